From an optimization exercise on the open Yosys and OpenROAD flow, aimed at small area and a short achievable clock period; shortcuts taken in it are not production practice. RTL that was checked went through simulation tests only; none was proved equivalent to the original. Runs are listed by start time; runs that overlapped did not see each other's results, and the first one shown may already differ from the original design. Some runs may be left out. An edit can pass the tests and still lose a function that they never use. The RTL of runs 2 to 12 was laid out without a check of its function. Power and IR drop assume default switching activity.

==> flow/design.v <==
module tlc5955_gs_buffer #(
    parameter int DaisyChain = 2,
    parameter int AddrWidth  = 7
) (
    input  logic                 clk,
    input  logic                 reset,
    input  logic                 wr_en,
    input  logic [AddrWidth-1:0] wr_addr,
    input  logic [15:0]          wr_data,
    input  logic                 swap,
    output logic                 swap_pending,
    output logic                 front_bank,
    output logic                 spi_transfer,
    input  logic                 spi_busy,
    input  logic                 next_data,
    output logic [15:0]          data_out,
    output logic                 underrun
);
    localparam int Words = 48 * DaisyChain;
    localparam logic [AddrWidth-1:0] LastAddr = AddrWidth'(Words - 1);
    typedef enum logic [1:0] {IDLE, ARM, STREAM} state_t;
    state_t               state_q;
    state_t               state_d;
    logic                 start;
    logic                 active;
    logic                 drained;
    logic                 pop;
    logic                 last_pop;
    logic [AddrWidth-1:0] rd_ptr;
    logic [AddrWidth-1:0] rd_addr;
    logic [15:0]          ram [2][Words];
    always_comb begin
        state_d = state_q;
        start   = 1'b0;
        unique case (state_q)
            IDLE: begin
                if (swap_pending || swap) begin
                    start   = 1'b1;
                    state_d = ARM;
                end
            end
            ARM: begin
                if (spi_busy) state_d = STREAM;
            end
            STREAM: begin
                if (!spi_busy) state_d = IDLE;
            end
            default: state_d = IDLE;
        endcase
    end
    always_comb begin
        active   = (state_q != IDLE);
        pop      = next_data && active && !drained;
        last_pop = pop && (rd_ptr == '0);
        rd_addr  = rd_ptr;
        if (pop && !last_pop) rd_addr = rd_ptr - 1'b1;
    end
    always_ff @(posedge clk) begin
        if (wr_en && (wr_addr <= LastAddr)) begin
            ram[!front_bank][wr_addr] <= wr_data;
        end
    end
    always_ff @(posedge clk) begin
        if (reset) begin
            state_q      <= IDLE;
            front_bank   <= 1'b0;
            swap_pending <= 1'b0;
            spi_transfer <= 1'b0;
            underrun     <= 1'b0;
            rd_ptr       <= LastAddr;
            drained      <= 1'b0;
            data_out     <= '0;
        end else begin
            state_q      <= state_d;
            spi_transfer <= start;
            if (start) begin
                front_bank   <= ~front_bank;
                swap_pending <= 1'b0;
                rd_ptr       <= LastAddr;
                drained      <= 1'b0;
            end else begin
                if (swap) swap_pending <= 1'b1;
                if (pop) begin
                    if (last_pop) drained <= 1'b1;
                    else          rd_ptr  <= rd_ptr - 1'b1;
                end
            end
            if (next_data && (!active || drained)) underrun <= 1'b1;
            if (!active || drained || last_pop) data_out <= '0;
            else                                data_out <= ram[front_bank][rd_addr];
        end
    end
endmodule
==> flow/run.sh <==
#!/bin/bash
# synth_recipe.tcl (not shown) runs the flow's synth.tcl, then flattens the netlist and writes it again
# the make line also repeats each setting of config.mk as NAME=value (left out here)
make -C /OpenROAD-flow-scripts/flow DESIGN_CONFIG=/design/flow/config.mk WORK_HOME=/design/flow/orfs CLKGATE_MAP_FILE= SYNTH_SCRIPT=/design/flow/synth_recipe.tcl finish
==> flow/config.mk <==
export PLATFORM = sky130hd
export DESIGN_NAME = tlc5955_gs_buffer
export DESIGN_NICKNAME = tlc5955_gs_buffer
export VERILOG_FILES = /design/flow/design.v
export SDC_FILE = /design/flow/constraint.sdc
export NUM_CORES = 4
export LEC_CHECK = 0
export CAP_MARGIN = 20
export CORE_MARGIN = 2
export CORE_UTILIZATION = 40
export SETUP_SLACK_MARGIN = 0.25
export SLEW_MARGIN = 20
==> flow/constraint.sdc <==
create_clock -name core_clock -period 5.2 [get_ports {clk}]
set_input_delay 1.0400 -clock core_clock [delete_from_list [all_inputs] [get_ports {clk}]]
set_output_delay 1.0400 -clock core_clock [all_outputs]
set_load 0.01 [all_outputs]
==> flow_summary.toml, run 1 <==
[run_status]
status = "complete, no violations"

[detailed_routing]
drtAntennaViolNets = 0
drt-initial-drc-count = 11200
drt_pre_antenna_iters = 8
wl_per_cell_um = 31.8
post-route-drc-count = 0
via_per_inst = 6.05
vias = 77100
routed_wl_um = 405000

[finish]
multiInputGateArea_um2 = 27800
nNetsFinal = 8421
final_cells = 12700
drive_above_1_share = 0.206
layout_commonest_cell = "edfxtp_1"
fillCellCount = 25800
layout_common_cells = "edfxtp_1, nand2_1, buf_4, mux2i_1, a21oi_1"
area_growth_pct = 18.0
ff_latch_area_um2 = 92800

[timing]
fmax_ghz = 0.202
setup_violations = 0
fin_ws_ns = 0.261
max-slew-margin-rel = 0.133
finalHoldViolations = 0
fin_crit_sh = 0.950
tightest_slew_ns = 1.30
rsz0062_at_grt = "true"
clock_skew_ns = 0.0650
maxSlewViolCount = 0
min_period_ns = 4.94

[worst_setup_path]
worstSetupStartpoint = "rd_ptr[1]"
r2r_setup_slack_ns = 0.26
worstSetupPathType = "reg -> reg"
crit_path_end_kind = "flop"
timing.reg2reg.worst_path_depth = 13
required_ns = 5.96
worst_setup_path_start_kind = "flop"
reg2reg_to = "data_out[2]"
critPathCapture = "data_out[2]"
worstPathArrival_ns = 5.70
path_max_fanout = 9
r2r-start = "rd_ptr[1]"

[placement]
dpl.cell_count = 12200
routabilityCongestion = 0.936
port_buffers = 48
place_hpwl_um = 251000
pre_cts_ws_ns = -0.664

[pwr]
leakage_nw = 47.8
power_mw = 54.6
power_density_nw_per_um2 = 377
peakVddDrop_uv = 225

[synth]
synth_edf_count = 3072
synth_warnings = 1
synthArstFlopShare = 0
synth_top_area_share = 0.750
synth_nets = 7643
ys_ff_latch = 3102
synth-seq-area-share = 0.755
ys.flop_type = "edfxtp_1"
yosys-top-cells-area = "edfxtp_1, mux2i_1, nand2_1, mux4_2, a21oi_1"
syn_area_um2 = 123000
synth_top_cell_by_area = "edfxtp_1"
synthCells = 7607
ys_types = 97
synth_area_per_cell_um2 = 16.2

[floorplan]
core_um2 = 306000
die_width_um = 558
die_h_um = 558
fp.dieArea_um2 = 312000
rows = 203
io_pins = 49
initial_core_util = 0.402

[global_route]
busiest_layer = "met2"
grt_usage = 0.255
antenna_found_initial = 24
gr-total-overflow = 0
grt_use_met1 = 0.345
use_met3 = 0.0465
met2_usage = 0.399
grt_max_degree = 148
grt_pass1_wl_um = 567000
first_global_vias = 74000

[clocking]
cts_tree = "done"
clk_pin_slew_worst_paths_ns = 0.06
cts_sinks = 3102
worst_skew_pair.late_latency_ns = 0.91
hold_buffers = 0
clockBufferDepth = 4
cts_buffers = 319
h-tree-depth = 5
cts-root-buf = "clkbuf_16"

[min_path]
min_path_type = "reg -> reg"

[flow_run]
drv_cap = 0
-- what timing repair did --
item,4_1_cts,5_1_grt
pin swaps,1,0
gates resized for setup,0,8
cloned,0,0
setup buffers,3,0
setup endpoints to repair,5,7
-- Yosys cell counts, types with 11 or more instances --
library cell,instances
buf_1,57
a32oi_1,24
o22ai_1,142
o31ai_1,61
nor4_1,39
a32o_1,15
o22a_1,16
a211oi_1,28
edfxtp_1,3072
a2111oi_0,43
nand2_1,1076
nand4_1,80
mux4_2,158
a221oi_1,39
nor2_1,239
a41oi_1,13
buf_6,47
o211ai_1,20
a211o_1,11
nor3_1,79
a311oi_1,23
clkbuf_1,236
inv_1,13
a21boi_0,11
o211a_1,12
and2_1,20
buf_2,114
a21oi_1,335
o221a_2,16
o221ai_1,160
mux2i_1,554
buf_4,62
dfxtp_1,30
o21ai_0,93
mux2_2,70
a22oi_1,33
a31oi_1,79
nand3_1,250
and3_1,42
o41ai_1,13
-- layer usage --
metal	vias up	part of all wire
li1	31700	-
met1	39600	0.38
met2	4824	0.46
met3	850	0.10
met4	8	0.055
met5	-	0.00014
-- worst max-delay path, cell delays in order (launching register included) --
cell and delay, ns:
dfxtp_1 0.31, inv_1 0.20, ha_1 0.21, or3b_1 0.55, nor2_2 0.67, o22ai_4 0.39
a2111oi_0 0.76, a221oi_1 0.18, a221oi_1 0.64, o31ai_1 0.27, buf_4 0.23, o211ai_1 0.11
buf_4 0.21, a211oi_1 0.09
-- through the flow --
stage | area [um2] | TNS (ns) | util | hold WS, ns
after floorplan | 123000 | 0 | - | 0.440
after global routing | 145000 | 0 | 0.474 | 0.510
final | 145000 | 0 | 0.474 | 0.492
after global placement | 135000 | -5.99 | 0.441 | 0.461
after CTS | 145000 | 0 | 0.474 | 0.498
after detailed placement | 135000 | -5.20 | 0.441 | 0.485
-- kinds of logic (layout without fill, tap and decap cells) --
group | count (synthesis) | after routing | synth area share
flops | 3102 | 3102 | 0.755
simple gates | 1872 | 1872 | 0.0657
compound gates | 1304 | 1304 | 0.0748
mux | 784 | 784 | 0.0808
buf+inv | 534 | 1555 | 0.0224
fa+ha+maj | 7 | 7 | 0.000835
xor+xnor | 4 | 4 | 0.000285
other cells | 0 | 9 | 0
-- cell type report --
class	count	share of cell area
antenna	9	0.000155
clock buffer	384	0.0579
clock inverter	180	0.0123
inverter	15	0.000388
multi-input combinational	3971	0.192
sequential	3102	0.640
tap	4100	0.0354
timing repair buffer	976	0.0624
-- registers in the layout (all words and copies together) (netlist names) --
register      count
data_out         16
front_bank        1
rd_ptr            7
ram            3072
drained           1
state_q           2
swap_pending      1
underrun          1
spi_transfer      1
-- worst min-delay path by stage --
stage                        from      end  slack (ns)  depth (start not counted)
after detailed placement  drained  drained        0.48                          2
final                     drained  drained        0.49                          2
after floorplan           drained  drained        0.44                          2
after global routing      drained  drained        0.51                          2
after CTS                 drained  drained        0.50                          2
after global placement    drained  drained        0.46                          2
-- where the power goes --
part,switching [mW],internal (mW)
Sequential,0.0612,27.5
Combinational,2.84,1.57
Clock,9.68,13.0
Total,12.6,42.1
==> run 2, diff against run 1 <==
--- a/flow/design.v
+++ b/flow/design.v
@@ -27,7 +27,9 @@
     logic                 pop;
     logic                 last_pop;
-    logic [AddrWidth-1:0] rd_ptr;
-    logic [AddrWidth-1:0] rd_addr;
+    logic                 at_zero;     
+    logic [AddrWidth-1:0] nxt_addr;    
     logic [15:0]          ram [2][Words];
+    logic [15:0]          nxt_word;
+    logic [15:0]          top_word;
     always_comb begin
         state_d = state_q;
@@ -52,7 +54,7 @@
         active   = (state_q != IDLE);
         pop      = next_data && active && !drained;
-        last_pop = pop && (rd_ptr == '0);
-        rd_addr  = rd_ptr;
-        if (pop && !last_pop) rd_addr = rd_ptr - 1'b1;
+        last_pop = pop && at_zero;
+        nxt_word = ram[front_bank][nxt_addr];
+        top_word = ram[front_bank][LastAddr];
     end
     always_ff @(posedge clk) begin
@@ -68,5 +70,6 @@
             spi_transfer <= 1'b0;
             underrun     <= 1'b0;
-            rd_ptr       <= LastAddr;
+            nxt_addr     <= LastAddr - 1'b1;
+            at_zero      <= 1'b0;
             drained      <= 1'b0;
             data_out     <= '0;
@@ -77,16 +80,21 @@
                 front_bank   <= ~front_bank;
                 swap_pending <= 1'b0;
-                rd_ptr       <= LastAddr;
+                nxt_addr     <= LastAddr - 1'b1;
+                at_zero      <= 1'b0;
                 drained      <= 1'b0;
             end else begin
                 if (swap) swap_pending <= 1'b1;
                 if (pop) begin
-                    if (last_pop) drained <= 1'b1;
-                    else          rd_ptr  <= rd_ptr - 1'b1;
+                    if (at_zero) drained <= 1'b1;
+                    else begin
+                        nxt_addr <= nxt_addr - 1'b1;
+                        at_zero  <= (nxt_addr == '0);
+                    end
                 end
             end
             if (next_data && (!active || drained)) underrun <= 1'b1;
             if (!active || drained || last_pop) data_out <= '0;
-            else                                data_out <= ram[front_bank][rd_addr];
+            else if (pop)                       data_out <= nxt_word;
+            else if (spi_transfer)              data_out <= top_word;
         end
     end
==> flow_summary.toml, run 2 <==
[synth]
synth_warnings = 1
synthArstFlopShare = 0
yosys-top-cells-area = "edfxtp_1, mux4_2, mux2i_1, nor2_1, mux4_1"
synth_top_area_share = 0.764
synth-seq-area-share = 0.769
synth_common_cells = "edfxtp_1, mux4_2, mux2i_1, nor2_1, nand2_1"
ys_ff_latch = 3103
ys_types = 80
ys.flop_type = "edfxtp_1"
yosysMostFrequentCell = "edfxtp_1"
synthCells = 5574
synth_area_per_cell_um2 = 21.7
synth_nets = 5609
synth_edf_count = 3072
syn_area_um2 = 121000
synth_top_cell_by_area = "edfxtp_1"

[floorplan]
fp.dieArea_um2 = 306000
core_um2 = 300000
die_h_um = 553
io_pins = 49
initial_core_util = 0.402
rows = 201
die_width_um = 553

[min_path]
min-delay-start = "swap_pending"
min_path_type = "reg -> reg"

[placement]
placed_area_um2 = 128000
place_hpwl_um = 217000
port_buffers = 48
pre_cts_ws_ns = 0.842
routabilityCongestion = 0.939

[timing]
maxSlewViolCount = 0
setup_violations = 0
finalHoldViolations = 0
fmax_ghz = 0.219
setup_tns_ns = 0
tightest_slew_ns = 1.16
min_period_ns = 4.56
fin_hold_ws_ns = 0.506
fin_ws_ns = 0.639
max-slew-margin-rel = 0.227
rsz0062_at_grt = "false"
fin_crit_sh = 0.877
clock_skew_ns = 0.0771

[worst_setup_path]
crit_path_end_kind = "flop"
r2r-start = "nxt_addr[0]"
crit_slowest_cell = "dfxtp_4"
cpMostUsedCell = "nor2_1"
required_ns = 5.93
crit_family = "compound AO/OA/AOI/OAI gates"
worstPathArrival_ns = 5.29
path_cells = "buf_4 -> mux4_2 -> nor2_1 -> nor2_1 -> a221oi_1 -> o21ai_0 -> o31ai_1 -> a221oi_2"
path_max_fanout = 34
worstSetupPathType = "reg -> reg"
worst_setup_path_start_kind = "flop"
cp_slowest_stage_delay_ns = 1.07
cp_num_buf_inv = 1
worstSetupStartpoint = "nxt_addr[0]"

[finish]
nNetsFinal = 6123
fillCellCount = 24700
reg_top3 = "ram x3072, data_out x16, nxt_addr x7"
ff_latch_area_um2 = 92900
largest-register = "ram"
layout_commonest_cell = "edfxtp_1"
layout_common_cells = "edfxtp_1, mux4_2, buf_4, clkbuf_16, mux2i_1"
largest_reg_flops = 3072
drive_above_1_share = 0.274
multiInputGateArea_um2 = 25600
stdcell_area_um2 = 138000
area_growth_pct = 14.3

[detailed_routing]
routed_wl_um = 353000
post-route-drc-count = 0
vias = 61800
wl_per_cell_um = 34.3
drt_pre_antenna_iters = 12
via_per_inst = 6.00
drt-initial-drc-count = 9228
drtAntennaViolNets = 0

[global_route]
gr-total-overflow = 0
busiest_layer = "met2"
met2_usage = 0.349
grt_use_met1 = 0.314
first_global_vias = 60600
grt_pass1_wl_um = 490000
grt_max_degree = 138
use_met3 = 0.0452
antenna_found_initial = 28
grt_usage = 0.227

[run_status]
status = "complete, no violations"

[clocking]
worst_skew_pair.late_latency_ns = 0.90
clockBufferDepth = 4
cts_sinks = 3103
hold_buffers = 0
cts_resized = 0
cts_setup_buffers = 0
cts_buffers = 321
cts-root-buf = "clkbuf_16"
h-tree-depth = 5
cts_tree = "done"
clk_pin_slew_worst_paths_ns = 0.06

[pwr]
peakVddDrop_uv = 271
power_density_nw_per_um2 = 379
leakage_nw = 44.2
power_mw = 52.3

[flow_run]
drv_cap = 0
[run 2: cell types whose count changed after synthesis, sizes merged, moves of 73 or more]
cell / before / now
nand2: 1076 / 210
mux4: 159 / 707
mux2i: 554 / 301
a21oi: 335 / 88
nand3: 251 / 26
clkbuf: 238 / 89
o22ai: 142 / 28
o221ai: 160 / 70
nand4: 80 / 7
[run 2: cell type report]
cell class / count / area share
Clock buffer: 398 / 0.0606
Sequential cell: 3103 / 0.673
Antenna cell: 9 / 0.000163
Timing Repair Buffer: 518 / 0.0337
Tap cell: 3958 / 0.0359
Inverter: 11 / 0.000390
Multi-Input combinational cell: 2133 / 0.186
Clock inverter: 164 / 0.0101
[run 2: cell families after synthesis]
| group | after synthesis | share of synthesized area |
|---|---|---|
| AO/OA/AOI/OAI | 469 | 0.0272 |
| XOR/XNOR | 6 | 0.000435 |
| adder cells (fa/ha/maj) | 6 | 0.000746 |
| buffers and inverters | 338 | 0.0212 |
| flip-flops | 3103 | 0.769 |
| multiplexers | 1025 | 0.160 |
| AND/OR/NAND/NOR | 627 | 0.0217 |
[run 2: final timing paths]
path,endpoint,depth (start not counted),slack (ns)
min,swap_pending,2,0.51
max,data_out[11],8,0.64
max reg2reg,data_out[11],8,0.64
min reg2reg,swap_pending,2,0.51
[run 2: tightest hold or removal path: stages (launching register included)]
cell and delay (ns):
dfxtp_1 0.32, nor2_1 0.10, nor2_1 0.05
[run 2: metrics by stage]
stage / instances / util
floorplan: 5574 / -
global placement: 9723 / 0.427
detailed placement: 9723 / 0.427
CTS: 10300 / 0.460
global route: 10300 / 0.460
finish: 10300 / 0.460
[run 2: report_power, final]
part | internal [mW] | switching (mW)
Clock | 12.3 | 9.54
Sequential | 27.5 | 0.0629
Combinational | 0.952 | 1.90
[run 2: metal layers]
metal	wire [um]	part of all wire
met1	139000	0.39
met2	163000	0.46
met3	33100	0.094
met4	18300	0.052
met5	298	0.00084
==> run 3, diff against run 2 <==
--- a/flow/design.v
+++ b/flow/design.v
@@ -17,19 +17,23 @@
     output logic                 underrun
 );
-    localparam int Words = 48 * DaisyChain;
+    localparam int Words  = 48 * DaisyChain;
+    localparam int Groups = Words / 8;
     localparam logic [AddrWidth-1:0] LastAddr = AddrWidth'(Words - 1);
+    localparam int NxtStart = Words - 2;    
     typedef enum logic [1:0] {IDLE, ARM, STREAM} state_t;
-    state_t               state_q;
-    state_t               state_d;
-    logic                 start;
-    logic                 active;
-    logic                 drained;
-    logic                 pop;
-    logic                 last_pop;
-    logic                 at_zero;     
-    logic [AddrWidth-1:0] nxt_addr;    
-    logic [15:0]          ram [2][Words];
-    logic [15:0]          nxt_word;
-    logic [15:0]          top_word;
+    state_t      state_q;
+    state_t      state_d;
+    logic        start;
+    logic        active;
+    logic        drained;
+    logic        pop;
+    logic        last_pop;
+    logic        at_zero;            
+    logic [Groups-1:0] grp_q;        
+    logic [7:0]        sub_q [2];    
+    logic [15:0] ram [2][Words];
+    logic [15:0] grp_word [Groups];
+    logic [15:0] nxt_word;
+    logic [15:0] top_word;
     always_comb begin
         state_d = state_q;
@@ -55,10 +59,37 @@
         pop      = next_data && active && !drained;
         last_pop = pop && at_zero;
-        nxt_word = ram[front_bank][nxt_addr];
-        top_word = ram[front_bank][LastAddr];
+        for (int g = 0; g < Groups; g++) begin
+            grp_word[g] = '0;
+            for (int s = 0; s < 8; s++) begin
+                grp_word[g] = grp_word[g] | ({16{sub_q[0][s]}} & ram[0][8*g+s])
+                                          | ({16{sub_q[1][s]}} & ram[1][8*g+s]);
+            end
+        end
+        nxt_word = '0;
+        for (int g = 0; g < Groups; g++) begin
+            nxt_word = nxt_word | ({16{grp_q[g]}} & grp_word[g]);
+        end
+        top_word = front_bank ? ram[1][Words-1] : ram[0][Words-1];
     end
     always_ff @(posedge clk) begin
         if (wr_en && (wr_addr <= LastAddr)) begin
             ram[!front_bank][wr_addr] <= wr_data;
+        end
+    end
+    always_ff @(posedge clk) begin
+        if (start) begin
+            grp_q    <= Groups'(1) << (NxtStart / 8);
+            sub_q[0] <= front_bank ? 8'(1) << (NxtStart % 8) : 8'h00;
+            sub_q[1] <= front_bank ? 8'h00 : 8'(1) << (NxtStart % 8);
+            at_zero  <= 1'b0;
+            drained  <= 1'b0;
+        end else if (pop) begin
+            if (at_zero) drained <= 1'b1;
+            else begin
+                at_zero  <= grp_q[0] && (sub_q[0][0] || sub_q[1][0]);
+                sub_q[0] <= {sub_q[0][0], sub_q[0][7:1]};
+                sub_q[1] <= {sub_q[1][0], sub_q[1][7:1]};
+                if (sub_q[0][0] || sub_q[1][0]) grp_q <= grp_q >> 1;
+            end
         end
     end
@@ -70,7 +101,4 @@
             spi_transfer <= 1'b0;
             underrun     <= 1'b0;
-            nxt_addr     <= LastAddr - 1'b1;
-            at_zero      <= 1'b0;
-            drained      <= 1'b0;
             data_out     <= '0;
         end else begin
@@ -80,16 +108,6 @@
                 front_bank   <= ~front_bank;
                 swap_pending <= 1'b0;
-                nxt_addr     <= LastAddr - 1'b1;
-                at_zero      <= 1'b0;
-                drained      <= 1'b0;
-            end else begin
-                if (swap) swap_pending <= 1'b1;
-                if (pop) begin
-                    if (at_zero) drained <= 1'b1;
-                    else begin
-                        nxt_addr <= nxt_addr - 1'b1;
-                        at_zero  <= (nxt_addr == '0);
-                    end
-                end
+            end else if (swap) begin
+                swap_pending <= 1'b1;
             end
             if (next_data && (!active || drained)) underrun <= 1'b1;
--- a/flow/config.mk
+++ b/flow/config.mk
@@ -9,4 +9,4 @@
 export CORE_MARGIN = 2
 export CORE_UTILIZATION = 40
-export SETUP_SLACK_MARGIN = 0.25
+export SETUP_SLACK_MARGIN = 2.8
 export SLEW_MARGIN = 20
==> flow_summary.toml, run 3 <==
[placement]
routabilityCongestion = 0.940
place_hpwl_um = 207000
port_buffers = 48

[floorplan]
die_h_um = 535
core_um2 = 280000
rows = 194
fp.dieArea_um2 = 286000
die_width_um = 535
initial_core_util = 0.403
io_pins = 49

[detailed_routing]
drt-initial-drc-count = 12400
routed_wl_um = 385000
drtAntennaViolNets = 0
wl_per_cell_um = 37.3
drt_pre_antenna_iters = 7
post-route-drc-count = 0
via_per_inst = 6.45
vias = 66600

[global_route]
grt_max_degree = 131
grt_usage = 0.249
grt_pass1_wl_um = 499000
first_global_vias = 62100
antenna_found_initial = 14
gr-total-overflow = 0

[timing]
rsz0062_at_grt = "true"
clock_skew_ns = 0.0557
finalHoldViolations = 0
maxSlewViolCount = 0
setup_violations = 0
tightest_slew_ns = 1.21
fin_hold_ws_ns = 0.451
setup_tns_ns = 0
fmax_ghz = 0.320
min_period_ns = 3.13
max-slew-margin-rel = 0.193
fin_crit_sh = 0.602

[finish]
largest-register = "ram"
nNetsFinal = 6373
fillCellCount = 21900
layout_commonest_cell = "edfxtp_1"
largest_reg_flops = 3072
area_growth_pct = 24.6
drive_above_1_share = 0.268
reg_top3 = "ram x3072, data_out x16, sub_q x16"
layout_common_cells = "edfxtp_1, a22o_1, a221oi_1, clkbuf_16, a221oi_2"

[worst_setup_path]
path_cells = "buf_6 -> buf_4 -> buf_6 -> a22o_1 -> a221oi_1 -> nand4_1 -> a22oi_2 -> and3_2 -> a31oi_1"
crit_slowest_cell = "edfxtp_1"
crit_path_end_kind = "flop"
path_max_fanout = 10
worstPathArrival_ns = 3.93
crit_family = "compound AO/OA/AOI/OAI gates"
cpMostUsedCell = "buf_6"
cp_num_buf_inv = 3
worstSetupPathType = "reg -> reg"
cp_slowest_stage_delay_ns = 0.51
worst_setup_path_start_kind = "flop"
required_ns = 6.00

[clocking]
cts_sinks = 3124
cts-root-buf = "clkbuf_16"
clk_pin_slew_worst_paths_ns = 0.06
hold_buffers = 0
clockBufferDepth = 4
cts_tree = "done"
worst_skew_pair.late_latency_ns = 0.94
h-tree-depth = 5
cts_buffers = 320

[pwr]
power_mw = 58.2
peakVddDrop_uv = 276
power_density_nw_per_um2 = 414
leakage_nw = 44.2

[synth]
synth_top_area_share = 0.823
ys_types = 34
yosys-top-cells-area = "edfxtp_1, a22o_1, a221oi_1, nand4_1, nor2_1"
synth-seq-area-share = 0.829
synthArstFlopShare = 0
ys.flop_type = "edfxtp_1"
yosysMostFrequentCell = "edfxtp_1"
ys_ff_latch = 3124
synth_area_per_cell_um2 = 19.6
synth_common_cells = "edfxtp_1, a22o_1, a221oi_1, nor2_1, nand4_1"
synthCells = 5760
synth_warnings = 3
synth_top_cell_by_area = "edfxtp_1"
syn_area_um2 = 113000
synth_nets = 5792
synth_edf_count = 3088

[min_path]
min_path_type = "reg -> reg"

[flow_run]
drv_cap = 0

[run_status]
status = "complete, no violations"
-- run 3: cell types whose count changed in the layout (fill, tap and decap cells not counted), sizes merged, moves of 58 or more --
cell / before / now
mux2i: 301 / 27
a22o: 2 / 784
nand2: 210 / 29
nand4: 7 / 192
a221oi: 56 / 784
nor2: 293 / 233
o21ai: 80 / 22
o221ai: 70 / 0
buf: 486 / 610
mux4: 707 / 0
-- run 3: where the power goes --
group | switching [mW] | internal [mW] | leakage [nW] | total, mW
combinational | 5.06 | 2.43 | 11.0 | 7.49
sequential | 0.0867 | 27.7 | 28.1 | 27.8
clock | 9.43 | 13.5 | 5.05 | 22.9
total | 14.6 | 43.6 | 44.2 | 58.2
-- run 3: metal layers --
| metal | up-vias | routed length, um | share of wire | GRT usage |
|---|---|---|---|---|
| li1 | 26300 | - | - | - |
| met4 | 6 | 20600 | 0.054 | 0.107 |
| met5 | - | 31 | 0.000081 | 0 |
| met1 | 34500 | 144000 | 0.37 | 0.341 |
| met2 | 4947 | 176000 | 0.46 | 0.387 |
| met3 | 844 | 44500 | 0.12 | 0.0521 |
-- run 3: path summary, 6_finish.rpt --
kind                               endpoint         from  depth (start not counted)  slack, ns
worst max-delay path            data_out[4]  sub_q[0][1]                          9       2.07
worst min-delay path               underrun     underrun                          2       0.45
worst max register to register  data_out[4]  sub_q[0][1]                          9       2.07
worst min register to register     underrun     underrun                          2       0.45
-- run 3: repair_timing --
action | in CTS | in global routing
endpoints found under the setup margin | 3136 | 1154
setup buffers | 297 | 59
resized for setup | 472 | 464
pin swaps | 221 | 166
hold endpoints to repair | 0 | 0
gates cloned | 31 | 47
-- run 3: area by class of cell --
| class | instances | area (um2) | share of cell area |
|---|---|---|---|
| sequential | 3124 | 93500 | 0.666 |
| antenna | 11 | 27.5 | 0.000196 |
| clock inverter | 167 | 1720 | 0.0122 |
| inverter | 5 | 21.3 | 0.000151 |
| tap | 3724 | 4660 | 0.0332 |
| timing repair buffer | 662 | 9550 | 0.0680 |
| multi-input combinational | 2228 | 22300 | 0.159 |
| clock buffer | 397 | 8580 | 0.0611 |
-- run 3: cells by family after synthesis --
logic type,count (synthesis),share of synthesized area
AO/OA/AOI/OAI,1691,0.129
XOR/XNOR,2,0.000155
multiplexers,27,0.00240
buffers and inverters,408,0.0163
adder cells (fa/ha/maj),3,0.000400
AND/OR/NAND/NOR,505,0.0222
flip-flops,3124,0.829
-- run 3: worst reg2reg max path: stages (launching register included) --
cell	delay (ns)
edfxtp_1	0.51
buf_6	0.19
buf_4	0.17
buf_6	0.21
a22o_1	0.27
a221oi_1	0.38
nand4_1	0.29
a22oi_2	0.44
and3_2	0.42
a31oi_1	0.12
-- run 3: metrics by stage --
stage	cell area (um2)	setup WS, ns	utilization	instances
2_1_floorplan	115000	2.18	-	5760
3_3_place_gp	120000	0.875	0.427	9309
3_5_place_dp	120000	0.886	0.427	9309
4_1_cts	136000	2.21	0.487	10200
5_1_grt	140000	2.14	0.502	10300
6_report	140000	2.07	0.502	10300
==> run 4, diff against run 3 <==
--- a/flow/config.mk
+++ b/flow/config.mk
@@ -9,4 +9,4 @@
 export CORE_MARGIN = 2
 export CORE_UTILIZATION = 40
-export SETUP_SLACK_MARGIN = 2.8
+export SETUP_SLACK_MARGIN = 0.25
 export SLEW_MARGIN = 20
==> flow_summary.toml, run 4 <==
[clocking]
cts_tree = "done"
cts_setup_buffers = 0
cts_resized = 0
h-tree-depth = 5
worst_skew_pair.late_latency_ns = 0.94
clk_pin_slew_worst_paths_ns = 0.06
cts_sinks = 3124
cts-root-buf = "clkbuf_16"
clockBufferDepth = 4
hold_buffers = 0
cts_buffers = 314

[floorplan]
initial_core_util = 0.403
core_um2 = 280000
die_h_um = 535
fp.dieArea_um2 = 286000
die_width_um = 535
rows = 194
io_pins = 49

[pwr]
peakVddDrop_uv = 263
power_density_nw_per_um2 = 424
leakage_nw = 40.2

[synth]
synth_common_cells = "edfxtp_1, a22o_1, a221oi_1, nor2_1, nand4_1"
synth-seq-area-share = 0.829
synth_edf_count = 3088
synthArstFlopShare = 0
synth_area_per_cell_um2 = 19.6
yosys-top-cells-area = "edfxtp_1, a22o_1, a221oi_1, nand4_1, nor2_1"
synth_compound_area_frac = 0.129
synth_top_cell_by_area = "edfxtp_1"
synthCells = 5760
synth_nets = 5792
synth_simple_gate_area_share = 0.0222
synth_comb_area_leader = "compound AO/OA/AOI/OAI gates"
synthXorXnorAreaFrac = 0.000155
ys_types = 34
synth_warnings = 3
syn_area_um2 = 113000
ys_ff_latch = 3124
synth_top_area_share = 0.823
synth.area.mux_share = 0.00240
ys.flop_type = "edfxtp_1"
synthAdderAreaFrac = 0.000400
yosysMostFrequentCell = "edfxtp_1"

[global_route]
gr-total-overflow = 0
grt_max_degree = 130
grt_pass1_wl_um = 470000
grt_usage = 0.232
antenna_found_initial = 9
first_global_vias = 60000

[finish]
layout_common_cells = "edfxtp_1, a22o_1, a221oi_1, clkbuf_16, buf_4"
ff_latch_area_um2 = 93500
largest-register = "ram"
reg_top3 = "ram x3072, data_out x16, sub_q x16"
drive_above_1_share = 0.141
fillCellCount = 23200
largest_reg_flops = 3072
multiInputGateArea_um2 = 17700
layout_commonest_cell = "edfxtp_1"
area_growth_pct = 14.4
nNetsFinal = 6100
final_cells = 10000

[worst_setup_path]
required_ns = 5.98
worstPathArrival_ns = 4.67
worst_setup_path_start_kind = "flop"
crit_family = "compound AO/OA/AOI/OAI gates"
worstSetupPathType = "reg -> reg"
cp_num_buf_inv = 1
path_cells = "buf_12 -> a22o_1 -> a221oi_1 -> nand4_1 -> a22oi_1 -> and3_1 -> a31oi_1"
cp_slowest_stage_delay_ns = 0.83
crit_slowest_cell = "edfxtp_1"
crit_path_end_kind = "flop"
path_max_fanout = 92

[timing]
setup_violations = 0
clock_skew_ns = 0.0574
rsz0062_at_grt = "false"
setup_tns_ns = 0
finalHoldViolations = 0
maxSlewViolCount = 0
fin_hold_ws_ns = 0.454
fmax_ghz = 0.257
max-slew-margin-rel = 0.180
fin_crit_sh = 0.747
tightest_slew_ns = 1.23
min_period_ns = 3.88

[placement]
routabilityCongestion = 0.908
place_hpwl_um = 206000
port_buffers = 48
dpl.cell_count = 9476

[detailed_routing]
drt_pre_antenna_iters = 8
drtAntennaViolNets = 0
via_per_inst = 6.30
drt-initial-drc-count = 10400
wl_per_cell_um = 33.9
post-route-drc-count = 0
vias = 63100
routed_wl_um = 340000

[flow_run]
drv_cap = 0

[min_path]
min_path_type = "reg -> reg"

[run_status]
status = "complete, no violations"
[run 4: cell counts after synthesis]
Identical to the previous run, type by type.
[run 4: worst paths after layout]
| check | start | depth (start not counted) | end | slack, ns |
|---|---|---|---|---|
| max reg2reg | sub_q[0][3] | 7 | data_out[8] | 1.32 |
| min reg2reg | underrun | 2 | underrun | 0.45 |
| max | sub_q[0][3] | 7 | data_out[8] | 1.32 |
| min | underrun | 2 | underrun | 0.45 |
[run 4: report_power, final]
part           leakage, nW  total (mW)  internal (mW)  switching (mW)
sequential            28.1        27.8           27.7          0.0951
clock                 4.67        21.5           12.3            9.17
combinational         7.43        5.31           1.45            3.85
total                 40.2        54.6           41.5            13.1
[run 4: area by class of cell]
cell class	instances	share of cell area
antenna	5	0.0000970
clock buffer	391	0.0641
clock inverter	148	0.0101
inverter	5	0.000146
multi-input combinational	2228	0.137
sequential	3124	0.725
tap	3724	0.0361
timing repair buffer	395	0.0276
[run 4: logic make-up (layout without fill, tap and decap cells)]
group	after synthesis	count (layout)
XOR/XNOR	2	2
multiplexers	27	27
other	0	5
flip-flops	3124	3124
buffers and inverters	408	939
AO/OA/AOI/OAI	1691	1691
AND/OR/NAND/NOR	505	505
adder cells (fa/ha/maj)	3	3
[run 4: worst reg2reg max path, stage by stage, from the launching register on]
cell and delay, ns:
edfxtp_1 0.83, buf_12 0.43, a22o_1 0.43, a221oi_1 0.44, nand4_1 0.22, a22oi_1 0.70
and3_1 0.54, a31oi_1 0.14
[run 4: per-layer routing]
| layer | vias up | global-route usage | share of wire |
|---|---|---|---|
| li1 | 25600 | - | - |
| met1 | 32900 | 0.323 | 0.39 |
| met2 | 4052 | 0.362 | 0.46 |
| met3 | 573 | 0.0479 | 0.11 |
| met4 | 0 | 0.0825 | 0.038 |
| met5 | - | 0 | 0 |
[run 4: per-stage QoR]
stage                util  total power [mW]  cell area (um2)  setup WS (ns)
detailed placement  0.427              33.6           119000          0.656
global route        0.461              56.0           129000           1.27
CTS                 0.461              54.8           129000           1.47
global placement    0.426              33.5           119000          0.651
floorplan               -              31.0           113000           1.74
finish              0.461              54.6           129000           1.32
==> run 5, diff against run 4 <==
--- a/flow/design.v
+++ b/flow/design.v
@@ -1,2 +1,40 @@
+module gs_aoi222 (
+    input  logic a0, b0, a1, b1, a2, b2,
+    output logic y
+);
+    assign y = ~((a0 & b0) | (a1 & b1) | (a2 & b2));
+endmodule
+module gs_nand4 (
+    input  logic a, b, c, d,
+    output logic y
+);
+    assign y = ~(a & b & c & d);
+endmodule
+module gs_nor4 (
+    input  logic a, b, c, d,
+    output logic y
+);
+    assign y = ~(a | b | c | d);
+endmodule
+module gs_read_bit (
+    input  logic [191:0] sel,
+    input  logic [191:0] d,
+    output logic         y
+);
+    logic [63:0] l1;
+    logic [15:0] l2;
+    logic [3:0]  l3;
+    for (genvar i = 0; i < 64; i++) begin : g_l1
+        gs_aoi222 u (.a0(sel[3*i]), .b0(d[3*i]), .a1(sel[3*i+1]), .b1(d[3*i+1]),
+                     .a2(sel[3*i+2]), .b2(d[3*i+2]), .y(l1[i]));
+    end
+    for (genvar i = 0; i < 16; i++) begin : g_l2
+        gs_nand4 u (.a(l1[4*i]), .b(l1[4*i+1]), .c(l1[4*i+2]), .d(l1[4*i+3]), .y(l2[i]));
+    end
+    for (genvar i = 0; i < 4; i++) begin : g_l3
+        gs_nor4 u (.a(l2[4*i]), .b(l2[4*i+1]), .c(l2[4*i+2]), .d(l2[4*i+3]), .y(l3[i]));
+    end
+    gs_nand4 u_l4 (.a(l3[0]), .b(l3[1]), .c(l3[2]), .d(l3[3]), .y(y));
+endmodule
 module tlc5955_gs_buffer #(
     parameter int DaisyChain = 2,
@@ -17,5 +55,5 @@
     output logic                 underrun
 );
-    localparam int Words  = 48 * DaisyChain;
+    localparam int Words  = 48 * DaisyChain;    
     localparam int Groups = Words / 8;
     localparam logic [AddrWidth-1:0] LastAddr = AddrWidth'(Words - 1);
@@ -33,5 +71,5 @@
     logic [7:0]        sub_q [2];    
     logic [15:0] ram [2][Words];
-    logic [15:0] grp_word [Groups];
+    logic [2*Words-1:0] rd_sel;      
     logic [15:0] nxt_word;
     logic [15:0] top_word;
@@ -59,16 +97,17 @@
         pop      = next_data && active && !drained;
         last_pop = pop && at_zero;
-        for (int g = 0; g < Groups; g++) begin
-            grp_word[g] = '0;
-            for (int s = 0; s < 8; s++) begin
-                grp_word[g] = grp_word[g] | ({16{sub_q[0][s]}} & ram[0][8*g+s])
-                                          | ({16{sub_q[1][s]}} & ram[1][8*g+s]);
-            end
-        end
-        nxt_word = '0;
-        for (int g = 0; g < Groups; g++) begin
-            nxt_word = nxt_word | ({16{grp_q[g]}} & grp_word[g]);
+        for (int w = 0; w < Words; w++) begin
+            rd_sel[2*w]   = grp_q[w/8] & sub_q[0][w%8];
+            rd_sel[2*w+1] = grp_q[w/8] & sub_q[1][w%8];
         end
         top_word = front_bank ? ram[1][Words-1] : ram[0][Words-1];
+    end
+    for (genvar j = 0; j < 16; j++) begin : g_rd
+        logic [2*Words-1:0] d;
+        for (genvar w = 0; w < Words; w++) begin : g_w
+            assign d[2*w]   = ram[0][w][j];
+            assign d[2*w+1] = ram[1][w][j];
+        end
+        gs_read_bit u_bit (.sel(rd_sel), .d(d), .y(nxt_word[j]));
     end
     always_ff @(posedge clk) begin
--- a/flow/config.mk
+++ b/flow/config.mk
@@ -8,5 +8,9 @@
 export CAP_MARGIN = 20
 export CORE_MARGIN = 2
-export CORE_UTILIZATION = 40
-export SETUP_SLACK_MARGIN = 0.25
+export CORE_UTILIZATION = 60
+export CTS_CLUSTER_DIAMETER = 100
+export CTS_CLUSTER_SIZE = 30
+export SETUP_SLACK_MARGIN = 2.6
 export SLEW_MARGIN = 20
+export SYNTH_HIERARCHICAL = 1
+export SYNTH_MINIMUM_KEEP_SIZE = 0
==> flow_summary.toml, run 5 <==
[synth]
synth_nets = 5209
ys_ff_latch = 3124
synth_top_area_share = 0.845
synth_area_per_cell_um2 = 21.2
ys.flop_type = "edfxtp_1"
synth_common_cells = "edfxtp_1, a222oi_1, nand4_1, and2_1, nor2_1"
yosys-top-cells-area = "edfxtp_1, a222oi_1, nand4_1, and2_1, nor4_2"
synth_edf_count = 3088
syn_area_um2 = 110000
ys_types = 38
synth-seq-area-share = 0.852
synth_warnings = 8
synth_top_cell_by_area = "edfxtp_1"
synthArstFlopShare = 0
synthCells = 5177
yosysMostFrequentCell = "edfxtp_1"

[worst_setup_path]
worst_setup_path_start_kind = "flop"
crit_path_end_kind = "flop"
path_max_fanout = 16
worstPathArrival_ns = 4.03
worstSetupPathType = "reg -> reg"
required_ns = 5.89

[placement]
placed_area_um2 = 116000
port_buffers = 48
place_hpwl_um = 198000
routabilityCongestion = 0.897

[finish]
drive_above_1_share = 0.188
stdcell_area_um2 = 124000
area_growth_pct = 13.3
reg_top3 = "ram x3072, data_out x16, sub_q x16"
largest-register = "ram"
largest_reg_flops = 3072
layout_commonest_cell = "edfxtp_1"
nNetsFinal = 5781
layout_common_cells = "edfxtp_1, a222oi_1, nand4_1, buf_4, buf_12"

[clocking]
cts_tree = "done"
h-tree-depth = 3
cts-root-buf = "clkbuf_16"
cts_sinks = 3124
clockBufferDepth = 3
clk_pin_slew_worst_paths_ns = 0.12
hold_buffers = 0
cts_buffers = 114
worst_skew_pair.late_latency_ns = 0.82

[floorplan]
rows = 156
io_pins = 49
die_h_um = 432
die_width_um = 432
core_um2 = 181000
fp.dieArea_um2 = 186000
initial_core_util = 0.605

[detailed_routing]
vias = 61900
via_per_inst = 7.55
routed_wl_um = 322000
drt_pre_antenna_iters = 10
post-route-drc-count = 0
drtAntennaViolNets = 0
drt-initial-drc-count = 14100
wl_per_cell_um = 39.4

[pwr]
power_density_nw_per_um2 = 337
comb_power_share = 0.062
leakage_nw = 37.5
p_sw_frac = 0.218
switching_power_mw = 9.12
peakVddDrop_uv = 282
p_clk_frac = 0.274
p_int_mw = 32.7
p_seq_frac = 0.664

[timing]
tightest_slew_ns = 1.29
clock_skew_ns = 0.0336
setup_violations = 0
maxSlewViolCount = 0
setup_tns_ns = 0
fin_crit_sh = 0.643
rsz0062_at_grt = "true"
finalHoldViolations = 0
min_period_ns = 3.35
max-slew-margin-rel = 0.142
fmax_ghz = 0.299

[global_route]
gr-total-overflow = 0
use_met3 = 0.0519
grt_use_met1 = 0.503
first_global_vias = 56900
met2_usage = 0.530
antenna_found_initial = 13
grt_usage = 0.341
grt_max_degree = 102
grt_pass1_wl_um = 443000
busiest_layer = "met2"

[min_path]
min_path_type = "reg -> reg"

[run_status]
status = "complete, no violations"

[flow_run]
drv_cap = 0
run 5: changes by cell type in the layout (fill, tap and decap cells not counted), moves of 71 or more:
cell,before,now
a221oi_1,779,0
a222oi_1,16,1024
a22o_1,784,0
and2_2,0,71
and2_4,0,76
buf_12,35,164
buf_4,309,235
clkbuf_16,318,123
nand4_1,192,273
nor2_1,138,10
nor2_4,0,146
run 5: final cells by class:
cell class / instances / area (um2)
Fill cell: 11500 / 57000
Sequential cell: 3124 / 93500
Tap cell: 2370 / 2970
Antenna cell: 10 / 25.0
Clock inverter: 5 / 56.3
Multi-Input combinational cell: 1988 / 18100
Timing Repair Buffer: 515 / 6470
Inverter: 6 / 27.5
Clock buffer: 174 / 3230
run 5: metrics by stage:
stage	hold WS [ns]	utilization	cells	power, mW	setup slack (ns)
after floorplan	0.445	-	5177	29.1	2.16
after global placement	0.439	0.639	7723	30.6	0.911
after detailed placement	0.455	0.639	7723	30.6	0.926
after CTS	0.472	0.680	8135	41.8	1.91
after global routing	0.480	0.686	8184	42.7	1.93
final	0.465	0.686	8192	41.8	1.85
run 5: kinds of logic after synthesis:
group / share of synthesized area
DFF: 0.852
muxes: 0.00146
AOI/OAI and AO/OA: 0.0966
xor gates and xnor gates: 0.000160
and+or+nand+nor: 0.0470
adders and majority gates: 0.000410
buffers and inverters: 0.00288
run 5: worst max-delay path, stage by stage (launching register included):
cell	delay, ns
edfxtp_1	0.47
buf_12	0.19
and2_4	0.24
a222oi_1	0.56
nand4_1	0.56
nor4_4	0.48
buf_4	0.22
nand4_1	0.27
nand2_1	0.14
a21oi_1	0.07
run 5: worst paths after layout:
path                    start      endpoint  slack [ns]  cells after the start
setup reg to reg  sub_q[1][6]  data_out[10]        1.85                      9
setup / recovery  sub_q[1][6]  data_out[10]        1.85                      9
hold / removal       underrun      underrun        0.46                      2
hold reg to reg      underrun      underrun        0.46                      2
run 5: timing repair:
action | 4_1_cts | 5_1_grt
setup buffers | 228 | 39
gates cloned | 5 | 8
gates resized for setup | 358 | 110
pin swaps | 351 | 129
endpoints found under the setup margin | 3108 | 1729
run 5: modules after synthesis (local to each module, per instance), a selection:
module / times used / cells inside
gs_aoi222: 1024 / 1
gs_nand4: 272 / 1
tlc5955_gs_buffer: 1 / 3817
gs_nor4: 64 / 1
run 5: power by group through the flow:
stage                     Combinational [mW]  Clock (mW)  Sequential, mW
after floorplan                        0.789           0            28.3
after global placement                  2.21           0            28.4
after detailed placement                2.24           0            28.4
after CTS                               2.50        11.6            27.8
after global routing                    2.62        12.3            27.8
final                                   2.60        11.5            27.8
run 5: metal layers:
| layer | vias up | share of wire |
|---|---|---|
| li1 | 24800 | - |
| met1 | 32300 | 0.38 |
| met2 | 4338 | 0.47 |
| met3 | 437 | 0.11 |
| met4 | 10 | 0.036 |
| met5 | - | 0.00020 |
==> run 6, diff against run 5 <==
--- a/flow/config.mk
+++ b/flow/config.mk
@@ -8,5 +8,5 @@
 export CAP_MARGIN = 20
 export CORE_MARGIN = 2
-export CORE_UTILIZATION = 60
+export CORE_UTILIZATION = 40
 export CTS_CLUSTER_DIAMETER = 100
 export CTS_CLUSTER_SIZE = 30
==> flow_summary.toml, run 6 <==
[detailed_routing]
wl_per_cell_um = 35.5
routed_wl_um = 336000
vias = 61900
drt_pre_antenna_iters = 14
post-route-drc-count = 0
drtAntennaViolNets = 0
via_per_inst = 6.53
drt-initial-drc-count = 14200

[worst_setup_path]
timing.reg2reg.worst_path_depth = 9
cp_slowest_stage_delay_ns = 0.81
crit_slowest_cell = "a222oi_1"
path_cells = "buf_6 -> buf_6 -> and2_4 -> a222oi_1 -> nand4_1 -> nor4_4 -> nand4_1 -> nand2_1 -> a21oi_1"
cp_num_buf_inv = 2
crit_family = "simple AND/OR/NAND/NOR gates"
worst_setup_path_start_kind = "flop"
required_ns = 5.92
worstSetupPathType = "reg -> reg"
worstPathArrival_ns = 3.88
crit_path_end_kind = "flop"
worst-path-stages = 9
path_max_fanout = 6

[floorplan]
die_width_um = 528
fp.dieArea_um2 = 279000
io_pins = 49
initial_core_util = 0.402
core_um2 = 273000
die_h_um = 528
rows = 192

[pwr]
leakage_nw = 38.0
comb_power_share = 0.066
p_int_mw = 32.8
peakVddDrop_uv = 352
p_clk_frac = 0.275
switching_power_mw = 9.41
p_seq_frac = 0.659
p_sw_frac = 0.223
power_density_nw_per_um2 = 331

[finish]
area_growth_pct = 15.9
reg_top3 = "ram x3072, data_out x16, sub_q x16"
nNetsFinal = 5837
largest_reg_flops = 3072
drive_above_1_share = 0.204
layout_commonest_cell = "edfxtp_1"
largest-register = "ram"
final_cells = 9467
layout_common_cells = "edfxtp_1, a222oi_1, nand4_1, buf_4, buf_12"

[timing]
tightest_slew_ns = 1.10
fin_crit_sh = 0.607
fin_ws_ns = 2.04
setup_violations = 0
fmax_ghz = 0.317
max-slew-margin-rel = 0.268
clock_skew_ns = 0.0815
finalHoldViolations = 0
rsz0062_at_grt = "true"
setup_tns_ns = 0
maxSlewViolCount = 0
min_period_ns = 3.16

[placement]
pre_cts_ws_ns = 0.803
routabilityCongestion = 0.902
place_hpwl_um = 203000
dpl.cell_count = 8935
port_buffers = 48

[synth]
synth_area_per_cell_um2 = 21.2
yosysMostFrequentCell = "edfxtp_1"
ys.flop_type = "edfxtp_1"
synth_nets = 5209
synth_edf_count = 3088
synth_common_cells = "edfxtp_1, a222oi_1, nand4_1, and2_1, nor2_1"
synthCells = 5177
synth_top_area_share = 0.845
yosys-top-cells-area = "edfxtp_1, a222oi_1, nand4_1, and2_1, nor4_2"
synth_warnings = 8
ys_types = 38
ys_ff_latch = 3124
synthArstFlopShare = 0
synth_top_cell_by_area = "edfxtp_1"
synth-seq-area-share = 0.852
syn_area_um2 = 110000

[global_route]
antenna_found_initial = 21
grt_pass1_wl_um = 456000
grt_usage = 0.232
gr-total-overflow = 0
first_global_vias = 57200
grt_max_degree = 109

[clocking]
cts_buffers = 116
cts_sinks = 3124
cts_tree = "done"
worst_skew_pair.late_latency_ns = 0.87
h-tree-depth = 3
hold_buffers = 0
cts-root-buf = "clkbuf_16"
clockBufferDepth = 3
clk_pin_slew_worst_paths_ns = 0.11

[min_path]
min_path_type = "reg -> reg"
hold_path_depth = 2

[flow_run]
drv_cap = 0

[run_status]
status = "complete, no violations"
[run 6: cell counts after synthesis]
Identical to the previous run, type by type.
[run 6: Yosys stat by module (local to each module, per instance), a selection]
| module | cells inside | cell area, um2 | flip-flops and latches |
|---|---|---|---|
| gs_aoi222 | 1 | 10.0 | 0 |
| gs_nor4 | 1 | 12.5 | 0 |
| gs_nand4 | 1 | 6.26 | 0 |
| tlc5955_gs_buffer | 3817 | 97000 | 3124 |
[run 6: final timing paths]
kind	startpoint	end	slack, ns
max	sub_q[0][1]	data_out[3]	2.04
min	underrun	underrun	0.45
min reg2reg	underrun	underrun	0.45
max reg2reg	sub_q[0][1]	data_out[3]	2.04
[run 6: logic make-up after synthesis]
group	synth area share
mux	0.00146
xor+xnor	0.000160
buf+inv	0.00288
compound gates	0.0966
fa+ha+maj	0.000410
simple gates	0.0470
flops	0.852
[run 6: area by class of cell]
type | instances | area (um2)
fill | 22200 | 146000
clock inverter | 19 | 264
sequential | 3124 | 93500
clock buffer | 156 | 3080
multi-input combinational | 1994 | 18400
timing repair buffer | 563 | 7380
inverter | 6 | 27.5
antenna | 16 | 40.0
tap | 3589 | 4490
[run 6: worst min-delay path, delay by kind of cell, from the launching register on]
| family | cells | cell delay, ns |
|---|---|---|
| buf+inv | 1 | 0.04 |
| compound gates | 1 | 0.05 |
| flops | 1 | 0.32 |
[run 6: power by group through the flow]
stage          registers [mW]  logic, mW  clock network [mW]
2_1_floorplan            28.3      0.789                   0
3_3_place_gp             28.4       2.28                   0
3_5_place_dp             28.4       2.31                   0
4_1_cts                  27.8       2.65                11.7
5_1_grt                  27.8       2.83                12.5
6_report                 27.8       2.80                11.6
[run 6: metal layers]
metal,up-vias,global-route usage,share of wire
met3,489,0.0440,0.11
met4,8,0.0911,0.045
met2,4322,0.367,0.47
li1,24900,-,-
met5,-,0,0.00016
met1,32100,0.318,0.37
[run 6: what timing repair did]
item,in CTS,in global routing
pin swaps,373,236
setup buffers,216,81
resized for setup,462,198
endpoints found under the setup margin,3108,1946
cloned,17,27
[run 6: stage by stage]
step,instance area (um2),util,hold WS [ns],power [mW]
CTS,125000,0.458,0.459,42.2
global route,127000,0.466,0.497,43.1
global placement,117000,0.430,0.450,30.7
finish,127000,0.466,0.451,42.2
floorplan,111000,-,0.445,29.1
detailed placement,117000,0.430,0.446,30.7
==> run 7, diff against run 6 <==
--- a/flow/design.v
+++ b/flow/design.v
@@ -11,18 +11,19 @@
     assign y = ~(a & b & c & d);
 endmodule
-module gs_nor4 (
-    input  logic a, b, c, d,
+module gs_nor2 (
+    input  logic a, b,
     output logic y
 );
-    assign y = ~(a | b | c | d);
+    assign y = ~(a | b);
 endmodule
 module gs_read_bit (
     input  logic [191:0] sel,
     input  logic [191:0] d,
-    output logic         y
+    output logic         y_n
 );
     logic [63:0] l1;
     logic [15:0] l2;
-    logic [3:0]  l3;
+    logic [7:0]  l3;
+    logic [1:0]  l4;
     for (genvar i = 0; i < 64; i++) begin : g_l1
         gs_aoi222 u (.a0(sel[3*i]), .b0(d[3*i]), .a1(sel[3*i+1]), .b1(d[3*i+1]),
@@ -32,8 +33,43 @@
         gs_nand4 u (.a(l1[4*i]), .b(l1[4*i+1]), .c(l1[4*i+2]), .d(l1[4*i+3]), .y(l2[i]));
     end
-    for (genvar i = 0; i < 4; i++) begin : g_l3
-        gs_nor4 u (.a(l2[4*i]), .b(l2[4*i+1]), .c(l2[4*i+2]), .d(l2[4*i+3]), .y(l3[i]));
-    end
-    gs_nand4 u_l4 (.a(l3[0]), .b(l3[1]), .c(l3[2]), .d(l3[3]), .y(y));
+    for (genvar i = 0; i < 8; i++) begin : g_l3
+        gs_nor2 u (.a(l2[2*i]), .b(l2[2*i+1]), .y(l3[i]));
+    end
+    for (genvar i = 0; i < 2; i++) begin : g_l4
+        gs_nand4 u (.a(l3[4*i]), .b(l3[4*i+1]), .c(l3[4*i+2]), .d(l3[4*i+3]), .y(l4[i]));
+    end
+    gs_nor2 u_l5 (.a(l4[0]), .b(l4[1]), .y(y_n));
+endmodule
+module gs_rd_ptr_next #(
+    parameter int Groups = 12
+) (
+    input  logic              load,       
+    input  logic              step,       
+    input  logic              new_bank,   
+    input  logic [Groups-1:0] grp_q,
+    input  logic [7:0]        sub0_q,
+    input  logic [7:0]        sub1_q,
+    output logic [Groups-1:0] grp_d,
+    output logic [7:0]        sub0_d,
+    output logic [7:0]        sub1_d
+);
+    localparam int NxtStart = 8 * Groups - 2;
+    logic wrap;
+    always_comb begin
+        wrap = sub0_q[0] | sub1_q[0];
+        if (load) begin
+            grp_d  = Groups'(1) << (NxtStart / 8);
+            sub0_d = new_bank ? 8'h00 : 8'(1) << (NxtStart % 8);
+            sub1_d = new_bank ? 8'(1) << (NxtStart % 8) : 8'h00;
+        end else if (step) begin
+            grp_d  = wrap ? grp_q >> 1 : grp_q;
+            sub0_d = {sub0_q[0], sub0_q[7:1]};
+            sub1_d = {sub1_q[0], sub1_q[7:1]};
+        end else begin
+            grp_d  = grp_q;
+            sub0_d = sub0_q;
+            sub1_d = sub1_q;
+        end
+    end
 endmodule
 module tlc5955_gs_buffer #(
@@ -71,6 +107,11 @@
     logic [7:0]        sub_q [2];    
     logic [15:0] ram [2][Words];
+    logic [15:0] wr_grp;
+    logic [7:0]  wr_sub [2];
+    logic        fb_int;             
     logic [2*Words-1:0] rd_sel;      
-    logic [15:0] nxt_word;
+    logic [15:0] nxt_word_n;        
+    logic [Groups-1:0] grp_d;
+    logic [7:0]        sub_d [2];
     logic [15:0] top_word;
     always_comb begin
@@ -101,5 +142,5 @@
             rd_sel[2*w+1] = grp_q[w/8] & sub_q[1][w%8];
         end
-        top_word = front_bank ? ram[1][Words-1] : ram[0][Words-1];
+        top_word = fb_int ? ram[1][Words-1] : ram[0][Words-1];
     end
     for (genvar j = 0; j < 16; j++) begin : g_rd
@@ -109,26 +150,35 @@
             assign d[2*w+1] = ram[1][w][j];
         end
-        gs_read_bit u_bit (.sel(rd_sel), .d(d), .y(nxt_word[j]));
-    end
+        gs_read_bit u_bit (.sel(rd_sel), .d(d), .y_n(nxt_word_n[j]));
+    end
+    always_comb begin
+        for (int g = 0; g < 16; g++) wr_grp[g] = wr_en && (wr_addr[6:3] == 4'(g));
+        for (int s = 0; s < 8; s++) begin
+            wr_sub[0][s] = fb_int && (wr_addr[2:0] == 3'(s));
+            wr_sub[1][s] = !fb_int && (wr_addr[2:0] == 3'(s));
+        end
+    end
+    for (genvar b = 0; b < 2; b++) begin : g_bank
+        for (genvar w = 0; w < Words; w++) begin : g_word
+            always_ff @(posedge clk) begin
+                if (wr_grp[w/8] && wr_sub[b][w%8]) ram[b][w] <= wr_data;
+            end
+        end
+    end
+    gs_rd_ptr_next #(.Groups(Groups)) u_ptr_next (
+        .load(start), .step(pop && !at_zero), .new_bank(!fb_int),
+        .grp_q(grp_q), .sub0_q(sub_q[0]), .sub1_q(sub_q[1]),
+        .grp_d(grp_d), .sub0_d(sub_d[0]), .sub1_d(sub_d[1])
+    );
     always_ff @(posedge clk) begin
-        if (wr_en && (wr_addr <= LastAddr)) begin
-            ram[!front_bank][wr_addr] <= wr_data;
-        end
-    end
-    always_ff @(posedge clk) begin
+        grp_q    <= grp_d;
+        sub_q[0] <= sub_d[0];
+        sub_q[1] <= sub_d[1];
         if (start) begin
-            grp_q    <= Groups'(1) << (NxtStart / 8);
-            sub_q[0] <= front_bank ? 8'(1) << (NxtStart % 8) : 8'h00;
-            sub_q[1] <= front_bank ? 8'h00 : 8'(1) << (NxtStart % 8);
             at_zero  <= 1'b0;
             drained  <= 1'b0;
         end else if (pop) begin
             if (at_zero) drained <= 1'b1;
-            else begin
-                at_zero  <= grp_q[0] && (sub_q[0][0] || sub_q[1][0]);
-                sub_q[0] <= {sub_q[0][0], sub_q[0][7:1]};
-                sub_q[1] <= {sub_q[1][0], sub_q[1][7:1]};
-                if (sub_q[0][0] || sub_q[1][0]) grp_q <= grp_q >> 1;
-            end
+            else         at_zero <= grp_q[0] && (sub_q[0][0] || sub_q[1][0]);
         end
     end
@@ -137,4 +187,5 @@
             state_q      <= IDLE;
             front_bank   <= 1'b0;
+            fb_int       <= 1'b0;
             swap_pending <= 1'b0;
             spi_transfer <= 1'b0;
@@ -146,4 +197,5 @@
             if (start) begin
                 front_bank   <= ~front_bank;
+                fb_int       <= ~fb_int;
                 swap_pending <= 1'b0;
             end else if (swap) begin
@@ -152,5 +204,5 @@
             if (next_data && (!active || drained)) underrun <= 1'b1;
             if (!active || drained || last_pop) data_out <= '0;
-            else if (pop)                       data_out <= nxt_word;
+            else if (pop)                       data_out <= ~nxt_word_n;
             else if (spi_transfer)              data_out <= top_word;
         end
--- a/flow/config.mk
+++ b/flow/config.mk
@@ -9,7 +9,7 @@
 export CORE_MARGIN = 2
 export CORE_UTILIZATION = 40
-export CTS_CLUSTER_DIAMETER = 100
-export CTS_CLUSTER_SIZE = 30
-export SETUP_SLACK_MARGIN = 2.6
+export CTS_CLUSTER_DIAMETER = 80
+export CTS_CLUSTER_SIZE = 24
+export SETUP_SLACK_MARGIN = 2.8
 export SLEW_MARGIN = 20
 export SYNTH_HIERARCHICAL = 1
==> flow_summary.toml, run 7 <==
[synth]
yosysMostFrequentCell = "edfxtp_1"
synth_common_cells = "edfxtp_1, a222oi_1, nor2_1, nand4_1, and2_1"
ys_ff_latch = 3125
synth_warnings = 15
ys_types = 37
synth_top_area_share = 0.842
syn_area_um2 = 110000
synth-seq-area-share = 0.852
synthArstFlopShare = 0
synthCells = 5244
synth_top_cell_by_area = "edfxtp_1"
ys.flop_type = "edfxtp_1"
synth_nets = 5273
synth_edf_count = 3072
yosys-top-cells-area = "edfxtp_1, a222oi_1, nand4_1, nor2_1, and2_1"
synth_area_per_cell_um2 = 20.9

[finish]
largest_reg_flops = 3072
largest-register = "ram"
nNetsFinal = 5865
reg_top3 = "ram x3072, data_out x16, sub_q x16"
drive_above_1_share = 0.193
fillCellCount = 22500
final_core_util = 0.462
layout_common_cells = "edfxtp_1, a222oi_1, nand4_1, buf_4, nor2_4"
area_growth_pct = 15.2
layout_commonest_cell = "edfxtp_1"

[clocking]
cts-root-buf = "clkbuf_16"
clockBufferDepth = 3
clk_pin_slew_worst_paths_ns = 0.10
worst_skew_pair.late_latency_ns = 0.86
cts_buffers = 154
hold_buffers = 0
cts_tree = "done"
cts_sinks = 3125
h-tree-depth = 4

[min_path]
min-delay-start = "drained"
min_path_type = "reg -> reg"
holdPathEnd = "drained"
hold_path_depth = 2

[global_route]
grt_usage = 0.231
first_global_vias = 58100
grt_pass1_wl_um = 455000
antenna_found_initial = 16
grt_max_degree = 149
gr-total-overflow = 0

[placement]
routabilityCongestion = 0.926
port_buffers = 48
pre_cts_ws_ns = 0.896
place_hpwl_um = 200000

[detailed_routing]
vias = 62400
drtAntennaViolNets = 0
drt-initial-drc-count = 14200
wl_per_cell_um = 35.0
routed_wl_um = 333000
drt_pre_antenna_iters = 13
post-route-drc-count = 0
via_per_inst = 6.57

[timing]
finalHoldViolations = 0
tightest_slew_ns = 1.14
fin_ws_ns = 2.00
min_period_ns = 3.20
fmax_ghz = 0.313
fin_crit_sh = 0.615
rsz0062_at_grt = "true"
clock_skew_ns = 0.0472
max-slew-margin-rel = 0.238
setup_violations = 0
maxSlewViolCount = 0
setup_tns_ns = 0

[worst_setup_path]
path_max_fanout = 13
timing.reg2reg.worst_path_depth = 9
reg2reg_to = "data_out[0]"
worstSetupPathType = "reg -> reg"
r2r_setup_slack_ns = 2.00
worstPathArrival_ns = 3.90
required_ns = 5.90
r2r-start = "sub_q[0][2]"
crit_path_end_kind = "flop"
worst_setup_path_start_kind = "flop"

[pwr]
power_density_nw_per_um2 = 338
peakVddDrop_uv = 356
power_mw = 42.7
leakage_nw = 38.0

[floorplan]
die_width_um = 527
io_pins = 49
core_um2 = 273000
die_h_um = 527
rows = 192
fp.dieArea_um2 = 278000
initial_core_util = 0.401

[flow_run]
drv_cap = 0

[run_status]
status = "complete, no violations"
## run 7: changes by cell type after synthesis, sizes merged, moves of 5 or more
| cell | before | now |
|---|---|---|
| nor2 | 206 | 364 |
| buf | 20 | 25 |
| o21ai | 17 | 2 |
| nand2b | 4 | 28 |
| edfxtp | 3088 | 3072 |
| dfxtp | 36 | 53 |
| nand3 | 2 | 9 |
| nand4 | 273 | 289 |
| and2 | 208 | 193 |
| mux2i | 16 | 42 |
| inv | 6 | 1 |
| nor4 | 64 | 1 |
| nand2 | 109 | 37 |
## run 7: worst max-delay path by stage
| stage | cells after the start | slack, ns | to | start |
|---|---|---|---|---|
| 6_report | 9 | 2.00 | data_out[0] | sub_q[0][2] |
| 5_1_grt | 9 | 2.08 | data_out[1] | sub_q[1][7] |
| 4_1_cts | 9 | 2.14 | data_out[10] | sub_q[1][7] |
| 3_5_place_dp | 5 | 0.90 | ram[30][4] | wr_addr[0] |
| 3_3_place_gp | 5 | 0.95 | ram[22][10] | wr_addr[0] |
| 2_1_floorplan | 4 | 2.54 | ram[101][0] | wr_addr[0] |
## run 7: kinds of logic (layout without fill, tap and decap cells)
family	after synthesis	after routing	synth area share
AOI/OAI and AO/OA	1064	1064	0.0961
xor gates and xnor gates	3	3	0.000240
buffers and inverters	74	715	0.00319
DFF	3125	3125	0.852
muxes	43	43	0.00398
other	0	8	0
and+or+nand+nor	935	945	0.0444
## run 7: report_power, final
| group | internal [mW] | switching [mW] | leakage [nW] |
|---|---|---|---|
| sequential | 27.7 | 0.0439 | 28.1 |
| combinational | 0.364 | 1.19 | 7.78 |
| clock | 5.75 | 7.68 | 2.14 |
| total | 33.8 | 8.91 | 38.0 |
## run 7: worst max-delay path, cell delays in order (launching register included)
cell and delay [ns]:
dfxtp_4 0.37, buf_6 0.16, and2_4 0.21, a222oi_1 0.68
nand4_1 0.36, nor2_4 0.32, nand4_1 0.44, nor2_1 0.26
nand2b_4 0.16, a21oi_1 0.06
## run 7: metrics by stage
stage	instance area, um2	std cells	hold WS [ns]
final	126000	9492	0.484
after CTS	125000	9421	0.486
after global routing	126000	9485	0.508
after floorplan	111000	5244	0.438
after detailed placement	117000	8968	0.462
after global placement	117000	8968	0.455
## run 7: cell type report
class | count | area, um2 | share of cell area
diodes | 8 | 20.0 | 0.000159
clock buffers | 194 | 4120 | 0.0327
clock inverters | 21 | 315 | 0.00250
inverters | 1 | 3.75 | 0.0000298
multi-input cells | 2055 | 17900 | 0.142
flip-flops and latches | 3125 | 93500 | 0.741
well taps | 3589 | 4490 | 0.0356
repair buffers | 499 | 5880 | 0.0466
## run 7: repair_timing
item,CTS,global route
pin swaps,336,147
setup buffers,224,62
resized for setup,621,53
setup endpoints to repair,2792,1127
cloned,14,1
## run 7: Yosys stat by module (local to each module, per instance), excerpt
module	cells	cell area, um2	flip-flops and latches
tlc5955_gs_buffer	3724	96400	3125
gs_aoi222	1	10.0	0
gs_nand4	1	6.26	0
gs_nor2	1	3.75	0
## run 7: metal layers
metal / wire [um] / track usage
met1: 126000 / 0.325
met2: 155000 / 0.361
met3: 39200 / 0.0436
met4: 12900 / 0.0829
met5: 68 / 0
==> run 8, diff against run 7 <==
--- a/flow/config.mk
+++ b/flow/config.mk
@@ -8,5 +8,5 @@
 export CAP_MARGIN = 20
 export CORE_MARGIN = 2
-export CORE_UTILIZATION = 40
+export CORE_UTILIZATION = 55
 export CTS_CLUSTER_DIAMETER = 80
 export CTS_CLUSTER_SIZE = 24
==> flow_summary.toml, run 8 <==
[run_status]
status = "complete, no violations"

[pwr]
leakage_nw = 37.7
p_clk_frac = 0.312
peakVddDrop_uv = 377
p_int_mw = 33.7
p_seq_frac = 0.654
power_density_nw_per_um2 = 341
switching_power_mw = 8.69
p_sw_frac = 0.205
comb_power_share = 0.034
power_mw = 42.4

[timing]
setup_violations = 0
clock_skew_ns = 0.0353
tightest_slew_ns = 1.14
fmax_ghz = 0.318
max-slew-margin-rel = 0.239
min_period_ns = 3.15
maxSlewViolCount = 0
rsz0062_at_grt = "true"
fin_crit_sh = 0.606
setup_tns_ns = 0
finalHoldViolations = 0
fin_hold_ws_ns = 0.482

[detailed_routing]
drt_pre_antenna_iters = 11
drt-initial-drc-count = 14100
drtAntennaViolNets = 0
wl_met1_um = 126000
routed_wl_um = 327000
post-route-drc-count = 0
wl_met3_um = 41100
vias = 61900
wl_per_cell_um = 38.4
top_layer = "met4"
via_per_inst = 7.29
wl_met2_um = 148000

[synth]
synth-seq-area-share = 0.852
synthCells = 5244
ys_ff_latch = 3125
synth_top_cell_by_area = "edfxtp_1"
synth_warnings = 15
ys.flop_type = "edfxtp_1"
synth_simple_gate_area_share = 0.0444
synthXorXnorAreaFrac = 0.000240
syn_area_um2 = 110000
synth_edf_count = 3072
synth_area_per_cell_um2 = 20.9
synth.area.mux_share = 0.00398
synth_comb_area_leader = "compound AO/OA/AOI/OAI gates"
synthArstFlopShare = 0
synth_top_area_share = 0.842
yosys-top-cells-area = "edfxtp_1, a222oi_1, nand4_1, nor2_1, and2_1"
ys_types = 37
synth_compound_area_frac = 0.0961
yosysMostFrequentCell = "edfxtp_1"
synth_common_cells = "edfxtp_1, a222oi_1, nor2_1, nand4_1, and2_1"
synthAdderAreaFrac = 0
synth_nets = 5273

[floorplan]
die_width_um = 450
initial_core_util = 0.554
core_um2 = 198000
fp.dieArea_um2 = 203000
rows = 163
io_pins = 49
die_h_um = 450

[finish]
stdcell_area_um2 = 125000
layout_common_cells = "edfxtp_1, a222oi_1, nand4_1, buf_4, nor2_4"
final_core_util = 0.630
largest_reg_flops = 3072
layout_commonest_cell = "edfxtp_1"
reg_top3 = "ram x3072, data_out x16, sub_q x16"
nNetsFinal = 5821
area_growth_pct = 13.7
largest-register = "ram"
drive_above_1_share = 0.187

[clocking]
cts_tree = "done"
clockBufferDepth = 3
clk_pin_slew_worst_paths_ns = 0.09
cts-root-buf = "clkbuf_16"
cts_buffers = 151
cts_sinks = 3125
h-tree-depth = 4
worst_skew_pair.late_latency_ns = 0.84

[worst_setup_path]
path_max_fanout = 9
crit_path_end_kind = "flop"
path_cells = "buf_6 -> buf_4 -> and2_4 -> a222oi_1 -> nand4_1 -> nor2_4 -> nand4_1 -> nor2_1 -> nand2b_1 -> a21oi_1"
crit_slowest_cell = "a222oi_1"
worstPathArrival_ns = 3.83
worst_setup_path_start_kind = "flop"
cp_slowest_stage_delay_ns = 0.66
worstSetupPathType = "reg -> reg"
required_ns = 5.89
cpMostUsedCell = "nand4_1"

[flow_run]
drv_cap = 0

[global_route]
grt_usage = 0.315
grt_pass1_wl_um = 447000
grt_max_degree = 116
antenna_found_initial = 14
gr-total-overflow = 0
first_global_vias = 57200

[placement]
routabilityCongestion = 0.929
placed_area_um2 = 115000
port_buffers = 48
place_hpwl_um = 198000

[min_path]
min_path_type = "reg -> reg"
[run 8: changes by cell type in the layout (fill, tap and decap cells not counted), sizes merged]
cell,delta
bufinv,+4
buf,-40
clkdlybuf4s15,+2
clkinvlp,-1
dlygate4sd2,+2
clkdlybuf4s50,-4
diode,+3
inv,-6
clkbuf,-3
bufbuf,-1
clkinv,+3
[run 8: worst paths after layout]
check             cells after the start  startpoint  slack, ns           to
hold / removal                        2     drained       0.48      drained
setup reg to reg                     10    grp_q[5]       2.05  data_out[5]
setup / recovery                     10    grp_q[5]       2.05  data_out[5]
hold reg to reg                       2     drained       0.48      drained
[run 8: power by group through the flow]
stage / combinational, mW / clock (mW) / sequential (mW)
5_1_grt: 1.48 / 14.2 / 27.7
3_5_place_dp: 1.27 / 0 / 28.3
2_1_floorplan: 0.363 / 0 / 28.3
3_3_place_gp: 1.25 / 0 / 28.3
6_report: 1.45 / 13.2 / 27.7
4_1_cts: 1.40 / 13.4 / 27.7
[run 8: per-module statistics from Yosys, one instance, submodules excluded, a selection]
module             cell area (um2)  flops+latches
tlc5955_gs_buffer            96400           3125
gs_aoi222                     10.0              0
gs_nand4                      6.26              0
gs_nor2                       3.75              0
[run 8: critical path, delay by kind of cell (launching register included)]
kind                   cells  cell delay, ns
AO/OA/AOI/OAI              2            0.72
flip-flops                 1            0.42
AND/OR/NAND/NOR            6            1.48
buffers and inverters      2            0.35
[run 8: layout make-up]
cell class,instances,area (um2)
fillers,13500,73100
repair buffers,458,5480
diodes,11,27.5
clock inverters,21,277
inverters,1,3.75
well taps,2640,3300
flip-flops and latches,3125,93500
multi-input cells,2055,18000
clock buffers,191,4010
[run 8: through the flow]
step           setup slack, ns  instances
2_1_floorplan             2.54       5244
3_3_place_gp             0.977       8020
3_5_place_dp             0.978       8020
4_1_cts                   2.17       8396
5_1_grt                   2.11       8492
6_report                  2.05       8502
[run 8: cell families (layout without fill, tap and decap cells)]
family,count (synthesis),count (layout)
AOI/OAI and AO/OA,1064,1064
xor gates and xnor gates,3,3
buffers and inverters,74,671
DFF,3125,3125
muxes,43,43
other,0,11
and+or+nand+nor,935,945
[run 8: repair_timing]
item                                    in CTS  in global routing
cloned                                       5                  7
hold buffers                                 0                  0
endpoints found under the setup margin    2939               1324
pin swaps                                  267                133
resized for setup                          565                104
setup buffers                              159                 87
[run 8: layer usage]
metal  vias to the layer above  GRT usage
met3                       405     0.0655
li1                      24900          -
met2                      4182      0.469
met4                         0      0.101
met1                     32500      0.472
met5                         -          0
==> run 9, diff against run 8 <==
--- a/flow/design.v
+++ b/flow/design.v
@@ -41,33 +41,17 @@
     gs_nor2 u_l5 (.a(l4[0]), .b(l4[1]), .y(y_n));
 endmodule
-module gs_rd_ptr_next #(
-    parameter int Groups = 12
+module gs_rd_sel_next #(
+    parameter int Words = 96
 ) (
-    input  logic              load,       
-    input  logic              step,       
-    input  logic              new_bank,   
-    input  logic [Groups-1:0] grp_q,
-    input  logic [7:0]        sub0_q,
-    input  logic [7:0]        sub1_q,
-    output logic [Groups-1:0] grp_d,
-    output logic [7:0]        sub0_d,
-    output logic [7:0]        sub1_d
+    input  logic             load,       
+    input  logic             step,       
+    input  logic [Words-1:0] sel_q,
+    output logic [Words-1:0] sel_d
 );
-    localparam int NxtStart = 8 * Groups - 2;
-    logic wrap;
     always_comb begin
-        wrap = sub0_q[0] | sub1_q[0];
-        if (load) begin
-            grp_d  = Groups'(1) << (NxtStart / 8);
-            sub0_d = new_bank ? 8'h00 : 8'(1) << (NxtStart % 8);
-            sub1_d = new_bank ? 8'(1) << (NxtStart % 8) : 8'h00;
-        end else if (step) begin
-            grp_d  = wrap ? grp_q >> 1 : grp_q;
-            sub0_d = {sub0_q[0], sub0_q[7:1]};
-            sub1_d = {sub1_q[0], sub1_q[7:1]};
-        end else begin
-            grp_d  = grp_q;
-            sub0_d = sub0_q;
-            sub1_d = sub1_q;
+        for (int i = 0; i < Words; i++) begin
+            if (load)      sel_d[i] = (i == Words - 2);
+            else if (step) sel_d[i] = (i + 1 < Words) ? sel_q[i+1] : 1'b0;
+            else           sel_d[i] = sel_q[i];
         end
     end
@@ -92,7 +76,5 @@
 );
     localparam int Words  = 48 * DaisyChain;    
-    localparam int Groups = Words / 8;
     localparam logic [AddrWidth-1:0] LastAddr = AddrWidth'(Words - 1);
-    localparam int NxtStart = Words - 2;    
     typedef enum logic [1:0] {IDLE, ARM, STREAM} state_t;
     state_t      state_q;
@@ -104,14 +86,13 @@
     logic        last_pop;
     logic        at_zero;            
-    logic [Groups-1:0] grp_q;        
-    logic [7:0]        sub_q [2];    
+    logic [Words-1:0]   rd_sel_q;    
+    logic [Words-1:0]   rd_sel_d;
+    logic [2*Words-1:0] rd_sel;      
+    logic        pulse;              
     logic [15:0] ram [2][Words];
     logic [15:0] wr_grp;
     logic [7:0]  wr_sub [2];
     logic        fb_int;             
-    logic [2*Words-1:0] rd_sel;      
     logic [15:0] nxt_word_n;        
-    logic [Groups-1:0] grp_d;
-    logic [7:0]        sub_d [2];
     logic [15:0] top_word;
     always_comb begin
@@ -139,6 +120,6 @@
         last_pop = pop && at_zero;
         for (int w = 0; w < Words; w++) begin
-            rd_sel[2*w]   = grp_q[w/8] & sub_q[0][w%8];
-            rd_sel[2*w+1] = grp_q[w/8] & sub_q[1][w%8];
+            rd_sel[2*w]   = rd_sel_q[w] & !fb_int;
+            rd_sel[2*w+1] = rd_sel_q[w] &  fb_int;
         end
         top_word = fb_int ? ram[1][Words-1] : ram[0][Words-1];
@@ -166,13 +147,11 @@
         end
     end
-    gs_rd_ptr_next #(.Groups(Groups)) u_ptr_next (
-        .load(start), .step(pop && !at_zero), .new_bank(!fb_int),
-        .grp_q(grp_q), .sub0_q(sub_q[0]), .sub1_q(sub_q[1]),
-        .grp_d(grp_d), .sub0_d(sub_d[0]), .sub1_d(sub_d[1])
+    gs_rd_sel_next #(.Words(Words)) u_sel_next (
+        .load(start), .step(pop && !at_zero),
+        .sel_q(rd_sel_q), .sel_d(rd_sel_d)
     );
     always_ff @(posedge clk) begin
-        grp_q    <= grp_d;
-        sub_q[0] <= sub_d[0];
-        sub_q[1] <= sub_d[1];
+        rd_sel_q <= rd_sel_d;
+        pulse    <= start;
         if (start) begin
             at_zero  <= 1'b0;
@@ -180,5 +159,5 @@
         end else if (pop) begin
             if (at_zero) drained <= 1'b1;
-            else         at_zero <= grp_q[0] && (sub_q[0][0] || sub_q[1][0]);
+            else         at_zero <= rd_sel_q[0];
         end
     end
@@ -205,5 +184,5 @@
             if (!active || drained || last_pop) data_out <= '0;
             else if (pop)                       data_out <= ~nxt_word_n;
-            else if (spi_transfer)              data_out <= top_word;
+            else if (pulse)                     data_out <= top_word;
         end
     end
==> flow_summary.toml, run 9 <==
[placement]
routabilityCongestion = 0.895
place_hpwl_um = 191000
port_buffers = 48
dpl.cell_count = 8295
placed_area_um2 = 118000

[finish]
area_growth_pct = 14.1
drive_above_1_share = 0.169
layout_common_cells = "edfxtp_1, a222oi_1, nand4_1, buf_4, nor2_1"
largest_reg_flops = 3072
reg_top3 = "ram x3072, rd_sel_q x96, data_out x16"
layout_commonest_cell = "edfxtp_1"
fillCellCount = 14000
final_cells = 8853
nNetsFinal = 6078
largest-register = "ram"
stdcell_area_um2 = 128000

[synth]
ys_ff_latch = 3194
synth_nets = 5482
ys.flop_type = "edfxtp_1"
synth_top_area_share = 0.825
synth_edf_count = 3072
synth_common_cells = "edfxtp_1, a222oi_1, nor2_1, nand4_1, dfxtp_1"
synth-seq-area-share = 0.847
synth_area_per_cell_um2 = 20.5
synthArstFlopShare = 0
synthCells = 5453
synth_warnings = 10
syn_area_um2 = 112000
yosysMostFrequentCell = "edfxtp_1"
ys_types = 32
yosys-top-cells-area = "edfxtp_1, a222oi_1, dfxtp_1, nand4_1, nor2_1"
synth_top_cell_by_area = "edfxtp_1"

[flow_run]
drv_cap = 0

[worst_setup_path]
worstSetupStartpoint = "fb_int"
crit_family = "simple AND/OR/NAND/NOR gates"
timing.reg2reg.worst_path_depth = 10
path_max_fanout = 9
cpMostUsedCell = "nand4_1"
cp_num_buf_inv = 2
worstSetupPathType = "reg -> reg"
required_ns = 5.89
crit_slowest_cell = "a222oi_1"
crit_path_end_kind = "flop"
path_cells = "buf_12 -> buf_16 -> and2_4 -> a222oi_1 -> nand4_1 -> nor2_2 -> nand4_1 -> nor2_1 -> nand2b_1 -> a21oi_2"
worst_setup_path_start_kind = "flop"
worstPathArrival_ns = 4.09
r2r-start = "fb_int"
cp_slowest_stage_delay_ns = 0.87
worst-path-stages = 10

[min_path]
hold_path_depth = 2
min_path_type = "reg -> reg"
min-delay-start = "underrun"

[detailed_routing]
routed_wl_um = 322000
vias = 62600
via_per_inst = 7.08
post-route-drc-count = 0
drtAntennaViolNets = 0
drt-initial-drc-count = 13200
wl_per_cell_um = 36.3
drt_pre_antenna_iters = 10

[global_route]
first_global_vias = 58100
grt_max_degree = 128
gr-total-overflow = 0
grt_pass1_wl_um = 443000
antenna_found_initial = 12
grt_usage = 0.305

[timing]
max-slew-margin-rel = 0.176
finalHoldViolations = 0
tightest_slew_ns = 1.24
rsz0062_at_grt = "true"
fmax_ghz = 0.294
maxSlewViolCount = 0
fin_hold_ws_ns = 0.464
clock_skew_ns = 0.0404
setup_violations = 0
min_period_ns = 3.40
fin_crit_sh = 0.653
setup_tns_ns = 0

[clocking]
clockBufferDepth = 3
cts_buffers = 153
cts-root-buf = "clkbuf_16"
clk_pin_slew_worst_paths_ns = 0.10
h-tree-depth = 4
worst_skew_pair.late_latency_ns = 0.85
cts_tree = "done"
cts_sinks = 3194

[pwr]
leakage_nw = 38.9
peakVddDrop_uv = 342
power_density_nw_per_um2 = 342
power_mw = 43.7

[floorplan]
initial_core_util = 0.553
die_h_um = 455
core_um2 = 202000
rows = 165
die_width_um = 455
io_pins = 49
fp.dieArea_um2 = 207000

[run_status]
status = "complete, no violations"
## run 9: cell count changes after synthesis, sizes merged, moves of 12 or more
cell and delta:
dfxtp +69, nor2b +98, nor2 +79, nand2b -12, mux2i +68, and2 -96
## run 9: worst min-delay path, delay by kind of cell, from the launching register on
family	cells	cell delay, ns
flip-flops	1	0.33
AND/OR/NAND/NOR	2	0.10
## run 9: cells by family after synthesis
kind of cell,share of synthesized area
xor+xnor,0.000235
mux,0.00984
buf+inv,0.00406
simple gates,0.0455
flops,0.847
compound gates,0.0938
## run 9: metrics by stage
step	util	setup WS (ns)
after floorplan	-	2.54
after global placement	0.584	0.956
after detailed placement	0.584	0.789
after CTS	0.627	1.91
after global routing	0.631	1.89
final	0.631	1.80
## run 9: final timing paths
kind                            slack, ns           to
worst max register to register       1.80  data_out[7]
worst max-delay path                 1.80  data_out[7]
worst min register to register       0.46     underrun
worst min-delay path                 0.46     underrun
## run 9: what timing repair did
item,CTS,global route
hold buffers,0,0
cloned,11,11
pin swaps,273,113
setup buffers,204,45
setup endpoints to repair,3191,1470
resized for setup,395,83
## run 9: cell type report
type | count | area [um2] | share of cell area
Clock inverter | 18 | 148 | 0.00116
Antenna cell | 3 | 7.51 | 0.0000588
Tap cell | 2672 | 3340 | 0.0262
Sequential cell | 3194 | 94800 | 0.743
Timing Repair Buffer | 515 | 6250 | 0.0490
Multi-Input combinational cell | 2185 | 18700 | 0.146
Clock buffer | 266 | 4440 | 0.0348
## run 9: power breakdown
| part | switching, mW | total (mW) | internal [mW] |
|---|---|---|---|
| Combinational | 1.28 | 1.75 | 0.469 |
| Clock | 7.77 | 13.7 | 5.92 |
| Sequential | 0.0548 | 28.2 | 28.2 |
| Total | 9.11 | 43.7 | 34.6 |
## run 9: metal layers
metal / wire length, um / vias up / global-route usage
met5: 20 / - / 0
met4: 8220 / 4 / 0.0758
met3: 35600 / 339 / 0.0458
met2: 151000 / 3776 / 0.470
met1: 127000 / 32800 / 0.462
li1: - / 25700 / -
## run 9: per-module statistics from Yosys (local to each module, per instance), excerpt
| module | times used | cells |
|---|---|---|
| tlc5955_gs_buffer | 1 | 3784 |
| gs_aoi222 | 1024 | 1 |
| gs_nor2 | 144 | 1 |
| gs_nand4 | 288 | 1 |
==> run 10, diff against run 9 <==
--- a/flow/design.v
+++ b/flow/design.v
@@ -44,13 +44,14 @@
     parameter int Words = 96
 ) (
-    input  logic             load,       
-    input  logic             step,       
-    input  logic [Words-1:0] sel_q,
-    output logic [Words-1:0] sel_d
+    input  logic               load,       
+    input  logic               step,       
+    input  logic               new_bank,   
+    input  logic [2*Words-1:0] sel_q,
+    output logic [2*Words-1:0] sel_d
 );
     always_comb begin
-        for (int i = 0; i < Words; i++) begin
-            if (load)      sel_d[i] = (i == Words - 2);
-            else if (step) sel_d[i] = (i + 1 < Words) ? sel_q[i+1] : 1'b0;
+        for (int i = 0; i < 2 * Words; i++) begin
+            if (load)      sel_d[i] = (i == 2 * (Words - 2) + int'(new_bank));
+            else if (step) sel_d[i] = (i + 2 < 2 * Words) ? sel_q[i+2] : 1'b0;
             else           sel_d[i] = sel_q[i];
         end
@@ -86,7 +87,6 @@
     logic        last_pop;
     logic        at_zero;            
-    logic [Words-1:0]   rd_sel_q;    
-    logic [Words-1:0]   rd_sel_d;
-    logic [2*Words-1:0] rd_sel;      
+    logic [2*Words-1:0] rd_sel_q;    
+    logic [2*Words-1:0] rd_sel_d;
     logic        pulse;              
     logic [15:0] ram [2][Words];
@@ -119,8 +119,4 @@
         pop      = next_data && active && !drained;
         last_pop = pop && at_zero;
-        for (int w = 0; w < Words; w++) begin
-            rd_sel[2*w]   = rd_sel_q[w] & !fb_int;
-            rd_sel[2*w+1] = rd_sel_q[w] &  fb_int;
-        end
         top_word = fb_int ? ram[1][Words-1] : ram[0][Words-1];
     end
@@ -131,5 +127,5 @@
             assign d[2*w+1] = ram[1][w][j];
         end
-        gs_read_bit u_bit (.sel(rd_sel), .d(d), .y_n(nxt_word_n[j]));
+        gs_read_bit u_bit (.sel(rd_sel_q), .d(d), .y_n(nxt_word_n[j]));
     end
     always_comb begin
@@ -148,5 +144,5 @@
     end
     gs_rd_sel_next #(.Words(Words)) u_sel_next (
-        .load(start), .step(pop && !at_zero),
+        .load(start), .step(pop && !at_zero), .new_bank(!fb_int),
         .sel_q(rd_sel_q), .sel_d(rd_sel_d)
     );
@@ -159,5 +155,5 @@
         end else if (pop) begin
             if (at_zero) drained <= 1'b1;
-            else         at_zero <= rd_sel_q[0];
+            else         at_zero <= rd_sel_q[0] || rd_sel_q[1];
         end
     end
==> flow_summary.toml, run 10 <==
[run_status]
status = "complete, no violations"

[clocking]
worst_skew_pair.late_latency_ns = 0.87
cts-root-buf = "clkbuf_16"
hold_buffers = 0
clk_pin_slew_worst_paths_ns = 0.09
clockBufferDepth = 3
cts_buffers = 158
cts_tree = "done"
cts_sinks = 3290
h-tree-depth = 4

[synth]
synth_top_cell_by_area = "edfxtp_1"
ys_types = 33
ys.flop_type = "edfxtp_1"
synth_area_per_cell_um2 = 20.6
synth_nets = 5582
syn_area_um2 = 114000
ys_ff_latch = 3290
synth_top_area_share = 0.808
synth_warnings = 10
yosys-top-cells-area = "edfxtp_1, a222oi_1, dfxtp_1, mux2i_1, nor2_1"
synth_common_cells = "edfxtp_1, a222oi_1, nor2_1, nand4_1, dfxtp_1"
yosysMostFrequentCell = "edfxtp_1"
synthCells = 5553
synthArstFlopShare = 0
synth_edf_count = 3072
synth-seq-area-share = 0.846

[finish]
stdcell_area_um2 = 128000
layout_common_cells = "edfxtp_1, a222oi_1, nor2_1, nand4_1, mux2i_1"
largest_reg_flops = 3072
reg_top3 = "ram x3072, rd_sel_q x192, data_out x16"
ff_latch_area_um2 = 96800
layout_commonest_cell = "edfxtp_1"
largest-register = "ram"
fillCellCount = 14400
nNetsFinal = 6044
multiInputGateArea_um2 = 18500
area_growth_pct = 12.4
drive_above_1_share = 0.150

[worst_setup_path]
required_ns = 5.92
timing.reg2reg.worst_path_depth = 7
worstPathArrival_ns = 3.73
worstSetupPathType = "reg -> reg"
r2r_setup_slack_ns = 2.19
worstSetupStartpoint = "ram[136][12]"
path_max_fanout = 1
worst_setup_path_start_kind = "flop"
r2r-start = "ram[136][12]"
reg2reg_to = "data_out[12]"
crit_path_end_kind = "flop"
critPathCapture = "data_out[12]"

[detailed_routing]
routed_wl_um = 317000
wl_per_cell_um = 35.7
via_per_inst = 7.06
drt-initial-drc-count = 12700
drtAntennaViolNets = 0
drt_pre_antenna_iters = 14
post-route-drc-count = 0
vias = 62500

[pwr]
switching_power_mw = 9.07
comb_power_share = 0.031
p_sw_frac = 0.203
peakVddDrop_uv = 368
power_mw = 44.6
p_clk_frac = 0.319
p_int_mw = 35.6
p_seq_frac = 0.649
leakage_nw = 38.7
power_density_nw_per_um2 = 348

[timing]
fin_hold_ws_ns = 0.479
min_period_ns = 3.01
setup_violations = 0
finalHoldViolations = 0
maxSlewViolCount = 0
max-slew-margin-rel = 0.290
fin_crit_sh = 0.579
rsz0062_at_grt = "true"
tightest_slew_ns = 1.06
clock_skew_ns = 0.0454
fmax_ghz = 0.332
setup_tns_ns = 0

[floorplan]
die_h_um = 460
fp.dieArea_um2 = 211000
io_pins = 49
core_um2 = 207000
rows = 167
initial_core_util = 0.552
die_width_um = 460

[global_route]
grt_max_degree = 98
gr-total-overflow = 0
grt_usage = 0.294
first_global_vias = 58000
antenna_found_initial = 9
grt_pass1_wl_um = 438000

[placement]
placed_area_um2 = 120000
port_buffers = 48
routabilityCongestion = 0.903
place_hpwl_um = 187000

[min_path]
min_path_type = "reg -> reg"

[flow_run]
drv_cap = 0
-- run 10: cell count changes in the layout (fill, tap and decap cells not counted), sizes merged, moves of 3 or more --
cell / before / now
and2: 105 / 1
buf: 482 / 354
bufinv: 0 / 3
clkbuf: 288 / 295
clkinvlp: 0 / 3
dfxtp: 122 / 218
diode: 3 / 7
inv: 11 / 7
mux2i: 110 / 205
nor2: 443 / 536
nor2b: 103 / 3
o21ai: 0 / 4
-- run 10: power groups by stage --
stage / registers [mW] / clock network, mW / logic, mW
2_1_floorplan: 29.6 / 0 / 0.482
3_3_place_gp: 29.6 / 0 / 1.30
3_5_place_dp: 29.6 / 0 / 1.32
4_1_cts: 29.0 / 14.5 / 1.37
5_1_grt: 29.0 / 15.3 / 1.44
6_report: 29.0 / 14.3 / 1.39
-- run 10: metal layers --
metal	global-route usage	vias to the layer above	part of all wire
met1	0.444	32700	0.39
met2	0.453	3652	0.47
met4	0.0827	8	0.029
li1	-	25900	-
met5	0	-	0.00015
met3	0.0423	356	0.11
-- run 10: timing repair --
item / CTS / global route
pin swaps: 228 / 104
gates cloned: 1 / 1
setup buffers: 125 / 59
resized for setup: 358 / 53
setup endpoints to repair: 2968 / 1591
-- run 10: cell type report --
class / instances / share of cell area
clock inverter: 17 / 0.00155
antenna: 7 / 0.000136
inverter: 4 / 0.000322
tap: 2704 / 0.0264
multi-input combinational: 2177 / 0.144
timing repair buffer: 384 / 0.0370
clock buffer: 276 / 0.0366
sequential: 3290 / 0.754
-- run 10: worst min-delay path by stage --
stage	startpoint	endpoint	slack, ns	depth (start not counted)
finish	underrun	underrun	0.48	2
floorplan	drained	drained	0.44	2
detailed placement	underrun	underrun	0.45	2
global placement	underrun	underrun	0.44	2
CTS	underrun	underrun	0.47	2
global route	underrun	underrun	0.51	2
-- run 10: critical path: stages, from the launching register on --
cell and delay, ns:
edfxtp_1 0.38, a222oi_1 0.64, nand4_1 0.52, nor2_4 0.30
nand4_1 0.49, nor2_4 0.32, nand2b_4 0.16, a21oi_2 0.05
-- run 10: per-stage QoR --
step                worst slack, ns   util  instances
global route                   2.32  0.621       8856
floorplan                      2.55      -       5553
finish                         2.19  0.621       8859
detailed placement             1.15  0.579       8373
CTS                            2.35  0.615       8792
global placement               1.26  0.579       8373
-- run 10: modules after synthesis (local to each module, per instance), excerpt --
module | flops+latches | area, um2 | copies in the design
gs_aoi222 | 0 | 10.0 | 1024
gs_nor2 | 0 | 3.75 | 144
tlc5955_gs_buffer | 3290 | 98400 | 1
gs_nand4 | 0 | 6.26 | 288
-- run 10: logic make-up after synthesis --
| logic type | Yosys count | share of synthesized area |
|---|---|---|
| flip-flops | 3290 | 0.846 |
| AO/OA/AOI/OAI | 1067 | 0.0921 |
| multiplexers | 206 | 0.0181 |
| buffers and inverters | 86 | 0.00644 |
| AND/OR/NAND/NOR | 901 | 0.0369 |
| XOR/XNOR | 3 | 0.000230 |
==> run 11, diff against run 10 <==
--- a/flow/config.mk
+++ b/flow/config.mk
@@ -8,7 +8,8 @@
 export CAP_MARGIN = 20
 export CORE_MARGIN = 2
-export CORE_UTILIZATION = 55
+export CORE_UTILIZATION = 75
 export CTS_CLUSTER_DIAMETER = 80
 export CTS_CLUSTER_SIZE = 24
+export PLACE_DENSITY = 0.9
 export SETUP_SLACK_MARGIN = 2.8
 export SLEW_MARGIN = 20
==> flow_summary.toml, run 11 <==
[run_status]
status = "stopped before the end"
stop_stage = "global routing"
error_line = "[ERROR GRT-0232] Routing congestion too high. Check the congestion heatmap in the GUI."

[clocking]
h-tree-depth = 4
cts_buffers = 155
cts-root-buf = "clkbuf_16"
clockBufferDepth = 3
cts_sinks = 3290
hold_buffers = 0

[global_route]
antenna_found_initial = 69
gr-total-overflow = 159
grt_max_degree = 136
grt_usage = 0.787

[synth]
synth_warnings = 10
yosysMostFrequentCell = "edfxtp_1"
synth_area_per_cell_um2 = 20.6
synth_comb_area_leader = "compound AO/OA/AOI/OAI gates"
ys_ff_latch = 3290
synthCells = 5553
synthXorXnorAreaFrac = 0.000230
yosys-top-cells-area = "edfxtp_1, a222oi_1, dfxtp_1, mux2i_1, nor2_1"
synth_nets = 5582
synth.area.mux_share = 0.0181
ys_types = 33
syn_area_um2 = 114000
synthAdderAreaFrac = 0
ys.flop_type = "edfxtp_1"
synth-seq-area-share = 0.846
synth_top_cell_by_area = "edfxtp_1"
synthArstFlopShare = 0
synth_top_area_share = 0.808
synth_simple_gate_area_share = 0.0369
synth_common_cells = "edfxtp_1, a222oi_1, nor2_1, nand4_1, dfxtp_1"
synth_edf_count = 3072
synth_compound_area_frac = 0.0921

[placement]
placed_area_um2 = 119000
port_buffers = 48
routabilityCongestion = 0.983
place_hpwl_um = 185000

[floorplan]
rows = 143
die_width_um = 394
initial_core_util = 0.753
die_h_um = 394
io_pins = 49

[timing]
crit_endpoint = "data_out[2]$_SDFFE_PP0P_/D"
endpoint_type = "register data pin"
-- run 11: cell counts after synthesis --
Identical to the previous run, type by type.
-- run 11: worst max path at each step --
stage | from | end | slack, ns
after CTS | ram[51][8] | data_out[8] | 2.38
after detailed placement | wr_addr[0] | ram[14][6] | 0.99
after global placement | wr_addr[5] | ram[146][4] | 1.13
after floorplan | wr_addr[0] | ram[103][0] | 2.55
-- run 11: logic make-up after synthesis --
group / count (synthesis)
AO/OA/AOI/OAI: 1067
AND/OR/NAND/NOR: 901
flip-flops: 3290
XOR/XNOR: 3
multiplexers: 206
buffers and inverters: 86
-- run 11: what timing repair did --
item,in CTS
setup buffers,227
gates cloned,3
endpoints found under the setup margin,3166
pin swaps,319
gates resized for setup,511
endpoints found under the hold margin,0
-- run 11: power groups by stage --
| stage | Sequential, mW | Combinational, mW | Clock [mW] |
|---|---|---|---|
| after detailed placement | 29.6 | 1.31 | 0 |
| after floorplan | 29.6 | 0.482 | 0 |
| after CTS | 29.0 | 1.44 | 13.9 |
| after global placement | 29.6 | 1.24 | 0 |
-- run 11: stage by stage --
step / util / total power [mW] / instances / worst slack, ns
4_1_cts: 0.841 / 44.3 / 8185 / 2.38
2_1_floorplan: - / 30.1 / 5553 / 2.55
3_5_place_dp: 0.783 / 30.9 / 7665 / 0.990
3_3_place_gp: 0.783 / 30.8 / 7665 / 1.13
-- run 11: modules after synthesis, one instance, submodules excluded, excerpt --
| module | times used | flip-flops and latches | cell area, um2 | cells |
|---|---|---|---|---|
| tlc5955_gs_buffer | 1 | 3290 | 98400 | 3671 |
| gs_nand4 | 288 | 0 | 6.26 | 1 |
| gs_nor2 | 144 | 0 | 3.75 | 1 |
| gs_aoi222 | 1024 | 0 | 10.0 | 1 |
-- run 11: routing by layer --
layer	GRT overflow	global-route usage
met1	1	0.765
met2	87	0.885
met3	4	0.746
met4	67	0.744
met5	0	0.541
==> run 12, diff against run 11 <==
--- a/flow/config.mk
+++ b/flow/config.mk
@@ -8,8 +8,8 @@
 export CAP_MARGIN = 20
 export CORE_MARGIN = 2
-export CORE_UTILIZATION = 75
+export CORE_UTILIZATION = 65
 export CTS_CLUSTER_DIAMETER = 80
 export CTS_CLUSTER_SIZE = 24
-export PLACE_DENSITY = 0.9
+export PLACE_DENSITY = 0.75
 export SETUP_SLACK_MARGIN = 2.8
 export SLEW_MARGIN = 20
==> flow_summary.toml, run 12 <==
[finish]
largest-register = "ram"
nNetsFinal = 6051
reg_top3 = "ram x3072, rd_sel_q x192, data_out x16"
fillCellCount = 9710
layout_common_cells = "edfxtp_1, a222oi_1, nor2_1, nand4_1, mux2i_1"
drive_above_1_share = 0.151
area_growth_pct = 12.1
largest_reg_flops = 3072
layout_commonest_cell = "edfxtp_1"

[min_path]
min_path_type = "reg -> reg"

[synth]
synth_edf_count = 3072
synth_common_cells = "edfxtp_1, a222oi_1, nor2_1, nand4_1, dfxtp_1"
ys.flop_type = "edfxtp_1"
synth_top_cell_by_area = "edfxtp_1"
synth-seq-area-share = 0.846
yosysMostFrequentCell = "edfxtp_1"
ys_types = 33
synth_area_per_cell_um2 = 20.6
yosys-top-cells-area = "edfxtp_1, a222oi_1, dfxtp_1, mux2i_1, nor2_1"
synthArstFlopShare = 0
synth_nets = 5582
synthCells = 5553
syn_area_um2 = 114000
synth_top_area_share = 0.808
synth_warnings = 10
ys_ff_latch = 3290

[detailed_routing]
drt_pre_antenna_iters = 12
vias = 64100
wl_per_cell_um = 35.9
routed_wl_um = 305000
via_per_inst = 7.56
drtAntennaViolNets = 0
post-route-drc-count = 0
drt-initial-drc-count = 15900

[timing]
max-slew-margin-rel = 0.239
clock_skew_ns = 0.0301
setup_tns_ns = 0
setup_violations = 0
rsz0062_at_grt = "true"
fin_crit_sh = 0.574
finalHoldViolations = 0
min_period_ns = 2.99
tightest_slew_ns = 1.14
fmax_ghz = 0.335
maxSlewViolCount = 0

[global_route]
first_global_vias = 59600
grt_max_degree = 125
grt_usage = 0.333
gr-total-overflow = 0
grt_pass1_wl_um = 425000
antenna_found_initial = 13

[floorplan]
die_width_um = 423
fp.dieArea_um2 = 179000
die_h_um = 423
rows = 153
io_pins = 49
initial_core_util = 0.655
core_um2 = 174000

[clocking]
clk_pin_slew_worst_paths_ns = 0.09
h-tree-depth = 4
hold_buffers = 0
clockBufferDepth = 3
cts_tree = "done"
worst_skew_pair.late_latency_ns = 0.85
cts-root-buf = "clkbuf_16"
cts_sinks = 3290
cts_buffers = 158

[worst_setup_path]
timing.reg2reg.worst_path_depth = 7
worst_setup_path_start_kind = "flop"
critPathCapture = "data_out[9]"
reg2reg_to = "data_out[9]"
path_max_fanout = 12
r2r-start = "rd_sel_q[72]"
worstSetupStartpoint = "rd_sel_q[72]"
r2r_setup_slack_ns = 2.21
worstSetupPathType = "reg -> reg"
crit_path_end_kind = "flop"
required_ns = 5.89
worstPathArrival_ns = 3.68

[placement]
place_hpwl_um = 175000
routabilityCongestion = 0.936
port_buffers = 48

[pwr]
p_seq_frac = 0.655
p_clk_frac = 0.315
power_density_nw_per_um2 = 346
p_int_mw = 35.3
comb_power_share = 0.030
power_mw = 44.3
peakVddDrop_uv = 386
p_sw_frac = 0.202
leakage_nw = 38.7
switching_power_mw = 8.94

[run_status]
status = "complete, no violations"

[flow_run]
drv_cap = 0
run 12: cell counts after synthesis:
Identical to the previous run, type by type.
run 12: area by class of cell:
type                            count  area (um2)  area share
Antenna cell                        4        10.0   0.0000782
Timing Repair Buffer              391        4960      0.0388
Sequential cell                  3290       96800       0.756
Clock inverter                     16         198     0.00154
Clock buffer                      275        4540      0.0355
Inverter                            4        41.3    0.000323
Multi-Input combinational cell   2177       18500       0.145
Tap cell                         2325        2910      0.0227
run 12: critical path, cell delays in order, from the launching register on:
cell and delay (ns):
dfxtp_4 0.41, a222oi_1 0.66, nand4_1 0.47, nor2_4 0.30, nand4_1 0.38, nor2_2 0.36
nand2b_1 0.17, a21oi_1 0.08
run 12: worst min path at each step:
| stage | slack (ns) | depth (start not counted) | from | to |
|---|---|---|---|---|
| 2_1_floorplan | 0.44 | 2 | drained | drained |
| 3_3_place_gp | 0.44 | 2 | underrun | underrun |
| 3_5_place_dp | 0.45 | 2 | underrun | underrun |
| 4_1_cts | 0.46 | 2 | underrun | underrun |
| 5_1_grt | 0.49 | 2 | underrun | underrun |
| 6_report | 0.46 | 2 | underrun | underrun |
run 12: per-module statistics from Yosys, one instance, submodules excluded, a selection:
module             cell area, um2  flip-flops and latches  cells inside  times used
gs_aoi222                    10.0                       0             1        1024
gs_nand4                     6.26                       0             1         288
tlc5955_gs_buffer           98400                    3290          3671           1
gs_nor2                      3.75                       0             1         144
run 12: repair_timing:
item / 4_1_cts / 5_1_grt
pin swaps: 256 / 105
endpoints found under the setup margin: 3023 / 1573
setup buffers: 153 / 65
resized for setup: 390 / 59
gates cloned: 1 / 3
endpoints found under the hold margin: 0 / 0
run 12: per-stage QoR:
step                instance area (um2)  utilization  std cells  setup slack (ns)  hold WS [ns]
floorplan                        115000            -       5553              2.55         0.445
global placement                 119000        0.683       7964             0.879         0.437
detailed placement               119000        0.683       7964             0.774         0.447
CTS                              127000        0.728       8409              2.45         0.457
global route                     128000        0.735       8480              2.30         0.489
finish                           128000        0.735       8482              2.21         0.461
run 12: routing by layer:
layer,global-route usage,vias to the layer above,part of all wire
met3,0.0772,620,0.14
met4,0.135,6,0.049
met2,0.507,5287,0.47
met1,0.473,32300,0.34
met5,0,-,0.00016
li1,-,25800,-
run 12: logic make-up after synthesis:
group / share of synthesized area
DFF: 0.846
AOI/OAI and AO/OA: 0.0921
and+or+nand+nor: 0.0369
muxes: 0.0181
buffers and inverters: 0.00644
xor gates and xnor gates: 0.000230
run 12: power groups by stage:
stage          Combinational, mW  Clock, mW  Sequential (mW)
2_1_floorplan              0.482          0             29.6
3_3_place_gp                1.21          0             29.6
3_5_place_dp                1.24          0             29.6
4_1_cts                     1.29       14.0             29.0
5_1_grt                     1.38       14.8             29.0
6_report                    1.35       13.9             29.0
==> run 13, diff against run 12 <==
--- a/flow/design.v
+++ b/flow/design.v
@@ -17,13 +17,11 @@
     assign y = ~(a | b);
 endmodule
-module gs_read_bit (
+module gs_read_part (
     input  logic [191:0] sel,
     input  logic [191:0] d,
-    output logic         y_n
+    output logic [7:0]   part_n
 );
     logic [63:0] l1;
     logic [15:0] l2;
-    logic [7:0]  l3;
-    logic [1:0]  l4;
     for (genvar i = 0; i < 64; i++) begin : g_l1
         gs_aoi222 u (.a0(sel[3*i]), .b0(d[3*i]), .a1(sel[3*i+1]), .b1(d[3*i+1]),
@@ -34,10 +32,6 @@
     end
     for (genvar i = 0; i < 8; i++) begin : g_l3
-        gs_nor2 u (.a(l2[2*i]), .b(l2[2*i+1]), .y(l3[i]));
-    end
-    for (genvar i = 0; i < 2; i++) begin : g_l4
-        gs_nand4 u (.a(l3[4*i]), .b(l3[4*i+1]), .c(l3[4*i+2]), .d(l3[4*i+3]), .y(l4[i]));
-    end
-    gs_nor2 u_l5 (.a(l4[0]), .b(l4[1]), .y(y_n));
+        gs_nor2 u (.a(l2[2*i]), .b(l2[2*i+1]), .y(part_n[i]));
+    end
 endmodule
 module gs_rd_sel_next #(
@@ -52,8 +46,34 @@
     always_comb begin
         for (int i = 0; i < 2 * Words; i++) begin
-            if (load)      sel_d[i] = (i == 2 * (Words - 2) + int'(new_bank));
+            if (load)      sel_d[i] = (i == 2 * (Words - 4) + int'(new_bank));
             else if (step) sel_d[i] = (i + 2 < 2 * Words) ? sel_q[i+2] : 1'b0;
             else           sel_d[i] = sel_q[i];
         end
+    end
+endmodule
+module gs_rd_pipe_next (
+    input  logic             pop,
+    input  logic             pulse,      
+    input  logic [15:0]      w94,        
+    input  logic [15:0]      w93,        
+    input  logic [8*16-1:0]  tree_n,     
+    input  logic [8*16-1:0]  part_q,
+    input  logic [15:0]      nxt_q,
+    output logic [8*16-1:0]  part_d,
+    output logic [15:0]      nxt_d
+);
+    logic [15:0] part_word;
+    always_comb begin
+        for (int j = 0; j < 16; j++) part_word[j] = ~&part_q[8*j +: 8];
+        for (int j = 0; j < 16; j++) begin
+            for (int k = 0; k < 8; k++) begin
+                if (pop)        part_d[8*j+k] = tree_n[8*j+k];
+                else if (pulse) part_d[8*j+k] = (k == 0) ? ~w93[j] : 1'b1;
+                else            part_d[8*j+k] = part_q[8*j+k];
+            end
+        end
+        if (pulse)    nxt_d = pop ? w93 : w94;
+        else if (pop) nxt_d = part_word;
+        else          nxt_d = nxt_q;
     end
 endmodule
@@ -77,5 +97,4 @@
 );
     localparam int Words  = 48 * DaisyChain;    
-    localparam logic [AddrWidth-1:0] LastAddr = AddrWidth'(Words - 1);
     typedef enum logic [1:0] {IDLE, ARM, STREAM} state_t;
     state_t      state_q;
@@ -87,13 +106,19 @@
     logic        last_pop;
     logic        at_zero;            
-    logic [2*Words-1:0] rd_sel_q;    
-    logic [2*Words-1:0] rd_sel_d;
+    logic        at_one;             
+    logic        at_two;             
     logic        pulse;              
+    logic        fb_int;             
     logic [15:0] ram [2][Words];
     logic [15:0] wr_grp;
     logic [7:0]  wr_sub [2];
-    logic        fb_int;             
-    logic [15:0] nxt_word_n;        
-    logic [15:0] top_word;
+    logic [2*Words-1:0] rd_sel_q;    
+    logic [2*Words-1:0] rd_sel_d;
+    logic [8*16-1:0]    tree_n;      
+    logic [8*16-1:0]    part_q;      
+    logic [8*16-1:0]    part_d;
+    logic [15:0]        nxt_q;       
+    logic [15:0]        nxt_d;
+    logic [15:0]        w95, w94, w93;
     always_comb begin
         state_d = state_q;
@@ -119,5 +144,21 @@
         pop      = next_data && active && !drained;
         last_pop = pop && at_zero;
-        top_word = fb_int ? ram[1][Words-1] : ram[0][Words-1];
+        w95 = fb_int ? ram[1][Words-1] : ram[0][Words-1];
+        w94 = fb_int ? ram[1][Words-2] : ram[0][Words-2];
+        w93 = fb_int ? ram[1][Words-3] : ram[0][Words-3];
+    end
+    always_comb begin
+        for (int g = 0; g < 16; g++) wr_grp[g] = wr_en && (wr_addr[6:3] == 4'(g));
+        for (int s = 0; s < 8; s++) begin
+            wr_sub[0][s] = fb_int && (wr_addr[2:0] == 3'(s));
+            wr_sub[1][s] = !fb_int && (wr_addr[2:0] == 3'(s));
+        end
+    end
+    for (genvar b = 0; b < 2; b++) begin : g_bank
+        for (genvar w = 0; w < Words; w++) begin : g_word
+            always_ff @(posedge clk) begin
+                if (wr_grp[w/8] && wr_sub[b][w%8]) ram[b][w] <= wr_data;
+            end
+        end
     end
     for (genvar j = 0; j < 16; j++) begin : g_rd
@@ -127,19 +168,5 @@
             assign d[2*w+1] = ram[1][w][j];
         end
-        gs_read_bit u_bit (.sel(rd_sel_q), .d(d), .y_n(nxt_word_n[j]));
-    end
-    always_comb begin
-        for (int g = 0; g < 16; g++) wr_grp[g] = wr_en && (wr_addr[6:3] == 4'(g));
-        for (int s = 0; s < 8; s++) begin
-            wr_sub[0][s] = fb_int && (wr_addr[2:0] == 3'(s));
-            wr_sub[1][s] = !fb_int && (wr_addr[2:0] == 3'(s));
-        end
-    end
-    for (genvar b = 0; b < 2; b++) begin : g_bank
-        for (genvar w = 0; w < Words; w++) begin : g_word
-            always_ff @(posedge clk) begin
-                if (wr_grp[w/8] && wr_sub[b][w%8]) ram[b][w] <= wr_data;
-            end
-        end
+        gs_read_part u_part (.sel(rd_sel_q), .d(d), .part_n(tree_n[8*j +: 8]));
     end
     gs_rd_sel_next #(.Words(Words)) u_sel_next (
@@ -147,13 +174,25 @@
         .sel_q(rd_sel_q), .sel_d(rd_sel_d)
     );
+    gs_rd_pipe_next u_pipe_next (
+        .pop(pop), .pulse(pulse), .w94(w94), .w93(w93), .tree_n(tree_n),
+        .part_q(part_q), .nxt_q(nxt_q), .part_d(part_d), .nxt_d(nxt_d)
+    );
     always_ff @(posedge clk) begin
         rd_sel_q <= rd_sel_d;
+        part_q   <= part_d;
+        nxt_q    <= nxt_d;
         pulse    <= start;
         if (start) begin
+            at_two   <= 1'b0;
+            at_one   <= 1'b0;
             at_zero  <= 1'b0;
             drained  <= 1'b0;
         end else if (pop) begin
             if (at_zero) drained <= 1'b1;
-            else         at_zero <= rd_sel_q[0] || rd_sel_q[1];
+            else begin
+                at_two  <= rd_sel_q[0] || rd_sel_q[1];
+                at_one  <= at_two;
+                at_zero <= at_one;
+            end
         end
     end
@@ -179,7 +218,7 @@
             if (next_data && (!active || drained)) underrun <= 1'b1;
             if (!active || drained || last_pop) data_out <= '0;
-            else if (pop)                       data_out <= ~nxt_word_n;
-            else if (pulse)                     data_out <= top_word;
-        end
-    end
-endmodule
+            else if (pulse)                     data_out <= pop ? w94 : w95;
+            else if (pop)                       data_out <= nxt_q;
+        end
+    end
+endmodule
--- a/flow/config.mk
+++ b/flow/config.mk
@@ -8,9 +8,8 @@
 export CAP_MARGIN = 20
 export CORE_MARGIN = 2
-export CORE_UTILIZATION = 65
+export CORE_UTILIZATION = 55
 export CTS_CLUSTER_DIAMETER = 80
 export CTS_CLUSTER_SIZE = 24
-export PLACE_DENSITY = 0.75
-export SETUP_SLACK_MARGIN = 2.8
+export SETUP_SLACK_MARGIN = 2.9
 export SLEW_MARGIN = 20
 export SYNTH_HIERARCHICAL = 1
==> flow_summary.toml, run 13 <==
[floorplan]
io_pins = 49
fp.dieArea_um2 = 222000
die_width_um = 471
rows = 171
core_um2 = 217000
die_h_um = 471
initial_core_util = 0.553

[worst_setup_path]
path_cells = "clkdlybuf4s50_1 -> clkinvlp_4 -> nor3_4 -> buf_4 -> clkbuf_16 -> buf_4 -> mux2i_1 -> nor2_1"
path_max_fanout = 5
crit_slowest_cell = "clkdlybuf4s50_1"
worstSetupPathType = "in -> reg"
crit_path_end_kind = "flop"
crit_family = "buffers and inverters"
required_ns = 5.90
cp_slowest_stage_delay_ns = 0.57
worst_setup_path_start_kind = "primary input"
r2r_setup_slack_ns = 2.92
cp_num_buf_inv = 5
cpMostUsedCell = "buf_4"
worstPathArrival_ns = 3.14

[synth]
synthCells = 6244
syn_area_um2 = 120000
ys_types = 35
synth_common_cells = "edfxtp_1, a222oi_1, nor2_1, dfxtp_1, nand4_1"
synth_top_cell_by_area = "edfxtp_1"
synth_top_area_share = 0.769
yosys-top-cells-area = "edfxtp_1, a222oi_1, dfxtp_1, nor2_1, mux2i_1"
synth_area_per_cell_um2 = 19.2
synthArstFlopShare = 0
synth-seq-area-share = 0.830
ys.flop_type = "edfxtp_1"
synth_nets = 6273
ys_ff_latch = 3436
yosysMostFrequentCell = "edfxtp_1"
synth_edf_count = 3072
synth_warnings = 11

[timing]
clock_skew_ns = 0.0457
min_period_ns = 2.44
setup_tns_ns = 0
setup_violations = 0
fmax_ghz = 0.409
finalHoldViolations = 0
max-slew-margin-rel = 0.205
fin_crit_sh = 0.470
maxSlewViolCount = 0
tightest_slew_ns = 1.19
rsz0062_at_grt = "true"

[min_path]
min_path_type = "reg -> reg"

[clocking]
cts_buffers = 165
worst_skew_pair.late_latency_ns = 0.87
h-tree-depth = 4
clk_pin_slew_worst_paths_ns = 0.10
cts_tree = "done"
cts_sinks = 3436
cts-root-buf = "clkbuf_16"
clockBufferDepth = 3

[placement]
routabilityCongestion = 0.894
place_hpwl_um = 200000
port_buffers = 48
placed_area_um2 = 125000

[pwr]
peakVddDrop_uv = 307
p_clk_frac = 0.312
p_seq_frac = 0.647
p_sw_frac = 0.214
power_density_nw_per_um2 = 354
p_int_mw = 37.2
comb_power_share = 0.042
leakage_nw = 40.7
switching_power_mw = 10.2

[finish]
area_growth_pct = 11.4
reg_top3 = "ram x3072, rd_sel_q x192, part_q x128"
layout_common_cells = "edfxtp_1, a222oi_1, nor2_1, dfxtp_1, nand4_1"
drive_above_1_share = 0.125
stdcell_area_um2 = 134000
layout_commonest_cell = "edfxtp_1"
largest_reg_flops = 3072
largest-register = "ram"
nNetsFinal = 6692

[global_route]
antenna_found_initial = 13
gr-total-overflow = 0
first_global_vias = 62300
grt_usage = 0.298
grt_max_degree = 137
grt_pass1_wl_um = 472000

[detailed_routing]
vias = 67700
routed_wl_um = 340000
drt_pre_antenna_iters = 9
via_per_inst = 7.01
drtAntennaViolNets = 0
wl_per_cell_um = 35.2
drt-initial-drc-count = 13800
post-route-drc-count = 0

[flow_run]
drv_cap = 0

[run_status]
status = "complete, no violations"
## run 13: changes by cell type after synthesis, moves of 16 or more
cell,before,now
nand2_1,37,165
nor2_1,536,648
o211ai_1,16,0
dfxtp_1,218,364
nor3_1,1,18
o21ai_0,3,173
a21oi_1,21,5
o22ai_1,0,31
mux2_2,1,48
mux2i_1,205,221
clkbuf_1,25,65
## run 13: area by class of cell
cell class / instances / area (um2)
clock buffers: 287 / 4790
inverters: 4 / 45.0
diodes: 3 / 7.51
fillers: 15500 / 83300
clock inverters: 17 / 191
multi-input cells: 2667 / 20700
repair inverters: 1 / 8.76
well taps: 2854 / 3570
flip-flops and latches: 3436 / 99600
repair buffers: 388 / 4800
## run 13: kinds of logic (layout without fill, tap and decap cells)
kind of cell	after synthesis	count (layout)	synth area share
other cells	0	3	0
simple gates	1148	1149	0.0428
xor+xnor	3	3	0.000219
compound gates	1245	1246	0.0952
flops	3436	3436	0.830
mux	269	269	0.0229
buf+inv	143	697	0.00903
## run 13: what timing repair did
| action | 4_1_cts | 5_1_grt |
|---|---|---|
| gates cloned | 7 | 3 |
| setup buffers | 117 | 38 |
| gates resized for setup | 244 | 51 |
| hold buffers | 0 | 0 |
| endpoints found under the setup margin | 3371 | 1240 |
| pin swaps | 87 | 44 |
## run 13: power groups by stage
stage	logic [mW]	registers, mW	clock network (mW)
after floorplan	0.849	31.0	0
after global placement	1.76	31.2	0
after detailed placement	1.80	31.2	0
after CTS	1.90	30.6	14.9
after global routing	2.05	30.6	15.9
final	1.97	30.6	14.8
## run 13: path summary, 6_finish.rpt
path / start / to / depth (start not counted)
setup / recovery: next_data / rd_sel_q[38] / 8
hold / removal: at_two / at_one / 2
setup reg to reg: state_q[1] / rd_sel_q[38] / 7
hold reg to reg: at_two / at_one / 2
## run 13: stage by stage
step	setup WS [ns]	hold WS (ns)	std cells	power (mW)	util
2_1_floorplan	2.43	0.428	6244	31.9	-
3_3_place_gp	0.718	0.438	9185	33.0	0.578
3_5_place_dp	0.514	0.444	9185	33.0	0.578
4_1_cts	2.75	0.453	9613	47.5	0.612
5_1_grt	2.78	0.482	9655	48.6	0.616
6_report	2.76	0.451	9657	47.4	0.616
## run 13: worst reg2reg max path, stage by stage, from the launching register on
cell and delay [ns]:
dfxtp_1 0.62, o21bai_4 0.21, nor3_4 0.25, buf_4 0.22, clkbuf_16 0.24, buf_4 0.28, mux2i_1 0.24, nor2_1 0.07
## run 13: Yosys stat by module, one instance, submodules excluded, a selection
module,cells,flip-flops and latches,copies in the design,area (um2)
gs_rd_pipe_next,550,0,1,2660
gs_aoi222,1,0,1024,10.0
tlc5955_gs_buffer,3860,3436,1,102000
gs_nor2,1,0,128,3.75
gs_nand4,1,0,256,6.26
## run 13: routing by layer
layer  routed length (um)  up-vias  track usage
li1                     -    28100            -
met1               135000    35400        0.442
met2               163000     3877        0.469
met3                32800      343       0.0415
met4                 8440        6       0.0757
met5                   42        -            0
==> run 14, diff against run 13 <==
--- a/flow/design.v
+++ b/flow/design.v
@@ -109,4 +109,11 @@
     logic        at_two;             
     logic        pulse;              
+    logic        step;               
+    logic        pop_en_q;
+    logic        step_en_q;
+    logic        drained_d;
+    logic        at_zero_d;
+    logic        at_one_d;
+    logic        at_two_d;
     logic        fb_int;             
     logic [15:0] ram [2][Words];
@@ -142,5 +149,6 @@
     always_comb begin
         active   = (state_q != IDLE);
-        pop      = next_data && active && !drained;
+        pop      = next_data && pop_en_q;
+        step     = next_data && step_en_q;
         last_pop = pop && at_zero;
         w95 = fb_int ? ram[1][Words-1] : ram[0][Words-1];
@@ -171,5 +179,5 @@
     end
     gs_rd_sel_next #(.Words(Words)) u_sel_next (
-        .load(start), .step(pop && !at_zero), .new_bank(!fb_int),
+        .load(start), .step(step), .new_bank(!fb_int),
         .sel_q(rd_sel_q), .sel_d(rd_sel_d)
     );
@@ -183,16 +191,38 @@
         nxt_q    <= nxt_d;
         pulse    <= start;
+    end
+    always_comb begin
+        drained_d = drained;
+        at_two_d  = at_two;
+        at_one_d  = at_one;
+        at_zero_d = at_zero;
         if (start) begin
-            at_two   <= 1'b0;
-            at_one   <= 1'b0;
-            at_zero  <= 1'b0;
-            drained  <= 1'b0;
-        end else if (pop) begin
-            if (at_zero) drained <= 1'b1;
-            else begin
-                at_two  <= rd_sel_q[0] || rd_sel_q[1];
-                at_one  <= at_two;
-                at_zero <= at_one;
-            end
+            drained_d = 1'b0;
+            at_two_d  = 1'b0;
+            at_one_d  = 1'b0;
+            at_zero_d = 1'b0;
+        end else if (last_pop) begin
+            drained_d = 1'b1;
+        end else if (step) begin
+            at_two_d  = rd_sel_q[0] || rd_sel_q[1];
+            at_one_d  = at_two;
+            at_zero_d = at_one;
+        end
+    end
+    always_ff @(posedge clk) begin
+        if (reset) begin
+            drained   <= 1'b0;
+            at_two    <= 1'b0;
+            at_one    <= 1'b0;
+            at_zero   <= 1'b0;
+            pop_en_q  <= 1'b0;
+            step_en_q <= 1'b0;
+        end else begin
+            drained   <= drained_d;
+            at_two    <= at_two_d;
+            at_one    <= at_one_d;
+            at_zero   <= at_zero_d;
+            pop_en_q  <= (state_d != IDLE) && !drained_d;
+            step_en_q <= (state_d != IDLE) && !drained_d && !at_zero_d;
         end
     end
==> flow_summary.toml, run 14 <==
[run_status]
status = "complete, no violations"

[finish]
final_cells = 9648
ff_latch_area_um2 = 99700
area_growth_pct = 12.0
nNetsFinal = 6683
largest_reg_flops = 3072
largest-register = "ram"
fillCellCount = 15300
layout_common_cells = "edfxtp_1, a222oi_1, nor2_1, dfxtp_1, nand4_1"
stdcell_area_um2 = 134000
multiInputGateArea_um2 = 21100
reg_top3 = "ram x3072, rd_sel_q x192, part_q x128"
layout_commonest_cell = "edfxtp_1"
drive_above_1_share = 0.141

[floorplan]
initial_core_util = 0.553
rows = 171
die_width_um = 471
die_h_um = 471
fp.dieArea_um2 = 222000
core_um2 = 217000
io_pins = 49

[flow_run]
drv_cap = 0

[detailed_routing]
drt-initial-drc-count = 14400
post-route-drc-count = 0
routed_wl_um = 344000
drtAntennaViolNets = 0
vias = 67600
via_per_inst = 7.01
drt_pre_antenna_iters = 11
wl_per_cell_um = 35.6

[placement]
place_hpwl_um = 205000
pre_cts_ws_ns = 0.876
dpl.cell_count = 9137
routabilityCongestion = 0.879
placed_area_um2 = 126000
port_buffers = 48

[synth]
ys.flop_type = "edfxtp_1"
synth_top_area_share = 0.768
synthArstFlopShare = 0
synth_nets = 6248
synth_top_cell_by_area = "edfxtp_1"
synth_warnings = 11
ys_types = 45
synth_area_per_cell_um2 = 19.3
syn_area_um2 = 120000
synth_edf_count = 3072
yosysMostFrequentCell = "edfxtp_1"
synth_common_cells = "edfxtp_1, a222oi_1, nor2_1, dfxtp_1, nand4_1"
yosys-top-cells-area = "edfxtp_1, a222oi_1, dfxtp_1, nor2_1, mux2i_1"
ys_ff_latch = 3438
synthCells = 6219
synth-seq-area-share = 0.829

[clocking]
cts_buffers = 163
cts_tree = "done"
hold_buffers = 0
worst_skew_pair.late_latency_ns = 0.87
clockBufferDepth = 3
cts-root-buf = "clkbuf_16"
cts_sinks = 3438
clk_pin_slew_worst_paths_ns = 0.10
h-tree-depth = 4

[timing]
maxSlewViolCount = 0
fin_ws_ns = 2.75
clock_skew_ns = 0.0267
fin_hold_ws_ns = 0.464
min_period_ns = 2.45
setup_violations = 0
fmax_ghz = 0.409
max-slew-margin-rel = 0.281
finalHoldViolations = 0
tightest_slew_ns = 1.08
fin_crit_sh = 0.471
setup_tns_ns = 0
rsz0062_at_grt = "true"

[worst_setup_path]
worstPathArrival_ns = 1.41
path_max_fanout = 2
path_cells = "buf_6"
crit_path_end_kind = "primary output"
crit_slowest_cell = "dfxtp_4"
cp_num_buf_inv = 1
required_ns = 4.16
crit_family = "flip-flops"
r2r-start = "rd_sel_q[93]"
worst_setup_path_start_kind = "flop"
worstSetupPathType = "reg -> out"
cp_slowest_stage_delay_ns = 0.42
worstSetupStartpoint = "data_out[2]"

[global_route]
grt_pass1_wl_um = 476000
antenna_found_initial = 19
first_global_vias = 63000
grt_max_degree = 116
grt_usage = 0.302
gr-total-overflow = 0

[min_path]
min-delay-start = "underrun"
min_path_type = "reg -> reg"

[pwr]
power_density_nw_per_um2 = 349
peakVddDrop_uv = 392
leakage_nw = 41.0
[run 14: changes by cell type after synthesis, moves of 7 or more]
cell	previous run	this run
mux2i_1	221	189
o21ai_0	173	143
and2_1	0	18
mux4_2	0	16
o22ai_1	31	15
mux2_4	0	10
buf_2	33	26
[run 14: Yosys stat by module (local to each module, per instance), a selection]
module | flops+latches | area [um2] | times used | cells
gs_aoi222 | 0 | 10.0 | 1024 | 1
gs_nand4 | 0 | 6.26 | 256 | 1
tlc5955_gs_buffer | 3438 | 102000 | 1 | 3835
gs_rd_pipe_next | 0 | 2660 | 1 | 550
gs_nor2 | 0 | 3.75 | 128 | 1
[run 14: kinds of logic after synthesis]
kind of cell,share of synthesized area
flops,0.829
buf+inv,0.00877
xor+xnor,0.0000729
simple gates,0.0439
compound gates,0.0932
mux,0.0251
[run 14: per-stage QoR]
| stage | util | power [mW] |
|---|---|---|
| floorplan | - | 31.8 |
| global placement | 0.579 | 32.8 |
| detailed placement | 0.579 | 32.9 |
| CTS | 0.616 | 47.2 |
| global route | 0.619 | 48.2 |
| finish | 0.619 | 47.0 |
[run 14: worst paths after layout]
kind                               endpoint  slack (ns)  cells past startpoint
worst max-delay path            data_out[2]        2.75                      1
worst max register to register   part_q[51]        2.88                      5
worst min register to register     underrun        0.46                      2
worst min-delay path               underrun        0.46                      2
[run 14: routing by layer]
metal  track usage  up-vias  share of wire
met2         0.471     3870           0.47
met1         0.450    35300           0.40
met5             0        -       0.000058
met3        0.0412      394           0.10
met4        0.0827        4          0.030
li1              -    28100              -
[run 14: timing repair]
action	4_1_cts	5_1_grt
setup buffers	168	34
setup endpoints to repair	3371	1509
pin swaps	142	55
gates cloned	3	1
resized for setup	296	68
[run 14: report_power, final]
part | total (mW) | switching [mW] | internal (mW)
sequential | 30.6 | 0.276 | 30.3
combinational | 1.80 | 1.32 | 0.479
clock | 14.6 | 8.25 | 6.36
total | 47.0 | 9.85 | 37.1
[run 14: final cells by class]
class,instances,area share
Tap cell,2854,0.0266
Sequential cell,3438,0.741
Multi-Input combinational cell,2642,0.157
Antenna cell,10,0.000186
Clock inverter,14,0.00103
Clock buffer,281,0.0353
Timing Repair Buffer,402,0.0381
Timing Repair inverter,2,0.000130
Inverter,5,0.000335
==> run 15, diff against run 14 <==
--- a/flow/design.v
+++ b/flow/design.v
@@ -17,7 +17,14 @@
     assign y = ~(a | b);
 endmodule
+module gs_oai21 (
+    input  logic a, b, c,
+    output logic y
+);
+    assign y = ~((a | b) & c);
+endmodule
 module gs_read_part (
-    input  logic [191:0] sel,
-    input  logic [191:0] d,
+    input  logic [95:0]  sel,        
+    input  logic [1:0]   bank,       
+    input  logic [191:0] d,          
     output logic [7:0]   part_n
 );
@@ -25,6 +32,6 @@
     logic [15:0] l2;
     for (genvar i = 0; i < 64; i++) begin : g_l1
-        gs_aoi222 u (.a0(sel[3*i]), .b0(d[3*i]), .a1(sel[3*i+1]), .b1(d[3*i+1]),
-                     .a2(sel[3*i+2]), .b2(d[3*i+2]), .y(l1[i]));
+        gs_aoi222 u (.a0(sel[(3*i) % 96]), .b0(d[3*i]), .a1(sel[(3*i+1) % 96]), .b1(d[3*i+1]),
+                     .a2(sel[(3*i+2) % 96]), .b2(d[3*i+2]), .y(l1[i]));
     end
     for (genvar i = 0; i < 16; i++) begin : g_l2
@@ -32,5 +39,5 @@
     end
     for (genvar i = 0; i < 8; i++) begin : g_l3
-        gs_nor2 u (.a(l2[2*i]), .b(l2[2*i+1]), .y(part_n[i]));
+        gs_oai21 u (.a(l2[2*i]), .b(l2[2*i+1]), .c(bank[i/4]), .y(part_n[i]));
     end
 endmodule
@@ -38,15 +45,14 @@
     parameter int Words = 96
 ) (
-    input  logic               load,       
-    input  logic               step,       
-    input  logic               new_bank,   
-    input  logic [2*Words-1:0] sel_q,
-    output logic [2*Words-1:0] sel_d
-);
-    always_comb begin
-        for (int i = 0; i < 2 * Words; i++) begin
-            if (load)      sel_d[i] = (i == 2 * (Words - 4) + int'(new_bank));
-            else if (step) sel_d[i] = (i + 2 < 2 * Words) ? sel_q[i+2] : 1'b0;
-            else           sel_d[i] = sel_q[i];
+    input  logic             load,       
+    input  logic             step,       
+    input  logic             hold,       
+    input  logic [Words-1:0] sel_q,
+    output logic [Words-1:0] sel_d
+);
+    always_comb begin
+        for (int i = 0; i < Words; i++) begin
+            sel_d[i] = (step && i + 1 < Words && sel_q[(i + 1) % Words]) || (hold && sel_q[i])
+                       || (load && i == Words - 4);
         end
     end
@@ -120,6 +126,7 @@
     logic [15:0] wr_grp;
     logic [7:0]  wr_sub [2];
-    logic [2*Words-1:0] rd_sel_q;    
-    logic [2*Words-1:0] rd_sel_d;
+    logic [Words-1:0]   rd_sel_q;    
+    logic [Words-1:0]   rd_sel_d;
+    logic [1:0]         rd_bank;
     logic [8*16-1:0]    tree_n;      
     logic [8*16-1:0]    part_q;      
@@ -170,14 +177,15 @@
         end
     end
+    assign rd_bank = {fb_int, !fb_int};
     for (genvar j = 0; j < 16; j++) begin : g_rd
         logic [2*Words-1:0] d;
         for (genvar w = 0; w < Words; w++) begin : g_w
-            assign d[2*w]   = ram[0][w][j];
-            assign d[2*w+1] = ram[1][w][j];
-        end
-        gs_read_part u_part (.sel(rd_sel_q), .d(d), .part_n(tree_n[8*j +: 8]));
+            assign d[w]         = ram[0][w][j];
+            assign d[Words + w] = ram[1][w][j];
+        end
+        gs_read_part u_part (.sel(rd_sel_q), .bank(rd_bank), .d(d), .part_n(tree_n[8*j +: 8]));
     end
     gs_rd_sel_next #(.Words(Words)) u_sel_next (
-        .load(start), .step(step), .new_bank(!fb_int),
+        .load(start), .step(step), .hold(!start && !step),
         .sel_q(rd_sel_q), .sel_d(rd_sel_d)
     );
@@ -205,5 +213,5 @@
             drained_d = 1'b1;
         end else if (step) begin
-            at_two_d  = rd_sel_q[0] || rd_sel_q[1];
+            at_two_d  = rd_sel_q[0];
             at_one_d  = at_two;
             at_zero_d = at_one;
--- a/flow/config.mk
+++ b/flow/config.mk
@@ -11,5 +11,5 @@
 export CTS_CLUSTER_DIAMETER = 80
 export CTS_CLUSTER_SIZE = 24
-export SETUP_SLACK_MARGIN = 2.9
+export SETUP_SLACK_MARGIN = 2.75
 export SLEW_MARGIN = 20
 export SYNTH_HIERARCHICAL = 1
==> flow_summary.toml, run 15 <==
[run_status]
status = "complete, no violations"

[pwr]
leakage_nw = 39.1
comb_power_share = 0.039
p_clk_frac = 0.313
p_sw_frac = 0.210
p_int_mw = 36.4
switching_power_mw = 9.69
peakVddDrop_uv = 402
power_density_nw_per_um2 = 358
p_seq_frac = 0.648
power_mw = 46.1

[floorplan]
die_h_um = 464
fp.dieArea_um2 = 215000
core_um2 = 210000
io_pins = 49
rows = 168
die_width_um = 464
initial_core_util = 0.554

[synth]
synth-seq-area-share = 0.840
ys_ff_latch = 3342
synth_simple_gate_area_share = 0.0350
synth_top_cell_by_area = "edfxtp_1"
synthArstFlopShare = 0
ys_types = 44
synthCells = 5817
synth_compound_area_frac = 0.109
synth_comb_area_leader = "compound AO/OA/AOI/OAI gates"
synth_common_cells = "edfxtp_1, a222oi_1, nor2_1, nand4_1, dfxtp_1"
synth_warnings = 11
yosys-top-cells-area = "edfxtp_1, a222oi_1, dfxtp_1, nand4_1, nor2_1"
ys.flop_type = "edfxtp_1"
synth.area.mux_share = 0.00972
synthXorXnorAreaFrac = 0.0000753
syn_area_um2 = 116000
synth_area_per_cell_um2 = 20.0
synth_top_area_share = 0.793
synth_edf_count = 3072
yosysMostFrequentCell = "edfxtp_1"
synthAdderAreaFrac = 0
synth_nets = 5846

[finish]
area_growth_pct = 10.7
layout_commonest_cell = "edfxtp_1"
reg_top3 = "ram x3072, part_q x128, rd_sel_q x96"
nNetsFinal = 6273
fillCellCount = 15100
drive_above_1_share = 0.136
ff_latch_area_um2 = 97800
multiInputGateArea_um2 = 19000
largest-register = "ram"
layout_common_cells = "edfxtp_1, a222oi_1, nand4_1, buf_4, nor2_1"
largest_reg_flops = 3072

[timing]
maxSlewViolCount = 0
setup_tns_ns = 0
min_period_ns = 2.54
max-slew-margin-rel = 0.323
finalHoldViolations = 0
setup_violations = 0
rsz0062_at_grt = "true"
tightest_slew_ns = 1.02
clock_skew_ns = 0.0342
fmax_ghz = 0.393
fin_crit_sh = 0.489

[worst_setup_path]
required_ns = 5.74
crit_slowest_cell = "clkdlybuf4s18_2"
worstSetupStartpoint = "wr_addr[2]"
worstSetupPathType = "in -> reg"
cp_slowest_stage_delay_ns = 0.45
r2r-start = "rd_sel_q[81]"
worst_setup_path_start_kind = "primary input"
worstPathArrival_ns = 3.08
crit_path_end_kind = "flop"
cpMostUsedCell = "buf_4"
path_max_fanout = 16
path_cells = "clkdlybuf4s18_2 -> nor2b_4 -> nand2_4 -> buf_4 -> nor2_1 -> buf_4"

[placement]
port_buffers = 48
place_hpwl_um = 197000
routabilityCongestion = 0.900

[min_path]
min-delay-start = "underrun"
min_path_type = "reg -> reg"

[global_route]
grt_max_degree = 190
grt_usage = 0.298
antenna_found_initial = 19
first_global_vias = 60500
gr-total-overflow = 0
grt_pass1_wl_um = 455000

[flow_run]
drv_cap = 0

[clocking]
worst_skew_pair.late_latency_ns = 0.87
cts_sinks = 3342
cts-root-buf = "clkbuf_16"
h-tree-depth = 4
cts_tree = "done"
cts_buffers = 160
clockBufferDepth = 3
clk_pin_slew_worst_paths_ns = 0.09

[detailed_routing]
drt_pre_antenna_iters = 8
via_per_inst = 7.08
drt-initial-drc-count = 13500
post-route-drc-count = 0
wl_per_cell_um = 35.8
routed_wl_um = 328000
vias = 64900
drtAntennaViolNets = 0
## run 15: cell families after synthesis
kind of cell	after synthesis
simple gates	849
xor+xnor	1
compound gates	1425
flops	3342
mux	79
buf+inv	121
## run 15: power by group through the flow
stage	Clock (mW)	Sequential [mW]	Combinational, mW
floorplan	0	30.3	0.755
global placement	0	30.5	1.60
detailed placement	0	30.5	1.64
CTS	14.6	29.9	1.70
global route	15.5	29.9	1.89
finish	14.4	29.9	1.78
## run 15: path summary, 6_finish.rpt
| check | to | slack [ns] | cells after the start |
|---|---|---|---|
| setup / recovery | ram[124][6] | 2.66 | 6 |
| setup reg to reg | part_q[79] | 2.74 | 6 |
| hold / removal | underrun | 0.45 | 2 |
| hold reg to reg | underrun | 0.45 | 2 |
## run 15: area by class of cell
class	instances	share of cell area
clock buffers	260	0.0361
repair buffers	376	0.0276
clock inverters	17	0.00159
multi-input cells	2356	0.148
well taps	2805	0.0273
inverters	8	0.000360
diodes	3	0.0000583
flip-flops and latches	3342	0.759
## run 15: per-layer routing
layer | track usage | up-vias | share of wire
met3 | 0.0631 | 390 | 0.11
met5 | 0 | - | 0.000021
met1 | 0.441 | 33700 | 0.39
met2 | 0.446 | 3889 | 0.46
met4 | 0.0965 | 2 | 0.036
li1 | - | 26900 | -
## run 15: timing repair
| item | 4_1_cts | 5_1_grt |
|---|---|---|
| setup buffers | 49 | 14 |
| endpoints found under the setup margin | 3045 | 1489 |
| gates resized for setup | 260 | 51 |
| cloned | 1 | 2 |
| pin swaps | 41 | 17 |
| hold buffers | 0 | 0 |
## run 15: per-stage QoR
stage	setup WS (ns)	area [um2]	utilization	cells	hold WS, ns
final	2.66	129000	0.614	9167	0.450
after global routing	2.66	129000	0.614	9165	0.474
after CTS	2.60	128000	0.612	9148	0.455
after detailed placement	0.745	122000	0.583	8821	0.450
after global placement	0.808	122000	0.583	8821	0.437
after floorplan	2.38	117000	-	5817	0.443
## run 15: worst max-delay path, delay by kind of cell
kind,cells,cell delay [ns]
AND/OR/NAND/NOR,3,0.90
buffers and inverters,3,1.06
## run 15: per-module statistics from Yosys, one instance, submodules excluded, a selection
module / cells / flip-flops and latches
gs_oai21: 1 / 0
tlc5955_gs_buffer: 3741 / 3342
gs_rd_pipe_next: 550 / 0
gs_aoi222: 1 / 0
gs_nand4: 1 / 0
==> run 16, diff against run 15 <==
--- a/flow/config.mk
+++ b/flow/config.mk
@@ -11,5 +11,5 @@
 export CTS_CLUSTER_DIAMETER = 80
 export CTS_CLUSTER_SIZE = 24
-export SETUP_SLACK_MARGIN = 2.75
+export SETUP_SLACK_MARGIN = 2.9
 export SLEW_MARGIN = 20
 export SYNTH_HIERARCHICAL = 1
==> flow_summary.toml, run 16 <==
[finish]
multiInputGateArea_um2 = 19700
drive_above_1_share = 0.165
area_growth_pct = 13.2
layout_commonest_cell = "edfxtp_1"
nNetsFinal = 6374
reg_top3 = "ram x3072, part_q x128, rd_sel_q x96"
layout_common_cells = "edfxtp_1, a222oi_1, nand4_1, buf_4, dfxtp_1"
largest_reg_flops = 3072
stdcell_area_um2 = 132000
fillCellCount = 14800
largest-register = "ram"
final_cells = 9297
ff_latch_area_um2 = 97800

[synth]
synthAdderAreaFrac = 0
synth_edf_count = 3072
synthXorXnorAreaFrac = 0.0000753
ys_ff_latch = 3342
ys_types = 44
synth_comb_area_leader = "compound AO/OA/AOI/OAI gates"
ys.flop_type = "edfxtp_1"
synth_simple_gate_area_share = 0.0350
synth_area_per_cell_um2 = 20.0
synth-seq-area-share = 0.840
synth_common_cells = "edfxtp_1, a222oi_1, nor2_1, nand4_1, dfxtp_1"
syn_area_um2 = 116000
synth_warnings = 11
yosys-top-cells-area = "edfxtp_1, a222oi_1, dfxtp_1, nand4_1, nor2_1"
synth_compound_area_frac = 0.109
synth_top_cell_by_area = "edfxtp_1"
synth.area.mux_share = 0.00972
synth_nets = 5846
synth_top_area_share = 0.793
yosysMostFrequentCell = "edfxtp_1"
synthArstFlopShare = 0
synthCells = 5817

[pwr]
p_int_mw = 36.3
power_density_nw_per_um2 = 350
switching_power_mw = 9.77
p_clk_frac = 0.312
power_mw = 46.1
comb_power_share = 0.041
peakVddDrop_uv = 390
p_sw_frac = 0.212
p_seq_frac = 0.647
leakage_nw = 40.0

[floorplan]
initial_core_util = 0.554
io_pins = 49
die_h_um = 464
rows = 168
die_width_um = 464
fp.dieArea_um2 = 215000
core_um2 = 210000

[timing]
setup_tns_ns = 0
setup_violations = 0
maxSlewViolCount = 0
fmax_ghz = 0.413
max-slew-margin-rel = 0.254
rsz0062_at_grt = "true"
clock_skew_ns = 0.0456
finalHoldViolations = 0
tightest_slew_ns = 1.12
min_period_ns = 2.42
fin_crit_sh = 0.466

[clocking]
clk_pin_slew_worst_paths_ns = 0.10
hold_buffers = 0
h-tree-depth = 4
cts_buffers = 160
clockBufferDepth = 3
cts-root-buf = "clkbuf_16"
cts_tree = "done"
cts_sinks = 3342
worst_skew_pair.late_latency_ns = 0.86

[flow_run]
drv_cap = 0

[worst_setup_path]
crit_path_end_kind = "primary output"
path_max_fanout = 2
crit_slowest_cell = "dfxtp_4"
worstSetupPathType = "reg -> out"
crit_family = "flip-flops"
worst_setup_path_start_kind = "flop"
required_ns = 4.16
cp_slowest_stage_delay_ns = 0.40
cp_num_buf_inv = 1
path_cells = "buf_6"
worstPathArrival_ns = 1.38

[detailed_routing]
wl_per_cell_um = 35.6
drt_pre_antenna_iters = 10
post-route-drc-count = 0
drtAntennaViolNets = 0
via_per_inst = 7.07
drt-initial-drc-count = 14500
vias = 65700
routed_wl_um = 331000

[placement]
routabilityCongestion = 0.907
placed_area_um2 = 123000
dpl.cell_count = 8779
port_buffers = 48
place_hpwl_um = 201000

[global_route]
grt_pass1_wl_um = 463000
antenna_found_initial = 10
grt_usage = 0.301
gr-total-overflow = 0
first_global_vias = 61100
grt_max_degree = 139

[min_path]
min_path_type = "in -> reg"

[run_status]
status = "complete, no violations"
run 16: changes by cell type in the layout (fill, tap and decap cells not counted), moves of 16 or more:
| cell | delta |
|---|---|
| o21ai_1 | +35 |
| nor2_1 | -63 |
| buf_12 | +92 |
| clkbuf_1 | +25 |
| o21ai_2 | +24 |
| buf_4 | -16 |
| o21ai_0 | -65 |
| nor2_4 | +71 |
| buf_6 | +34 |
run 16: metrics by stage:
step                       util  hold slack [ns]  worst slack, ns
after floorplan               -            0.443             2.41
after global placement    0.584            0.447            0.982
after detailed placement  0.584            0.452            0.940
after CTS                 0.624            0.393             2.74
after global routing      0.627            0.401             2.68
final                     0.627            0.442             2.78
run 16: layout make-up:
cell class              count  share of cell area
inverters                   8            0.000352
multi-input cells        2355               0.150
well taps                2805              0.0267
repair buffers            478              0.0428
clock buffers             285              0.0359
clock inverters            15             0.00106
diodes                      9            0.000171
flip-flops and latches   3342               0.743
run 16: what timing repair did:
action | CTS | global route
pin swaps | 140 | 65
endpoints found under the setup margin | 3307 | 520
gates cloned | 2 | 4
setup buffers | 179 | 24
resized for setup | 304 | 107
run 16: kinds of logic after synthesis:
logic type | after synthesis
multiplexers | 79
XOR/XNOR | 1
buffers and inverters | 121
flip-flops | 3342
AND/OR/NAND/NOR | 849
AO/OA/AOI/OAI | 1425
run 16: power groups by stage:
stage                     clock network, mW  registers [mW]  logic [mW]
after floorplan                           0            30.3       0.801
after global placement                    0            30.5        1.67
after detailed placement                  0            30.5        1.70
after CTS                              14.5            29.8        1.83
after global routing                   15.4            29.8        1.99
final                                  14.4            29.8        1.88
run 16: final timing paths:
path	slack (ns)	to	from	cells after the start
setup / recovery	2.78	data_out[13]	data_out[13]	1
setup reg to reg	2.86	part_q[56]	rd_sel_q[5]	6
hold / removal	0.44	ram[146][4]	wr_data[4]	1
hold reg to reg	0.46	underrun	underrun	2
run 16: per-module statistics from Yosys (local to each module, per instance), excerpt:
module / cells / flops+latches / copies in the design / area, um2
tlc5955_gs_buffer: 3741 / 3342 / 1 / 100000
gs_rd_pipe_next: 550 / 0 / 1 / 2660
gs_aoi222: 1 / 0 / 1024 / 10.0
gs_nand4: 1 / 0 / 256 / 6.26
gs_oai21: 1 / 0 / 128 / 5.00
run 16: routing by layer:
| layer | GRT usage | vias up | share of wire |
|---|---|---|---|
| met3 | 0.0464 | 325 | 0.11 |
| li1 | - | 27100 | - |
| met5 | 0 | - | 0.000021 |
| met2 | 0.462 | 4039 | 0.47 |
| met1 | 0.460 | 34200 | 0.40 |
| met4 | 0.0716 | 2 | 0.025 |
==> run 17, diff against run 16 <==
--- a/flow/design.v
+++ b/flow/design.v
@@ -54,5 +54,5 @@
         for (int i = 0; i < Words; i++) begin
             sel_d[i] = (step && i + 1 < Words && sel_q[(i + 1) % Words]) || (hold && sel_q[i])
-                       || (load && i == Words - 4);
+                       || (load && i == Words - 3);
         end
     end
@@ -62,24 +62,16 @@
     input  logic             pulse,      
     input  logic [15:0]      w94,        
-    input  logic [15:0]      w93,        
     input  logic [8*16-1:0]  tree_n,     
     input  logic [8*16-1:0]  part_q,
-    input  logic [15:0]      nxt_q,
-    output logic [8*16-1:0]  part_d,
-    output logic [15:0]      nxt_d
-);
-    logic [15:0] part_word;
-    always_comb begin
-        for (int j = 0; j < 16; j++) part_word[j] = ~&part_q[8*j +: 8];
+    output logic [8*16-1:0]  part_d
+);
+    always_comb begin
         for (int j = 0; j < 16; j++) begin
             for (int k = 0; k < 8; k++) begin
                 if (pop)        part_d[8*j+k] = tree_n[8*j+k];
-                else if (pulse) part_d[8*j+k] = (k == 0) ? ~w93[j] : 1'b1;
+                else if (pulse) part_d[8*j+k] = (k == 0) ? ~w94[j] : 1'b1;
                 else            part_d[8*j+k] = part_q[8*j+k];
             end
         end
-        if (pulse)    nxt_d = pop ? w93 : w94;
-        else if (pop) nxt_d = part_word;
-        else          nxt_d = nxt_q;
     end
 endmodule
@@ -113,5 +105,4 @@
     logic        at_zero;            
     logic        at_one;             
-    logic        at_two;             
     logic        pulse;              
     logic        step;               
@@ -121,5 +112,4 @@
     logic        at_zero_d;
     logic        at_one_d;
-    logic        at_two_d;
     logic        fb_int;             
     logic [15:0] ram [2][Words];
@@ -132,7 +122,6 @@
     logic [8*16-1:0]    part_q;      
     logic [8*16-1:0]    part_d;
-    logic [15:0]        nxt_q;       
-    logic [15:0]        nxt_d;
-    logic [15:0]        w95, w94, w93;
+    logic [15:0]        part_word;   
+    logic [15:0]        w95, w94;
     always_comb begin
         state_d = state_q;
@@ -161,5 +150,5 @@
         w95 = fb_int ? ram[1][Words-1] : ram[0][Words-1];
         w94 = fb_int ? ram[1][Words-2] : ram[0][Words-2];
-        w93 = fb_int ? ram[1][Words-3] : ram[0][Words-3];
+        for (int j = 0; j < 16; j++) part_word[j] = ~&part_q[8*j +: 8];
     end
     always_comb begin
@@ -191,21 +180,18 @@
     );
     gs_rd_pipe_next u_pipe_next (
-        .pop(pop), .pulse(pulse), .w94(w94), .w93(w93), .tree_n(tree_n),
-        .part_q(part_q), .nxt_q(nxt_q), .part_d(part_d), .nxt_d(nxt_d)
+        .pop(pop), .pulse(pulse), .w94(w94), .tree_n(tree_n),
+        .part_q(part_q), .part_d(part_d)
     );
     always_ff @(posedge clk) begin
         rd_sel_q <= rd_sel_d;
         part_q   <= part_d;
-        nxt_q    <= nxt_d;
         pulse    <= start;
     end
     always_comb begin
         drained_d = drained;
-        at_two_d  = at_two;
         at_one_d  = at_one;
         at_zero_d = at_zero;
         if (start) begin
             drained_d = 1'b0;
-            at_two_d  = 1'b0;
             at_one_d  = 1'b0;
             at_zero_d = 1'b0;
@@ -213,6 +199,5 @@
             drained_d = 1'b1;
         end else if (step) begin
-            at_two_d  = rd_sel_q[0];
-            at_one_d  = at_two;
+            at_one_d  = rd_sel_q[0];
             at_zero_d = at_one;
         end
@@ -221,5 +206,4 @@
         if (reset) begin
             drained   <= 1'b0;
-            at_two    <= 1'b0;
             at_one    <= 1'b0;
             at_zero   <= 1'b0;
@@ -228,5 +212,4 @@
         end else begin
             drained   <= drained_d;
-            at_two    <= at_two_d;
             at_one    <= at_one_d;
             at_zero   <= at_zero_d;
@@ -257,6 +240,6 @@
             if (!active || drained || last_pop) data_out <= '0;
             else if (pulse)                     data_out <= pop ? w94 : w95;
-            else if (pop)                       data_out <= nxt_q;
-        end
-    end
-endmodule
+            else if (pop)                       data_out <= part_word;
+        end
+    end
+endmodule
--- a/flow/config.mk
+++ b/flow/config.mk
@@ -8,7 +8,8 @@
 export CAP_MARGIN = 20
 export CORE_MARGIN = 2
-export CORE_UTILIZATION = 55
+export CORE_UTILIZATION = 65
 export CTS_CLUSTER_DIAMETER = 80
 export CTS_CLUSTER_SIZE = 24
+export PLACE_DENSITY = 0.75
 export SETUP_SLACK_MARGIN = 2.9
 export SLEW_MARGIN = 20
==> flow_summary.toml, run 17 <==
[detailed_routing]
routed_wl_um = 320000
vias = 67000
via_per_inst = 7.64
drt-initial-drc-count = 16500
drtAntennaViolNets = 0
drt_pre_antenna_iters = 14
wl_per_cell_um = 36.5
post-route-drc-count = 0

[global_route]
first_global_vias = 62300
grt_max_degree = 110
gr-total-overflow = 0
grt_usage = 0.346
grt_pass1_wl_um = 446000
antenna_found_initial = 6

[finish]
layout_common_cells = "edfxtp_1, a222oi_1, nand4_1, buf_4, dfxtp_1"
final_cells = 8769
largest_reg_flops = 3072
reg_top3 = "ram x3072, part_q x128, rd_sel_q x96"
drive_above_1_share = 0.161
area_growth_pct = 13.1
layout_commonest_cell = "edfxtp_1"
nNetsFinal = 6334
largest-register = "ram"

[timing]
clock_skew_ns = 0.0290
maxSlewViolCount = 0
fin_crit_sh = 0.474
fin_ws_ns = 2.74
tightest_slew_ns = 1.24
finalHoldViolations = 0
setup_tns_ns = 0
max-slew-margin-rel = 0.175
min_period_ns = 2.46
fmax_ghz = 0.406
rsz0062_at_grt = "true"
setup_violations = 0

[synth]
syn_area_um2 = 115000
synthArstFlopShare = 0
synthCells = 5740
synth-seq-area-share = 0.843
ys.flop_type = "edfxtp_1"
synth_common_cells = "edfxtp_1, a222oi_1, nor2_1, nand4_1, dfxtp_1"
synth_nets = 5769
synth_area_per_cell_um2 = 20.1
yosys-top-cells-area = "edfxtp_1, a222oi_1, dfxtp_1, nand4_1, nor2_1"
synth_top_cell_by_area = "edfxtp_1"
ys_ff_latch = 3325
synth_edf_count = 3072
ys_types = 45
yosysMostFrequentCell = "edfxtp_1"
synth_warnings = 11
synth_top_area_share = 0.799

[pwr]
peakVddDrop_uv = 343
p_clk_frac = 0.310
p_sw_frac = 0.208
power_density_nw_per_um2 = 348
switching_power_mw = 9.44
p_int_mw = 36.0
comb_power_share = 0.039
leakage_nw = 39.9
p_seq_frac = 0.652

[floorplan]
rows = 154
io_pins = 49
initial_core_util = 0.655
fp.dieArea_um2 = 181000
core_um2 = 176000
die_width_um = 426
die_h_um = 426

[clocking]
worst_skew_pair.late_latency_ns = 0.85
cts-root-buf = "clkbuf_16"
cts_buffers = 158
h-tree-depth = 4
clk_pin_slew_worst_paths_ns = 0.10
cts_sinks = 3325
clockBufferDepth = 3
cts_tree = "done"

[min_path]
min_path_type = "reg -> reg"

[placement]
port_buffers = 48
place_hpwl_um = 187000
dpl.cell_count = 8226
pre_cts_ws_ns = 1.09
routabilityCongestion = 0.985

[run_status]
status = "complete, no violations"

[worst_setup_path]
path_max_fanout = 7
crit_path_end_kind = "flop"
required_ns = 5.98
worst_setup_path_start_kind = "flop"
worstSetupPathType = "reg -> reg"
worstPathArrival_ns = 3.25

[flow_run]
drv_cap = 0
==> run 17: worst paths after layout <==
kind                     start   endpoint  slack, ns  cells past startpoint
hold / removal        underrun   underrun       0.47                      2
setup / recovery  rd_sel_q[93]  part_q[7]       2.74                      6
setup reg to reg  rd_sel_q[93]  part_q[7]       2.74                      6
hold reg to reg       underrun   underrun       0.47                      2
==> run 17: power groups by stage <==
stage               logic, mW  clock network, mW  registers, mW
floorplan               0.671                  0           30.1
global placement         1.48                  0           30.2
detailed placement       1.52                  0           30.2
CTS                      1.62               14.0           29.6
global route             1.81               15.0           29.6
finish                   1.76               14.1           29.6
==> run 17: per-module statistics from Yosys (local to each module, per instance), excerpt <==
module             cells inside  cell area [um2]  flip-flops and latches
tlc5955_gs_buffer          3770            99800                    3325
gs_rd_pipe_next             444             2150                       0
gs_aoi222                     1             10.0                       0
gs_nand4                      1             6.26                       0
gs_oai21                      1             5.00                       0
==> run 17: what timing repair did <==
item / 4_1_cts / 5_1_grt
cloned: 1 / 9
pin swaps: 146 / 94
gates resized for setup: 267 / 116
endpoints found under the setup margin: 3224 / 1068
setup buffers: 183 / 65
hold buffers: 0 / 0
==> run 17: kinds of logic (layout without fill, tap and decap cells) <==
group / after synthesis / after routing / share of synthesized area
compound gates: 1405 / 1405 / 0.110
buf+inv: 113 / 794 / 0.00651
flops: 3325 / 3325 / 0.843
simple gates: 848 / 850 / 0.0360
xor+xnor: 1 / 1 / 0.0000759
other cells: 0 / 6 / 0
mux: 48 / 48 / 0.00451
==> run 17: cell type report <==
type | count | area, um2
Sequential cell | 3325 | 97400
Multi-Input combinational cell | 2304 | 19200
Clock inverter | 14 | 169
Inverter | 5 | 47.5
Tap cell | 2340 | 2930
Antenna cell | 6 | 15.0
Clock buffer | 264 | 4570
Fill cell | 9644 | 45700
Timing Repair Buffer | 511 | 6170
==> run 17: per-layer routing <==
metal	vias to the layer above	global-route usage	wire length (um)
met1	33600	0.495	110000
met5	-	0	60
li1	26900	-	-
met4	8	0.151	15800
met2	5788	0.519	148000
met3	719	0.0799	46800
==> run 17: critical path: stages (launching register included) <==
cell and delay, ns:
dfxtp_4 0.38, buf_12 0.14, a222oi_1 0.84, nand4_1 0.55
o21ai_2 0.32, nand2_1 0.07, o21ai_1 0.08
==> run 17: per-stage QoR <==
step / total power, mW / hold WS [ns] / utilization / area [um2]
5_1_grt: 46.4 / 0.487 / 0.741 / 131000
2_1_floorplan: 30.8 / 0.463 / - / 117000
3_3_place_gp: 31.7 / 0.437 / 0.687 / 121000
6_report: 45.4 / 0.468 / 0.741 / 131000
4_1_cts: 45.3 / 0.472 / 0.732 / 129000
3_5_place_dp: 31.8 / 0.456 / 0.687 / 121000
==> run 18, diff against run 17 <==
--- a/flow/config.mk
+++ b/flow/config.mk
@@ -8,8 +8,7 @@
 export CAP_MARGIN = 20
 export CORE_MARGIN = 2
-export CORE_UTILIZATION = 65
-export CTS_CLUSTER_DIAMETER = 80
-export CTS_CLUSTER_SIZE = 24
-export PLACE_DENSITY = 0.75
+export CORE_UTILIZATION = 55
+export CTS_CLUSTER_DIAMETER = 100
+export CTS_CLUSTER_SIZE = 30
 export SETUP_SLACK_MARGIN = 2.9
 export SLEW_MARGIN = 20
==> flow_summary.toml, run 18 <==
[run_status]
status = "complete, no violations"

[pwr]
p_seq_frac = 0.668
p_int_mw = 35.0
comb_power_share = 0.039
leakage_nw = 39.5
peakVddDrop_uv = 385
p_sw_frac = 0.211
p_clk_frac = 0.293
power_density_nw_per_um2 = 340
switching_power_mw = 9.36

[synth]
synth.area.mux_share = 0.00451
synthAdderAreaFrac = 0
synth_area_per_cell_um2 = 20.1
synth_simple_gate_area_share = 0.0360
synth_edf_count = 3072
ys_ff_latch = 3325
synth_warnings = 11
synth_top_cell_by_area = "edfxtp_1"
synthXorXnorAreaFrac = 0.0000758
synth-seq-area-share = 0.843
ys.flop_type = "edfxtp_1"
synth_compound_area_frac = 0.110
yosys-top-cells-area = "edfxtp_1, a222oi_1, dfxtp_1, nand4_1, nor2_1"
synth_common_cells = "edfxtp_1, a222oi_1, nor2_1, nand4_1, dfxtp_1"
yosysMostFrequentCell = "edfxtp_1"
syn_area_um2 = 115000
synthCells = 5740
synth_top_area_share = 0.799
synth_nets = 5769
synthArstFlopShare = 0
synth_comb_area_leader = "compound AO/OA/AOI/OAI gates"
ys_types = 45

[detailed_routing]
drt_pre_antenna_iters = 13
drt-initial-drc-count = 13800
wl_per_cell_um = 36.1
vias = 65000
routed_wl_um = 332000
drtAntennaViolNets = 0
post-route-drc-count = 0
via_per_inst = 7.07

[global_route]
antenna_found_initial = 6
grt_pass1_wl_um = 459000
grt_max_degree = 137
gr-total-overflow = 0
first_global_vias = 59900
grt_usage = 0.306

[floorplan]
io_pins = 49
core_um2 = 209000
fp.dieArea_um2 = 214000
die_h_um = 462
die_width_um = 462
initial_core_util = 0.552
rows = 168

[min_path]
holdPathEnd = "underrun"
min-delay-start = "underrun"
hold_path_depth = 2
min_path_type = "reg -> reg"

[finish]
area_growth_pct = 13.0
nNetsFinal = 6301
layout_common_cells = "edfxtp_1, a222oi_1, nand4_1, buf_4, dfxtp_1"
drive_above_1_share = 0.161
layout_commonest_cell = "edfxtp_1"
reg_top3 = "ram x3072, part_q x128, rd_sel_q x96"
ff_latch_area_um2 = 97500
largest_reg_flops = 3072
largest-register = "ram"
multiInputGateArea_um2 = 19300
fillCellCount = 14600

[worst_setup_path]
path_max_fanout = 2
worstPathArrival_ns = 1.38
cp_slowest_stage_delay_ns = 0.42
r2r-start = "rd_sel_q[81]"
required_ns = 4.16
worst_setup_path_start_kind = "flop"
timing.reg2reg.worst_path_depth = 6
path_cells = "buf_6"
r2r_setup_slack_ns = 2.82
worstSetupPathType = "reg -> out"
worstSetupStartpoint = "data_out[3]"
crit_path_end_kind = "primary output"
reg2reg_to = "part_q[59]"
crit_slowest_cell = "dfxtp_4"
cp_num_buf_inv = 1
crit_family = "flip-flops"

[timing]
rsz0062_at_grt = "true"
clock_skew_ns = 0.0278
setup_tns_ns = 0
maxSlewViolCount = 0
min_period_ns = 2.42
fin_hold_ws_ns = 0.464
fmax_ghz = 0.413
tightest_slew_ns = 1.02
fin_ws_ns = 2.78
max-slew-margin-rel = 0.318
finalHoldViolations = 0
fin_crit_sh = 0.465
setup_violations = 0

[clocking]
clockBufferDepth = 3
cts_tree = "done"
h-tree-depth = 4
cts-root-buf = "clkbuf_16"
worst_skew_pair.late_latency_ns = 0.84
clk_pin_slew_worst_paths_ns = 0.12
cts_buffers = 131
hold_buffers = 0
cts_sinks = 3325

[placement]
place_hpwl_um = 199000
port_buffers = 48
pre_cts_ws_ns = 1.01
routabilityCongestion = 0.968

[flow_run]
drv_cap = 0
## run 18: cell counts after synthesis
No cell type changed its count.
## run 18: stage by stage
| step | total power [mW] | instance area [um2] | cells | util |
|---|---|---|---|---|
| floorplan | 30.8 | 117000 | 5740 | - |
| CTS | 44.5 | 129000 | 9126 | 0.619 |
| finish | 44.4 | 131000 | 9186 | 0.624 |
| global route | 45.5 | 131000 | 9181 | 0.624 |
| global placement | 31.8 | 122000 | 8700 | 0.583 |
| detailed placement | 31.8 | 122000 | 8700 | 0.583 |
## run 18: per-module statistics from Yosys, one instance, submodules excluded, excerpt
module / cells / flip-flops and latches / times used
gs_nand4: 1 / 0 / 256
tlc5955_gs_buffer: 3770 / 3325 / 1
gs_rd_pipe_next: 444 / 0 / 1
gs_oai21: 1 / 0 / 128
gs_aoi222: 1 / 0 / 1024
## run 18: cell type report
| class | instances | share of cell area |
|---|---|---|
| multi-input combinational | 2304 | 0.148 |
| inverter | 5 | 0.000259 |
| timing repair buffer | 505 | 0.0478 |
| tap | 2805 | 0.0269 |
| clock inverter | 14 | 0.00121 |
| sequential | 3325 | 0.747 |
| clock buffer | 222 | 0.0293 |
| antenna | 6 | 0.000115 |
## run 18: timing repair
action / 4_1_cts / 5_1_grt
pin swaps: 160 / 74
setup buffers: 185 / 45
gates resized for setup: 313 / 129
setup endpoints to repair: 3307 / 1230
cloned: 5 / 9
## run 18: how the worst max path moves through the flow
stage                     cells after the start           to  slack (ns)
after detailed placement                      4  ram[105][5]        1.01
after global routing                          1  data_out[4]        2.74
after CTS                                     1  data_out[3]        2.72
final                                         1  data_out[3]        2.78
after global placement                        4  ram[104][8]        1.03
after floorplan                               4  ram[101][0]        2.54
## run 18: cells by family (layout without fill, tap and decap cells)
kind of cell,after synthesis,after routing
flip-flops,3325,3325
AO/OA/AOI/OAI,1405,1405
AND/OR/NAND/NOR,848,850
buffers and inverters,113,746
multiplexers,48,48
XOR/XNOR,1,1
other,0,6
## run 18: power by group through the flow
stage | Sequential, mW | Combinational, mW | Clock (mW)
floorplan | 30.1 | 0.671 | 0
global placement | 30.2 | 1.54 | 0
detailed placement | 30.2 | 1.57 | 0
CTS | 29.6 | 1.69 | 13.2
global route | 29.6 | 1.81 | 14.0
finish | 29.6 | 1.72 | 13.0
## run 18: tightest hold or removal path: cells and delay by family (launching register included)
| kind | cells | cell delay (ns) |
|---|---|---|
| buffers and inverters | 1 | 0.05 |
| DFF | 1 | 0.34 |
| AOI/OAI and AO/OA | 1 | 0.05 |
## run 18: routing by layer
metal  vias to the layer above  share of wire  wire, um  global-route usage
met5                         -       0.000078        26                   0
met4                         4          0.035     11700              0.0944
met2                      4005           0.46    154000               0.470
met1                     33700           0.40    132000               0.454
met3                       422           0.10     34000              0.0504
li1                      26800              -         -                   -

==> re-timing with driven ports <==
In the flow no input, the clock included, has a driving cell. The finished layouts below were timed again as built, in two steps.
Step 1 (the two cells are an assumption about what drives the block):
set clk [get_ports {clk}]
set_driving_cell -lib_cell sky130_fd_sc_hd__clkbuf_16 $clk
set_driving_cell -lib_cell sky130_fd_sc_hd__buf_2 [delete_from_list [all_inputs] $clk]
Step 2 also shifts input and output timing later by t, the mid clock arrival at the registers, as if the neighbouring blocks saw the same clock.
Three values: ideal ports, drivers, drivers and shift; two values: the first two.
| run | t, ns | setup slack, ns | worst setup path at the end |
|---|---|---|---|
| run 1 | 0.983 | 0.261 / 0.261 / -0.469 | input to register |
| run 2 | 0.953 | 0.639 / 0.639 / 0.639 | register to register |
| run 3 | 1.024 | 2.071 / 2.071 / 1.669 | input to register |
| run 4 | 1.019 | 1.315 / 1.315 / 0.674 | input to register |
| run 5 | 0.887 | 1.854 / 1.854 / 1.583 | input to register |
| run 6 | 0.923 | 2.042 / 2.042 / 1.512 | input to register |
| run 7 | 0.936 | 2.002 / 2.002 / 1.814 | input to register |
| run 8 | 0.915 | 2.051 / 2.051 / 1.787 | input to register |
| run 9 | 0.917 | 1.803 / 1.803 / 1.803 | register to register |
| run 10 | 0.929 | 2.191 / 2.191 / 1.829 | input to register |
| run 12 | 0.924 | 2.214 / 2.214 / 1.892 | input to register |
| run 13 | 0.932 | 2.757 / 2.725 / 1.889 | input to register |
| run 14 | 0.954 | 2.752 / 2.648 / 1.863 | input to register |
| run 15 | 0.937 | 2.657 / 2.703 / 1.774 | input to register |
| run 16 | 0.929 | 2.779 / 2.693 / 1.881 | input to register |
| run 17 | 0.930 | 2.737 / 2.685 / 1.856 | input to register |
| run 18 | 0.919 | 2.780 / 2.695 / 1.924 | input to register |
Met with ideal ports but missed after step 2: setup timing in run 1. For run 16, which loses most, drivers alone change the setup slack by -0.086 ns; drivers and shift together by -0.898 ns.
